Source: an optimization exercise on an open RTL-to-GDS flow (aim: small area). Production flows keep margins and buffers that such runs may drop.
Only simulation tests tie the RTL to the original design; equivalence was not proved.
The runs stand in the order in which they began. Some may have run side by side, so a run need not build on the results above it, and the first need not be the original design.
The series may have gaps, and a smaller design here may also do less where the tests do not look.
Power figures rest on the tool's default switching activity, not on a simulated workload.

**run.sh**
```bash
#!/bin/bash
# synth_recipe.tcl (not shown) runs the flow's synth.tcl, then flattens the netlist and writes it again
# the make line also repeats each setting of config.mk as NAME=value (left out here)
make -C /OpenROAD-flow-scripts/flow DESIGN_CONFIG=/design/flow/config.mk WORK_HOME=/design/flow/orfs CLKGATE_MAP_FILE= SYNTH_SCRIPT=/design/flow/synth_recipe.tcl finish
```
**config.mk**
```make
export PLATFORM = sky130hd
export DESIGN_NAME = mm_top
export DESIGN_NICKNAME = mm_top
export VERILOG_FILES = /design/flow/design.v
export SDC_FILE = /design/flow/constraint.sdc
export NUM_CORES = 4
export LEC_CHECK = 0
export CAP_MARGIN = 20
export CORE_MARGIN = 2
export CORE_UTILIZATION = 40
export SLEW_MARGIN = 20
```
**constraint.sdc**
```tcl
create_clock -name core_clock -period 11.0 [get_ports {clk_buf}]
set_input_delay 2.2000 -clock core_clock [delete_from_list [all_inputs] [get_ports {clk_buf}]]
set_output_delay 2.2000 -clock core_clock [all_outputs]
set_load 0.01 [all_outputs]
```
**design.v**
```verilog
package mm_data_pkg;
    typedef logic signed [8-1:0] mm_elem_t;
    typedef logic signed [32-1:0] mm_acc_t;
    typedef logic [4*8-1:0] mm_row_t;
endpackage
package mm_cmd_pkg;
    typedef enum logic [1:0] {
        OP_NOP    = 2'd0,
        OP_LOAD_A = 2'd1,
        OP_LOAD_B = 2'd2,
        OP_START  = 2'd3
    } mm_opcode_e;
    typedef union packed {
        struct packed {
            logic [(4 * 8)-5:0] rsvd;
            logic [1:0]           row;
            mm_opcode_e           opcode;
        } ctrl;
        logic [(4 * 8)-1:0] elems;
    } mm_cmd_word_u;
endpackage
`timescale 1ns/1ns
module mm_pe (
    input  logic     clk_buf,
    input  logic     sys_reset,
    input  logic     clear,
    input  mm_data_pkg::mm_elem_t a_in,
    input  mm_data_pkg::mm_elem_t b_in,
    output mm_data_pkg::mm_elem_t a_out,
    output mm_data_pkg::mm_elem_t b_out,
    output mm_data_pkg::mm_acc_t  acc
);
    mm_data_pkg::mm_acc_t prod;
    assign prod = mm_data_pkg::mm_acc_t'(a_in) * mm_data_pkg::mm_acc_t'(b_in);
    always_ff @(posedge clk_buf or posedge sys_reset) begin
        if (sys_reset) begin
            a_out <= '0;
            b_out <= '0;
            acc   <= '0;
        end else if (clear) begin
            a_out <= '0;
            b_out <= '0;
            acc   <= '0;
        end else begin
            a_out <= a_in;
            b_out <= b_in;
            acc   <= acc + prod;
        end
    end
endmodule
`timescale 1ns/1ns
module mm_systolic_array (
    input  logic                                clk_buf,
    input  logic                                sys_reset,
    input  logic                                clear,
    input  mm_data_pkg::mm_row_t                             a_edge,
    input  mm_data_pkg::mm_row_t                             b_edge,
    output logic [4*4*32-1:0]   c_flat
);
    localparam int DIM = 4;
    mm_data_pkg::mm_elem_t a_link [DIM][DIM+1];
    mm_data_pkg::mm_elem_t b_link [DIM+1][DIM];
    genvar r;
    genvar c;
    for (r = 0; r < DIM; r++) begin : g_a_edge
        assign a_link[r][0] = a_edge[r*8 +: 8];
    end
    for (c = 0; c < DIM; c++) begin : g_b_edge
        assign b_link[0][c] = b_edge[c*8 +: 8];
    end
    for (r = 0; r < DIM; r++) begin : g_row
        for (c = 0; c < DIM; c++) begin : g_col
            mm_pe u_pe (
                .clk_buf   (clk_buf),
                .sys_reset (sys_reset),
                .clear     (clear),
                .a_in      (a_link[r][c]),
                .b_in      (b_link[r][c]),
                .a_out     (a_link[r][c+1]),
                .b_out     (b_link[r+1][c]),
                .acc       (c_flat[(r*DIM+c)*32 +: 32])
            );
        end
    end
endmodule
`timescale 1ns/1ns
module mm_operand_feeder (
    input  logic       clk_buf,
    input  logic       sys_reset,
    input  logic       row_we,
    input  logic       row_sel_b,
    input  logic [1:0] row_idx,
    input  mm_data_pkg::mm_row_t    row_data,
    input  logic       run_start,
    output logic       clear,
    output mm_data_pkg::mm_row_t    a_edge,
    output mm_data_pkg::mm_row_t    b_edge,
    output logic       calc_done
);
    localparam int DIM        = 4;
    localparam int INJ_CYCLES = 2 * DIM - 1;
    localparam int FLUSH      = (2 * 4 - 1);
    localparam int INJ_W      = $clog2(INJ_CYCLES);
    localparam int FLUSH_W    = $clog2(FLUSH);
    mm_data_pkg::mm_row_t              a_buf [DIM];
    mm_data_pkg::mm_row_t              b_buf [DIM];
    logic                 inj_active;
    logic [INJ_W-1:0]     inj_cnt;
    logic                 flush_active;
    logic [FLUSH_W-1:0]   flush_cnt;
    always_ff @(posedge clk_buf or posedge sys_reset) begin
        if (sys_reset) begin
            for (int i = 0; i < DIM; i++) begin
                a_buf[i] <= '0;
                b_buf[i] <= '0;
            end
        end else if (row_we) begin
            if (row_sel_b) begin
                b_buf[row_idx] <= row_data;
            end else begin
                a_buf[row_idx] <= row_data;
            end
        end
    end
    always_ff @(posedge clk_buf or posedge sys_reset) begin
        if (sys_reset) begin
            clear        <= 1'b0;
            inj_active   <= 1'b0;
            inj_cnt      <= '0;
            flush_active <= 1'b0;
            flush_cnt    <= '0;
        end else begin
            clear <= run_start;
            if (clear) begin
                inj_active <= 1'b1;
                inj_cnt    <= '0;
            end else if (inj_active) begin
                if (inj_cnt == INJ_W'(INJ_CYCLES - 1)) begin
                    inj_active   <= 1'b0;
                    flush_active <= 1'b1;
                    flush_cnt    <= '0;
                end else begin
                    inj_cnt <= inj_cnt + 1'b1;
                end
            end
            if (flush_active) begin
                if (flush_cnt == FLUSH_W'(FLUSH - 1)) begin
                    flush_active <= 1'b0;
                end else begin
                    flush_cnt <= flush_cnt + 1'b1;
                end
            end
        end
    end
    assign calc_done = flush_active && (flush_cnt == FLUSH_W'(FLUSH - 1));
    always_comb begin
        a_edge = '0;
        b_edge = '0;
        for (int i = 0; i < DIM; i++) begin
            for (int k = 0; k < DIM; k++) begin
                if (inj_active && (inj_cnt == INJ_W'(i + k))) begin
                    a_edge[i*8 +: 8] = a_buf[i][k*8 +: 8];
                    b_edge[i*8 +: 8] = b_buf[k][i*8 +: 8];
                end
            end
        end
    end
endmodule
`timescale 1ns/1ns
module mm_cmd_decode (
    input  logic         clk_buf,
    input  logic         sys_reset,
    input  logic         cmd_valid,
    input  logic [(4 * 8)-1:0] cmd_word,
    output logic         cmd_credit,
    output logic         row_we,
    output logic         row_sel_b,
    output logic [1:0]   row_idx,
    output mm_data_pkg::mm_row_t      row_data,
    output logic         run_start,
    input  logic         drain_done,
    output logic         busy,
    output logic         done
);
    localparam int DEPTH = 2;
    localparam int PTR_W = (DEPTH > 1) ? $clog2(DEPTH) : 1;
    localparam int CNT_W = $clog2(DEPTH + 1);
    logic [(4 * 8)-1:0] queue_mem [DEPTH];
    logic [PTR_W-1:0] wr_ptr;
    logic [PTR_W-1:0] rd_ptr;
    logic [CNT_W-1:0] fill;
    logic             pop;
    logic             expect_data;
    logic [(4 * 8)-1:0] head;
    function automatic logic [PTR_W-1:0] ptr_next(input logic [PTR_W-1:0] ptr);
        ptr_next = (ptr == PTR_W'(DEPTH - 1)) ? '0 : ptr + 1'b1;
    endfunction
    always_ff @(posedge clk_buf) begin
        if (cmd_valid) begin
            queue_mem[wr_ptr] <= cmd_word;
        end
    end
    always_ff @(posedge clk_buf or posedge sys_reset) begin
        if (sys_reset) begin
            wr_ptr <= '0;
            rd_ptr <= '0;
            fill   <= '0;
        end else begin
            if (cmd_valid) begin
                wr_ptr <= ptr_next(wr_ptr);
            end
            if (pop) begin
                rd_ptr <= ptr_next(rd_ptr);
            end
            case ({cmd_valid, pop})
                2'b10:   fill <= fill + 1'b1;
                2'b01:   fill <= fill - 1'b1;
                default: ;
            endcase
        end
    end
    assign head = queue_mem[rd_ptr];
    assign pop        = (fill != '0) && !busy;
    assign cmd_credit = pop;
    always_ff @(posedge clk_buf or posedge sys_reset) begin
        if (sys_reset) begin
            expect_data <= 1'b0;
            row_we      <= 1'b0;
            row_sel_b   <= 1'b0;
            row_idx     <= '0;
            run_start   <= 1'b0;
            busy        <= 1'b0;
            done        <= 1'b0;
        end else begin
            row_we    <= 1'b0;
            run_start <= 1'b0;
            if (drain_done) begin
                busy <= 1'b0;
                done <= 1'b1;
            end
            if (pop) begin
                if (expect_data) begin
                    row_we      <= 1'b1;
                    expect_data <= 1'b0;
                end else begin
                    case (head[1:0])
                        mm_cmd_pkg::OP_LOAD_A, mm_cmd_pkg::OP_LOAD_B: begin
                            expect_data <= 1'b1;
                            row_sel_b   <= (head[1:0] == mm_cmd_pkg::OP_LOAD_B);
                            row_idx     <= head[3:2];
                        end
                        mm_cmd_pkg::OP_START: begin
                            run_start <= 1'b1;
                            busy      <= 1'b1;
                            done      <= 1'b0;
                        end
                        default: ;
                    endcase
                end
            end
        end
    end
    always_ff @(posedge clk_buf) begin
        if (pop && expect_data) begin
            row_data <= head;
        end
    end
endmodule
`timescale 1ns/1ns
module mm_result_drain (
    input  logic                          clk_buf,
    input  logic                          sys_reset,
    input  logic                          calc_done,
    input  logic [4*4*32-1:0] c_flat,
    output logic                          res_valid,
    output mm_data_pkg::mm_acc_t                       res_data,
    input  logic                          res_credit,
    output logic                          drain_done
);
    localparam int WORDS  = 4 * 4;
    localparam int IDX_W  = $clog2(WORDS);
    localparam int CRED_W = $clog2(4 + 1);
    mm_data_pkg::mm_acc_t           snap [WORDS];
    logic              draining;
    logic [IDX_W-1:0]  word_idx;
    logic [CRED_W-1:0] credits;
    logic              send;
    assign send = draining && (credits != '0);
    always_ff @(posedge clk_buf) begin
        if (calc_done) begin
            for (int i = 0; i < WORDS; i++) begin
                snap[i] <= c_flat[i*32 +: 32];
            end
        end
        if (send) begin
            res_data <= snap[word_idx];
        end
    end
    always_ff @(posedge clk_buf or posedge sys_reset) begin
        if (sys_reset) begin
            draining   <= 1'b0;
            word_idx   <= '0;
            credits    <= CRED_W'(4);
            res_valid  <= 1'b0;
            drain_done <= 1'b0;
        end else begin
            res_valid  <= send;
            drain_done <= 1'b0;
            if (calc_done) begin
                draining <= 1'b1;
                word_idx <= '0;
            end else if (send) begin
                if (word_idx == IDX_W'(WORDS - 1)) begin
                    draining   <= 1'b0;
                    drain_done <= 1'b1;
                end
                word_idx <= word_idx + 1'b1;
            end
            case ({send, res_credit})
                2'b10:   credits <= credits - 1'b1;
                2'b01:   credits <= credits + 1'b1;
                default: ;
            endcase
        end
    end
endmodule
`timescale 1ns/1ns
module mm_top (
    input  logic         clk_buf,
    input  logic         sys_reset,
    input  logic         cmd_valid,
    input  logic [(4 * 8)-1:0] cmd_word,
    output logic         cmd_credit,
    output logic         res_valid,
    output mm_data_pkg::mm_acc_t      res_data,
    input  logic         res_credit,
    output logic         busy,
    output logic         done
);
    logic                          row_we;
    logic                          row_sel_b;
    logic [1:0]                    row_idx;
    mm_data_pkg::mm_row_t                       row_data;
    logic                          run_start;
    logic                          drain_done;
    logic                          clear;
    logic                          calc_done;
    mm_data_pkg::mm_row_t                       a_edge;
    mm_data_pkg::mm_row_t                       b_edge;
    logic [4*4*32-1:0] c_flat;
    mm_cmd_decode u_cmd_decode (
        .clk_buf    (clk_buf),
        .sys_reset  (sys_reset),
        .cmd_valid  (cmd_valid),
        .cmd_word   (cmd_word),
        .cmd_credit (cmd_credit),
        .row_we     (row_we),
        .row_sel_b  (row_sel_b),
        .row_idx    (row_idx),
        .row_data   (row_data),
        .run_start  (run_start),
        .drain_done (drain_done),
        .busy       (busy),
        .done       (done)
    );
    mm_operand_feeder u_feeder (
        .clk_buf   (clk_buf),
        .sys_reset (sys_reset),
        .row_we    (row_we),
        .row_sel_b (row_sel_b),
        .row_idx   (row_idx),
        .row_data  (row_data),
        .run_start (run_start),
        .clear     (clear),
        .a_edge    (a_edge),
        .b_edge    (b_edge),
        .calc_done (calc_done)
    );
    mm_systolic_array u_systolic (
        .clk_buf   (clk_buf),
        .sys_reset (sys_reset),
        .clear     (clear),
        .a_edge    (a_edge),
        .b_edge    (b_edge),
        .c_flat    (c_flat)
    );
    mm_result_drain u_drain (
        .clk_buf    (clk_buf),
        .sys_reset  (sys_reset),
        .calc_done  (calc_done),
        .c_flat     (c_flat),
        .res_valid  (res_valid),
        .res_data   (res_data),
        .res_credit (res_credit),
        .drain_done (drain_done)
    );
endmodule
```
==> flow_summary.yaml, run 1 <==
clock_tree:
  cts-root-buf: "clkbuf_16"
  cts.sinks: 1631
  cts_resized: 0
  ctsHoldBuffers: 0
  htreeDepth: 4
  cts_made_buffers: 191
  insertion_delay_ns: 0.90
  cts_setup_buffers: 0
  cts_tree: "done"
  path_clk_slew_ns: 0.06
  clk_path_buf_depth: 4
placement:
  gp_congestion: 0.952
  io_buffers: 71
  dp_cells: 15071
  place_ws_ns: 1.14
  dp_hpwl_um: 279000
floorplan:
  start_util: 0.401
  die_height_um: 549
  ios: 72
  core-area_um2: 296000
  die-area_um2: 301000
  std_cell_rows: 200
  dieWidth_um: 549
grt:
  grt_max_degree: 158
  grt_pass1_vias: 85272
  grt_use_met1: 0.324
  grtUsageTotal: 0.238
  grt_overflow: 0
  global_route.usage.met3: 0.0328
  grtUsageMet2: 0.383
  grt-busiest-layer: "met2"
  antenna_found_initial: 29
  grt_pass1_wl_um: 541000
worst_setup_path:
  worstPathRequired_ns: 11.71
  slowest_delay_ns: 0.92
  endpoint_kind: "flop"
  worstPathArrival_ns: 10.67
  slowest_stage: "a21oi_1"
  crit_type: "flop to flop"
  cp_common_cell: "inv_1"
  start_kind: "flop"
  path_max_fanout: 49
finish:
  final_cell_mix: "inv_1 (1,369), ha_1 (989), dfrtp_1 (989)"
  final_common_cell: "inv_1"
  area_growth_pct: 10.1
  drive_gt1_frac: 0.0717
  fin_nets: 13248
  stdcell_count: 15431
drt:
  first_pass_iters: 8
  drcViolationCount: 0
  drt_iter0_markers: 7790
  routedWlPerCell_um: 23.5
  routed_via_density: 5.49
  wirelength_um: 362000
  vias: 84723
  ant_nets: 0
synthesis:
  syn_nets: 13131
  synth_cell_types: 98
  yosysWarnings: 12
  ys_seq_area_frac: 0.371
  avgSynthCellArea_um2: 10.6
  synth_top_flop_cell: "dfrtp_1"
  synthArstFlopShare: 0.608
  synth_area_um2: 119000
  ys_ff_latch: 1631
  yosysTopAreaCell: "dfrtp_1"
  synth_area_leaders: "dfrtp_1 (21%), edfxtp_1 (16%), fa_1 (15%)"
  synthCells: 11209
  synth-edff-count: 640
  synth_top_area_share: 0.209
sta:
  clock_skew_ns: 0.102
  max-slew-margin-rel: 0.146
  fin_crit_sh: 0.905
  final-max-slew-violation-count: 0
  min_period_ns: 9.96
  setup_slack_ns: 1.04
  report.final.setup_viol: 0
  hold_viol_final: 0
  fmax_ghz: 0.100
  rsz0062_at_grt: "false"
  worst_slew_pin_slew_ns: 1.28
  holdWs_ns: 0.351
run_status:
  status: "timing/DRC/antenna clean"
pwr:
  ir_drop_mv: 0.187
  leakagePower_uw: 0.0596
  power.density_nw_per_um2: 217
min_path:
  hold_class: "flop to flop"
flow_run:
  drv_cap: 0
-- registers in the layout, indices dropped and copies added (netlist names), 64 cells and up --
signal                             cells
u_cmd_decode.queue_mem                64
u_drain.snap                         512
u_feeder.a_buf                       128
u_feeder.b_buf                       128
u_systolic.g_row.g_col.u_pe.a_out     96
u_systolic.g_row.g_col.u_pe.acc      512
u_systolic.g_row.g_col.u_pe.b_out     96
-- worst paths after layout --
check,startpoint,endpoint,slack [ns],cells past startpoint
setup reg to reg,u_feeder.inj_cnt[2],u_systolic.g_row[0].g_col[0].u_pe.acc[29],1.04,33
hold / removal,u_cmd_decode.run_start,u_feeder.clear,0.35,0
min in group asynchronous,sys_reset,u_feeder.b_buf[2][7],1.82,2
max in group asynchronous,sys_reset,u_systolic.g_row[2].g_col[0].u_pe.a_out[0],7.04,4
setup / recovery,u_feeder.inj_cnt[2],u_systolic.g_row[0].g_col[0].u_pe.acc[29],1.04,33
hold reg to reg,u_cmd_decode.run_start,u_feeder.clear,0.35,0
-- power by group --
group | internal, µW | leakage, µW | switching, µW | total (µW)
Sequential | 8460 | 0.0187 | 1790 | 10200
Clock | 3690 | 0.00299 | 2710 | 6400
Combinational | 4600 | 0.0380 | 7160 | 11800
Total | 16700 | 0.0596 | 11700 | 28400
-- synth_stat cells, types with 53 or more instances --
| cell | instances |
|---|---|
| nand2_1 | 545 |
| a21oi_1 | 546 |
| o21bai_1 | 81 |
| clkbuf_1 | 239 |
| nor2_1 | 894 |
| a221oi_1 | 64 |
| fa_1 | 897 |
| a211oi_1 | 71 |
| xnor2_1 | 443 |
| a21o_1 | 230 |
| nand2b_1 | 184 |
| and3_1 | 94 |
| xor2_1 | 218 |
| a31oi_1 | 53 |
| and2_1 | 511 |
| a22o_1 | 62 |
| ha_1 | 989 |
| nor2b_1 | 383 |
| dfrtp_1 | 990 |
| inv_1 | 1372 |
| mux2_2 | 300 |
| o21ai_0 | 309 |
| edfxtp_1 | 640 |
| nor3_1 | 159 |
| nand3_1 | 150 |
| o21a_1 | 65 |
| a22oi_1 | 89 |
-- metal layers --
layer / wire length, µm / vias up
met5: 125 / -
met4: 15700 / 16
met1: 156000 / 43181
met3: 23000 / 533
li1: - / 38381
met2: 168000 / 2612
-- cell type report --
class                      count  area (µm²)
inverter                    1373        5160
clock inverter                97         987
sequential                  1631       44000
antenna                       14        35.0
tap                         3939        4930
multi-input combinational   7948       68800
clock buffer                 248        5170
fill                       27804      165000
timing repair buffer         181        1630
-- worst max-delay path, delay by kind of cell, from the launching register on --
family	cells	cell delay [ns]
XOR/XNOR	1	0.39
buffers and inverters	7	1.26
AO/OA/AOI/OAI	11	2.99
AND/OR/NAND/NOR	6	1.43
adder cells (fa/ha/maj)	7	2.84
multiplexers	1	0.34
flip-flops	1	0.47
-- through the flow --
stage | area (µm²) | power [µW] | TNS, ns | utilization
after floorplan | 119000 | 17800 | -4803.95 | -
after global placement | 124000 | 21600 | 0 | 0.420
after detailed placement | 124000 | 21900 | 0 | 0.421
after CTS | 131000 | 28400 | 0 | 0.441
after global routing | 131000 | 30100 | 0 | 0.442
final | 131000 | 28400 | 0 | 0.442
-- cells by family (layout without fill, tap and decap cells) --
| family | Yosys count | after routing | synth area share |
|---|---|---|---|
| buffers and inverters | 1630 | 1899 | 0.0517 |
| AOI/OAI and AO/OA | 1969 | 1969 | 0.112 |
| muxes | 314 | 314 | 0.0297 |
| xor gates and xnor gates | 662 | 662 | 0.0489 |
| adders and majority gates | 1886 | 1886 | 0.256 |
| DFF | 1631 | 1631 | 0.371 |
| other | 0 | 14 | 0 |
| and+or+nand+nor | 3117 | 3117 | 0.132 |
==> run 2: changes to the inputs <==
==> design.v (replaced) <==
package mm_data_pkg;
    typedef logic signed [8-1:0] mm_elem_t;
    typedef logic signed [32-1:0] mm_acc_t;
    typedef logic [4*8-1:0] mm_row_t;
endpackage
package mm_cmd_pkg;
    typedef enum logic [1:0] {
        OP_NOP    = 2'd0,
        OP_LOAD_A = 2'd1,
        OP_LOAD_B = 2'd2,
        OP_START  = 2'd3
    } mm_opcode_e;
    typedef union packed {
        struct packed {
            logic [(4 * 8)-5:0] rsvd;
            logic [1:0]           row;
            mm_opcode_e           opcode;
        } ctrl;
        logic [(4 * 8)-1:0] elems;
    } mm_cmd_word_u;
endpackage
`timescale 1ns/1ns
module mm_dot4 (
    input  logic [127:0] a_rows,    
    input  logic [127:0] b_rows,    
    input  logic [3:0]   a_ok,      
    input  logic [3:0]   b_ok,
    input  logic [1:0]   ri,        
    input  logic [1:0]   cj,        
    output logic [17:0] y
);
    logic [7:0] a0, a1, a2, a3, b0, b1, b2, b3;
    logic [7:0] a_k [4];
    logic [7:0] b_k [4];
    always_comb begin
        for (int k = 0; k < 4; k++) begin
            a_k[k] = '0;
            b_k[k] = '0;
            for (int i = 0; i < 4; i++) begin
                if (ri == 2'(i) && a_ok[i] && b_ok[k]) a_k[k] = a_rows[i*32 + k*8 +: 8];
                if (cj == 2'(i))                       b_k[k] = b_rows[k*32 + i*8 +: 8];
            end
        end
    end
    assign a0 = a_k[0]; assign a1 = a_k[1]; assign a2 = a_k[2]; assign a3 = a_k[3];
    assign b0 = b_k[0]; assign b1 = b_k[1]; assign b2 = b_k[2]; assign b3 = b_k[3];
    logic p1;
    logic p2;
    logic p3;
    logic p4;
    logic p5;
    logic p6;
    logic p7;
    logic p8;
    logic p9;
    logic p10;
    logic p11;
    logic p12;
    logic p13;
    logic p14;
    logic p15;
    logic p16;
    logic p17;
    logic p18;
    logic p19;
    logic p20;
    logic p21;
    logic p22;
    logic p23;
    logic p24;
    logic p25;
    logic p26;
    logic p27;
    logic p28;
    logic p29;
    logic p30;
    logic p31;
    logic p32;
    logic p33;
    logic p34;
    logic p35;
    logic p36;
    logic p37;
    logic p38;
    logic p39;
    logic p40;
    logic p41;
    logic p42;
    logic p43;
    logic p44;
    logic p45;
    logic p46;
    logic p47;
    logic p48;
    logic p49;
    logic p50;
    logic p51;
    logic p52;
    logic p53;
    logic p54;
    logic p55;
    logic p56;
    logic p57;
    logic p58;
    logic p59;
    logic p60;
    logic p61;
    logic p62;
    logic p63;
    logic p64;
    logic p65;
    logic p66;
    logic p67;
    logic p68;
    logic p69;
    logic p70;
    logic p71;
    logic p72;
    logic p73;
    logic p74;
    logic p75;
    logic p76;
    logic p77;
    logic p78;
    logic p79;
    logic p80;
    logic p81;
    logic p82;
    logic p83;
    logic p84;
    logic p85;
    logic p86;
    logic p87;
    logic p88;
    logic p89;
    logic p90;
    logic p91;
    logic p92;
    logic p93;
    logic p94;
    logic p95;
    logic p96;
    logic p97;
    logic p98;
    logic p99;
    logic p100;
    logic p101;
    logic p102;
    logic p103;
    logic p104;
    logic p105;
    logic p106;
    logic p107;
    logic p108;
    logic p109;
    logic p110;
    logic p111;
    logic p112;
    logic p113;
    logic p114;
    logic p115;
    logic p116;
    logic p117;
    logic p118;
    logic p119;
    logic p120;
    logic p121;
    logic p122;
    logic p123;
    logic p124;
    logic p125;
    logic p126;
    logic p127;
    logic p128;
    logic p129;
    logic p130;
    logic p131;
    logic p132;
    logic p133;
    logic p134;
    logic p135;
    logic p136;
    logic p137;
    logic p138;
    logic p139;
    logic p140;
    logic p141;
    logic p142;
    logic p143;
    logic p144;
    logic p145;
    logic p146;
    logic p147;
    logic p148;
    logic p149;
    logic p150;
    logic p151;
    logic p152;
    logic p153;
    logic p154;
    logic p155;
    logic p156;
    logic p157;
    logic p158;
    logic p159;
    logic p160;
    logic p161;
    logic p162;
    logic p163;
    logic p164;
    logic p165;
    logic p166;
    logic p167;
    logic p168;
    logic p169;
    logic p170;
    logic p171;
    logic p172;
    logic p173;
    logic p174;
    logic p175;
    logic p176;
    logic p177;
    logic p178;
    logic p179;
    logic p180;
    logic p181;
    logic p182;
    logic p183;
    logic p184;
    logic p185;
    logic p186;
    logic p187;
    logic p188;
    logic p189;
    logic p190;
    logic p191;
    logic p192;
    logic p193;
    logic p194;
    logic p195;
    logic p196;
    logic p197;
    logic p198;
    logic p199;
    logic p200;
    logic p201;
    logic p202;
    logic p203;
    logic p204;
    logic p205;
    logic p206;
    logic p207;
    logic p208;
    logic p209;
    logic p210;
    logic p211;
    logic p212;
    logic p213;
    logic p214;
    logic p215;
    logic p216;
    logic p217;
    logic p218;
    logic p219;
    logic p220;
    logic p221;
    logic p222;
    logic p223;
    logic p224;
    logic p225;
    logic p226;
    logic p227;
    logic p228;
    logic p229;
    logic p230;
    logic p231;
    logic p232;
    logic p233;
    logic p234;
    logic p235;
    logic p236;
    logic p237;
    logic p238;
    logic p239;
    logic p240;
    logic p241;
    logic p242;
    logic p243;
    logic p244;
    logic p245;
    logic p246;
    logic p247;
    logic p248;
    logic p249;
    logic p250;
    logic p251;
    logic p252;
    logic p253;
    logic p254;
    logic p255;
    logic p256;
    logic s257;
    logic c258;
    logic s259;
    logic c260;
    logic s261;
    logic c262;
    logic s263;
    logic c264;
    logic s265;
    logic c266;
    logic s267;
    logic c268;
    logic s269;
    logic c270;
    logic s271;
    logic c272;
    logic s273;
    logic c274;
    logic s275;
    logic c276;
    logic s277;
    logic c278;
    logic s279;
    logic c280;
    logic s281;
    logic c282;
    logic s283;
    logic c284;
    logic s285;
    logic c286;
    logic s287;
    logic c288;
    logic s289;
    logic c290;
    logic s291;
    logic c292;
    logic s293;
    logic c294;
    logic s295;
    logic c296;
    logic s297;
    logic c298;
    logic s299;
    logic c300;
    logic s301;
    logic c302;
    logic s303;
    logic c304;
    logic s305;
    logic c306;
    logic s307;
    logic c308;
    logic s309;
    logic c310;
    logic s311;
    logic c312;
    logic s313;
    logic c314;
    logic s315;
    logic c316;
    logic s317;
    logic c318;
    logic s319;
    logic c320;
    logic s321;
    logic c322;
    logic s323;
    logic c324;
    logic s325;
    logic c326;
    logic s327;
    logic c328;
    logic s329;
    logic c330;
    logic s331;
    logic c332;
    logic s333;
    logic c334;
    logic s335;
    logic c336;
    logic s337;
    logic c338;
    logic s339;
    logic c340;
    logic s341;
    logic c342;
    logic s343;
    logic c344;
    logic s345;
    logic c346;
    logic s347;
    logic c348;
    logic s349;
    logic c350;
    logic s351;
    logic c352;
    logic s353;
    logic c354;
    logic s355;
    logic c356;
    logic s357;
    logic c358;
    logic s359;
    logic c360;
    logic s361;
    logic c362;
    logic s363;
    logic c364;
    logic s365;
    logic c366;
    logic s367;
    logic c368;
    logic s369;
    logic c370;
    logic s371;
    logic c372;
    logic s373;
    logic c374;
    logic s375;
    logic c376;
    logic s377;
    logic c378;
    logic s379;
    logic c380;
    logic s381;
    logic c382;
    logic s383;
    logic c384;
    logic s385;
    logic c386;
    logic s387;
    logic c388;
    logic s389;
    logic c390;
    logic s391;
    logic c392;
    logic s393;
    logic c394;
    logic s395;
    logic c396;
    logic s397;
    logic c398;
    logic s399;
    logic c400;
    logic s401;
    logic c402;
    logic s403;
    logic c404;
    logic s405;
    logic c406;
    logic s407;
    logic c408;
    logic s409;
    logic c410;
    logic s411;
    logic c412;
    logic s413;
    logic c414;
    logic s415;
    logic c416;
    logic s417;
    logic c418;
    logic s419;
    logic c420;
    logic s421;
    logic c422;
    logic s423;
    logic c424;
    logic s425;
    logic c426;
    logic s427;
    logic c428;
    logic s429;
    logic c430;
    logic s431;
    logic c432;
    logic s433;
    logic c434;
    logic s435;
    logic c436;
    logic s437;
    logic c438;
    logic s439;
    logic c440;
    logic s441;
    logic c442;
    logic s443;
    logic c444;
    logic s445;
    logic c446;
    logic s447;
    logic c448;
    logic s449;
    logic c450;
    logic s451;
    logic c452;
    logic s453;
    logic c454;
    logic s455;
    logic c456;
    logic s457;
    logic c458;
    logic s459;
    logic c460;
    logic s461;
    logic c462;
    logic s463;
    logic c464;
    logic s465;
    logic c466;
    logic s467;
    logic c468;
    logic s469;
    logic c470;
    logic s471;
    logic c472;
    logic s473;
    logic c474;
    logic s475;
    logic c476;
    logic s477;
    logic c478;
    logic s479;
    logic c480;
    logic s481;
    logic c482;
    logic s483;
    logic c484;
    logic s485;
    logic c486;
    logic s487;
    logic c488;
    logic s489;
    logic c490;
    logic s491;
    logic c492;
    logic s493;
    logic c494;
    logic s495;
    logic c496;
    logic s497;
    logic c498;
    logic s499;
    logic c500;
    logic s501;
    logic c502;
    logic s503;
    logic c504;
    logic s505;
    logic c506;
    logic s507;
    logic c508;
    logic s509;
    logic c510;
    logic s511;
    logic c512;
    logic s513;
    logic c514;
    logic s515;
    logic c516;
    logic s517;
    logic c518;
    logic s519;
    logic c520;
    logic s521;
    logic c522;
    logic s523;
    logic c524;
    logic s525;
    logic c526;
    logic s527;
    logic c528;
    logic s529;
    logic c530;
    logic s531;
    logic c532;
    logic s533;
    logic c534;
    logic s535;
    logic c536;
    logic s537;
    logic c538;
    logic s539;
    logic c540;
    logic s541;
    logic c542;
    logic s543;
    logic c544;
    logic s545;
    logic c546;
    logic s547;
    logic c548;
    logic s549;
    logic c550;
    logic s551;
    logic c552;
    logic s553;
    logic c554;
    logic s555;
    logic c556;
    logic s557;
    logic c558;
    logic s559;
    logic c560;
    logic s561;
    logic c562;
    logic s563;
    logic c564;
    logic s565;
    logic c566;
    logic s567;
    logic c568;
    logic s569;
    logic c570;
    logic s571;
    logic c572;
    logic s573;
    logic c574;
    logic s575;
    logic c576;
    logic s577;
    logic c578;
    logic s579;
    logic c580;
    logic s581;
    logic c582;
    logic s583;
    logic c584;
    logic s585;
    logic c586;
    logic s587;
    logic c588;
    logic s589;
    logic c590;
    logic s591;
    logic c592;
    logic s593;
    logic c594;
    logic s595;
    logic c596;
    logic s597;
    logic c598;
    logic s599;
    logic c600;
    logic s601;
    logic c602;
    logic s603;
    logic c604;
    logic s605;
    logic c606;
    logic s607;
    logic c608;
    logic s609;
    logic c610;
    logic s611;
    logic c612;
    logic s613;
    logic c614;
    logic s615;
    logic c616;
    logic s617;
    logic c618;
    logic s619;
    logic c620;
    logic s621;
    logic c622;
    logic s623;
    logic c624;
    logic s625;
    logic c626;
    logic s627;
    logic c628;
    logic s629;
    logic c630;
    logic s631;
    logic c632;
    logic s633;
    logic c634;
    logic s635;
    logic c636;
    logic s637;
    logic c638;
    logic s639;
    logic c640;
    logic s641;
    logic c642;
    logic s643;
    logic c644;
    logic s645;
    logic c646;
    logic s647;
    logic c648;
    logic s649;
    logic c650;
    logic s651;
    logic c652;
    logic s653;
    logic c654;
    logic s655;
    logic c656;
    logic s657;
    logic c658;
    logic s659;
    logic c660;
    logic s661;
    logic c662;
    logic s663;
    logic c664;
    logic s665;
    logic c666;
    logic s667;
    logic c668;
    logic s669;
    logic c670;
    logic s671;
    logic c672;
    logic s673;
    logic c674;
    logic s675;
    logic c676;
    logic s677;
    logic c678;
    logic s679;
    logic c680;
    logic s681;
    logic c682;
    logic s683;
    logic c684;
    logic s685;
    logic c686;
    logic s687;
    logic c688;
    logic s689;
    logic c690;
    logic s691;
    logic c692;
    logic s693;
    logic c694;
    logic s695;
    logic c696;
    logic s697;
    logic c698;
    logic s699;
    logic c700;
    logic s701;
    logic c702;
    logic s703;
    logic c704;
    logic s705;
    logic c706;
    logic s707;
    logic c708;
    logic s709;
    logic c710;
    logic s711;
    logic c712;
    logic s713;
    logic c714;
    logic s715;
    logic c716;
    logic s717;
    logic c718;
    logic s719;
    logic c720;
    logic s721;
    logic c722;
    logic s723;
    logic c724;
    logic s725;
    logic c726;
    logic s727;
    logic c728;
    logic s729;
    logic c730;
    logic s731;
    logic c732;
    logic s733;
    logic c734;
    logic s735;
    logic c736;
    logic s737;
    logic c738;
    logic s739;
    logic c740;
    logic s741;
    logic c742;
    logic s743;
    logic c744;
    logic s745;
    logic c746;
    logic s747;
    logic c748;
    logic s749;
    logic c750;
    logic s751;
    logic c752;
    assign p1 = (a0[0] & b0[0]);
    assign p2 = (a1[0] & b1[0]);
    assign p3 = (a2[0] & b2[0]);
    assign p4 = (a3[0] & b3[0]);
    assign p5 = (a0[0] & b0[1]);
    assign p6 = (a0[1] & b0[0]);
    assign p7 = (a1[0] & b1[1]);
    assign p8 = (a1[1] & b1[0]);
    assign p9 = (a2[0] & b2[1]);
    assign p10 = (a2[1] & b2[0]);
    assign p11 = (a3[0] & b3[1]);
    assign p12 = (a3[1] & b3[0]);
    assign p13 = (a0[0] & b0[2]);
    assign p14 = (a0[1] & b0[1]);
    assign p15 = (a0[2] & b0[0]);
    assign p16 = (a1[0] & b1[2]);
    assign p17 = (a1[1] & b1[1]);
    assign p18 = (a1[2] & b1[0]);
    assign p19 = (a2[0] & b2[2]);
    assign p20 = (a2[1] & b2[1]);
    assign p21 = (a2[2] & b2[0]);
    assign p22 = (a3[0] & b3[2]);
    assign p23 = (a3[1] & b3[1]);
    assign p24 = (a3[2] & b3[0]);
    assign p25 = (a0[0] & b0[3]);
    assign p26 = (a0[1] & b0[2]);
    assign p27 = (a0[2] & b0[1]);
    assign p28 = (a0[3] & b0[0]);
    assign p29 = (a1[0] & b1[3]);
    assign p30 = (a1[1] & b1[2]);
    assign p31 = (a1[2] & b1[1]);
    assign p32 = (a1[3] & b1[0]);
    assign p33 = (a2[0] & b2[3]);
    assign p34 = (a2[1] & b2[2]);
    assign p35 = (a2[2] & b2[1]);
    assign p36 = (a2[3] & b2[0]);
    assign p37 = (a3[0] & b3[3]);
    assign p38 = (a3[1] & b3[2]);
    assign p39 = (a3[2] & b3[1]);
    assign p40 = (a3[3] & b3[0]);
    assign p41 = (a0[0] & b0[4]);
    assign p42 = (a0[1] & b0[3]);
    assign p43 = (a0[2] & b0[2]);
    assign p44 = (a0[3] & b0[1]);
    assign p45 = (a0[4] & b0[0]);
    assign p46 = (a1[0] & b1[4]);
    assign p47 = (a1[1] & b1[3]);
    assign p48 = (a1[2] & b1[2]);
    assign p49 = (a1[3] & b1[1]);
    assign p50 = (a1[4] & b1[0]);
    assign p51 = (a2[0] & b2[4]);
    assign p52 = (a2[1] & b2[3]);
    assign p53 = (a2[2] & b2[2]);
    assign p54 = (a2[3] & b2[1]);
    assign p55 = (a2[4] & b2[0]);
    assign p56 = (a3[0] & b3[4]);
    assign p57 = (a3[1] & b3[3]);
    assign p58 = (a3[2] & b3[2]);
    assign p59 = (a3[3] & b3[1]);
    assign p60 = (a3[4] & b3[0]);
    assign p61 = (a0[0] & b0[5]);
    assign p62 = (a0[1] & b0[4]);
    assign p63 = (a0[2] & b0[3]);
    assign p64 = (a0[3] & b0[2]);
    assign p65 = (a0[4] & b0[1]);
    assign p66 = (a0[5] & b0[0]);
    assign p67 = (a1[0] & b1[5]);
    assign p68 = (a1[1] & b1[4]);
    assign p69 = (a1[2] & b1[3]);
    assign p70 = (a1[3] & b1[2]);
    assign p71 = (a1[4] & b1[1]);
    assign p72 = (a1[5] & b1[0]);
    assign p73 = (a2[0] & b2[5]);
    assign p74 = (a2[1] & b2[4]);
    assign p75 = (a2[2] & b2[3]);
    assign p76 = (a2[3] & b2[2]);
    assign p77 = (a2[4] & b2[1]);
    assign p78 = (a2[5] & b2[0]);
    assign p79 = (a3[0] & b3[5]);
    assign p80 = (a3[1] & b3[4]);
    assign p81 = (a3[2] & b3[3]);
    assign p82 = (a3[3] & b3[2]);
    assign p83 = (a3[4] & b3[1]);
    assign p84 = (a3[5] & b3[0]);
    assign p85 = (a0[0] & b0[6]);
    assign p86 = (a0[1] & b0[5]);
    assign p87 = (a0[2] & b0[4]);
    assign p88 = (a0[3] & b0[3]);
    assign p89 = (a0[4] & b0[2]);
    assign p90 = (a0[5] & b0[1]);
    assign p91 = (a0[6] & b0[0]);
    assign p92 = (a1[0] & b1[6]);
    assign p93 = (a1[1] & b1[5]);
    assign p94 = (a1[2] & b1[4]);
    assign p95 = (a1[3] & b1[3]);
    assign p96 = (a1[4] & b1[2]);
    assign p97 = (a1[5] & b1[1]);
    assign p98 = (a1[6] & b1[0]);
    assign p99 = (a2[0] & b2[6]);
    assign p100 = (a2[1] & b2[5]);
    assign p101 = (a2[2] & b2[4]);
    assign p102 = (a2[3] & b2[3]);
    assign p103 = (a2[4] & b2[2]);
    assign p104 = (a2[5] & b2[1]);
    assign p105 = (a2[6] & b2[0]);
    assign p106 = (a3[0] & b3[6]);
    assign p107 = (a3[1] & b3[5]);
    assign p108 = (a3[2] & b3[4]);
    assign p109 = (a3[3] & b3[3]);
    assign p110 = (a3[4] & b3[2]);
    assign p111 = (a3[5] & b3[1]);
    assign p112 = (a3[6] & b3[0]);
    assign p113 = (~a0[0] | ~b0[7]);
    assign p114 = (a0[1] & b0[6]);
    assign p115 = (a0[2] & b0[5]);
    assign p116 = (a0[3] & b0[4]);
    assign p117 = (a0[4] & b0[3]);
    assign p118 = (a0[5] & b0[2]);
    assign p119 = (a0[6] & b0[1]);
    assign p120 = (~a0[7] | ~b0[0]);
    assign p121 = (~a1[0] | ~b1[7]);
    assign p122 = (a1[1] & b1[6]);
    assign p123 = (a1[2] & b1[5]);
    assign p124 = (a1[3] & b1[4]);
    assign p125 = (a1[4] & b1[3]);
    assign p126 = (a1[5] & b1[2]);
    assign p127 = (a1[6] & b1[1]);
    assign p128 = (~a1[7] | ~b1[0]);
    assign p129 = (~a2[0] | ~b2[7]);
    assign p130 = (a2[1] & b2[6]);
    assign p131 = (a2[2] & b2[5]);
    assign p132 = (a2[3] & b2[4]);
    assign p133 = (a2[4] & b2[3]);
    assign p134 = (a2[5] & b2[2]);
    assign p135 = (a2[6] & b2[1]);
    assign p136 = (~a2[7] | ~b2[0]);
    assign p137 = (~a3[0] | ~b3[7]);
    assign p138 = (a3[1] & b3[6]);
    assign p139 = (a3[2] & b3[5]);
    assign p140 = (a3[3] & b3[4]);
    assign p141 = (a3[4] & b3[3]);
    assign p142 = (a3[5] & b3[2]);
    assign p143 = (a3[6] & b3[1]);
    assign p144 = (~a3[7] | ~b3[0]);
    assign p145 = (~a0[1] | ~b0[7]);
    assign p146 = (a0[2] & b0[6]);
    assign p147 = (a0[3] & b0[5]);
    assign p148 = (a0[4] & b0[4]);
    assign p149 = (a0[5] & b0[3]);
    assign p150 = (a0[6] & b0[2]);
    assign p151 = (~a0[7] | ~b0[1]);
    assign p152 = (~a1[1] | ~b1[7]);
    assign p153 = (a1[2] & b1[6]);
    assign p154 = (a1[3] & b1[5]);
    assign p155 = (a1[4] & b1[4]);
    assign p156 = (a1[5] & b1[3]);
    assign p157 = (a1[6] & b1[2]);
    assign p158 = (~a1[7] | ~b1[1]);
    assign p159 = (~a2[1] | ~b2[7]);
    assign p160 = (a2[2] & b2[6]);
    assign p161 = (a2[3] & b2[5]);
    assign p162 = (a2[4] & b2[4]);
    assign p163 = (a2[5] & b2[3]);
    assign p164 = (a2[6] & b2[2]);
    assign p165 = (~a2[7] | ~b2[1]);
    assign p166 = (~a3[1] | ~b3[7]);
    assign p167 = (a3[2] & b3[6]);
    assign p168 = (a3[3] & b3[5]);
    assign p169 = (a3[4] & b3[4]);
    assign p170 = (a3[5] & b3[3]);
    assign p171 = (a3[6] & b3[2]);
    assign p172 = (~a3[7] | ~b3[1]);
    assign p173 = (~a0[2] | ~b0[7]);
    assign p174 = (a0[3] & b0[6]);
    assign p175 = (a0[4] & b0[5]);
    assign p176 = (a0[5] & b0[4]);
    assign p177 = (a0[6] & b0[3]);
    assign p178 = (~a0[7] | ~b0[2]);
    assign p179 = (~a1[2] | ~b1[7]);
    assign p180 = (a1[3] & b1[6]);
    assign p181 = (a1[4] & b1[5]);
    assign p182 = (a1[5] & b1[4]);
    assign p183 = (a1[6] & b1[3]);
    assign p184 = (~a1[7] | ~b1[2]);
    assign p185 = (~a2[2] | ~b2[7]);
    assign p186 = (a2[3] & b2[6]);
    assign p187 = (a2[4] & b2[5]);
    assign p188 = (a2[5] & b2[4]);
    assign p189 = (a2[6] & b2[3]);
    assign p190 = (~a2[7] | ~b2[2]);
    assign p191 = (~a3[2] | ~b3[7]);
    assign p192 = (a3[3] & b3[6]);
    assign p193 = (a3[4] & b3[5]);
    assign p194 = (a3[5] & b3[4]);
    assign p195 = (a3[6] & b3[3]);
    assign p196 = (~a3[7] | ~b3[2]);
    assign p197 = (~a0[3] | ~b0[7]);
    assign p198 = (a0[4] & b0[6]);
    assign p199 = (a0[5] & b0[5]);
    assign p200 = (a0[6] & b0[4]);
    assign p201 = (~a0[7] | ~b0[3]);
    assign p202 = (~a1[3] | ~b1[7]);
    assign p203 = (a1[4] & b1[6]);
    assign p204 = (a1[5] & b1[5]);
    assign p205 = (a1[6] & b1[4]);
    assign p206 = (~a1[7] | ~b1[3]);
    assign p207 = (~a2[3] | ~b2[7]);
    assign p208 = (a2[4] & b2[6]);
    assign p209 = (a2[5] & b2[5]);
    assign p210 = (a2[6] & b2[4]);
    assign p211 = (~a2[7] | ~b2[3]);
    assign p212 = (~a3[3] | ~b3[7]);
    assign p213 = (a3[4] & b3[6]);
    assign p214 = (a3[5] & b3[5]);
    assign p215 = (a3[6] & b3[4]);
    assign p216 = (~a3[7] | ~b3[3]);
    assign p217 = (~a0[4] | ~b0[7]);
    assign p218 = (a0[5] & b0[6]);
    assign p219 = (a0[6] & b0[5]);
    assign p220 = (~a0[7] | ~b0[4]);
    assign p221 = (~a1[4] | ~b1[7]);
    assign p222 = (a1[5] & b1[6]);
    assign p223 = (a1[6] & b1[5]);
    assign p224 = (~a1[7] | ~b1[4]);
    assign p225 = (~a2[4] | ~b2[7]);
    assign p226 = (a2[5] & b2[6]);
    assign p227 = (a2[6] & b2[5]);
    assign p228 = (~a2[7] | ~b2[4]);
    assign p229 = (~a3[4] | ~b3[7]);
    assign p230 = (a3[5] & b3[6]);
    assign p231 = (a3[6] & b3[5]);
    assign p232 = (~a3[7] | ~b3[4]);
    assign p233 = (~a0[5] | ~b0[7]);
    assign p234 = (a0[6] & b0[6]);
    assign p235 = (~a0[7] | ~b0[5]);
    assign p236 = (~a1[5] | ~b1[7]);
    assign p237 = (a1[6] & b1[6]);
    assign p238 = (~a1[7] | ~b1[5]);
    assign p239 = (~a2[5] | ~b2[7]);
    assign p240 = (a2[6] & b2[6]);
    assign p241 = (~a2[7] | ~b2[5]);
    assign p242 = (~a3[5] | ~b3[7]);
    assign p243 = (a3[6] & b3[6]);
    assign p244 = (~a3[7] | ~b3[5]);
    assign p245 = (~a0[6] | ~b0[7]);
    assign p246 = (~a0[7] | ~b0[6]);
    assign p247 = (~a1[6] | ~b1[7]);
    assign p248 = (~a1[7] | ~b1[6]);
    assign p249 = (~a2[6] | ~b2[7]);
    assign p250 = (~a2[7] | ~b2[6]);
    assign p251 = (~a3[6] | ~b3[7]);
    assign p252 = (~a3[7] | ~b3[6]);
    assign p253 = (a0[7] & b0[7]);
    assign p254 = (a1[7] & b1[7]);
    assign p255 = (a2[7] & b2[7]);
    assign p256 = (a3[7] & b3[7]);
    mm_fa u_s257 (.a(p1), .b(p2), .c(p3), .s(s257), .co(c258));
    mm_ha u_s259 (.a(p4), .b(s257), .s(s259), .co(c260));
    mm_fa u_s261 (.a(p5), .b(p6), .c(p7), .s(s261), .co(c262));
    mm_fa u_s263 (.a(p8), .b(p9), .c(p10), .s(s263), .co(c264));
    mm_fa u_s265 (.a(p11), .b(p12), .c(c258), .s(s265), .co(c266));
    mm_fa u_s267 (.a(s261), .b(s263), .c(c260), .s(s267), .co(c268));
    mm_ha u_s269 (.a(s265), .b(s267), .s(s269), .co(c270));
    mm_fa u_s271 (.a(p13), .b(p14), .c(p15), .s(s271), .co(c272));
    mm_fa u_s273 (.a(p16), .b(p17), .c(p18), .s(s273), .co(c274));
    mm_fa u_s275 (.a(p19), .b(p20), .c(p21), .s(s275), .co(c276));
    mm_fa u_s277 (.a(p22), .b(p23), .c(p24), .s(s277), .co(c278));
    mm_fa u_s279 (.a(c262), .b(c264), .c(s271), .s(s279), .co(c280));
    mm_fa u_s281 (.a(s273), .b(s275), .c(s277), .s(s281), .co(c282));
    mm_fa u_s283 (.a(c266), .b(s279), .c(s281), .s(s283), .co(c284));
    mm_fa u_s285 (.a(c268), .b(c270), .c(s283), .s(s285), .co(c286));
    mm_fa u_s287 (.a(p25), .b(p26), .c(p27), .s(s287), .co(c288));
    mm_fa u_s289 (.a(p28), .b(p29), .c(p30), .s(s289), .co(c290));
    mm_fa u_s291 (.a(p31), .b(p32), .c(p33), .s(s291), .co(c292));
    mm_fa u_s293 (.a(p34), .b(p35), .c(p36), .s(s293), .co(c294));
    mm_fa u_s295 (.a(p37), .b(p38), .c(p39), .s(s295), .co(c296));
    mm_fa u_s297 (.a(p40), .b(c272), .c(c274), .s(s297), .co(c298));
    mm_fa u_s299 (.a(c276), .b(c278), .c(s287), .s(s299), .co(c300));
    mm_fa u_s301 (.a(s289), .b(s291), .c(s293), .s(s301), .co(c302));
    mm_fa u_s303 (.a(s295), .b(s297), .c(c280), .s(s303), .co(c304));
    mm_fa u_s305 (.a(c282), .b(s299), .c(s301), .s(s305), .co(c306));
    mm_fa u_s307 (.a(c284), .b(s303), .c(s305), .s(s307), .co(c308));
    mm_ha u_s309 (.a(c286), .b(s307), .s(s309), .co(c310));
    mm_fa u_s311 (.a(p41), .b(p42), .c(p43), .s(s311), .co(c312));
    mm_fa u_s313 (.a(p44), .b(p45), .c(p46), .s(s313), .co(c314));
    mm_fa u_s315 (.a(p47), .b(p48), .c(p49), .s(s315), .co(c316));
    mm_fa u_s317 (.a(p50), .b(p51), .c(p52), .s(s317), .co(c318));
    mm_fa u_s319 (.a(p53), .b(p54), .c(p55), .s(s319), .co(c320));
    mm_fa u_s321 (.a(p56), .b(p57), .c(p58), .s(s321), .co(c322));
    mm_fa u_s323 (.a(p59), .b(p60), .c(c288), .s(s323), .co(c324));
    mm_fa u_s325 (.a(c290), .b(c292), .c(c294), .s(s325), .co(c326));
    mm_fa u_s327 (.a(c296), .b(s311), .c(s313), .s(s327), .co(c328));
    mm_fa u_s329 (.a(s315), .b(s317), .c(s319), .s(s329), .co(c330));
    mm_fa u_s331 (.a(s321), .b(c298), .c(s323), .s(s331), .co(c332));
    mm_fa u_s333 (.a(s325), .b(c300), .c(c302), .s(s333), .co(c334));
    mm_fa u_s335 (.a(s327), .b(s329), .c(c304), .s(s335), .co(c336));
    mm_fa u_s337 (.a(c306), .b(s331), .c(s333), .s(s337), .co(c338));
    mm_fa u_s339 (.a(s335), .b(c308), .c(s337), .s(s339), .co(c340));
    mm_ha u_s341 (.a(c310), .b(s339), .s(s341), .co(c342));
    mm_fa u_s343 (.a(p61), .b(p62), .c(p63), .s(s343), .co(c344));
    mm_fa u_s345 (.a(p64), .b(p65), .c(p66), .s(s345), .co(c346));
    mm_fa u_s347 (.a(p67), .b(p68), .c(p69), .s(s347), .co(c348));
    mm_fa u_s349 (.a(p70), .b(p71), .c(p72), .s(s349), .co(c350));
    mm_fa u_s351 (.a(p73), .b(p74), .c(p75), .s(s351), .co(c352));
    mm_fa u_s353 (.a(p76), .b(p77), .c(p78), .s(s353), .co(c354));
    mm_fa u_s355 (.a(p79), .b(p80), .c(p81), .s(s355), .co(c356));
    mm_fa u_s357 (.a(p82), .b(p83), .c(p84), .s(s357), .co(c358));
    mm_fa u_s359 (.a(c312), .b(c314), .c(c316), .s(s359), .co(c360));
    mm_fa u_s361 (.a(c318), .b(c320), .c(c322), .s(s361), .co(c362));
    mm_fa u_s363 (.a(s343), .b(s345), .c(s347), .s(s363), .co(c364));
    mm_fa u_s365 (.a(s349), .b(s351), .c(s353), .s(s365), .co(c366));
    mm_fa u_s367 (.a(s355), .b(s357), .c(c324), .s(s367), .co(c368));
    mm_fa u_s369 (.a(c326), .b(s359), .c(s361), .s(s369), .co(c370));
    mm_fa u_s371 (.a(c328), .b(c330), .c(s363), .s(s371), .co(c372));
    mm_fa u_s373 (.a(s365), .b(c332), .c(s367), .s(s373), .co(c374));
    mm_fa u_s375 (.a(c334), .b(s369), .c(s371), .s(s375), .co(c376));
    mm_fa u_s377 (.a(c336), .b(c338), .c(s373), .s(s377), .co(c378));
    mm_fa u_s379 (.a(s375), .b(c340), .c(s377), .s(s379), .co(c380));
    mm_ha u_s381 (.a(c342), .b(s379), .s(s381), .co(c382));
    mm_fa u_s383 (.a(p85), .b(p86), .c(p87), .s(s383), .co(c384));
    mm_fa u_s385 (.a(p88), .b(p89), .c(p90), .s(s385), .co(c386));
    mm_fa u_s387 (.a(p91), .b(p92), .c(p93), .s(s387), .co(c388));
    mm_fa u_s389 (.a(p94), .b(p95), .c(p96), .s(s389), .co(c390));
    mm_fa u_s391 (.a(p97), .b(p98), .c(p99), .s(s391), .co(c392));
    mm_fa u_s393 (.a(p100), .b(p101), .c(p102), .s(s393), .co(c394));
    mm_fa u_s395 (.a(p103), .b(p104), .c(p105), .s(s395), .co(c396));
    mm_fa u_s397 (.a(p106), .b(p107), .c(p108), .s(s397), .co(c398));
    mm_fa u_s399 (.a(p109), .b(p110), .c(p111), .s(s399), .co(c400));
    mm_fa u_s401 (.a(p112), .b(c344), .c(c346), .s(s401), .co(c402));
    mm_fa u_s403 (.a(c348), .b(c350), .c(c352), .s(s403), .co(c404));
    mm_fa u_s405 (.a(c354), .b(c356), .c(c358), .s(s405), .co(c406));
    mm_fa u_s407 (.a(s383), .b(s385), .c(s387), .s(s407), .co(c408));
    mm_fa u_s409 (.a(s389), .b(s391), .c(s393), .s(s409), .co(c410));
    mm_fa u_s411 (.a(s395), .b(s397), .c(s399), .s(s411), .co(c412));
    mm_fa u_s413 (.a(c360), .b(c362), .c(s401), .s(s413), .co(c414));
    mm_fa u_s415 (.a(s403), .b(s405), .c(c364), .s(s415), .co(c416));
    mm_fa u_s417 (.a(c366), .b(s407), .c(s409), .s(s417), .co(c418));
    mm_fa u_s419 (.a(s411), .b(c368), .c(c370), .s(s419), .co(c420));
    mm_fa u_s421 (.a(c372), .b(s413), .c(s415), .s(s421), .co(c422));
    mm_fa u_s423 (.a(s417), .b(c374), .c(s419), .s(s423), .co(c424));
    mm_fa u_s425 (.a(c376), .b(s421), .c(c378), .s(s425), .co(c426));
    mm_fa u_s427 (.a(s423), .b(c380), .c(s425), .s(s427), .co(c428));
    mm_ha u_s429 (.a(c382), .b(s427), .s(s429), .co(c430));
    mm_fa u_s431 (.a(p113), .b(p114), .c(p115), .s(s431), .co(c432));
    mm_fa u_s433 (.a(p116), .b(p117), .c(p118), .s(s433), .co(c434));
    mm_fa u_s435 (.a(p119), .b(p120), .c(p121), .s(s435), .co(c436));
    mm_fa u_s437 (.a(p122), .b(p123), .c(p124), .s(s437), .co(c438));
    mm_fa u_s439 (.a(p125), .b(p126), .c(p127), .s(s439), .co(c440));
    mm_fa u_s441 (.a(p128), .b(p129), .c(p130), .s(s441), .co(c442));
    mm_fa u_s443 (.a(p131), .b(p132), .c(p133), .s(s443), .co(c444));
    mm_fa u_s445 (.a(p134), .b(p135), .c(p136), .s(s445), .co(c446));
    mm_fa u_s447 (.a(p137), .b(p138), .c(p139), .s(s447), .co(c448));
    mm_fa u_s449 (.a(p140), .b(p141), .c(p142), .s(s449), .co(c450));
    mm_fa u_s451 (.a(p143), .b(p144), .c(c384), .s(s451), .co(c452));
    mm_fa u_s453 (.a(c386), .b(c388), .c(c390), .s(s453), .co(c454));
    mm_fa u_s455 (.a(c392), .b(c394), .c(c396), .s(s455), .co(c456));
    mm_fa u_s457 (.a(c398), .b(c400), .c(s431), .s(s457), .co(c458));
    mm_fa u_s459 (.a(s433), .b(s435), .c(s437), .s(s459), .co(c460));
    mm_fa u_s461 (.a(s439), .b(s441), .c(s443), .s(s461), .co(c462));
    mm_fa u_s463 (.a(s445), .b(s447), .c(s449), .s(s463), .co(c464));
    mm_fa u_s465 (.a(c402), .b(c404), .c(c406), .s(s465), .co(c466));
    mm_fa u_s467 (.a(s451), .b(s453), .c(s455), .s(s467), .co(c468));
    mm_fa u_s469 (.a(c408), .b(c410), .c(c412), .s(s469), .co(c470));
    mm_fa u_s471 (.a(s457), .b(s459), .c(s461), .s(s471), .co(c472));
    mm_fa u_s473 (.a(s463), .b(c414), .c(s465), .s(s473), .co(c474));
    mm_fa u_s475 (.a(c416), .b(c418), .c(s467), .s(s475), .co(c476));
    mm_fa u_s477 (.a(s469), .b(s471), .c(c420), .s(s477), .co(c478));
    mm_fa u_s479 (.a(c422), .b(s473), .c(s475), .s(s479), .co(c480));
    mm_fa u_s481 (.a(c424), .b(s477), .c(s479), .s(s481), .co(c482));
    mm_fa u_s483 (.a(c426), .b(s481), .c(c428), .s(s483), .co(c484));
    mm_ha u_s485 (.a(c430), .b(s483), .s(s485), .co(c486));
    mm_fa u_s487 (.a(p145), .b(p146), .c(p147), .s(s487), .co(c488));
    mm_fa u_s489 (.a(p148), .b(p149), .c(p150), .s(s489), .co(c490));
    mm_fa u_s491 (.a(p151), .b(p152), .c(p153), .s(s491), .co(c492));
    mm_fa u_s493 (.a(p154), .b(p155), .c(p156), .s(s493), .co(c494));
    mm_fa u_s495 (.a(p157), .b(p158), .c(p159), .s(s495), .co(c496));
    mm_fa u_s497 (.a(p160), .b(p161), .c(p162), .s(s497), .co(c498));
    mm_fa u_s499 (.a(p163), .b(p164), .c(p165), .s(s499), .co(c500));
    mm_fa u_s501 (.a(p166), .b(p167), .c(p168), .s(s501), .co(c502));
    mm_fa u_s503 (.a(p169), .b(p170), .c(p171), .s(s503), .co(c504));
    mm_fa u_s505 (.a(p172), .b(c432), .c(c434), .s(s505), .co(c506));
    mm_fa u_s507 (.a(c436), .b(c438), .c(c440), .s(s507), .co(c508));
    mm_fa u_s509 (.a(c442), .b(c444), .c(c446), .s(s509), .co(c510));
    mm_fa u_s511 (.a(c448), .b(c450), .c(s487), .s(s511), .co(c512));
    mm_fa u_s513 (.a(s489), .b(s491), .c(s493), .s(s513), .co(c514));
    mm_fa u_s515 (.a(s495), .b(s497), .c(s499), .s(s515), .co(c516));
    mm_fa u_s517 (.a(s501), .b(s503), .c(c452), .s(s517), .co(c518));
    mm_fa u_s519 (.a(c454), .b(c456), .c(s505), .s(s519), .co(c520));
    mm_fa u_s521 (.a(s507), .b(s509), .c(c458), .s(s521), .co(c522));
    mm_fa u_s523 (.a(c460), .b(c462), .c(c464), .s(s523), .co(c524));
    mm_fa u_s525 (.a(s511), .b(s513), .c(s515), .s(s525), .co(c526));
    mm_fa u_s527 (.a(c466), .b(c468), .c(s517), .s(s527), .co(c528));
    mm_fa u_s529 (.a(c470), .b(c472), .c(s519), .s(s529), .co(c530));
    mm_fa u_s531 (.a(s521), .b(s523), .c(s525), .s(s531), .co(c532));
    mm_fa u_s533 (.a(c474), .b(c476), .c(s527), .s(s533), .co(c534));
    mm_fa u_s535 (.a(s529), .b(s531), .c(c478), .s(s535), .co(c536));
    mm_fa u_s537 (.a(c480), .b(s533), .c(s535), .s(s537), .co(c538));
    mm_fa u_s539 (.a(c482), .b(s537), .c(c484), .s(s539), .co(c540));
    mm_ha u_s541 (.a(c486), .b(s539), .s(s541), .co(c542));
    mm_fa u_s543 (.a(p173), .b(p174), .c(p175), .s(s543), .co(c544));
    mm_fa u_s545 (.a(p176), .b(p177), .c(p178), .s(s545), .co(c546));
    mm_fa u_s547 (.a(p179), .b(p180), .c(p181), .s(s547), .co(c548));
    mm_fa u_s549 (.a(p182), .b(p183), .c(p184), .s(s549), .co(c550));
    mm_fa u_s551 (.a(p185), .b(p186), .c(p187), .s(s551), .co(c552));
    mm_fa u_s553 (.a(p188), .b(p189), .c(p190), .s(s553), .co(c554));
    mm_fa u_s555 (.a(p191), .b(p192), .c(p193), .s(s555), .co(c556));
    mm_fa u_s557 (.a(p194), .b(p195), .c(p196), .s(s557), .co(c558));
    mm_fa u_s559 (.a(c488), .b(c490), .c(c492), .s(s559), .co(c560));
    mm_fa u_s561 (.a(c494), .b(c496), .c(c498), .s(s561), .co(c562));
    mm_fa u_s563 (.a(c500), .b(c502), .c(c504), .s(s563), .co(c564));
    mm_fa u_s565 (.a(s543), .b(s545), .c(s547), .s(s565), .co(c566));
    mm_fa u_s567 (.a(s549), .b(s551), .c(s553), .s(s567), .co(c568));
    mm_fa u_s569 (.a(s555), .b(s557), .c(c506), .s(s569), .co(c570));
    mm_fa u_s571 (.a(c508), .b(c510), .c(s559), .s(s571), .co(c572));
    mm_fa u_s573 (.a(s561), .b(s563), .c(c512), .s(s573), .co(c574));
    mm_fa u_s575 (.a(c514), .b(c516), .c(s565), .s(s575), .co(c576));
    mm_fa u_s577 (.a(s567), .b(c518), .c(c520), .s(s577), .co(c578));
    mm_fa u_s579 (.a(s569), .b(c522), .c(c524), .s(s579), .co(c580));
    mm_fa u_s581 (.a(c526), .b(s571), .c(s573), .s(s581), .co(c582));
    mm_fa u_s583 (.a(s575), .b(c528), .c(s577), .s(s583), .co(c584));
    mm_fa u_s585 (.a(c530), .b(s579), .c(c532), .s(s585), .co(c586));
    mm_fa u_s587 (.a(s581), .b(c534), .c(s583), .s(s587), .co(c588));
    mm_fa u_s589 (.a(s585), .b(c536), .c(s587), .s(s589), .co(c590));
    mm_fa u_s591 (.a(c538), .b(s589), .c(c540), .s(s591), .co(c592));
    mm_ha u_s593 (.a(c542), .b(s591), .s(s593), .co(c594));
    assign s595 = ~(p197 ^ p198);
    assign c596 = p197 | p198;
    mm_fa u_s597 (.a(p199), .b(p200), .c(p201), .s(s597), .co(c598));
    mm_fa u_s599 (.a(p202), .b(p203), .c(p204), .s(s599), .co(c600));
    mm_fa u_s601 (.a(p205), .b(p206), .c(p207), .s(s601), .co(c602));
    mm_fa u_s603 (.a(p208), .b(p209), .c(p210), .s(s603), .co(c604));
    mm_fa u_s605 (.a(p211), .b(p212), .c(p213), .s(s605), .co(c606));
    mm_fa u_s607 (.a(p214), .b(p215), .c(p216), .s(s607), .co(c608));
    mm_fa u_s609 (.a(c544), .b(c546), .c(c548), .s(s609), .co(c610));
    mm_fa u_s611 (.a(c550), .b(c552), .c(c554), .s(s611), .co(c612));
    mm_fa u_s613 (.a(c556), .b(c558), .c(s595), .s(s613), .co(c614));
    mm_fa u_s615 (.a(s597), .b(s599), .c(s601), .s(s615), .co(c616));
    mm_fa u_s617 (.a(s603), .b(s605), .c(s607), .s(s617), .co(c618));
    mm_fa u_s619 (.a(c560), .b(c562), .c(c564), .s(s619), .co(c620));
    mm_fa u_s621 (.a(s609), .b(s611), .c(c566), .s(s621), .co(c622));
    mm_fa u_s623 (.a(c568), .b(s613), .c(s615), .s(s623), .co(c624));
    mm_fa u_s625 (.a(s617), .b(c570), .c(c572), .s(s625), .co(c626));
    mm_fa u_s627 (.a(s619), .b(c574), .c(c576), .s(s627), .co(c628));
    mm_fa u_s629 (.a(s621), .b(s623), .c(c578), .s(s629), .co(c630));
    mm_fa u_s631 (.a(c580), .b(s625), .c(c582), .s(s631), .co(c632));
    mm_fa u_s633 (.a(s627), .b(c584), .c(s629), .s(s633), .co(c634));
    mm_fa u_s635 (.a(c586), .b(s631), .c(c588), .s(s635), .co(c636));
    mm_fa u_s637 (.a(s633), .b(c590), .c(s635), .s(s637), .co(c638));
    mm_fa u_s639 (.a(s637), .b(c592), .c(c594), .s(s639), .co(c640));
    mm_fa u_s641 (.a(p217), .b(p218), .c(p219), .s(s641), .co(c642));
    mm_fa u_s643 (.a(p220), .b(p221), .c(p222), .s(s643), .co(c644));
    mm_fa u_s645 (.a(p223), .b(p224), .c(p225), .s(s645), .co(c646));
    mm_fa u_s647 (.a(p226), .b(p227), .c(p228), .s(s647), .co(c648));
    mm_fa u_s649 (.a(p229), .b(p230), .c(p231), .s(s649), .co(c650));
    mm_fa u_s651 (.a(p232), .b(c596), .c(c598), .s(s651), .co(c652));
    mm_fa u_s653 (.a(c600), .b(c602), .c(c604), .s(s653), .co(c654));
    mm_fa u_s655 (.a(c606), .b(c608), .c(s641), .s(s655), .co(c656));
    mm_fa u_s657 (.a(s643), .b(s645), .c(s647), .s(s657), .co(c658));
    mm_fa u_s659 (.a(s649), .b(c610), .c(c612), .s(s659), .co(c660));
    mm_fa u_s661 (.a(s651), .b(s653), .c(c614), .s(s661), .co(c662));
    mm_fa u_s663 (.a(c616), .b(c618), .c(s655), .s(s663), .co(c664));
    mm_fa u_s665 (.a(s657), .b(c620), .c(s659), .s(s665), .co(c666));
    mm_fa u_s667 (.a(c622), .b(c624), .c(s661), .s(s667), .co(c668));
    mm_fa u_s669 (.a(s663), .b(c626), .c(c628), .s(s669), .co(c670));
    mm_fa u_s671 (.a(s665), .b(s667), .c(c630), .s(s671), .co(c672));
    mm_fa u_s673 (.a(c632), .b(s669), .c(c634), .s(s673), .co(c674));
    mm_fa u_s675 (.a(s671), .b(c636), .c(s673), .s(s675), .co(c676));
    mm_fa u_s677 (.a(c638), .b(s675), .c(c640), .s(s677), .co(c678));
    mm_fa u_s679 (.a(p233), .b(p234), .c(p235), .s(s679), .co(c680));
    mm_fa u_s681 (.a(p236), .b(p237), .c(p238), .s(s681), .co(c682));
    mm_fa u_s683 (.a(p239), .b(p240), .c(p241), .s(s683), .co(c684));
    mm_fa u_s685 (.a(p242), .b(p243), .c(p244), .s(s685), .co(c686));
    mm_fa u_s687 (.a(c642), .b(c644), .c(c646), .s(s687), .co(c688));
    mm_fa u_s689 (.a(c648), .b(c650), .c(s679), .s(s689), .co(c690));
    mm_fa u_s691 (.a(s681), .b(s683), .c(s685), .s(s691), .co(c692));
    mm_fa u_s693 (.a(c652), .b(c654), .c(s687), .s(s693), .co(c694));
    mm_fa u_s695 (.a(c656), .b(c658), .c(s689), .s(s695), .co(c696));
    mm_fa u_s697 (.a(s691), .b(c660), .c(c662), .s(s697), .co(c698));
    mm_fa u_s699 (.a(c664), .b(s693), .c(s695), .s(s699), .co(c700));
    mm_fa u_s701 (.a(c666), .b(c668), .c(s697), .s(s701), .co(c702));
    mm_fa u_s703 (.a(s699), .b(c670), .c(s701), .s(s703), .co(c704));
    mm_fa u_s705 (.a(c672), .b(s703), .c(c674), .s(s705), .co(c706));
    mm_fa u_s707 (.a(c676), .b(s705), .c(c678), .s(s707), .co(c708));
    mm_fa u_s709 (.a(p245), .b(p246), .c(p247), .s(s709), .co(c710));
    mm_fa u_s711 (.a(p248), .b(p249), .c(p250), .s(s711), .co(c712));
    mm_fa u_s713 (.a(p251), .b(p252), .c(c680), .s(s713), .co(c714));
    mm_fa u_s715 (.a(c682), .b(c684), .c(c686), .s(s715), .co(c716));
    mm_fa u_s717 (.a(s709), .b(s711), .c(c688), .s(s717), .co(c718));
    mm_fa u_s719 (.a(s713), .b(s715), .c(c690), .s(s719), .co(c720));
    mm_fa u_s721 (.a(c692), .b(c694), .c(s717), .s(s721), .co(c722));
    mm_fa u_s723 (.a(c696), .b(s719), .c(c698), .s(s723), .co(c724));
    mm_fa u_s725 (.a(s721), .b(c700), .c(c702), .s(s725), .co(c726));
    mm_fa u_s727 (.a(s723), .b(c704), .c(s725), .s(s727), .co(c728));
    mm_fa u_s729 (.a(s727), .b(c706), .c(c708), .s(s729), .co(c730));
    mm_fa u_s731 (.a(p253), .b(p254), .c(p255), .s(s731), .co(c732));
    mm_fa u_s733 (.a(p256), .b(c710), .c(c712), .s(s733), .co(c734));
    mm_fa u_s735 (.a(s731), .b(c714), .c(c716), .s(s735), .co(c736));
    mm_fa u_s737 (.a(s733), .b(c718), .c(s735), .s(s737), .co(c738));
    mm_fa u_s739 (.a(c720), .b(c722), .c(s737), .s(s739), .co(c740));
    mm_fa u_s741 (.a(c724), .b(s739), .c(c726), .s(s741), .co(c742));
    mm_fa u_s743 (.a(c728), .b(s741), .c(c730), .s(s743), .co(c744));
    mm_fa u_s745 (.a(c732), .b(c734), .c(c736), .s(s745), .co(c746));
    mm_fa u_s747 (.a(c738), .b(s745), .c(c740), .s(s747), .co(c748));
    mm_fa u_s749 (.a(s747), .b(c742), .c(c744), .s(s749), .co(c750));
    mm_fa u_s751 (.a(c746), .b(c748), .c(c750), .s(s751), .co(c752));
    assign y[0] = s259;
    assign y[1] = s269;
    assign y[2] = s285;
    assign y[3] = s309;
    assign y[4] = s341;
    assign y[5] = s381;
    assign y[6] = s429;
    assign y[7] = s485;
    assign y[8] = s541;
    assign y[9] = s593;
    assign y[10] = s639;
    assign y[11] = s677;
    assign y[12] = s707;
    assign y[13] = s729;
    assign y[14] = s743;
    assign y[15] = s749;
    assign y[16] = s751;
    assign y[17] = ~(c752);
endmodule
module mm_fa (
    input  logic a, b, c,
    output logic s, co
);
    assign s  = a ^ b ^ c;
    assign co = (a & b) | (a & c) | (b & c);
endmodule
module mm_ha (
    input  logic a, b,
    output logic s, co
);
    assign s  = a ^ b;
    assign co = a & b;
endmodule
`timescale 1ns/1ns
module mm_top (
    input  logic         clk_buf,
    input  logic         sys_reset,
    input  logic         cmd_valid,
    input  logic [(4 * 8)-1:0] cmd_word,
    output logic         cmd_credit,
    output logic         res_valid,
    output mm_data_pkg::mm_acc_t      res_data,
    input  logic         res_credit,
    output logic         busy,
    output logic         done
);
    logic [3:0]  slot0, slot1;
    logic        wr_ptr, rd_ptr;
    logic [1:0]  fill;
    logic        wexp;           
    logic        expect_data;    
    logic [31:0] dreg;
    logic        row_sel_b;
    logic [1:0]  row_idx;
    logic [3:0]  head;
    logic        pop;
    assign head       = rd_ptr ? slot1 : slot0;
    assign pop        = (fill != 2'd0) && !busy;
    assign cmd_credit = pop;
    always_ff @(posedge clk_buf) begin
        if (cmd_valid) begin
            if (wr_ptr) slot1 <= cmd_word[3:0];
            else        slot0 <= cmd_word[3:0];
        end
        if (cmd_valid && wexp) begin
            dreg <= cmd_word;
        end
    end
    always_ff @(posedge clk_buf or posedge sys_reset) begin
        if (sys_reset) begin
            wr_ptr      <= 1'b0;
            rd_ptr      <= 1'b0;
            fill        <= 2'd0;
            wexp        <= 1'b0;
            expect_data <= 1'b0;
            row_sel_b   <= 1'b0;
            row_idx     <= 2'd0;
        end else begin
            if (cmd_valid) begin
                wr_ptr <= ~wr_ptr;
                wexp   <= !wexp && (cmd_word[1:0] == mm_cmd_pkg::OP_LOAD_A ||
                                    cmd_word[1:0] == mm_cmd_pkg::OP_LOAD_B);
            end
            if (pop) begin
                rd_ptr <= ~rd_ptr;
            end
            case ({cmd_valid, pop})
                2'b10:   fill <= fill + 1'b1;
                2'b01:   fill <= fill - 1'b1;
                default: ;
            endcase
            if (pop) begin
                if (expect_data) begin
                    expect_data <= 1'b0;
                end else if (head[1:0] == mm_cmd_pkg::OP_LOAD_A ||
                             head[1:0] == mm_cmd_pkg::OP_LOAD_B) begin
                    expect_data <= 1'b1;
                    row_sel_b   <= head[1];
                    row_idx     <= head[3:2];
                end
            end
        end
    end
    logic [31:0] a_buf [4];
    logic [31:0] b_buf [4];
    logic [3:0]  a_ok, b_ok;
    logic        row_we;
    assign row_we = pop && expect_data;
    always_ff @(posedge clk_buf) begin
        for (int r = 0; r < 4; r++) begin
            if (row_we && !row_sel_b && row_idx == 2'(r)) a_buf[r] <= dreg;
            if (row_we &&  row_sel_b && row_idx == 2'(r)) b_buf[r] <= dreg;
        end
    end
    always_ff @(posedge clk_buf or posedge sys_reset) begin
        if (sys_reset) begin
            a_ok <= 4'd0;
            b_ok <= 4'd0;
        end else begin
            for (int r = 0; r < 4; r++) begin
                if (row_we && !row_sel_b && row_idx == 2'(r)) a_ok[r] <= 1'b1;
                if (row_we &&  row_sel_b && row_idx == 2'(r)) b_ok[r] <= 1'b1;
            end
        end
    end
    logic [3:0] cnt;
    logic       draining;
    logic [2:0] credits;
    logic       send;
    logic       advance;
    logic       drain_done;
    logic       start;
    assign send       = draining && (credits != 3'd0);
    assign drain_done = busy && !draining && res_valid;
    assign advance    = (busy && !draining && !res_valid) || send;
    assign start      = pop && !expect_data && (head[1:0] == mm_cmd_pkg::OP_START);
    always_ff @(posedge clk_buf) begin
        if (start) begin
            cnt <= 4'hf;
        end else if (advance) begin
            cnt <= cnt + 1'b1;
        end
    end
    always_ff @(posedge clk_buf or posedge sys_reset) begin
        if (sys_reset) begin
            busy      <= 1'b0;
            done      <= 1'b0;
            draining  <= 1'b0;
            res_valid <= 1'b0;
            credits   <= 3'(4);
        end else begin
            res_valid <= send;
            if (drain_done) begin
                busy <= 1'b0;
                done <= 1'b1;
            end
            if (start) begin
                busy <= 1'b1;
                done <= 1'b0;
            end
            if (advance && cnt == 4'd14) begin
                draining <= !draining;
            end
            case ({send, res_credit})
                2'b10:   credits <= credits - 1'b1;
                2'b01:   credits <= credits + 1'b1;
                default: ;
            endcase
        end
    end
    logic [17:0] sum;
    mm_dot4 u_dot (
        .a_rows ({a_buf[3], a_buf[2], a_buf[1], a_buf[0]}),
        .b_rows ({b_buf[3], b_buf[2], b_buf[1], b_buf[0]}),
        .a_ok   (a_ok),
        .b_ok   (b_ok),
        .ri     (cnt[3:2]),
        .cj     (cnt[1:0]),
        .y      (sum)
    );
    assign res_data = {{14{sum[17]}}, sum};
endmodule
--- a/config.mk
+++ b/config.mk
@@ -5,7 +5,10 @@
 export SDC_FILE = /design/flow/constraint.sdc
 export NUM_CORES = 4
 export LEC_CHECK = 0
+export ABC_AREA = 1
 export CAP_MARGIN = 20
 export CORE_MARGIN = 2
-export CORE_UTILIZATION = 40
+export CORE_UTILIZATION = 50
 export SLEW_MARGIN = 20
+export SYNTH_HIERARCHICAL = 1
+export SYNTH_MINIMUM_KEEP_SIZE = 0
==> flow_summary.yaml, run 2 <==
finish:
  n_fill_cell: 2887
  largest_registers: "a_buf (128), b_buf (128), dreg (32)"
  regArea_um2: 9590
  diodes: 0
  stdcell_count: 2229
  final_cell_mix: "edfxtp_1 (296), nand2_1 (218), nor2_1 (191)"
  drive_gt1_frac: 0.272
  final_common_cell: "edfxtp_1"
  area_growth_pct: 24.1
  multiInputGateArea_um2: 8990
  fin_nets: 2028
drt:
  first_pass_iters: 5
  drcViolationCount: 0
  wirelength_um: 53300
  vias: 12131
  ant_nets: 0
  routedWlPerCell_um: 23.9
  routed_via_density: 5.44
  drt_iter0_markers: 1037
min_path:
  holdPathStages: 1
  hold_start: "credits[2]"
  min_to: "credits[2]"
  hold_class: "flop to flop"
synthesis:
  yosysWarnings: 12
  synth_area_um2: 18600
  avgSynthCellArea_um2: 12.6
  yosysMostFrequentCell: "edfxtp_1"
  synthArstFlopShare: 0.0741
  yosysTopAreaCell: "edfxtp_1"
  syn_nets: 1766
  synth-edff-count: 296
  ys_seq_area_frac: 0.514
  synth_commonest_cells: "edfxtp_1 (296), nor2_1 (248), fa_1 (239), nand2_1 (227), inv_1 (99)"
  ys_ff_latch: 324
  synth_top_area_share: 0.477
  synth_top_flop_cell: "edfxtp_1"
  synth_cell_types: 39
  synthCells: 1476
  synth_area_leaders: "edfxtp_1 (48%), fa_1 (26%), nor2_1 (5.0%)"
sta:
  min_period_ns: 11.31
  hold_viol_final: 0
  max-slew-margin-rel: 0.340
  setup_slack_ns: -0.315
  worst_slew_pin_slew_ns: 0.984
  fin_crit_sh: 1.03
  clock_skew_ns: 0.0220
  report.final.setup_viol: 16
  fmax_ghz: 0.0884
  holdWs_ns: 0.499
  rsz0062_at_grt: "true"
  final-max-slew-violation-count: 0
worst_setup_path:
  ff2ff_path_depth: 6
  slowest_delay_ns: 0.56
  endpoint_kind: "output pin"
  worstPathRequired_ns: 8.80
  slowest_stage: "fa_1"
  path_max_fanout: 7
  start_kind: "flop"
  r2r_slack_ns: 8.71
  cp_common_cell: "fa_2"
  worstPathArrival_ns: 9.11
  crit_type: "flop to output pin"
  reg2reg_to: "b_buf[1][23]"
  r2r-start: "busy"
grt:
  grt_overflow: 0
  grtUsageTotal: 0.287
  grt_pass1_vias: 12860
  antenna_found_initial: 0
  grt_max_degree: 33
  grt_pass1_wl_um: 80100
placement:
  dp_hpwl_um: 42900
  dp_cells: 2158
  io_buffers: 71
  gp_congestion: 0.967
clock_tree:
  path_clk_slew_ns: 0.07
  cts.sinks: 324
  cts_made_buffers: 34
  insertion_delay_ns: 0.52
  cts_tree: "done"
  cts-root-buf: "clkbuf_16"
  ctsHoldBuffers: 0
  htreeDepth: 2
  clk_path_buf_depth: 3
run_status:
  so.violations: "negative setup slack"
  status: "failed layout checks"
floorplan:
  ios: 72
  start_util: 0.509
  core-area_um2: 36600
  die-area_um2: 38800
  std_cell_rows: 70
  dieWidth_um: 197
  die_height_um: 197
flow_run:
  drv_cap: 0
## run 2: changes by cell type after synthesis, moves of 258 or more
cell / before / now
ha_1: 989 / 15
fa_1: 897 / 239
edfxtp_1: 640 / 296
inv_1: 1372 / 99
nor2_1: 894 / 248
a21oi_1: 546 / 38
and2_1: 511 / 4
nand2_1: 545 / 227
dfrtp_1: 990 / 23
nor2b_1: 383 / 0
xnor2_1: 443 / 5
mux2_2: 300 / 1
o21ai_0: 309 / 51
## run 2: per-module statistics from Yosys (local to each module, per instance)
| module | times used | flip-flops and latches |
|---|---|---|
| mm_top | 1 | 324 |
| mm_dot4 | 1 | 0 |
| mm_fa | 238 | 0 |
| mm_ha | 9 | 0 |
## run 2: worst max-delay path by stage
| stage | startpoint | to | slack, ns | cells after the start |
|---|---|---|---|---|
| 6_report | cnt[3] | res_data[27] | -0.31 | 29 |
| 5_1_grt | a_ok[2] | res_data[27] | -0.56 | 29 |
| 4_1_cts | cnt[3] | res_data[21] | -0.33 | 29 |
| 3_5_place_dp | cnt[3] | res_data[20] | -1.02 | 27 |
| 3_3_place_gp | cnt[3] | res_data[19] | -0.87 | 27 |
| 2_1_floorplan | cnt[3] | res_data[18] | 0.02 | 26 |
## run 2: cells by family (layout without fill, tap and decap cells)
| family | after synthesis | count (layout) | share of synthesized area |
|---|---|---|---|
| AOI/OAI and AO/OA | 118 | 118 | 0.0361 |
| xor gates and xnor gates | 7 | 7 | 0.00329 |
| adders and majority gates | 254 | 254 | 0.267 |
| buffers and inverters | 158 | 443 | 0.0402 |
| DFF | 324 | 324 | 0.514 |
| muxes | 1 | 1 | 0.000604 |
| and+or+nand+nor | 614 | 614 | 0.139 |
## run 2: cell type report
| cell class | count | area share |
|---|---|---|
| clock buffers | 43 | 0.0410 |
| clock inverters | 16 | 0.00638 |
| inverters | 105 | 0.0176 |
| multi-input cells | 994 | 0.389 |
| flip-flops and latches | 324 | 0.415 |
| well taps | 468 | 0.0253 |
| repair buffers | 278 | 0.106 |
| repair inverters | 1 | 0.000325 |
## run 2: through the flow
step | area (µm²) | worst slack, ns | TNS [ns] | util
after detailed placement | 21200 | -1.02 | -16.55 | 0.579
after CTS | 22900 | -0.332 | -4.21 | 0.626
after floorplan | 18700 | 0.0221 | 0 | -
after global routing | 23100 | -0.561 | -7.58 | 0.632
after global placement | 21200 | -0.869 | -14.26 | 0.579
final | 23100 | -0.315 | -3.65 | 0.632
## run 2: repair_timing
action | in CTS | in global routing
setup endpoints to repair | 19 | 18
cloned | 1 | 0
gates resized for setup | 245 | 55
pin swaps | 43 | 20
setup buffers | 10 | 1
## run 2: metal layers
metal,part of all wire,global-route usage
met5,0,0
met3,0.049,0.0335
met1,0.43,0.394
met2,0.48,0.473
met4,0.042,0.116
## run 2: worst max-delay path, delay by kind of cell, from the launching register on
| family | cells | cell delay, ns |
|---|---|---|
| flops | 1 | 0.38 |
| buf+inv | 5 | 0.61 |
| simple gates | 6 | 0.71 |
| fa+ha+maj | 18 | 6.89 |
Power of run 2 is left out: the tool's default activity adds up to more than one toggle a clock period on the data nets, which glitch-free logic cannot reach.
==> run 3: changes to the inputs <==
--- a/design.v
+++ b/design.v
@@ -1437,15 +1437,9 @@
     assign drain_done = busy && !draining && res_valid;
     assign advance    = (busy && !draining && !res_valid) || send;
     assign start      = pop && !expect_data && (head[1:0] == mm_cmd_pkg::OP_START);
-    always_ff @(posedge clk_buf) begin
-        if (start) begin
-            cnt <= 4'hf;
-        end else if (advance) begin
-            cnt <= cnt + 1'b1;
-        end
-    end
     always_ff @(posedge clk_buf or posedge sys_reset) begin
         if (sys_reset) begin
+            cnt       <= 4'd0;
             busy      <= 1'b0;
             done      <= 1'b0;
             draining  <= 1'b0;
@@ -1453,6 +1447,12 @@
             credits   <= 3'(4);
         end else begin
             res_valid <= send;
+            if (advance) begin
+                cnt <= cnt + 1'b1;
+                if (cnt == 4'd15) begin
+                    draining <= !draining;
+                end
+            end
             if (drain_done) begin
                 busy <= 1'b0;
                 done <= 1'b1;
@@ -1461,9 +1461,6 @@
                 busy <= 1'b1;
                 done <= 1'b0;
             end
-            if (advance && cnt == 4'd14) begin
-                draining <= !draining;
-            end
             case ({send, res_credit})
                 2'b10:   credits <= credits - 1'b1;
                 2'b01:   credits <= credits + 1'b1;
@@ -1481,5 +1478,9 @@
         .cj     (cnt[1:0]),
         .y      (sum)
     );
-    assign res_data = {{14{sum[17]}}, sum};
+    logic [17:0] res_q;
+    always_ff @(posedge clk_buf) begin
+        res_q <= sum;
+    end
+    assign res_data = {{14{res_q[17]}}, res_q};
 endmodule
==> flow_summary.yaml, run 3 <==
worst_setup_path:
  path_max_fanout: 12
  cp-endpoint: "res_q[16]"
  start_kind: "flop"
  startpoint: "b_ok[3]"
  r2r_slack_ns: 1.08
  r2r-start: "b_ok[3]"
  ff2ff_path_depth: 25
  reg2reg_to: "res_q[16]"
  worstPathArrival_ns: 10.34
  worstPathRequired_ns: 11.43
  endpoint_kind: "flop"
  crit_type: "flop to flop"
clock_tree:
  cts_setup_buffers: 0
  cts_tree: "done"
  clk_path_buf_depth: 3
  insertion_delay_ns: 0.56
  cts.sinks: 342
  path_clk_slew_ns: 0.06
  htreeDepth: 2
  ctsHoldBuffers: 0
  cts_resized: 0
  cts_made_buffers: 37
  cts-root-buf: "clkbuf_16"
grt:
  grt_pass1_wl_um: 76300
  grtUsageTotal: 0.271
  global_route.usage.met3: 0.0534
  grt_pass1_vias: 12080
  grt_use_met1: 0.373
  grtUsageMet2: 0.439
  antenna_found_initial: 0
  grt-busiest-layer: "met2"
  grt_max_degree: 33
  grt_overflow: 0
synthesis:
  synth_top_area_share: 0.469
  yosysTopAreaCell: "edfxtp_1"
  ys_ff_latch: 342
  yosysWarnings: 12
  synth-edff-count: 296
  ys_seq_area_frac: 0.525
  synth_area_um2: 19000
  synth_cell_types: 39
  yosysMostFrequentCell: "edfxtp_1"
  synth_top_flop_cell: "edfxtp_1"
  synthArstFlopShare: 0.0819
  avgSynthCellArea_um2: 12.7
  syn_nets: 1779
  synthCells: 1490
  synth_area_leaders: "edfxtp_1 (47%), fa_1 (25%), nor2_1 (4.9%)"
  synth_commonest_cells: "edfxtp_1 (296), nor2_1 (248), fa_1 (239), nand2_1 (229), inv_1 (98)"
sta:
  fin_tns_setup_ns: 0
  worst_slew_pin_slew_ns: 1.07
  clock_skew_ns: 0.0188
  min_period_ns: 9.92
  setup_slack_ns: 1.08
  rsz0062_at_grt: "false"
  fin_crit_sh: 0.902
  fmax_ghz: 0.101
  final-max-slew-violation-count: 0
  max-slew-margin-rel: 0.285
  holdWs_ns: 0.489
  hold_viol_final: 0
  report.final.setup_viol: 0
floorplan:
  start_util: 0.506
  die-area_um2: 39500
  die_height_um: 199
  dieWidth_um: 199
  std_cell_rows: 71
  core-area_um2: 37500
  ios: 72
flow_run:
  drv_cap: 0
drt:
  ant_nets: 0
  wirelength_um: 51000
  vias: 11413
  drt_iter0_markers: 1099
  drcViolationCount: 0
  first_pass_iters: 5
  routedWlPerCell_um: 24.2
  routed_via_density: 5.41
placement:
  place_ws_ns: 1.07
  dp_hpwl_um: 38900
  gp_congestion: 0.963
  io_buffers: 71
finish:
  diodes: 0
  final_common_cell: "edfxtp_1"
  fin_nets: 1860
  largest_registers: "a_buf (128), b_buf (128), dreg (32)"
  drive_gt1_frac: 0.0732
  final_cell_mix: "edfxtp_1 (296), nor2_1 (245), fa_1 (239)"
  area_growth_pct: 12.9
min_path:
  hold_class: "flop to flop"
run_status:
  status: "timing/DRC/antenna clean"
==> run 3: cell types whose count changed after synthesis, sizes merged <==
| cell | delta |
|---|---|
| dfrtp | +4 |
| dfxtp | +14 |
| ha | -1 |
| inv | -1 |
| nand2 | +2 |
| nand3 | -4 |
| nand4 | -1 |
| xor2 | +1 |
==> run 3: routing by layer <==
| metal | routed length [µm] | vias to the layer above | share of wire |
|---|---|---|---|
| li1 | - | 5109 | - |
| met1 | 21600 | 5779 | 0.42 |
| met2 | 24300 | 426 | 0.48 |
| met3 | 3700 | 99 | 0.073 |
| met4 | 1340 | 0 | 0.026 |
| met5 | 0 | - | 0 |
==> run 3: how the worst min path moves through the flow <==
stage                            end  slack, ns  cells past startpoint        from
after global placement    credits[2]       0.48                      1  credits[2]
after CTS                     wr_ptr       0.49                      1      wr_ptr
final                         wr_ptr       0.49                      1      wr_ptr
after detailed placement      wr_ptr       0.48                      1      wr_ptr
after global routing          wr_ptr       0.51                      1      wr_ptr
after floorplan              a_ok[3]       0.44                      1     a_ok[3]
==> run 3: cell type report <==
type,count,area (µm²)
fill,3091,16100
sequential,342,9950
multi-input combinational,991,8300
clock buffer,51,1010
timing repair buffer,95,903
tap,511,639
inverter,104,393
clock inverter,15,226
==> run 3: Yosys stat by module, one instance, submodules excluded <==
module   cell area, µm²  times used  cells  flip-flops and latches
mm_ha              12.5           9      1                       0
mm_fa              20.0         238      1                       0
mm_top            10700           1    487                     342
mm_dot4            3360           1    756                       0
==> run 3: logic make-up (layout without fill, tap and decap cells) <==
logic type / after synthesis / in the layout / synth area share
buffers and inverters: 157 / 265 / 0.0391
XOR/XNOR: 8 / 8 / 0.00369
flip-flops: 342 / 342 / 0.525
adder cells (fa/ha/maj): 253 / 253 / 0.261
multiplexers: 1 / 1 / 0.000594
AND/OR/NAND/NOR: 611 / 611 / 0.135
AO/OA/AOI/OAI: 118 / 118 / 0.0352
==> run 3: critical path: stages, from the launching register on <==
cell     delay [ns]
dfrtp_1        0.72
inv_1          0.19
nor2_1         0.60
inv_1          0.26
nor2_1         0.20
nor2_1         0.11
buf_4          0.18
nor2_1         0.14
fa_1           0.43
fa_1           0.48
fa_1           0.42
fa_1           0.46
fa_1           0.46
fa_1           0.43
fa_1           0.42
fa_1           0.40
fa_1           0.44
fa_1           0.45
ha_1           0.21
fa_1           0.39
fa_1           0.39
fa_1           0.39
fa_1           0.39
fa_1           0.39
fa_1           0.39
fa_1           0.43
==> run 3: through the flow <==
step | cells | instance area, µm² | util
3_3_place_gp | 2042 | 20200 | 0.538
3_5_place_dp | 2042 | 20200 | 0.538
4_1_cts | 2108 | 21400 | 0.571
6_report | 2109 | 21400 | 0.571
2_1_floorplan | 1490 | 19000 | -
5_1_grt | 2109 | 21400 | 0.571
Power of run 3 is left out for the same reason.
==> run 4: changes to the inputs <==
--- a/config.mk
+++ b/config.mk
@@ -6,9 +6,10 @@
 export NUM_CORES = 4
 export LEC_CHECK = 0
 export ABC_AREA = 1
-export CAP_MARGIN = 20
+export CAP_MARGIN = 10
 export CORE_MARGIN = 2
-export CORE_UTILIZATION = 50
-export SLEW_MARGIN = 20
+export CORE_UTILIZATION = 70
+export CTS_BUF_LIST = sky130_fd_sc_hd__clkbuf_4 sky130_fd_sc_hd__clkbuf_8
+export SLEW_MARGIN = 10
 export SYNTH_HIERARCHICAL = 1
 export SYNTH_MINIMUM_KEEP_SIZE = 0
==> flow_summary.yaml, run 4 <==
clock_tree:
  cts_resized: 0
  htreeDepth: 2
  clk_path_buf_depth: 3
  cts-root-buf: "clkbuf_8"
  cts.sinks: 342
  cts_setup_buffers: 0
  insertion_delay_ns: 0.63
  path_clk_slew_ns: 0.06
  cts_made_buffers: 53
  ctsHoldBuffers: 0
  cts_tree: "done"
sta:
  final-max-slew-violation-count: 0
  fmax_ghz: 0.101
  report.final.setup_viol: 0
  fin_tns_setup_ns: 0
  min_period_ns: 9.86
  clock_skew_ns: 0.0377
  rsz0062_at_grt: "false"
  hold_viol_final: 0
  max-slew-margin-rel: 0.163
  fin_crit_sh: 0.896
  worst_slew_pin_slew_ns: 1.25
worst_setup_path:
  crit_chain: "nor2_2 -> buf_4 -> nand2_1 -> nand3_1 -> nor2_1 -> nor2_1 -> fa_1 -> fa_1 -> fa_1 -> fa_1 -> fa_1 -> fa_1 -> fa_1 -> fa_1 -> fa_1 -> ha_1 -> ha_1 -> fa_1 -> fa_1 -> fa_1 -> fa_1 -> fa_1 -> fa_1 -> fa_1"
  worstPathArrival_ns: 10.35
  slowest_stage: "dfrtp_1"
  crit_type: "flop to flop"
  cp_common_cell: "fa_1"
  cp_top_family: "adder cells"
  path_max_fanout: 19
  start_kind: "flop"
  endpoint_kind: "flop"
  critPathBufInv: 1
  worstPathRequired_ns: 11.48
  slowest_delay_ns: 0.69
drt:
  vias: 12139
  drcViolationCount: 0
  routed_via_density: 6.20
  first_pass_iters: 7
  drt_iter0_markers: 1742
  ant_nets: 0
  wirelength_um: 49400
  routedWlPerCell_um: 25.2
synthesis:
  yosysWarnings: 12
  synth-compound-area-share: 0.0352
  yosysTopAreaCell: "edfxtp_1"
  synthMuxAreaShare: 0.000594
  syn_nets: 1779
  synthArstFlopShare: 0.0819
  yosys.area_share.simple: 0.135
  synth_xor_area_frac: 0.00369
  ys_ff_latch: 342
  synth_area_um2: 19000
  ys_seq_area_frac: 0.525
  synth_comb_area_leader: "adder cells"
  synth_area_leaders: "edfxtp_1 (47%), fa_1 (25%), nor2_1 (4.9%)"
  synth-edff-count: 296
  avgSynthCellArea_um2: 12.7
  synthCells: 1490
  synth_top_area_share: 0.469
  synth_commonest_cells: "edfxtp_1 (296), nor2_1 (248), fa_1 (239), nand2_1 (229), inv_1 (98)"
  yosysMostFrequentCell: "edfxtp_1"
  synth_top_flop_cell: "edfxtp_1"
  synth_cell_types: 39
  synth-adder-area-share: 0.261
flow_run:
  drv_cap: 0
grt:
  grt_pass1_vias: 12800
  grt_max_degree: 34
  grt_pass1_wl_um: 75500
  grtUsageTotal: 0.367
  antenna_found_initial: 0
  grt_overflow: 0
finish:
  drive_gt1_frac: 0.0841
  area_growth_pct: 10.4
  fin_nets: 1866
  largest_registers: "a_buf (128), b_buf (128), dreg (32)"
  final_area_um2: 20900
  final_cell_mix: "edfxtp_1 (296), nor2_1 (245), fa_1 (239)"
  diodes: 0
  final_common_cell: "edfxtp_1"
floorplan:
  core-area_um2: 26800
  start_util: 0.708
  ios: 72
  die-area_um2: 28400
  std_cell_rows: 60
  dieWidth_um: 169
  die_height_um: 169
run_status:
  status: "timing/DRC/antenna clean"
min_path:
  hold_class: "flop to flop"
placement:
  dp_hpwl_um: 36200
  placed_cell_area_um2: 19900
  gp_congestion: 0.976
  io_buffers: 71
## run 4: cell counts after synthesis
No cell type changed its count.
## run 4: layout make-up
class	instances	area, µm²
clock buffer	67	835
sequential	342	9950
tap	341	427
fill	1625	5850
timing repair buffer	85	816
multi-input combinational	991	8300
clock inverter	29	231
inverter	104	393
## run 4: stage by stage
stage	util	setup slack [ns]	std cells	hold slack, ns
5_1_grt	0.782	0.881	1959	0.509
6_report	0.782	1.14	1959	0.493
2_1_floorplan	-	2.16	1490	0.444
3_3_place_gp	0.742	1.32	1863	0.476
3_5_place_dp	0.742	1.21	1863	0.478
4_1_cts	0.782	1.22	1959	0.497
## run 4: worst min-delay path, cell delays in order (launching register included)
cell,delay [ns]
dfrtp_1,0.34
o21ai_1,0.08
inv_2,0.04
## run 4: path summary, 6_finish.rpt
path	startpoint	to	slack [ns]	cells after the start
worst max-delay path	cnt[0]	res_q[16]	1.14	24
worst min-delay path	done	done	0.49	2
worst max register to register	cnt[0]	res_q[16]	1.14	24
worst min register to register	done	done	0.49	2
max in group asynchronous	sys_reset	row_idx[0]	8.48	2
min in group asynchronous	sys_reset	credits[0]	2.03	2
## run 4: cell families after synthesis
| group | Yosys count |
|---|---|
| AO/OA/AOI/OAI | 118 |
| XOR/XNOR | 8 |
| adder cells (fa/ha/maj) | 253 |
| buffers and inverters | 157 |
| flip-flops | 342 |
| multiplexers | 1 |
| AND/OR/NAND/NOR | 611 |
## run 4: per-module statistics from Yosys (local to each module, per instance)
module / area (µm²) / cells inside
mm_top: 10700 / 487
mm_fa: 20.0 / 1
mm_ha: 12.5 / 1
mm_dot4: 3360 / 756
## run 4: metal layers
layer,part of all wire,wire length [µm],track usage
met5,0,0,0
met4,0.038,1860,0.139
met3,0.11,5550,0.0762
met2,0.48,23500,0.585
met1,0.37,18500,0.512
Power of run 4 is left out for the same reason.
==> run 5: changes to the inputs <==
--- a/design.v
+++ b/design.v
@@ -24,20 +24,33 @@
     input  logic [127:0] a_rows,    
     input  logic [127:0] b_rows,    
     input  logic [3:0]   a_ok,      
-    input  logic [3:0]   b_ok,
     input  logic [1:0]   ri,        
+    input  logic         a_ph,      
+    input  logic [3:0]   b_ok,      
     input  logic [1:0]   cj,        
     output logic [17:0] y
 );
     logic [7:0] a0, a1, a2, a3, b0, b1, b2, b3;
     logic [7:0] a_k [4];
     logic [7:0] b_k [4];
+    logic [3:0] a_sel;       
+    always_comb begin
+        for (int p = 0; p < 4; p++) begin
+            a_sel[p] = 1'b0;
+            for (int i = 0; i < 4; i++) begin
+                if (ri == 2'(i) && a_ok[i] && (i % 2) == (p % 2) &&
+                    (((i / 2) == 1) == a_ph) == (p < 2)) begin
+                    a_sel[p] = 1'b1;
+                end
+            end
+        end
+    end
     always_comb begin
         for (int k = 0; k < 4; k++) begin
             a_k[k] = '0;
             b_k[k] = '0;
             for (int i = 0; i < 4; i++) begin
-                if (ri == 2'(i) && a_ok[i] && b_ok[k]) a_k[k] = a_rows[i*32 + k*8 +: 8];
+                if (a_sel[i] && b_ok[k])             a_k[k] = a_rows[i*32 + k*8 +: 8];
                 if (cj == 2'(i))                       b_k[k] = b_rows[k*32 + i*8 +: 8];
             end
         end
@@ -1404,22 +1417,36 @@
             end
         end
     end
-    logic [31:0] a_buf [4];
+    logic [31:0] a_p0 [2];
+    logic [31:0] a_p1 [2];
     logic [31:0] b_buf [4];
     logic [3:0]  a_ok, b_ok;
+    logic        a_ph;
+    logic        a_pend;
     logic        row_we;
-    assign row_we = pop && expect_data;
+    logic        a_we_now;
+    logic        a_wr;
+    assign row_we   = pop && expect_data;
+    assign a_we_now = row_we && !row_sel_b;
+    assign a_wr     = (a_we_now && (row_idx[1] != a_ph)) || a_pend;
     always_ff @(posedge clk_buf) begin
+        for (int g = 0; g < 2; g++) begin
+            a_p1[g] <= a_p0[g];
+            a_p0[g] <= (a_wr && row_idx[0] == 1'(g)) ? dreg : a_p1[g];
+        end
         for (int r = 0; r < 4; r++) begin
-            if (row_we && !row_sel_b && row_idx == 2'(r)) a_buf[r] <= dreg;
-            if (row_we &&  row_sel_b && row_idx == 2'(r)) b_buf[r] <= dreg;
+            if (row_we && row_sel_b && row_idx == 2'(r)) b_buf[r] <= dreg;
         end
     end
     always_ff @(posedge clk_buf or posedge sys_reset) begin
         if (sys_reset) begin
-            a_ok <= 4'd0;
-            b_ok <= 4'd0;
+            a_ph   <= 1'b0;
+            a_pend <= 1'b0;
+            a_ok   <= 4'd0;
+            b_ok   <= 4'd0;
         end else begin
+            a_ph   <= !a_ph;
+            a_pend <= a_we_now && (row_idx[1] == a_ph);
             for (int r = 0; r < 4; r++) begin
                 if (row_we && !row_sel_b && row_idx == 2'(r)) a_ok[r] <= 1'b1;
                 if (row_we &&  row_sel_b && row_idx == 2'(r)) b_ok[r] <= 1'b1;
@@ -1470,11 +1497,12 @@
     end
     logic [17:0] sum;
     mm_dot4 u_dot (
-        .a_rows ({a_buf[3], a_buf[2], a_buf[1], a_buf[0]}),
+        .a_rows ({a_p1[1], a_p1[0], a_p0[1], a_p0[0]}),
         .b_rows ({b_buf[3], b_buf[2], b_buf[1], b_buf[0]}),
         .a_ok   (a_ok),
-        .b_ok   (b_ok),
         .ri     (cnt[3:2]),
+        .a_ph   (a_ph),
+        .b_ok   (b_ok),
         .cj     (cnt[1:0]),
         .y      (sum)
     );
==> flow_summary.yaml, run 5 <==
placement:
  io_buffers: 71
  gp_congestion: 1.02
  place_ws_ns: 0.810
  dp_hpwl_um: 39400
synthesis:
  yosysTopAreaCell: "edfxtp_1"
  synth_area_um2: 19000
  avgSynthCellArea_um2: 11.1
  synth_cell_types: 41
  synthArstFlopShare: 0.0872
  synth_top_flop_cell: "edfxtp_1"
  ys_ff_latch: 344
  synth_commonest_cells: "nand2_1 (284), nor2_1 (246), fa_1 (239), nand3_1 (202), edfxtp_1 (168)"
  synth_area_leaders: "edfxtp_1 (27%), fa_1 (25%), dfxtp_1 (15%)"
  syn_nets: 1992
  ys_seq_area_frac: 0.460
  yosysMostFrequentCell: "nand2_1"
  synth_top_area_share: 0.266
  yosysWarnings: 13
  synth-edff-count: 168
  synthCells: 1703
sta:
  max-slew-margin-rel: 0.282
  fin_tns_setup_ns: 0
  fmax_ghz: 0.0975
  hold_viol_final: 0
  final-max-slew-violation-count: 0
  report.final.setup_viol: 0
  clock_skew_ns: 0.0177
  fin_crit_sh: 0.933
  holdWs_ns: 0.341
  min_period_ns: 10.26
  rsz0062_at_grt: "false"
  worst_slew_pin_slew_ns: 1.08
  setup_slack_ns: 0.740
finish:
  fin_util: 0.778
  final_common_cell: "nand2_1"
  final_cell_mix: "nand2_1 (284), nor2_1 (246), fa_1 (239)"
  drive_gt1_frac: 0.0933
  fin_nets: 2078
  diodes: 0
  n_fill_cell: 1696
  largest_reg_flops: 128
  area_growth_pct: 9.94
  regMostFlops: "b_buf"
  largest_registers: "b_buf (128), a_p0 (64), a_p1 (64)"
clock_tree:
  cts.sinks: 344
  ctsHoldBuffers: 0
  cts_tree: "done"
  clk_path_buf_depth: 3
  htreeDepth: 2
  insertion_delay_ns: 0.61
  path_clk_slew_ns: 0.06
  cts_setup_buffers: 0
  cts_resized: 0
  cts_made_buffers: 53
  cts-root-buf: "clkbuf_8"
drt:
  drcViolationCount: 0
  drt_iter0_markers: 1562
  wirelength_um: 53400
  vias: 13454
  routedWlPerCell_um: 24.6
  first_pass_iters: 6
  ant_nets: 0
  routed_via_density: 6.19
min_path:
  hold_class: "flop to flop"
worst_setup_path:
  crit_type: "flop to flop"
  slowest_delay_ns: 0.88
  cp_common_cell: "fa_1"
  path_max_fanout: 27
  start_kind: "flop"
  cp_top_family: "adder cells"
  worstPathRequired_ns: 11.49
  critPathBufInv: 1
  worstPathArrival_ns: 10.75
  endpoint_kind: "flop"
  slowest_stage: "dfrtp_1"
  crit_chain: "inv_2 -> nor2_8 -> nand2_1 -> nand3_1 -> o21ai_1 -> nor2_1 -> fa_1 -> fa_1 -> fa_1 -> fa_1 -> fa_1 -> fa_1 -> fa_1 -> fa_1 -> fa_1 -> fa_1 -> ha_1 -> fa_1 -> fa_1 -> fa_1 -> fa_1 -> fa_1 -> fa_1 -> fa_1"
floorplan:
  std_cell_rows: 60
  start_util: 0.708
  core-area_um2: 26800
  die-area_um2: 28400
  die_height_um: 169
  dieWidth_um: 169
  ios: 72
grt:
  grt_overflow: 0
  global_route.usage.met3: 0.0938
  grt-busiest-layer: "met2"
  antenna_found_initial: 0
  grt_pass1_wl_um: 82300
  grt_use_met1: 0.498
  grtUsageMet2: 0.624
  grtUsageTotal: 0.396
  grt_pass1_vias: 14351
  grt_max_degree: 67
flow_run:
  drv_cap: 0
run_status:
  status: "timing/DRC/antenna clean"
[run 5: cell count changes after synthesis, sizes merged, moves of 14 or more]
cell	previous run	this run
buf	47	73
nand3	73	204
nor3	3	30
a211oi	0	14
a21oi	52	17
nand2	232	288
edfxtp	296	168
dfxtp	18	146
nand4	36	11
[run 5: cell families (layout without fill, tap and decap cells)]
family                     after synthesis  after routing  synth area share
AOI/OAI and AO/OA                      115            115            0.0416
DFF                                    344            344             0.460
xor gates and xnor gates                10             10           0.00462
buffers and inverters                  190            320            0.0548
muxes                                    3              3           0.00178
and+or+nand+nor                        788            788             0.176
adders and majority gates              253            253             0.262
[run 5: metrics by stage]
| step | instances | area (µm²) |
|---|---|---|
| 6_report | 2174 | 20900 |
| 5_1_grt | 2174 | 20900 |
| 4_1_cts | 2174 | 20900 |
| 3_5_place_dp | 2075 | 19800 |
| 3_3_place_gp | 2075 | 19800 |
| 2_1_floorplan | 1703 | 19000 |
[run 5: worst reg2reg max path, stage by stage (launching register included)]
cell     delay (ns)
dfrtp_1        0.88
inv_2          0.49
nor2_8         0.56
nand2_1        0.14
nand3_1        0.11
o21ai_1        0.33
nor2_1         0.28
fa_1           0.45
fa_1           0.47
fa_1           0.43
fa_1           0.48
fa_1           0.49
fa_1           0.41
fa_1           0.42
fa_1           0.38
fa_1           0.39
fa_1           0.44
ha_1           0.20
fa_1           0.41
fa_1           0.40
fa_1           0.40
fa_1           0.39
fa_1           0.38
fa_1           0.38
fa_1           0.42
[run 5: cell type report]
cell class | instances | area (µm²) | area share
inverters | 108 | 405 | 0.0194
clock buffers | 76 | 908 | 0.0436
clock inverters | 23 | 149 | 0.00714
well taps | 341 | 427 | 0.0205
flip-flops and latches | 344 | 8720 | 0.418
repair buffers | 113 | 1030 | 0.0492
multi-input cells | 1169 | 9220 | 0.442
[run 5: Yosys stat by module, one instance, submodules excluded]
module / copies in the design / cell area, µm²
mm_fa: 238 / 20.0
mm_dot4: 1 / 3580
mm_ha: 9 / 12.5
mm_top: 1 / 10500
[run 5: final timing paths]
| path | to | cells after the start | start | slack [ns] |
|---|---|---|---|---|
| setup reg to reg | res_q[16] | 24 | cnt[1] | 0.74 |
| min in group asynchronous | b_ok[0] | 3 | sys_reset | 1.99 |
| hold / removal | a_p1[0][19] | 0 | a_p0[0][19] | 0.34 |
| hold reg to reg | a_p1[0][19] | 0 | a_p0[0][19] | 0.34 |
| setup / recovery | res_q[16] | 24 | cnt[1] | 0.74 |
| max in group asynchronous | credits[2] | 3 | sys_reset | 8.68 |
[run 5: per-layer routing]
metal,vias up,wire (µm),share of wire
met5,-,0,0
li1,5754,-,-
met3,248,5880,0.11
met2,910,24800,0.46
met1,6542,18500,0.35
met4,0,4210,0.079
Power of run 5 is not shown: the default activity estimate is doubtful for this run.
==> run 6: changes to the inputs <==
==> design.v: back to that of run 3 <==
--- a/config.mk
+++ b/config.mk
@@ -8,8 +8,10 @@
 export ABC_AREA = 1
 export CAP_MARGIN = 10
 export CORE_MARGIN = 2
-export CORE_UTILIZATION = 70
-export CTS_BUF_LIST = sky130_fd_sc_hd__clkbuf_4 sky130_fd_sc_hd__clkbuf_8
+export CORE_UTILIZATION = 80
+export CTS_BUF_LIST = sky130_fd_sc_hd__clkbuf_8 sky130_fd_sc_hd__clkbuf_16
+export CTS_CLUSTER_DIAMETER = 80
+export CTS_CLUSTER_SIZE = 30
 export SLEW_MARGIN = 10
 export SYNTH_HIERARCHICAL = 1
 export SYNTH_MINIMUM_KEEP_SIZE = 0
==> flow_summary.yaml, run 6 <==
placement:
  gp_congestion: 1.02
  dp_hpwl_um: 39800
  dp_cells: 1856
  io_buffers: 71
synthesis:
  synth_cell_types: 39
  yosysMostFrequentCell: "edfxtp_1"
  avgSynthCellArea_um2: 12.7
  synth_area_leaders: "edfxtp_1 (47%), fa_1 (25%), nor2_1 (4.9%)"
  synth_top_flop_cell: "edfxtp_1"
  yosysWarnings: 12
  synthCells: 1490
  syn_nets: 1779
  ys_ff_latch: 342
  synth_top_area_share: 0.469
  yosysTopAreaCell: "edfxtp_1"
  ys_seq_area_frac: 0.525
  synth-edff-count: 296
  synth_area_um2: 19000
  synthArstFlopShare: 0.0819
  synth_commonest_cells: "edfxtp_1 (296), nor2_1 (248), fa_1 (239), nand2_1 (229), inv_1 (98)"
floorplan:
  die-area_um2: 25000
  die_height_um: 158
  std_cell_rows: 56
  start_util: 0.811
  dieWidth_um: 158
  core-area_um2: 23400
  ios: 72
flow_run:
  drv_cap: 0
clock_tree:
  cts-root-buf: "clkbuf_16"
  path_clk_slew_ns: 0.11
  ctsHoldBuffers: 0
  insertion_delay_ns: 0.58
  cts_made_buffers: 18
  cts.sinks: 342
  htreeDepth: 1
  cts_tree: "done"
  cts_resized: 0
  clk_path_buf_depth: 3
  cts_setup_buffers: 0
worst_setup_path:
  ff2ff_path_depth: 25
  worstPathArrival_ns: 10.65
  r2r-start: "cnt[2]"
  r2r_slack_ns: 0.74
  reg2reg_to: "res_q[16]"
  worstPathRequired_ns: 11.39
  endpoint_kind: "flop"
  path_max_fanout: 10
  crit_type: "flop to flop"
  startpoint: "cnt[2]"
  start_kind: "flop"
sta:
  final-max-slew-violation-count: 0
  clock_skew_ns: 0.0830
  rsz0062_at_grt: "false"
  max-slew-margin-rel: 0.306
  hold_viol_final: 0
  fin_crit_sh: 0.933
  fin_tns_setup_ns: 0
  min_period_ns: 10.26
  worst_slew_pin_slew_ns: 1.04
  report.final.setup_viol: 0
  fmax_ghz: 0.0974
min_path:
  hold_class: "flop to flop"
  holdPathStages: 1
  min_to: "credits[2]"
  hold_start: "credits[2]"
grt:
  grtUsageTotal: 0.494
  grt_max_degree: 34
  grt_overflow: 0
  grt_pass1_wl_um: 86100
  grt_pass1_vias: 14372
  antenna_found_initial: 1
finish:
  fin_nets: 1846
  fin_util: 0.877
  final_common_cell: "edfxtp_1"
  largest_registers: "a_buf (128), b_buf (128), dreg (32)"
  area_growth_pct: 8.12
  drive_gt1_frac: 0.0605
  final_cell_mix: "edfxtp_1 (296), nor2_1 (245), fa_1 (239)"
  stdcell_count: 1889
drt:
  drcViolationCount: 0
  first_pass_iters: 7
  ant_nets: 0
  vias: 13590
  wirelength_um: 58900
  routedWlPerCell_um: 31.2
  routed_via_density: 7.19
  drt_iter0_markers: 2735
run_status:
  status: "timing/DRC/antenna clean"
## run 6: layer usage
layer	vias to the layer above	GRT usage	routed length, µm	part of all wire
met5	-	0	0	0
met4	0	0.308	4870	0.083
met3	454	0.183	9670	0.16
met2	1648	0.761	27000	0.46
met1	6428	0.600	17400	0.30
li1	5060	-	-	-
## run 6: kinds of logic (layout without fill, tap and decap cells)
logic type / after synthesis / count (layout) / synth area share
compound gates: 118 / 118 / 0.0352
other cells: 0 / 1 / 0
fa+ha+maj: 253 / 253 / 0.261
mux: 1 / 1 / 0.000594
flops: 342 / 342 / 0.525
buf+inv: 157 / 236 / 0.0391
xor+xnor: 8 / 8 / 0.00369
simple gates: 611 / 611 / 0.135
## run 6: critical path, stage by stage (launching register included)
cell and delay [ns]:
dfrtp_1 0.64, inv_1 0.09, nand3_1 0.26, nor2_1 0.24
nand2_1 0.12, nand3_1 0.24, nor2_1 0.70, nor2_1 0.15
fa_1 0.59, fa_1 0.46, fa_1 0.43, fa_1 0.46
fa_1 0.48, fa_1 0.40, fa_1 0.50, fa_1 0.42
fa_1 0.42, fa_1 0.47, ha_1 0.21, fa_1 0.40
fa_1 0.40, fa_1 0.38, fa_1 0.39, fa_1 0.39
fa_1 0.38, fa_1 0.44
## run 6: metrics by stage
stage,area (µm²),setup slack (ns),hold WS [ns]
2_1_floorplan,19000,2.16,0.444
3_3_place_gp,20000,1.28,0.476
3_5_place_dp,20000,1.13,0.483
4_1_cts,20500,0.997,0.490
5_1_grt,20500,0.574,0.502
6_report,20500,0.737,0.487
## run 6: how the worst max path moves through the flow
stage           endpoint  slack (ns)
2_1_floorplan  res_q[16]        2.16
3_3_place_gp   res_q[16]        1.28
3_5_place_dp   res_q[16]        1.13
4_1_cts        res_q[16]         1.0
5_1_grt        res_q[16]        0.57
6_report       res_q[16]        0.74
## run 6: modules after synthesis, one instance, submodules excluded
module,cell area (µm²),flops+latches,cells inside
mm_dot4,3360,0,756
mm_fa,20.0,0,1
mm_ha,12.5,0,1
mm_top,10700,342,487
## run 6: area by class of cell
type                            count  area, µm²
Sequential cell                   342       9950
Multi-Input combinational cell    991       8290
Fill cell                         931       2890
Timing Repair Buffer              100        928
Clock buffer                       18        450
Tap cell                          319        399
Inverter                          104        393
Clock inverter                     14       97.6
Antenna cell                        1       2.50
Power of run 6 is left out: the tool's default activity adds up to more than one toggle a clock period on the data nets, which glitch-free logic cannot reach.
==> run 7: changes to the inputs <==
==> flow/run.sh (new file) <==
#!/bin/bash
# Layout flow: the standard flow (standard.sh) with two changes:
#  - synthesis maps the combinational logic with an area-only ABC script
#    (flow/abc_area_only.script) instead of ORFS's delay-biased one; the
#    rest of the synthesis script, registers included, is the standard flow's own
#  - port buffers are the smallest buffer, sky130_fd_sc_hd__buf_1
# Every tool's output goes to the ORFS logs under orfs/logs; make's own
# output goes to flow.log here.
set -euo pipefail
HERE=$(pwd)

# Synthesis script: synth_recipe.tcl with the ABC call redirected
{
  head -n 1 synth_recipe.tcl
  cat <<EOT
proc abc {args} {
  set i [lsearch -exact \$args -script]
  if {\$i >= 0} { lset args [expr {\$i + 1}] $HERE/flow/abc_area_only.script }
  puts "abc (area-only script): \$args"
  yosys abc {*}\$args
}
EOT
  tail -n +2 synth_recipe.tcl
} > my_synth.tcl

sed "s#SYNTH_SCRIPT=[^ ]*synth_recipe.tcl#SYNTH_SCRIPT=$HERE/my_synth.tcl#" standard.sh > my_standard.sh
grep -q "SYNTH_SCRIPT=$HERE/my_synth.tcl" my_standard.sh

export BUFFER_PORTS_ARGS="-buffer_cell sky130_fd_sc_hd__buf_1"
bash my_standard.sh > flow.log 2>&1
==> flow/abc_area_only.script (new file) <==
strash
dch
map -a
==> standard.sh (new file) <==
#!/bin/bash
# synth_recipe.tcl (not shown) runs the flow's synth.tcl, then flattens the netlist and writes it again
# the make line also repeats each setting of config.mk as NAME=value (left out here)
make -C /OpenROAD-flow-scripts/flow DESIGN_CONFIG=/design/flow/config.mk WORK_HOME=/design/flow/orfs CLKGATE_MAP_FILE= SYNTH_SCRIPT=/design/flow/synth_recipe.tcl "${@:-finish}"
--- a/config.mk
+++ b/config.mk
@@ -11,7 +11,7 @@
 export CORE_UTILIZATION = 80
 export CTS_BUF_LIST = sky130_fd_sc_hd__clkbuf_8 sky130_fd_sc_hd__clkbuf_16
 export CTS_CLUSTER_DIAMETER = 80
-export CTS_CLUSTER_SIZE = 30
+export CTS_CLUSTER_SIZE = 20
 export SLEW_MARGIN = 10
 export SYNTH_HIERARCHICAL = 1
 export SYNTH_MINIMUM_KEEP_SIZE = 0
removed: run.sh
==> flow_summary.yaml, run 7 <==
sta:
  hold_viol_final: 0
  final-max-slew-violation-count: 0
  worst_slew_pin_slew_ns: 1.15
  rsz0062_at_grt: "false"
  min_period_ns: 10.63
  max-slew-margin-rel: 0.230
  fmax_ghz: 0.0941
  clock_skew_ns: 0.0324
  report.final.setup_viol: 0
  fin_tns_setup_ns: 0
  fin_crit_sh: 0.966
clock_tree:
  cts-root-buf: "clkbuf_16"
  cts_made_buffers: 22
  path_clk_slew_ns: 0.09
  cts_setup_buffers: 0
  clk_path_buf_depth: 3
  cts.sinks: 342
  ctsHoldBuffers: 0
  htreeDepth: 1
  insertion_delay_ns: 0.57
  cts_tree: "done"
  cts_resized: 0
synthesis:
  synth_commonest_cells: "edfxtp_1 (296), fa_1 (239), nor2_1 (236), nand2_1 (192), clkinv_1 (96)"
  yosysWarnings: 12
  yosysTopAreaCell: "edfxtp_1"
  synth-edff-count: 296
  yosysMostFrequentCell: "edfxtp_1"
  synth_top_flop_cell: "edfxtp_1"
  synthArstFlopShare: 0.0819
  avgSynthCellArea_um2: 13.7
  ys_ff_latch: 342
  synth_area_leaders: "edfxtp_1 (48%), fa_1 (26%), nor2_1 (4.8%)"
  synth_cell_types: 28
  ys_seq_area_frac: 0.542
  synth_area_um2: 18400
  synthCells: 1345
  syn_nets: 1634
  synth_top_area_share: 0.484
worst_setup_path:
  critPathBufInv: 2
  start_kind: "flop"
  slowest_stage: "nor2_1"
  cp_top_family: "adder cells"
  worstPathArrival_ns: 11.06
  cp_common_cell: "fa_1"
  crit_type: "flop to flop"
  endpoint_kind: "flop"
  worstPathRequired_ns: 11.43
  slowest_delay_ns: 0.93
  path_max_fanout: 8
drt:
  drcViolationCount: 0
  drt_iter0_markers: 2459
  first_pass_iters: 7
  routedWlPerCell_um: 32.0
  wirelength_um: 55400
  routed_via_density: 7.31
  vias: 12648
  ant_nets: 0
floorplan:
  die_height_um: 156
  dieWidth_um: 156
  start_util: 0.814
  die-area_um2: 24200
  std_cell_rows: 55
  core-area_um2: 22600
  ios: 72
finish:
  area_growth_pct: 7.02
  largest_registers: "a_buf (128), b_buf (128), dreg (32)"
  drive_gt1_frac: 0.0588
  final_common_cell: "edfxtp_1"
  fin_nets: 1719
  n_fill_cell: 862
  final_cell_mix: "edfxtp_1 (296), fa_1 (239), nor2_1 (233)"
  diodes: 0
run_status:
  status: "timing/DRC/antenna clean"
grt:
  global_route.usage.met3: 0.158
  grt-busiest-layer: "met2"
  grtUsageTotal: 0.486
  antenna_found_initial: 0
  grt_overflow: 0
  grtUsageMet2: 0.755
  grt_pass1_wl_um: 82500
  grt_max_degree: 34
  grt_pass1_vias: 13414
  grt_use_met1: 0.588
placement:
  gp_congestion: 0.986
  io_buffers: 71
  dp_hpwl_um: 36000
flow_run:
  drv_cap: 0
min_path:
  hold_class: "flop to flop"
run 7: cell count changes after synthesis, sizes merged, moves of 21 or more:
cell    delta
o21ai     -47
clkinv    +96
nand2     -40
nand4     -35
a22oi     +35
inv      -104
a21oi     -41
nor2      -21
run 7: Yosys stat by module (local to each module, per instance):
module	cells inside	area, µm²	copies in the design
mm_ha	1	12.5	9
mm_dot4	652	2900	1
mm_top	446	10600	1
mm_fa	1	20.0	238
run 7: kinds of logic after synthesis:
logic type | share of synthesized area
buffers and inverters | 0.0323
AO/OA/AOI/OAI | 0.0372
multiplexers | 0.00232
AND/OR/NAND/NOR | 0.112
XOR/XNOR | 0.00477
flip-flops | 0.542
adder cells (fa/ha/maj) | 0.270
run 7: worst paths after layout:
kind	slack (ns)	cells after the start	to	start
max in group asynchronous	8.96	3	b_ok[0]	sys_reset
min in group asynchronous	1.60	2	cnt[2]	sys_reset
setup reg to reg	0.37	25	res_q[16]	cnt[2]
setup / recovery	0.37	25	res_q[16]	cnt[2]
hold reg to reg	0.48	1	fill[1]	fill[1]
hold / removal	0.48	1	fill[1]	fill[1]
run 7: cell type report:
| cell class | count | area (µm²) | share of cell area |
|---|---|---|---|
| Inverter | 96 | 360 | 0.0183 |
| Timing Repair Buffer | 92 | 444 | 0.0226 |
| Clock buffer | 22 | 551 | 0.0280 |
| Tap cell | 285 | 357 | 0.0181 |
| Sequential cell | 342 | 9950 | 0.506 |
| Clock inverter | 18 | 118 | 0.00598 |
| Multi-Input combinational cell | 876 | 7870 | 0.401 |
run 7: metrics by stage:
stage | hold WS (ns) | util | cells | setup WS, ns | cell area, µm²
global placement | 0.457 | 0.840 | 1690 | 1.20 | 19000
finish | 0.479 | 0.871 | 1731 | 0.369 | 19700
floorplan | 0.440 | - | 1345 | 1.13 | 18400
CTS | 0.473 | 0.869 | 1730 | 0.745 | 19600
detailed placement | 0.461 | 0.840 | 1690 | 0.943 | 19000
global route | 0.496 | 0.871 | 1731 | 0.279 | 19700
run 7: metal layers:
metal / wire (µm) / part of all wire
met1: 16000 / 0.29
met2: 25800 / 0.47
met3: 8080 / 0.15
met4: 5470 / 0.099
met5: 0 / 0
Power of run 7 is left out for the same reason.
==> run 8: changes to the inputs <==
==> design.v: back to that of run 5 <==
==> flow_summary.yaml, run 8 <==
drt:
  drcViolationCount: 0
  wirelength_um: 46000
  drt_iter0_markers: 1201
  vias: 11786
  first_pass_iters: 5
  routedWlPerCell_um: 25.3
  ant_nets: 0
  routed_via_density: 6.49
worst_setup_path:
  start_kind: "flop"
  r2r_slack_ns: 0.51
  crit_type: "flop to flop"
  ff2ff_path_depth: 26
  worstPathArrival_ns: 10.91
  endpoint_kind: "flop"
  reg2reg_to: "res_q[16]"
  r2r-start: "cnt[2]"
  worstPathRequired_ns: 11.42
  path_max_fanout: 9
sta:
  worst_slew_pin_slew_ns: 1.07
  max-slew-margin-rel: 0.284
  clock_skew_ns: 0.0273
  fin_tns_setup_ns: 0
  fmax_ghz: 0.0953
  setup_slack_ns: 0.510
  final-max-slew-violation-count: 0
  rsz0062_at_grt: "false"
  hold_viol_final: 0
  fin_crit_sh: 0.954
  min_period_ns: 10.49
  report.final.setup_viol: 0
grt:
  grt_pass1_wl_um: 71400
  grt_overflow: 0
  grt_pass1_vias: 12676
  antenna_found_initial: 2
  grt_max_degree: 34
  grtUsageTotal: 0.409
synthesis:
  ys_ff_latch: 344
  yosysMostFrequentCell: "fa_1"
  synth-edff-count: 168
  ys_seq_area_frac: 0.484
  synth_top_flop_cell: "edfxtp_1"
  synth_top_area_share: 0.280
  synth_area_leaders: "edfxtp_1 (28%), fa_1 (27%), dfxtp_1 (16%)"
  yosysTopAreaCell: "edfxtp_1"
  syn_nets: 1730
  synthCells: 1441
  synth_area_um2: 18000
  synth_cell_types: 30
  yosysWarnings: 13
  synth_commonest_cells: "fa_1 (239), nor2_1 (237), nand2_1 (211), edfxtp_1 (168), dfxtp_1 (146)"
  avgSynthCellArea_um2: 12.5
  synthArstFlopShare: 0.0872
clock_tree:
  clk_path_buf_depth: 3
  cts_tree: "done"
  htreeDepth: 1
  cts.sinks: 344
  cts-root-buf: "clkbuf_16"
  insertion_delay_ns: 0.55
  cts_setup_buffers: 0
  path_clk_slew_ns: 0.08
  ctsHoldBuffers: 0
  cts_made_buffers: 22
  cts_resized: 0
min_path:
  min_to: "a_p1[1][14]"
  holdPathStages: 0
  hold_start: "a_p0[1][14]"
  hold_class: "flop to flop"
placement:
  dp_hpwl_um: 34300
  dp_cells: 1777
  gp_congestion: 1.04
  io_buffers: 71
  place_ws_ns: 0.591
finish:
  final_cell_mix: "fa_1 (239), nor2_1 (235), nand2_1 (211)"
  largest_registers: "b_buf (128), a_p0 (64), a_p1 (64)"
  drive_gt1_frac: 0.0937
  n_fill_cell: 1036
  largest_reg_flops: 128
  area_growth_pct: 6.66
  fin_nets: 1810
  fin_util: 0.874
  regMostFlops: "b_buf"
  final_common_cell: "fa_1"
  diodes: 0
  stdcell_count: 1817
floorplan:
  dieWidth_um: 154
  start_util: 0.820
  die-area_um2: 23700
  std_cell_rows: 54
  core-area_um2: 22000
  die_height_um: 154
  ios: 72
flow_run:
  drv_cap: 0
run_status:
  status: "timing/DRC/antenna clean"
[run 8: cell types whose count changed in the layout (fill, tap and decap cells not counted), moves of 18 or more]
cell and delta:
dfxtp_1 +128, edfxtp_1 -128, mux2_2 +64, nand3_1 -25, o2111ai_1 +22, nand2_1 +19
a22oi_1 -18, clkinv_1 +18
[run 8: cell type report]
class | count | area [µm²] | area share
inverters | 116 | 435 | 0.0227
repair buffers | 87 | 387 | 0.0201
clock buffers | 22 | 551 | 0.0287
well taps | 280 | 350 | 0.0183
multi-input cells | 950 | 8640 | 0.450
flip-flops and latches | 344 | 8720 | 0.454
clock inverters | 18 | 114 | 0.00593
[run 8: cells by family (layout without fill, tap and decap cells)]
| group | after synthesis | after routing | synth area share |
|---|---|---|---|
| AND/OR/NAND/NOR | 510 | 510 | 0.112 |
| flip-flops | 344 | 344 | 0.484 |
| adder cells (fa/ha/maj) | 253 | 253 | 0.276 |
| buffers and inverters | 147 | 243 | 0.0371 |
| AO/OA/AOI/OAI | 109 | 109 | 0.0439 |
| multiplexers | 68 | 68 | 0.0424 |
| XOR/XNOR | 10 | 10 | 0.00487 |
[run 8: stage by stage]
step                area [µm²]  hold WS [ns]
CTS                      19200         0.348
detailed placement       18500         0.338
floorplan                18000         0.331
global route             19200         0.352
finish                   19200         0.345
global placement         18500         0.335
[run 8: how the worst max path moves through the flow]
stage                       from   endpoint  slack, ns
final                     cnt[2]  res_q[16]       0.51
after global routing      cnt[2]  res_q[16]       0.14
after CTS                 cnt[2]  res_q[16]       0.57
after detailed placement  cnt[2]  res_q[16]       0.59
after global placement    cnt[2]  res_q[16]       0.90
after floorplan           cnt[1]  res_q[16]       1.16
[run 8: modules after synthesis, one instance, submodules excluded]
module | cells | flops+latches | cell area [µm²] | copies in the design
mm_dot4 | 679 | 0 | 3010 | 1
mm_top | 515 | 344 | 10100 | 1
mm_fa | 1 | 0 | 20.0 | 238
mm_ha | 1 | 0 | 12.5 | 9
[run 8: worst max-delay path, stage by stage, from the launching register on]
cell and delay (ns):
dfrtp_1 0.45, clkinv_1 0.15, nand2_1 0.09, nor2_1 0.05, o21ai_0 0.76, nor2_1 0.37, a221oi_1 0.31, a2bb2oi_1 0.44
nor2_1 0.13, fa_1 0.48, fa_1 0.52, fa_1 0.59, fa_1 0.44, fa_1 0.41, fa_1 0.42, fa_1 0.42
fa_1 0.39, fa_1 0.39, fa_1 0.47, ha_1 0.25, fa_1 0.40, fa_1 0.41, fa_1 0.42, fa_1 0.39
fa_1 0.38, fa_1 0.38, fa_1 0.44
[run 8: routing by layer]
layer	GRT usage	part of all wire	vias up
li1	-	-	4881
met1	0.520	0.35	5902
met2	0.677	0.49	803
met3	0.0803	0.094	198
met4	0.223	0.070	2
met5	0	0.00041	-
Power of run 8 is left out for the same reason.
==> run 9: changes to the inputs <==
--- a/design.v
+++ b/design.v
@@ -21,6 +21,7 @@
 endpackage
 `timescale 1ns/1ns
 module mm_dot4 (
+    input  logic         clk_buf,
     input  logic [127:0] a_rows,    
     input  logic [127:0] b_rows,    
     input  logic [3:0]   a_ok,      
@@ -28,12 +29,16 @@
     input  logic         a_ph,      
     input  logic [3:0]   b_ok,      
     input  logic [1:0]   cj,        
-    output logic [17:0] y
+    output logic [17:0] q     
 );
     logic [7:0] a0, a1, a2, a3, b0, b1, b2, b3;
     logic [7:0] a_k [4];
     logic [7:0] b_k [4];
     logic [3:0] a_sel;       
+    logic [3:0] sa [4];      
+    logic [3:0] sb;          
+    logic [7:0] na_lo [4], na_hi [4], nb_lo [4], nb_hi [4];
+    logic [17:0] y;
     always_comb begin
         for (int p = 0; p < 4; p++) begin
             a_sel[p] = 1'b0;
@@ -44,19 +49,34 @@
                 end
             end
         end
-    end
-    always_comb begin
         for (int k = 0; k < 4; k++) begin
-            a_k[k] = '0;
-            b_k[k] = '0;
-            for (int i = 0; i < 4; i++) begin
-                if (a_sel[i] && b_ok[k])             a_k[k] = a_rows[i*32 + k*8 +: 8];
-                if (cj == 2'(i))                       b_k[k] = b_rows[k*32 + i*8 +: 8];
+            for (int p = 0; p < 4; p++) begin
+                sa[k][p] = a_sel[p] && b_ok[k];
             end
         end
+        for (int j = 0; j < 4; j++) begin
+            sb[j] = (cj == 2'(j));
+        end
+    end
+    for (genvar k = 0; k < 4; k++) begin : g_k
+        for (genvar x = 0; x < 8; x++) begin : g_x
+            mm_aoi22 u_alo (.a(a_rows[0*32 + k*8 + x]), .b(sa[k][0]),
+                            .c(a_rows[1*32 + k*8 + x]), .d(sa[k][1]), .y(na_lo[k][x]));
+            mm_aoi22 u_ahi (.a(a_rows[2*32 + k*8 + x]), .b(sa[k][2]),
+                            .c(a_rows[3*32 + k*8 + x]), .d(sa[k][3]), .y(na_hi[k][x]));
+            mm_aoi22 u_blo (.a(b_rows[k*32 + 0*8 + x]), .b(sb[0]),
+                            .c(b_rows[k*32 + 1*8 + x]), .d(sb[1]), .y(nb_lo[k][x]));
+            mm_aoi22 u_bhi (.a(b_rows[k*32 + 2*8 + x]), .b(sb[2]),
+                            .c(b_rows[k*32 + 3*8 + x]), .d(sb[3]), .y(nb_hi[k][x]));
+            assign a_k[k][x] = ~(na_lo[k][x] & na_hi[k][x]);
+            assign b_k[k][x] = ~(nb_lo[k][x] & nb_hi[k][x]);
+        end
     end
     assign a0 = a_k[0]; assign a1 = a_k[1]; assign a2 = a_k[2]; assign a3 = a_k[3];
     assign b0 = b_k[0]; assign b1 = b_k[1]; assign b2 = b_k[2]; assign b3 = b_k[3];
+    always_ff @(posedge clk_buf) begin
+        q <= y;
+    end
     logic p1;
     logic p2;
     logic p3;
@@ -1340,6 +1360,12 @@
     assign s  = a ^ b ^ c;
     assign co = (a & b) | (a & c) | (b & c);
 endmodule
+module mm_aoi22 (
+    input  logic a, b, c, d,
+    output logic y
+);
+    assign y = ~((a & b) | (c & d));
+endmodule
 module mm_ha (
     input  logic a, b,
     output logic s, co
@@ -1495,8 +1521,9 @@
             endcase
         end
     end
-    logic [17:0] sum;
+    logic [17:0] res_q;
     mm_dot4 u_dot (
+        .clk_buf (clk_buf),
         .a_rows ({a_p1[1], a_p1[0], a_p0[1], a_p0[0]}),
         .b_rows ({b_buf[3], b_buf[2], b_buf[1], b_buf[0]}),
         .a_ok   (a_ok),
@@ -1504,11 +1531,7 @@
         .a_ph   (a_ph),
         .b_ok   (b_ok),
         .cj     (cnt[1:0]),
-        .y      (sum)
+        .q      (res_q)
     );
-    logic [17:0] res_q;
-    always_ff @(posedge clk_buf) begin
-        res_q <= sum;
-    end
     assign res_data = {{14{res_q[17]}}, res_q};
 endmodule
==> flow_summary.yaml, run 9 <==
run_status:
  status: "timing/DRC/antenna clean"
finish:
  drive_gt1_frac: 0.0883
  largest_registers: "b_buf (128), a_p0 (64), a_p1 (64)"
  stdcell_count: 1696
  n_fill_cell: 914
  area_growth_pct: 7.16
  final_area_um2: 18800
  largest_reg_flops: 128
  regMostFlops: "b_buf"
  final_common_cell: "fa_1"
  final_cell_mix: "fa_1 (239), nor2_1 (219), edfxtp_1 (168)"
  fin_nets: 1690
synthesis:
  synth_area_um2: 17600
  synth_area_leaders: "edfxtp_1 (29%), fa_1 (27%), dfxtp_1 (17%)"
  synthCells: 1309
  synth_top_area_share: 0.287
  synth_top_flop_cell: "edfxtp_1"
  synth_commonest_cells: "fa_1 (239), nor2_1 (224), edfxtp_1 (168), dfxtp_1 (146), nand2_1 (133)"
  synth_cell_types: 26
  yosysMostFrequentCell: "fa_1"
  synthArstFlopShare: 0.0872
  avgSynthCellArea_um2: 13.4
  syn_nets: 1598
  yosysWarnings: 21
  yosysTopAreaCell: "edfxtp_1"
  synth-edff-count: 168
  ys_ff_latch: 344
  ys_seq_area_frac: 0.497
worst_setup_path:
  slowest_stage: "nor2_1"
  start_kind: "flop"
  critPathBufInv: 1
  worstPathArrival_ns: 10.89
  crit_type: "flop to flop"
  worstPathRequired_ns: 11.41
  endpoint_kind: "flop"
  cp_common_cell: "fa_1"
  slowest_delay_ns: 0.66
  path_max_fanout: 8
  cp_top_family: "adder cells"
min_path:
  hold_class: "flop to flop"
sta:
  report.final.setup_viol: 0
  holdWs_ns: 0.355
  fin_tns_setup_ns: 0
  final-max-slew-violation-count: 0
  fmax_ghz: 0.0954
  worst_slew_pin_slew_ns: 1.20
  max-slew-margin-rel: 0.198
  fin_crit_sh: 0.952
  clock_skew_ns: 0.0272
  rsz0062_at_grt: "false"
  min_period_ns: 10.48
  hold_viol_final: 0
grt:
  grt_pass1_wl_um: 80800
  grtUsageTotal: 0.480
  grt_max_degree: 34
  grt_overflow: 0
  antenna_found_initial: 1
  grt_pass1_vias: 13473
drt:
  ant_nets: 0
  vias: 12430
  routed_via_density: 7.33
  drt_iter0_markers: 2003
  routedWlPerCell_um: 31.3
  drcViolationCount: 0
  first_pass_iters: 8
  wirelength_um: 53100
clock_tree:
  path_clk_slew_ns: 0.09
  cts_tree: "done"
  insertion_delay_ns: 0.55
  cts_made_buffers: 21
  cts-root-buf: "clkbuf_16"
  clk_path_buf_depth: 3
  cts.sinks: 344
  htreeDepth: 1
  cts_setup_buffers: 0
placement:
  dp_hpwl_um: 35800
  gp_congestion: 1.00
  io_buffers: 71
  dp_cells: 1658
  placed_cell_area_um2: 18200
floorplan:
  die-area_um2: 23100
  start_util: 0.809
  std_cell_rows: 54
  die_height_um: 152
  dieWidth_um: 152
  ios: 72
  core-area_um2: 21700
flow_run:
  drv_cap: 0
run 9: cell types whose count changed in the layout (fill, tap and decap cells not counted), moves of 7 or more:
cell,delta
nand2_1,-78
nor2_1,-16
o21a_1,-7
nand3_1,-28
a21oi_1,-8
clkinv_1,-32
nor3_1,-11
a21o_2,-13
a22oi_1,+114
o2111ai_1,-22
run 9: metal layers:
| metal | vias to the layer above | share of wire | GRT usage |
|---|---|---|---|
| met5 | - | 0 | 0 |
| met4 | 0 | 0.096 | 0.320 |
| met3 | 407 | 0.13 | 0.150 |
| met2 | 1366 | 0.46 | 0.748 |
| met1 | 6033 | 0.31 | 0.587 |
| li1 | 4624 | - | - |
run 9: path summary, 6_finish.rpt:
check | start | endpoint | slack, ns | depth (start not counted)
worst max-delay path | cnt[2] | u_dot.q[16] | 0.52 | 26
worst min-delay path | a_p0[0][1] | a_p1[0][1] | 0.35 | 0
worst max register to register | cnt[2] | u_dot.q[16] | 0.52 | 26
worst min register to register | a_p0[0][1] | a_p1[0][1] | 0.35 | 0
max in group asynchronous | sys_reset | b_ok[3] | 8.79 | 2
min in group asynchronous | sys_reset | cnt[1] | 1.75 | 2
run 9: final cells by class:
cell class / instances / area, µm² / area share
Clock buffer: 21 / 526 / 0.0279
Antenna cell: 1 / 2.50 / 0.000133
Tap cell: 280 / 350 / 0.0186
Inverter: 84 / 315 / 0.0168
Sequential cell: 344 / 8720 / 0.464
Multi-Input combinational cell: 867 / 8450 / 0.449
Timing Repair Buffer: 83 / 369 / 0.0196
Clock inverter: 16 / 77.6 / 0.00412
run 9: modules after synthesis (local to each module, per instance):
module    times used  cell area, µm²
mm_fa            238            20.0
mm_aoi22         128            7.51
mm_dot4            1            1970
mm_top             1            9740
mm_ha              9            12.5
run 9: stage by stage:
stage	utilization	setup slack, ns
after global placement	0.839	1.14
after detailed placement	0.839	0.756
after CTS	0.867	0.579
after floorplan	-	1.56
after global routing	0.867	0.310
final	0.867	0.523
run 9: logic make-up (layout without fill, tap and decap cells):
group,after synthesis,in the layout,synth area share
other,0,1,0
XOR/XNOR,10,10,0.00499
adder cells (fa/ha/maj),253,253,0.283
flip-flops,344,344,0.497
buffers and inverters,98,204,0.0240
AO/OA/AOI/OAI,159,159,0.0654
multiplexers,68,68,0.0435
AND/OR/NAND/NOR,377,377,0.0828
run 9: worst register-to-register path: stages (launching register included):
cell	delay, ns
dfrtp_1	0.48
nand2_1	0.10
nor2_1	0.15
o21ai_0	0.32
nor2_1	0.66
a22oi_1	0.25
nand2_1	0.28
clkinv_1	0.31
nor2_1	0.24
fa_1	0.47
fa_1	0.41
fa_1	0.46
fa_1	0.51
fa_1	0.47
fa_1	0.48
fa_1	0.40
fa_1	0.39
fa_1	0.40
fa_1	0.46
ha_1	0.23
fa_1	0.40
fa_1	0.40
fa_1	0.40
fa_1	0.39
fa_1	0.40
fa_1	0.40
fa_1	0.47
run 9: repair_timing:
item | in CTS | in global routing
setup endpoints to repair | 0 | 1
hold buffers | 0 | 0
resized for setup | 0 | 1
Power of run 9 is left out for the same reason.
==> run 10: changes to the inputs <==
--- a/design.v
+++ b/design.v
@@ -26,7 +26,7 @@
     input  logic [127:0] b_rows,    
     input  logic [3:0]   a_ok,      
     input  logic [1:0]   ri,        
-    input  logic         a_ph,      
+    input  logic         ph,        
     input  logic [3:0]   b_ok,      
     input  logic [1:0]   cj,        
     output logic [17:0] q     
@@ -44,14 +44,14 @@
             a_sel[p] = 1'b0;
             for (int i = 0; i < 4; i++) begin
                 if (ri == 2'(i) && a_ok[i] && (i % 2) == (p % 2) &&
-                    (((i / 2) == 1) == a_ph) == (p < 2)) begin
+                    (((i / 2) == 1) == ph) == (p < 2)) begin
                     a_sel[p] = 1'b1;
                 end
             end
         end
         for (int k = 0; k < 4; k++) begin
             for (int p = 0; p < 4; p++) begin
-                sa[k][p] = a_sel[p] && b_ok[k];
+                sa[k][p] = a_sel[p] && b_ok[k ^ (ph ? 2 : 0)];
             end
         end
         for (int j = 0; j < 4; j++) begin
@@ -1445,34 +1445,35 @@
     end
     logic [31:0] a_p0 [2];
     logic [31:0] a_p1 [2];
-    logic [31:0] b_buf [4];
+    logic [31:0] b_p0 [2];
+    logic [31:0] b_p1 [2];
+    logic [31:0] a_in;
     logic [3:0]  a_ok, b_ok;
-    logic        a_ph;
-    logic        a_pend;
+    logic        ph;
+    logic        wr_pend;
     logic        row_we;
-    logic        a_we_now;
-    logic        a_wr;
-    assign row_we   = pop && expect_data;
-    assign a_we_now = row_we && !row_sel_b;
-    assign a_wr     = (a_we_now && (row_idx[1] != a_ph)) || a_pend;
+    logic        wr;
+    assign row_we = pop && expect_data;
+    assign wr     = (row_we && (row_idx[1] != ph)) || wr_pend;
+    assign a_in   = row_idx[1] ? {dreg[15:0], dreg[31:16]} : dreg;
     always_ff @(posedge clk_buf) begin
         for (int g = 0; g < 2; g++) begin
-            a_p1[g] <= a_p0[g];
-            a_p0[g] <= (a_wr && row_idx[0] == 1'(g)) ? dreg : a_p1[g];
-        end
-        for (int r = 0; r < 4; r++) begin
-            if (row_we && row_sel_b && row_idx == 2'(r)) b_buf[r] <= dreg;
+            a_p1[g] <= {a_p0[g][15:0], a_p0[g][31:16]};
+            a_p0[g] <= (wr && !row_sel_b && row_idx[0] == 1'(g)) ?
+                       a_in : {a_p1[g][15:0], a_p1[g][31:16]};
+            b_p1[g] <= b_p0[g];
+            b_p0[g] <= (wr && row_sel_b && row_idx[0] == 1'(g)) ? dreg : b_p1[g];
         end
     end
     always_ff @(posedge clk_buf or posedge sys_reset) begin
         if (sys_reset) begin
-            a_ph   <= 1'b0;
-            a_pend <= 1'b0;
-            a_ok   <= 4'd0;
-            b_ok   <= 4'd0;
+            ph      <= 1'b0;
+            wr_pend <= 1'b0;
+            a_ok    <= 4'd0;
+            b_ok    <= 4'd0;
         end else begin
-            a_ph   <= !a_ph;
-            a_pend <= a_we_now && (row_idx[1] == a_ph);
+            ph      <= !ph;
+            wr_pend <= row_we && (row_idx[1] == ph);
             for (int r = 0; r < 4; r++) begin
                 if (row_we && !row_sel_b && row_idx == 2'(r)) a_ok[r] <= 1'b1;
                 if (row_we &&  row_sel_b && row_idx == 2'(r)) b_ok[r] <= 1'b1;
@@ -1525,10 +1526,10 @@
     mm_dot4 u_dot (
         .clk_buf (clk_buf),
         .a_rows ({a_p1[1], a_p1[0], a_p0[1], a_p0[0]}),
-        .b_rows ({b_buf[3], b_buf[2], b_buf[1], b_buf[0]}),
+        .b_rows ({b_p1[1], b_p1[0], b_p0[1], b_p0[0]}),
         .a_ok   (a_ok),
         .ri     (cnt[3:2]),
-        .a_ph   (a_ph),
+        .ph     (ph),
         .b_ok   (b_ok),
         .cj     (cnt[1:0]),
         .q      (res_q)
--- a/flow/run.sh
+++ b/flow/run.sh
@@ -1,9 +1,10 @@
 #!/bin/bash
-# Layout flow: the standard flow (standard.sh) with two changes:
+# Layout flow: the standard flow (standard.sh) with these changes:
 #  - synthesis maps the combinational logic with an area-only ABC script
 #    (flow/abc_area_only.script) instead of ORFS's delay-biased one; the
 #    rest of the synthesis script, registers included, is the standard flow's own
 #  - port buffers are the smallest buffer, sky130_fd_sc_hd__buf_1
+#  - clock tree settings (CTS_ARGS below)
 # Every tool's output goes to the ORFS logs under orfs/logs; make's own
 # output goes to flow.log here.
 set -euo pipefail
@@ -27,4 +28,6 @@
 grep -q "SYNTH_SCRIPT=$HERE/my_synth.tcl" my_standard.sh
 
 export BUFFER_PORTS_ARGS="-buffer_cell sky130_fd_sc_hd__buf_1"
+# Clock tree: 8x and 16x clock buffers, clusters of up to 20 flops, no dummy loads
+export CTS_ARGS="-sink_clustering_enable -repair_clock_nets -sink_clustering_size 20 -sink_clustering_max_diameter 80 -buf_list {sky130_fd_sc_hd__clkbuf_8 sky130_fd_sc_hd__clkbuf_16} -dont_use_dummy_load"
 bash my_standard.sh > flow.log 2>&1
==> flow_summary.yaml, run 10 <==
floorplan:
  ios: 72
  start_util: 0.818
  core-area_um2: 21100
  std_cell_rows: 53
  die_height_um: 151
  dieWidth_um: 151
  die-area_um2: 22800
grt:
  grt_overflow: 0
  grt_max_degree: 71
  grt_pass1_vias: 14405
  grt-busiest-layer: "met2"
  antenna_found_initial: 0
  global_route.usage.met3: 0.123
  grtUsageTotal: 0.478
  grt_pass1_wl_um: 79600
  grt_use_met1: 0.571
  grtUsageMet2: 0.757
placement:
  place_ws_ns: 0.983
  dp_hpwl_um: 36900
  gp_congestion: 0.990
  dp_cells: 1874
  io_buffers: 71
synthesis:
  synth_cell_types: 26
  synth_area_leaders: "dfxtp_1 (32%), fa_1 (28%), edfxtp_1 (7.0%)"
  synthCells: 1533
  yosysMostFrequentCell: "nor2_1"
  synth-edff-count: 40
  yosys.area_share.simple: 0.103
  ys_seq_area_frac: 0.431
  yosysTopAreaCell: "dfxtp_1"
  synthMuxAreaShare: 0.0455
  synth_top_area_share: 0.318
  ys_ff_latch: 344
  synth_xor_area_frac: 0.00558
  synth_top_flop_cell: "dfxtp_1"
  synth-adder-area-share: 0.287
  synth_comb_area_leader: "adder cells"
  synth_commonest_cells: "nor2_1 (296), dfxtp_1 (274), fa_1 (239), nand2_1 (165), a22oi_1 (131)"
  synthArstFlopShare: 0.0872
  yosysWarnings: 22
  synth-compound-area-share: 0.0968
  avgSynthCellArea_um2: 11.3
  synth_area_um2: 17300
  syn_nets: 1822
sta:
  worst_slew_pin_slew_ns: 1.09
  min_period_ns: 10.27
  hold_viol_final: 0
  setup_slack_ns: 0.728
  max-slew-margin-rel: 0.269
  final-max-slew-violation-count: 0
  fmax_ghz: 0.0974
  fin_crit_sh: 0.934
  rsz0062_at_grt: "false"
  fin_tns_setup_ns: 0
  clock_skew_ns: 0.0795
  report.final.setup_viol: 0
run_status:
  status: "timing/DRC/antenna clean"
worst_setup_path:
  slowest_stage: "nor2_1"
  start_kind: "flop"
  path_max_fanout: 18
  crit_type: "flop to flop"
  r2r_slack_ns: 0.73
  r2r-start: "ph"
  worstPathRequired_ns: 11.42
  worstPathArrival_ns: 10.69
  reg2reg_to: "u_dot.q[16]"
  cp_common_cell: "fa_1"
  slowest_delay_ns: 0.80
  ff2ff_path_depth: 24
  crit_chain: "o21ai_0 -> nor2_1 -> a22oi_1 -> nand2_1 -> clkinv_1 -> nor2_1 -> fa_1 -> fa_1 -> fa_1 -> fa_1 -> fa_1 -> fa_1 -> fa_1 -> fa_1 -> fa_1 -> fa_1 -> ha_1 -> fa_1 -> fa_1 -> fa_1 -> fa_1 -> fa_1 -> fa_1 -> fa_1"
  endpoint_kind: "flop"
clock_tree:
  clk_path_buf_depth: 3
  cts_resized: 0
  path_clk_slew_ns: 0.08
  cts.sinks: 344
  ctsHoldBuffers: 0
  htreeDepth: 1
  cts_setup_buffers: 0
  insertion_delay_ns: 0.55
  cts_made_buffers: 22
  cts_tree: "done"
  cts-root-buf: "clkbuf_16"
finish:
  area_growth_pct: 6.74
  diodes: 0
  n_fill_cell: 961
  regArea_um2: 7440
  final_cell_mix: "nor2_1 (287), dfxtp_1 (274), fa_1 (239)"
  final_common_cell: "nor2_1"
  stdcell_count: 1896
  multiInputGateArea_um2: 9330
  drive_gt1_frac: 0.0753
  fin_nets: 1912
min_path:
  hold_class: "flop to flop"
  hold_start: "a_p0[0][11]"
  min_to: "a_p1[0][27]"
  holdPathStages: 0
drt:
  routed_via_density: 7.03
  routedWlPerCell_um: 27.1
  vias: 13336
  ant_nets: 0
  first_pass_iters: 8
  wirelength_um: 51300
  drt_iter0_markers: 1775
  drcViolationCount: 0
flow_run:
  drv_cap: 0
[run 10: changes by cell type after synthesis, moves of 3 or more]
cell,before,now
dfxtp_1,146,274
edfxtp_1,168,40
nor2_1,224,296
a21oi_1,8,72
o21ai_0,12,45
nand2_1,133,165
clkinv_1,84,111
nor3_1,6,0
a31o_2,5,8
or2_2,4,1
[run 10: worst max-delay path: cells and delay by family, from the launching register on]
kind | cells | cell delay (ns)
adders and majority gates | 18 | 7.35
and+or+nand+nor | 3 | 1.24
DFF | 1 | 0.68
AOI/OAI and AO/OA | 2 | 0.55
buffers and inverters | 1 | 0.31
[run 10: kinds of logic (layout without fill, tap and decap cells)]
kind of cell,Yosys count,in the layout
DFF,344,344
muxes,70,70
adders and majority gates,253,253
AOI/OAI and AO/OA,260,260
xor gates and xnor gates,11,11
and+or+nand+nor,470,470
buffers and inverters,125,213
[run 10: how the worst max path moves through the flow]
| stage | start | to | slack, ns | cells past startpoint |
|---|---|---|---|---|
| 6_report | ph | u_dot.q[16] | 0.73 | 24 |
| 3_5_place_dp | ph | u_dot.q[16] | 0.98 | 24 |
| 5_1_grt | cnt[2] | u_dot.q[16] | 0.45 | 26 |
| 2_1_floorplan | cnt[1] | u_dot.q[16] | 1.56 | 24 |
| 4_1_cts | ph | u_dot.q[16] | 0.91 | 24 |
| 3_3_place_gp | ph | u_dot.q[16] | 1.13 | 24 |
[run 10: metrics by stage]
step                cell area (µm²)  utilization  hold WS (ns)
CTS                           18400        0.873         0.318
finish                        18400        0.873         0.326
global placement              17900        0.847         0.333
detailed placement            17900        0.847         0.335
global route                  18400        0.873         0.325
floorplan                     17300            -         0.332
[run 10: area by class of cell]
| cell class | instances | area share |
|---|---|---|
| sequential | 344 | 0.404 |
| multi-input combinational | 1064 | 0.507 |
| clock buffer | 22 | 0.0299 |
| tap | 275 | 0.0187 |
| timing repair buffer | 80 | 0.0181 |
| inverter | 111 | 0.0226 |
[run 10: per-module statistics from Yosys (local to each module, per instance)]
module | cells inside | flip-flops and latches
mm_fa | 1 | 0
mm_aoi22 | 1 | 0
mm_top | 713 | 326
mm_ha | 1 | 0
mm_dot4 | 445 | 18
[run 10: per-layer routing]
layer	share of wire	wire length (µm)
met1	0.31	16100
met2	0.46	23800
met3	0.12	6270
met4	0.10	5160
met5	0	0
Power of run 10 is left out for the same reason.
==> run 11: changes to the inputs <==
--- a/flow/run.sh
+++ b/flow/run.sh
@@ -28,6 +28,6 @@
 grep -q "SYNTH_SCRIPT=$HERE/my_synth.tcl" my_standard.sh
 
 export BUFFER_PORTS_ARGS="-buffer_cell sky130_fd_sc_hd__buf_1"
-# Clock tree: 8x and 16x clock buffers, clusters of up to 20 flops, no dummy loads
-export CTS_ARGS="-sink_clustering_enable -repair_clock_nets -sink_clustering_size 20 -sink_clustering_max_diameter 80 -buf_list {sky130_fd_sc_hd__clkbuf_8 sky130_fd_sc_hd__clkbuf_16} -dont_use_dummy_load"
+# Clock tree: 8x clock buffers only, clusters of up to 14 flops, no dummy loads
+export CTS_ARGS="-sink_clustering_enable -repair_clock_nets -sink_clustering_size 14 -sink_clustering_max_diameter 60 -buf_list sky130_fd_sc_hd__clkbuf_8 -dont_use_dummy_load"
 bash my_standard.sh > flow.log 2>&1
==> flow_summary.yaml, run 11 <==
worst_setup_path:
  endpoint_kind: "flop"
  start_kind: "flop"
  slowest_delay_ns: 0.77
  worstPathArrival_ns: 10.64
  critPathBufInv: 1
  cp_common_cell: "fa_1"
  cp_top_family: "adder cells"
  path_max_fanout: 18
  worstPathRequired_ns: 11.52
  crit_chain: "o21ai_0 -> nor2_1 -> a22oi_1 -> nand2_1 -> clkinv_1 -> nor2_1 -> fa_1 -> fa_1 -> fa_1 -> fa_1 -> fa_1 -> fa_1 -> fa_1 -> fa_1 -> fa_1 -> fa_1 -> ha_1 -> fa_1 -> fa_1 -> fa_1 -> fa_1 -> fa_1 -> fa_1 -> fa_1"
  slowest_stage: "nor2_1"
  crit_type: "flop to flop"
synthesis:
  avgSynthCellArea_um2: 11.3
  syn_nets: 1822
  yosysTopAreaCell: "dfxtp_1"
  ys_seq_area_frac: 0.431
  yosysMostFrequentCell: "nor2_1"
  ys_ff_latch: 344
  synthCells: 1533
  yosysWarnings: 22
  synth_cell_types: 26
  synth_commonest_cells: "nor2_1 (296), dfxtp_1 (274), fa_1 (239), nand2_1 (165), a22oi_1 (131)"
  synth_top_flop_cell: "dfxtp_1"
  synth-edff-count: 40
  synth_area_um2: 17300
  synth_top_area_share: 0.318
  synth_area_leaders: "dfxtp_1 (32%), fa_1 (28%), edfxtp_1 (7.0%)"
  synthArstFlopShare: 0.0872
clock_tree:
  path_clk_slew_ns: 0.09
  cts_setup_buffers: 0
  cts.sinks: 344
  cts-root-buf: "clkbuf_8"
  cts_resized: 0
  insertion_delay_ns: 0.64
  cts_tree: "done"
  clk_path_buf_depth: 3
  ctsHoldBuffers: 0
  htreeDepth: 1
  cts_made_buffers: 30
drt:
  drt_iter0_markers: 1726
  routed_via_density: 6.85
  ant_nets: 0
  wirelength_um: 49400
  vias: 13051
  drcViolationCount: 0
  routedWlPerCell_um: 25.9
  first_pass_iters: 7
grt:
  grt_max_degree: 71
  grt_overflow: 0
  antenna_found_initial: 1
  grt_pass1_vias: 14136
  grt_pass1_wl_um: 75800
  grtUsageTotal: 0.453
sta:
  max-slew-margin-rel: 0.268
  fmax_ghz: 0.0988
  report.final.setup_viol: 0
  fin_crit_sh: 0.920
  clock_skew_ns: 0.127
  worst_slew_pin_slew_ns: 1.10
  rsz0062_at_grt: "false"
  fin_tns_setup_ns: 0
  hold_viol_final: 0
  final-max-slew-violation-count: 0
  min_period_ns: 10.13
floorplan:
  start_util: 0.818
  dieWidth_um: 151
  std_cell_rows: 53
  core-area_um2: 21100
  ios: 72
  die_height_um: 151
  die-area_um2: 22800
finish:
  final_cell_mix: "nor2_1 (287), dfxtp_1 (274), fa_1 (239)"
  regArea_um2: 7440
  final_common_cell: "nor2_1"
  drive_gt1_frac: 0.0798
  fin_nets: 1921
  n_fill_cell: 1002
  multiInputGateArea_um2: 9330
  area_growth_pct: 6.11
placement:
  gp_congestion: 0.990
  io_buffers: 71
  dp_hpwl_um: 36900
flow_run:
  drv_cap: 0
min_path:
  hold_class: "flop to flop"
run_status:
  status: "timing/DRC/antenna clean"
==> run 11: stage by stage <==
| stage | util | area [µm²] | hold WS, ns | instances | worst slack, ns |
|---|---|---|---|---|---|
| 3_5_place_dp | 0.847 | 17900 | 0.335 | 1874 | 0.983 |
| 6_report | 0.868 | 18300 | 0.293 | 1906 | 0.875 |
| 5_1_grt | 0.868 | 18300 | 0.305 | 1905 | 0.523 |
| 4_1_cts | 0.867 | 18300 | 0.315 | 1904 | 0.992 |
| 2_1_floorplan | - | 17300 | 0.332 | 1533 | 1.56 |
| 3_3_place_gp | 0.847 | 17900 | 0.333 | 1874 | 1.13 |
==> run 11: kinds of logic (layout without fill, tap and decap cells) <==
kind of cell | Yosys count | count (layout) | synth area share
AO/OA/AOI/OAI | 260 | 260 | 0.0968
other | 0 | 1 | 0
multiplexers | 70 | 70 | 0.0455
adder cells (fa/ha/maj) | 253 | 253 | 0.287
AND/OR/NAND/NOR | 470 | 470 | 0.103
flip-flops | 344 | 344 | 0.431
XOR/XNOR | 11 | 11 | 0.00558
buffers and inverters | 125 | 222 | 0.0302
==> run 11: metal layers <==
metal	vias to the layer above	wire length, µm	global-route usage
met1	6321	16400	0.537
met4	0	4370	0.320
met5	-	0	0
li1	5251	-	-
met3	367	5240	0.110
met2	1112	23500	0.733
==> run 11: per-module statistics from Yosys, one instance, submodules excluded <==
| module | cells inside | copies in the design | area (µm²) | flip-flops and latches |
|---|---|---|---|---|
| mm_top | 713 | 1 | 9420 | 326 |
| mm_dot4 | 445 | 1 | 2000 | 18 |
| mm_fa | 1 | 238 | 20.0 | 0 |
| mm_ha | 1 | 9 | 12.5 | 0 |
| mm_aoi22 | 1 | 128 | 7.51 | 0 |
==> run 11: final cells by class <==
| cell class | count | area share |
|---|---|---|
| well taps | 275 | 0.0188 |
| flip-flops and latches | 344 | 0.406 |
| repair buffers | 81 | 0.0197 |
| clock buffers | 30 | 0.0225 |
| multi-input cells | 1064 | 0.510 |
| diodes | 1 | 0.000137 |
| inverters | 111 | 0.0228 |
==> run 11: path summary, 6_finish.rpt <==
kind	startpoint	end	slack (ns)	cells after the start
max	ph	u_dot.q[16]	0.87	24
min	b_p0[1][19]	b_p1[1][19]	0.29	0
max reg2reg	ph	u_dot.q[16]	0.87	24
min reg2reg	b_p0[1][19]	b_p1[1][19]	0.29	0
max in group asynchronous	sys_reset	row_idx[1]	9.12	3
min in group asynchronous	sys_reset	fill[0]	1.47	2
Power of run 11 is left out for the same reason.
==> run 12: changes to the inputs <==
--- a/config.mk
+++ b/config.mk
@@ -8,10 +8,11 @@
 export ABC_AREA = 1
 export CAP_MARGIN = 10
 export CORE_MARGIN = 2
-export CORE_UTILIZATION = 80
+export CORE_UTILIZATION = 88
 export CTS_BUF_LIST = sky130_fd_sc_hd__clkbuf_8 sky130_fd_sc_hd__clkbuf_16
 export CTS_CLUSTER_DIAMETER = 80
 export CTS_CLUSTER_SIZE = 20
+export PLACE_DENSITY = 0.9
 export SLEW_MARGIN = 10
 export SYNTH_HIERARCHICAL = 1
 export SYNTH_MINIMUM_KEEP_SIZE = 0
==> flow_summary.yaml, run 12 <==
grt:
  grt_pass1_wl_um: 106000
  grtUsageTotal: 0.713
  grt_pass1_vias: 17738
  grt_overflow: 87
  grt_max_degree: 71
placement:
  io_buffers: 71
  dp_cells: 1864
  gp_congestion: 1.06
  place_ws_ns: 0.811
  dp_hpwl_um: 39000
synthesis:
  synth_top_flop_cell: "dfxtp_1"
  synth_cell_types: 26
  yosysMostFrequentCell: "nor2_1"
  syn_nets: 1822
  synth_area_leaders: "dfxtp_1 (32%), fa_1 (28%), edfxtp_1 (7.0%)"
  yosysWarnings: 22
  yosysTopAreaCell: "dfxtp_1"
  synth_area_um2: 17300
  ys_seq_area_frac: 0.431
  synthArstFlopShare: 0.0872
  synth_commonest_cells: "nor2_1 (296), dfxtp_1 (274), fa_1 (239), nand2_1 (165), a22oi_1 (131)"
  ys_ff_latch: 344
  synth-edff-count: 40
  synth_top_area_share: 0.318
  avgSynthCellArea_um2: 11.3
  synthCells: 1533
floorplan:
  start_util: 0.893
  die_height_um: 144
  dieWidth_um: 144
  ios: 72
  std_cell_rows: 51
run_status:
  haltStage: "5_1_grt"
  error_line: "[ERROR GRT-0116] Global routing finished with congestion. Check the congestion regions in the DRC Viewer."
  status: "stopped before the end"
clock_tree:
  cts-root-buf: "clkbuf_8"
  clk_path_buf_depth: 3
  cts_setup_buffers: 0
  ctsHoldBuffers: 0
  cts_resized: 0
  cts.sinks: 344
  htreeDepth: 1
  cts_made_buffers: 30
[run 12: cell counts after synthesis]
No cell type changed its count.
[run 12: per-module statistics from Yosys (local to each module, per instance)]
module | area, µm² | times used | cells
mm_fa | 20.0 | 238 | 1
mm_ha | 12.5 | 9 | 1
mm_dot4 | 2000 | 1 | 445
mm_aoi22 | 7.51 | 128 | 1
mm_top | 9420 | 1 | 713
[run 12: stage by stage]
stage	util	cell area (µm²)
after floorplan	-	17300
after global placement	0.924	17900
after detailed placement	0.924	17900
after CTS	0.945	18300
[run 12: worst max-delay path by stage]
stage	endpoint	slack, ns	cells past startpoint
3_3_place_gp	u_dot.q[16]	1.20	24
2_1_floorplan	u_dot.q[16]	1.56	24
3_5_place_dp	u_dot.q[16]	0.81	24
4_1_cts	u_dot.q[16]	0.51	24
[run 12: kinds of logic after synthesis]
family	Yosys count	share of synthesized area
xor gates and xnor gates	11	0.00558
DFF	344	0.431
AOI/OAI and AO/OA	260	0.0968
and+or+nand+nor	470	0.103
buffers and inverters	125	0.0302
adders and majority gates	253	0.287
muxes	70	0.0455
[run 12: per-layer routing]
metal | track usage | GRT overflow
met5 | 0.123 | 0
met3 | 0.521 | 1
met1 | 0.719 | 2
met2 | 0.908 | 54
met4 | 0.720 | 30
==> run 13: changes to the inputs <==
--- a/flow/run.sh
+++ b/flow/run.sh
@@ -28,6 +28,6 @@
 grep -q "SYNTH_SCRIPT=$HERE/my_synth.tcl" my_standard.sh
 
 export BUFFER_PORTS_ARGS="-buffer_cell sky130_fd_sc_hd__buf_1"
-# Clock tree: 8x clock buffers only, clusters of up to 14 flops, no dummy loads
-export CTS_ARGS="-sink_clustering_enable -repair_clock_nets -sink_clustering_size 14 -sink_clustering_max_diameter 60 -buf_list sky130_fd_sc_hd__clkbuf_8 -dont_use_dummy_load"
+# Clock tree: 8x clock buffers only, clusters of up to 17 flops, no dummy loads
+export CTS_ARGS="-sink_clustering_enable -repair_clock_nets -sink_clustering_size 17 -sink_clustering_max_diameter 60 -buf_list sky130_fd_sc_hd__clkbuf_8 -dont_use_dummy_load"
 bash my_standard.sh > flow.log 2>&1
--- a/config.mk
+++ b/config.mk
@@ -8,11 +8,10 @@
 export ABC_AREA = 1
 export CAP_MARGIN = 10
 export CORE_MARGIN = 2
-export CORE_UTILIZATION = 88
+export CORE_UTILIZATION = 80
 export CTS_BUF_LIST = sky130_fd_sc_hd__clkbuf_8 sky130_fd_sc_hd__clkbuf_16
 export CTS_CLUSTER_DIAMETER = 80
 export CTS_CLUSTER_SIZE = 20
-export PLACE_DENSITY = 0.9
 export SLEW_MARGIN = 10
 export SYNTH_HIERARCHICAL = 1
 export SYNTH_MINIMUM_KEEP_SIZE = 0
==> flow_summary.yaml, run 13 <==
sta:
  fmax_ghz: 0.0975
  report.final.setup_viol: 0
  max-slew-margin-rel: 0.264
  fin_tns_setup_ns: 0
  fin_crit_sh: 0.932
  holdWs_ns: 0.335
  final-max-slew-violation-count: 0
  rsz0062_at_grt: "false"
  clock_skew_ns: 0.0957
  hold_viol_final: 0
  min_period_ns: 10.25
  worst_slew_pin_slew_ns: 1.10
worst_setup_path:
  critPathBufInv: 1
  slowest_stage: "nor2_1"
  cp_common_cell: "fa_1"
  endpoint_kind: "flop"
  worstPathRequired_ns: 11.49
  start_kind: "flop"
  crit_type: "flop to flop"
  worstPathArrival_ns: 10.75
  slowest_delay_ns: 0.79
  cp_top_family: "adder cells"
  path_max_fanout: 18
  crit_chain: "o21ai_0 -> nor2_1 -> a22oi_1 -> nand2_1 -> clkinv_1 -> nor2_1 -> fa_1 -> fa_1 -> fa_1 -> fa_1 -> fa_1 -> fa_1 -> fa_1 -> fa_1 -> fa_1 -> fa_1 -> ha_1 -> fa_1 -> fa_1 -> fa_1 -> fa_1 -> fa_1 -> fa_1 -> fa_1"
placement:
  io_buffers: 71
  dp_hpwl_um: 36900
  gp_congestion: 0.990
  dp_cells: 1874
floorplan:
  die-area_um2: 22800
  die_height_um: 151
  ios: 72
  dieWidth_um: 151
  std_cell_rows: 53
  start_util: 0.818
  core-area_um2: 21100
min_path:
  hold_class: "flop to flop"
finish:
  area_growth_pct: 5.62
  final_common_cell: "nor2_1"
  diodes: 0
  drive_gt1_frac: 0.0775
  stdcell_count: 1900
  final_cell_mix: "nor2_1 (287), dfxtp_1 (274), fa_1 (239)"
  n_fill_cell: 1027
  fin_nets: 1916
grt:
  grt_overflow: 0
  grt_max_degree: 71
  grtUsageTotal: 0.458
  grt_pass1_vias: 14316
  grt_pass1_wl_um: 76700
  antenna_found_initial: 0
synthesis:
  avgSynthCellArea_um2: 11.3
  synth_cell_types: 26
  synth-edff-count: 40
  synth_commonest_cells: "nor2_1 (296), dfxtp_1 (274), fa_1 (239), nand2_1 (165), a22oi_1 (131)"
  synthArstFlopShare: 0.0872
  synth_area_um2: 17300
  yosysMostFrequentCell: "nor2_1"
  synth_top_flop_cell: "dfxtp_1"
  synth_area_leaders: "dfxtp_1 (32%), fa_1 (28%), edfxtp_1 (7.0%)"
  synthCells: 1533
  syn_nets: 1822
  yosysTopAreaCell: "dfxtp_1"
  ys_ff_latch: 344
  yosysWarnings: 22
  ys_seq_area_frac: 0.431
  synth_top_area_share: 0.318
drt:
  drcViolationCount: 0
  routedWlPerCell_um: 26.2
  vias: 13186
  ant_nets: 0
  first_pass_iters: 6
  drt_iter0_markers: 1772
  wirelength_um: 49700
  routed_via_density: 6.94
clock_tree:
  htreeDepth: 1
  cts_made_buffers: 26
  cts_tree: "done"
  cts.sinks: 344
  cts_resized: 0
  clk_path_buf_depth: 3
  path_clk_slew_ns: 0.10
  cts-root-buf: "clkbuf_8"
  cts_setup_buffers: 0
  insertion_delay_ns: 0.61
  ctsHoldBuffers: 0
flow_run:
  drv_cap: 0
run_status:
  status: "timing/DRC/antenna clean"
==> run 13: cell counts after synthesis <==
No cell type changed its count.
==> run 13: cells by family (layout without fill, tap and decap cells) <==
logic type / count (synthesis) / after routing / share of synthesized area
flops: 344 / 344 / 0.431
mux: 70 / 70 / 0.0455
buf+inv: 125 / 217 / 0.0302
simple gates: 470 / 470 / 0.103
compound gates: 260 / 260 / 0.0968
xor+xnor: 11 / 11 / 0.00558
fa+ha+maj: 253 / 253 / 0.287
==> run 13: metal layers <==
| layer | up-vias | GRT usage | routed length (µm) |
|---|---|---|---|
| li1 | 5253 | - | - |
| met1 | 6360 | 0.549 | 16000 |
| met2 | 1177 | 0.746 | 23300 |
| met3 | 396 | 0.0925 | 5610 |
| met4 | 0 | 0.329 | 4900 |
| met5 | - | 0 | 0 |
==> run 13: modules after synthesis, one instance, submodules excluded <==
module,area (µm²),flops+latches,cells inside,times used
mm_top,9420,326,713,1
mm_dot4,2000,18,445,1
mm_fa,20.0,0,1,238
mm_ha,12.5,0,1,9
mm_aoi22,7.51,0,1,128
==> run 13: final cells by class <==
cell class,count,area [µm²],area share
Multi-Input combinational cell,1064,9330,0.512
Tap cell,275,344,0.0189
Sequential cell,344,7440,0.408
Inverter,111,417,0.0229
Clock buffer,26,358,0.0196
Timing Repair Buffer,80,334,0.0183
==> run 13: path summary, 6_finish.rpt <==
path	startpoint	end	slack, ns	cells past startpoint
setup / recovery	ph	u_dot.q[16]	0.75	24
hold / removal	a_p0[0][11]	a_p1[0][27]	0.33	0
setup reg to reg	ph	u_dot.q[16]	0.75	24
hold reg to reg	a_p0[0][11]	a_p1[0][27]	0.33	0
max in group asynchronous	sys_reset	row_idx[1]	8.91	2
min in group asynchronous	sys_reset	done	1.64	2
==> run 13: stage by stage <==
stage | util | area [µm²] | setup slack, ns
finish | 0.864 | 18200 | 0.746
global route | 0.864 | 18200 | 0.511
CTS | 0.864 | 18200 | 0.908
detailed placement | 0.847 | 17900 | 0.983
global placement | 0.847 | 17900 | 1.13
floorplan | - | 17300 | 1.56
==> run 13: worst reg2reg max path: cells and delay by family, from the launching register on <==
family	cells	cell delay, ns
adders and majority gates	18	7.37
and+or+nand+nor	3	1.23
DFF	1	0.68
AOI/OAI and AO/OA	2	0.57
buffers and inverters	1	0.30
Power of run 13 is left out for the same reason.
==> run 14: changes to the inputs <==
--- a/config.mk
+++ b/config.mk
@@ -6,12 +6,12 @@
 export NUM_CORES = 4
 export LEC_CHECK = 0
 export ABC_AREA = 1
-export CAP_MARGIN = 10
+export CAP_MARGIN = 0
 export CORE_MARGIN = 2
 export CORE_UTILIZATION = 80
 export CTS_BUF_LIST = sky130_fd_sc_hd__clkbuf_8 sky130_fd_sc_hd__clkbuf_16
 export CTS_CLUSTER_DIAMETER = 80
 export CTS_CLUSTER_SIZE = 20
-export SLEW_MARGIN = 10
+export SLEW_MARGIN = 0
 export SYNTH_HIERARCHICAL = 1
 export SYNTH_MINIMUM_KEEP_SIZE = 0
==> flow_summary.yaml, run 14 <==
run_status:
  status: "timing/DRC/antenna clean"
sta:
  max-slew-margin-rel: 0.263
  report.final.setup_viol: 0
  fin_tns_setup_ns: 0
  worst_slew_pin_slew_ns: 1.10
  final-max-slew-violation-count: 0
  clock_skew_ns: 0.0962
  hold_viol_final: 0
  min_period_ns: 10.25
  rsz0062_at_grt: "false"
  fmax_ghz: 0.0975
  fin_crit_sh: 0.932
synthesis:
  synth_area_leaders: "dfxtp_1 (32%), fa_1 (28%), edfxtp_1 (7.0%)"
  synth_area_um2: 17300
  yosysTopAreaCell: "dfxtp_1"
  synth-edff-count: 40
  synthArstFlopShare: 0.0872
  synth_cell_types: 26
  synthCells: 1533
  synth_top_flop_cell: "dfxtp_1"
  yosysWarnings: 22
  syn_nets: 1822
  synth_top_area_share: 0.318
  yosysMostFrequentCell: "nor2_1"
  synth_commonest_cells: "nor2_1 (296), dfxtp_1 (274), fa_1 (239), nand2_1 (165), a22oi_1 (131)"
  ys_seq_area_frac: 0.431
  avgSynthCellArea_um2: 11.3
  ys_ff_latch: 344
min_path:
  min_to: "a_p1[0][27]"
  hold_class: "flop to flop"
  hold_start: "a_p0[0][11]"
  holdPathStages: 0
drt:
  vias: 13186
  routed_via_density: 6.94
  drcViolationCount: 0
  wirelength_um: 49800
  ant_nets: 0
  routedWlPerCell_um: 26.2
  first_pass_iters: 6
  drt_iter0_markers: 1772
worst_setup_path:
  r2r-start: "ph"
  worstPathRequired_ns: 11.50
  ff2ff_path_depth: 24
  worstPathArrival_ns: 10.75
  start_kind: "flop"
  crit_type: "flop to flop"
  path_max_fanout: 18
  reg2reg_to: "u_dot.q[16]"
  r2r_slack_ns: 0.75
  endpoint_kind: "flop"
floorplan:
  start_util: 0.818
  die-area_um2: 22800
  std_cell_rows: 53
  dieWidth_um: 151
  die_height_um: 151
  ios: 72
  core-area_um2: 21100
clock_tree:
  cts_resized: 0
  cts.sinks: 344
  clk_path_buf_depth: 3
  ctsHoldBuffers: 0
  cts_made_buffers: 26
  cts_setup_buffers: 0
  htreeDepth: 1
  insertion_delay_ns: 0.61
  path_clk_slew_ns: 0.10
  cts_tree: "done"
  cts-root-buf: "clkbuf_8"
finish:
  regArea_um2: 7440
  diodes: 0
  n_fill_cell: 1027
  multiInputGateArea_um2: 9330
  fin_nets: 1916
  final_common_cell: "nor2_1"
  drive_gt1_frac: 0.0769
  area_growth_pct: 5.62
  final_cell_mix: "nor2_1 (287), dfxtp_1 (274), fa_1 (239)"
placement:
  gp_congestion: 0.990
  io_buffers: 71
  dp_hpwl_um: 36900
grt:
  grt_overflow: 0
  grt_pass1_wl_um: 76700
  grtUsageTotal: 0.458
  grt_max_degree: 71
  antenna_found_initial: 0
  grt_pass1_vias: 14316
flow_run:
  drv_cap: 0
## run 14: cell counts after synthesis
No cell type changed its count.
## run 14: worst max path at each step
stage                start     endpoint  depth (start not counted)
floorplan           cnt[1]  u_dot.q[16]                         24
global placement        ph  u_dot.q[16]                         24
detailed placement      ph  u_dot.q[16]                         24
CTS                     ph  u_dot.q[16]                         24
global route            ph  u_dot.q[16]                         24
finish                  ph  u_dot.q[16]                         24
## run 14: logic make-up (layout without fill, tap and decap cells)
group	Yosys count	count (layout)	share of synthesized area
buffers and inverters	125	217	0.0302
multiplexers	70	70	0.0455
XOR/XNOR	11	11	0.00558
AO/OA/AOI/OAI	260	260	0.0968
AND/OR/NAND/NOR	470	470	0.103
adder cells (fa/ha/maj)	253	253	0.287
flip-flops	344	344	0.431
## run 14: layout make-up
type | instances | share of cell area
inverters | 111 | 0.0229
repair buffers | 80 | 0.0183
multi-input cells | 1064 | 0.512
well taps | 275 | 0.0189
clock buffers | 26 | 0.0196
flip-flops and latches | 344 | 0.408
## run 14: layer usage
| layer | wire length [µm] | GRT usage | up-vias |
|---|---|---|---|
| met5 | 0 | 0 | - |
| met4 | 4890 | 0.329 | 0 |
| met3 | 5610 | 0.0925 | 394 |
| met2 | 23300 | 0.746 | 1179 |
| met1 | 16000 | 0.549 | 6356 |
| li1 | - | - | 5257 |
## run 14: modules after synthesis (local to each module, per instance)
module,times used,cells
mm_fa,238,1
mm_top,1,713
mm_aoi22,128,1
mm_dot4,1,445
mm_ha,9,1
## run 14: per-stage QoR
stage / hold WS (ns) / instances / cell area (µm²) / util / worst slack [ns]
after floorplan: 0.332 / 1533 / 17300 / - / 1.56
after global placement: 0.333 / 1874 / 17900 / 0.847 / 1.13
after detailed placement: 0.335 / 1874 / 17900 / 0.847 / 0.983
after CTS: 0.334 / 1900 / 18200 / 0.864 / 0.908
after global routing: 0.338 / 1900 / 18200 / 0.864 / 0.511
final: 0.332 / 1900 / 18200 / 0.864 / 0.745
## run 14: worst max-delay path: stages (launching register included)
cell	delay, ns
dfrtp_1	0.68
o21ai_0	0.33
nor2_1	0.80
a22oi_1	0.24
nand2_1	0.19
clkinv_1	0.30
nor2_1	0.24
fa_1	0.47
fa_1	0.51
fa_1	0.43
fa_1	0.51
fa_1	0.41
fa_1	0.43
fa_1	0.41
fa_1	0.39
fa_1	0.40
fa_1	0.44
ha_1	0.21
fa_1	0.38
fa_1	0.38
fa_1	0.38
fa_1	0.40
fa_1	0.40
fa_1	0.39
fa_1	0.43
Power of run 14 is left out for the same reason.
==> run 15: changes to the inputs <==
--- a/config.mk
+++ b/config.mk
@@ -6,12 +6,12 @@
 export NUM_CORES = 4
 export LEC_CHECK = 0
 export ABC_AREA = 1
-export CAP_MARGIN = 0
+export CAP_MARGIN = 10
 export CORE_MARGIN = 2
-export CORE_UTILIZATION = 80
+export CORE_UTILIZATION = 70
 export CTS_BUF_LIST = sky130_fd_sc_hd__clkbuf_8 sky130_fd_sc_hd__clkbuf_16
 export CTS_CLUSTER_DIAMETER = 80
 export CTS_CLUSTER_SIZE = 20
-export SLEW_MARGIN = 0
+export SLEW_MARGIN = 10
 export SYNTH_HIERARCHICAL = 1
 export SYNTH_MINIMUM_KEEP_SIZE = 0
==> flow_summary.yaml, run 15 <==
clock_tree:
  clk_path_buf_depth: 3
  cts-root-buf: "clkbuf_8"
  ctsHoldBuffers: 0
  cts_made_buffers: 27
  cts_resized: 0
  cts_setup_buffers: 0
  path_clk_slew_ns: 0.11
  cts_tree: "done"
  cts.sinks: 344
  insertion_delay_ns: 0.62
  htreeDepth: 1
placement:
  placed_cell_area_um2: 17900
  gp_congestion: 1.04
  io_buffers: 71
  place_ws_ns: 0.962
  dp_hpwl_um: 33600
grt:
  grt_overflow: 0
  grt_pass1_vias: 12612
  grtUsageTotal: 0.345
  grt_max_degree: 71
  grt_pass1_wl_um: 67900
  antenna_found_initial: 0
synthesis:
  synthCells: 1533
  ys_seq_area_frac: 0.431
  ys_ff_latch: 344
  yosysTopAreaCell: "dfxtp_1"
  synthArstFlopShare: 0.0872
  syn_nets: 1822
  synth_cell_types: 26
  synth_top_area_share: 0.318
  yosysMostFrequentCell: "nor2_1"
  synth-edff-count: 40
  synth_area_um2: 17300
  synth_top_flop_cell: "dfxtp_1"
  yosysWarnings: 22
  synth_commonest_cells: "nor2_1 (296), dfxtp_1 (274), fa_1 (239), nand2_1 (165), a22oi_1 (131)"
  synth_area_leaders: "dfxtp_1 (32%), fa_1 (28%), edfxtp_1 (7.0%)"
  avgSynthCellArea_um2: 11.3
drt:
  routedWlPerCell_um: 21.9
  ant_nets: 0
  vias: 11809
  wirelength_um: 42800
  routed_via_density: 6.06
  drt_iter0_markers: 1207
  first_pass_iters: 5
  drcViolationCount: 0
worst_setup_path:
  slowest_stage: "nor2_1"
  slowest_delay_ns: 0.77
  cp_common_cell: "fa_1"
  r2r_slack_ns: 0.89
  endpoint_kind: "flop"
  worstPathArrival_ns: 10.63
  start_kind: "flop"
  crit_type: "flop to flop"
  path_max_fanout: 18
  crit_chain: "o21ai_0 -> nor2_1 -> a22oi_1 -> nand2_1 -> clkinv_1 -> nor2_1 -> fa_1 -> fa_1 -> fa_1 -> fa_1 -> fa_1 -> fa_1 -> fa_1 -> fa_1 -> fa_1 -> fa_1 -> ha_1 -> fa_1 -> fa_1 -> fa_1 -> fa_1 -> fa_1 -> fa_1 -> fa_1"
  worstPathRequired_ns: 11.52
sta:
  report.final.setup_viol: 0
  final-max-slew-violation-count: 0
  fmax_ghz: 0.0989
  hold_viol_final: 0
  min_period_ns: 10.11
  max-slew-margin-rel: 0.281
  setup_slack_ns: 0.887
  fin_crit_sh: 0.919
  worst_slew_pin_slew_ns: 1.08
  fin_tns_setup_ns: 0
  clock_skew_ns: 0.102
  rsz0062_at_grt: "false"
floorplan:
  die_height_um: 161
  die-area_um2: 25900
  start_util: 0.712
  dieWidth_um: 161
  std_cell_rows: 57
  core-area_um2: 24200
  ios: 72
finish:
  area_growth_pct: 6.05
  final_common_cell: "nor2_1"
  n_fill_cell: 1714
  final_cell_mix: "nor2_1 (287), dfxtp_1 (274), fa_1 (239)"
  final_area_um2: 18300
  fin_nets: 1917
  drive_gt1_frac: 0.0775
  diodes: 0
min_path:
  hold_class: "flop to flop"
run_status:
  status: "timing/DRC/antenna clean"
flow_run:
  drv_cap: 0
==> run 15: cell count changes in the layout (fill, tap and decap cells not counted) <==
cell	previous run	this run
clkbuf_8	26	27
==> run 15: path summary, 6_finish.rpt <==
check	start	endpoint	cells past startpoint
max	ph	u_dot.q[16]	24
min	a_p0[0][5]	a_p1[0][21]	0
max reg2reg	ph	u_dot.q[16]	24
min reg2reg	a_p0[0][5]	a_p1[0][21]	0
max in group asynchronous	sys_reset	row_idx[1]	2
min in group asynchronous	sys_reset	done	2
==> run 15: modules after synthesis (local to each module, per instance) <==
module    times used  flops+latches
mm_ha              9              0
mm_top             1            326
mm_fa            238              0
mm_dot4            1             18
mm_aoi22         128              0
==> run 15: through the flow <==
step	hold WS [ns]	utilization	instances
4_1_cts	0.287	0.755	1950
3_5_place_dp	0.337	0.739	1923
6_report	0.288	0.755	1950
3_3_place_gp	0.334	0.739	1923
5_1_grt	0.282	0.755	1950
2_1_floorplan	0.332	-	1533
==> run 15: cell families after synthesis <==
family,synth area share
AO/OA/AOI/OAI,0.0968
multiplexers,0.0455
AND/OR/NAND/NOR,0.103
XOR/XNOR,0.00558
adder cells (fa/ha/maj),0.287
flip-flops,0.431
buffers and inverters,0.0302
==> run 15: worst max-delay path, delay by kind of cell (launching register included) <==
kind            cells  cell delay, ns
simple gates        3            1.18
buf+inv             1            0.28
compound gates      2            0.51
flops               1            0.64
fa+ha+maj          18            7.38
==> run 15: layer usage <==
layer	GRT usage	up-vias	share of wire
li1	-	5241	-
met1	0.452	5796	0.38
met2	0.556	613	0.47
met3	0.0650	159	0.082
met4	0.185	0	0.066
met5	0	-	0
==> run 15: final cells by class <==
type                            instances  area (µm²)  area share
Clock buffer                           27         372      0.0203
Inverter                              111         417      0.0228
Multi-Input combinational cell       1064        9330       0.510
Sequential cell                       344        7440       0.407
Tap cell                              324         405      0.0222
Timing Repair Buffer                   80         334      0.0183
Power of run 15 is not shown: the default activity estimate is doubtful for this run.
==> run 16: changes to the inputs <==
--- a/flow/run.sh
+++ b/flow/run.sh
@@ -28,6 +28,6 @@
 grep -q "SYNTH_SCRIPT=$HERE/my_synth.tcl" my_standard.sh
 
 export BUFFER_PORTS_ARGS="-buffer_cell sky130_fd_sc_hd__buf_1"
-# Clock tree: 8x clock buffers only, clusters of up to 17 flops, no dummy loads
-export CTS_ARGS="-sink_clustering_enable -repair_clock_nets -sink_clustering_size 17 -sink_clustering_max_diameter 60 -buf_list sky130_fd_sc_hd__clkbuf_8 -dont_use_dummy_load"
+# Clock tree: 8x clock buffers only, clusters of up to 19 flops, no dummy loads
+export CTS_ARGS="-sink_clustering_enable -repair_clock_nets -sink_clustering_size 19 -sink_clustering_max_diameter 70 -buf_list sky130_fd_sc_hd__clkbuf_8 -dont_use_dummy_load"
 bash my_standard.sh > flow.log 2>&1
--- a/config.mk
+++ b/config.mk
@@ -8,7 +8,7 @@
 export ABC_AREA = 1
 export CAP_MARGIN = 10
 export CORE_MARGIN = 2
-export CORE_UTILIZATION = 70
+export CORE_UTILIZATION = 80
 export CTS_BUF_LIST = sky130_fd_sc_hd__clkbuf_8 sky130_fd_sc_hd__clkbuf_16
 export CTS_CLUSTER_DIAMETER = 80
 export CTS_CLUSTER_SIZE = 20
==> flow_summary.yaml, run 16 <==
run_status:
  status: "timing/DRC/antenna clean"
clock_tree:
  cts-root-buf: "clkbuf_8"
  cts_tree: "done"
  clk_path_buf_depth: 3
  cts.sinks: 344
  path_clk_slew_ns: 0.11
  cts_setup_buffers: 0
  insertion_delay_ns: 0.61
  htreeDepth: 1
  ctsHoldBuffers: 0
  cts_made_buffers: 24
  cts_resized: 0
sta:
  hold_viol_final: 0
  min_period_ns: 10.29
  clock_skew_ns: 0.107
  worst_slew_pin_slew_ns: 1.10
  max-slew-margin-rel: 0.263
  fmax_ghz: 0.0972
  fin_crit_sh: 0.935
  report.final.setup_viol: 0
  rsz0062_at_grt: "false"
  fin_tns_setup_ns: 0
  final-max-slew-violation-count: 0
finish:
  fin_nets: 1914
  area_growth_pct: 5.46
  final_cell_mix: "nor2_1 (287), dfxtp_1 (274), fa_1 (239)"
  drive_gt1_frac: 0.0764
  n_fill_cell: 1036
  final_common_cell: "nor2_1"
  diodes: 0
  final_area_um2: 18200
synthesis:
  synth_commonest_cells: "nor2_1 (296), dfxtp_1 (274), fa_1 (239), nand2_1 (165), a22oi_1 (131)"
  syn_nets: 1822
  synth-edff-count: 40
  synthArstFlopShare: 0.0872
  avgSynthCellArea_um2: 11.3
  synth_top_area_share: 0.318
  synth_top_flop_cell: "dfxtp_1"
  ys_ff_latch: 344
  synth_area_um2: 17300
  synth_area_leaders: "dfxtp_1 (32%), fa_1 (28%), edfxtp_1 (7.0%)"
  ys_seq_area_frac: 0.431
  yosysTopAreaCell: "dfxtp_1"
  yosysMostFrequentCell: "nor2_1"
  synth_cell_types: 26
  synthCells: 1533
  yosysWarnings: 22
floorplan:
  dieWidth_um: 151
  core-area_um2: 21100
  ios: 72
  start_util: 0.818
  die-area_um2: 22800
  die_height_um: 151
  std_cell_rows: 53
drt:
  ant_nets: 0
  wl_met2_um: 23200
  routedWlPerCell_um: 26.4
  drt-met1-wl_um: 16600
  drt_iter0_markers: 1579
  highest_layer: "met5"
  first_pass_iters: 9
  drcViolationCount: 0
  vias: 13078
  routed_via_density: 6.89
  wl_met3_um: 5560
  wirelength_um: 50200
grt:
  grt_pass1_vias: 13956
  grt_max_degree: 71
  grtUsageTotal: 0.465
  grt_pass1_wl_um: 77400
  antenna_found_initial: 1
  grt_overflow: 0
worst_setup_path:
  crit_type: "flop to flop"
  cp_top_family: "adder cells"
  slowest_stage: "nor2_1"
  slowest_delay_ns: 0.84
  path_max_fanout: 18
  worstPathArrival_ns: 10.79
  start_kind: "flop"
  worstPathRequired_ns: 11.50
  endpoint_kind: "flop"
  cp_common_cell: "fa_1"
  crit_chain: "o21ai_0 -> nor2_1 -> a22oi_1 -> nand2_1 -> clkinv_1 -> nor2_1 -> fa_1 -> fa_1 -> fa_1 -> fa_1 -> fa_1 -> fa_1 -> fa_1 -> fa_1 -> fa_1 -> fa_1 -> ha_1 -> fa_1 -> fa_1 -> fa_1 -> fa_1 -> fa_1 -> fa_1 -> fa_1"
  critPathBufInv: 1
placement:
  io_buffers: 71
  placed_cell_area_um2: 17900
  dp_hpwl_um: 36900
  gp_congestion: 0.990
flow_run:
  drv_cap: 0
min_path:
  hold_class: "flop to flop"
==> run 16: changes by cell type in the layout (fill, tap and decap cells not counted), sizes merged <==
cell    delta
clkinv     -1
clkbuf     -3
inv        +1
==> run 16: per-stage QoR <==
stage,setup slack [ns],instances,util,hold WS (ns)
after floorplan,1.56,1533,-,0.332
after global placement,1.13,1874,0.847,0.333
after detailed placement,0.983,1874,0.847,0.335
after CTS,0.878,1898,0.863,0.345
after global routing,0.486,1898,0.863,0.344
final,0.712,1898,0.863,0.330
==> run 16: cell families (layout without fill, tap and decap cells) <==
group / Yosys count / count (layout) / synth area share
AOI/OAI and AO/OA: 260 / 260 / 0.0968
xor gates and xnor gates: 11 / 11 / 0.00558
adders and majority gates: 253 / 253 / 0.287
buffers and inverters: 125 / 215 / 0.0302
DFF: 344 / 344 / 0.431
muxes: 70 / 70 / 0.0455
and+or+nand+nor: 470 / 470 / 0.103
==> run 16: path summary, 6_finish.rpt <==
path / from / end / depth (start not counted) / slack, ns
worst max-delay path: ph / u_dot.q[16] / 24 / 0.71
worst min register to register: b_p0[1][19] / b_p1[1][19] / 0 / 0.33
min in group asynchronous: sys_reset / done / 2 / 1.63
worst max register to register: ph / u_dot.q[16] / 24 / 0.71
max in group asynchronous: sys_reset / wr_pend / 2 / 8.92
worst min-delay path: b_p0[1][19] / b_p1[1][19] / 0 / 0.33
==> run 16: final cells by class <==
class,count,area [µm²],share of cell area
Tap cell,275,344,0.0189
Clock buffer,24,330,0.0182
Multi-Input combinational cell,1064,9330,0.513
Sequential cell,344,7440,0.409
Timing Repair Buffer,80,334,0.0184
Inverter,111,417,0.0229
==> run 16: Yosys stat by module, one instance, submodules excluded <==
module / cells / times used / cell area (µm²) / flops+latches
mm_aoi22: 1 / 128 / 7.51 / 0
mm_dot4: 445 / 1 / 2000 / 18
mm_fa: 1 / 238 / 20.0 / 0
mm_ha: 1 / 9 / 12.5 / 0
mm_top: 713 / 1 / 9420 / 326
==> run 16: per-layer routing <==
layer	track usage	vias up
met1	0.568	6314
met4	0.317	2
met5	0	-
met2	0.739	1136
met3	0.113	394
li1	-	5232
Power of run 16 is not shown: default switching activity piles up to over one toggle a cycle in this logic, so the estimate is an artifact.

-- afterwards: timing with drivers on the ports --
The results above use ideal ports. As a check the final layouts listed here were re-extracted and re-timed, cells and wires unchanged.
Step 1: set_driving_cell puts a clkbuf_16 on clk_buf and a buf_2 on each other input, an assumption about the parent block.
Step 2 times the ports against the registers' clock, not the clock port: input delays grow and output delays shrink by t, the midpoint of the rising clock arrivals with the driver on.
Slacks: ideal / step 1 / step 2; pairs: ideal / step 1.
run | t, ns | setup WS [ns] | worst setup path at the end | slew at the worst register clock pin (ns) | cell pins on the clock port's net
run 1 | 0.944 | 1.044 / 1.044 / 1.044 | register to register | 0.07 / 0.07 | 1
run 2 | 0.564 | -0.315 / -0.365 / 0.199 | register to output | 0.07 / 0.07 | 1
run 3 | 0.611 | 1.081 / 1.081 / 1.081 | register to register | 0.06 / 0.06 | 1
run 4 | 0.657 | 1.139 / 1.139 / 1.139 | register to register | 0.09 / 0.09 | 1
run 5 | 0.648 | 0.740 / 0.740 / 0.740 | register to register | 0.07 / 0.07 | 1
run 6 | 0.594 | 0.737 / 0.737 / 0.737 | register to register | 0.12 / 0.12 | 1
run 7 | 0.609 | 0.369 / 0.369 / 0.369 | register to register | 0.09 / 0.09 | 1
run 8 | 0.581 | 0.510 / 0.510 / 0.510 | register to register | 0.09 / 0.09 | 1
run 9 | 0.591 | 0.523 / 0.523 / 0.523 | register to register | 0.09 / 0.09 | 1
run 10 | 0.558 | 0.728 / 0.728 / 0.728 | register to register | 0.08 / 0.08 | 1
run 11 | 0.620 | 0.875 / 0.875 / 0.875 | register to register | 0.09 / 0.09 | 1
run 13 | 0.607 | 0.746 / 0.746 / 0.746 | register to register | 0.11 / 0.11 | 1
run 14 | 0.607 | 0.745 / 0.745 / 0.745 | register to register | 0.11 / 0.11 | 1
run 15 | 0.621 | 0.887 / 0.887 / 0.887 | register to register | 0.11 / 0.11 | 1
run 16 | 0.602 | 0.712 / 0.712 / 0.712 | register to register | 0.12 / 0.12 | 1
